This design comes from an exercise in tuning for a short achievable clock period and few clock cycles per item on the open sky130 flow, not from production work.
RTL that was checked went through simulation tests only; none was proved equivalent to the original.
Runs are listed by start time; runs that overlapped did not see each other's results, and the first one shown may already differ from the original design.
Some runs may be left out. An edit can pass the tests and still lose a function that they never use.
Function not checked in runs 1 to 4 and 13: the RTL went through the layout flow alone.
The flow treats the clock pin as an ideal source, which a real chip does not have.
Power figures rest on the tool's default switching activity, not on a simulated workload.

==> flow/design.v <==
package scatter_cfg_pkg;
  localparam int APB_ADDR_W = 12;
  localparam int APB_DATA_W = 32;
  typedef logic [APB_ADDR_W-1:0] apb_addr_t;
  typedef logic [APB_DATA_W-1:0] apb_data_t;
  typedef logic [31:0] count_t;
  localparam apb_addr_t REG_CTRL         = 12'h000;
  localparam apb_addr_t REG_USE_CONN     = 12'h010;
  localparam apb_addr_t REG_PKG_BYTES    = 12'h014;
  localparam apb_addr_t REG_PKG_NUM      = 12'h018;
  localparam apb_addr_t REG_BASE_SESSION = 12'h01C;
  localparam apb_addr_t REG_TX_BYTES     = 12'h020;   
  localparam apb_addr_t REG_TX_PKTS      = 12'h024;   
  localparam apb_addr_t REG_STALL_CYCLES = 12'h028;   
  localparam int CTRL_START_BIT = 0;
  localparam int CTRL_DONE_BIT  = 1;
  localparam int CTRL_IDLE_BIT  = 2;
endpackage
package scatter_stream_pkg;
  localparam int DATA_W     = 64;
  localparam int KEEP_W     = DATA_W / 8;
  localparam int FIFO_DEPTH = 4;
  localparam int META_W     = 32;                   
  localparam int WORD_W     = DATA_W + KEEP_W + 1;  
  typedef logic [15:0] session_t;
  typedef logic [15:0] len_t;
  typedef struct packed {
    session_t session;
    len_t     length;   
  } tx_meta_t;
  typedef struct packed {
    logic [DATA_W-1:0] data;
    logic [KEEP_W-1:0] keep;   
    logic              last;
  } tx_word_t;
endpackage
module scatter_ctrl_regs (
  input  logic                                   ap_clk,
  input  logic                                   ap_rst_n,
  input  logic [scatter_cfg_pkg::APB_ADDR_W-1:0] paddr,
  input  logic                                   psel,
  input  logic                                   penable,
  input  logic                                   pwrite,
  input  logic [scatter_cfg_pkg::APB_DATA_W-1:0] pwdata,
  output logic [scatter_cfg_pkg::APB_DATA_W-1:0] prdata,
  output logic                                   run_start,
  output scatter_cfg_pkg::count_t                run_use_conn,
  output scatter_cfg_pkg::count_t                run_pkg_bytes,
  output scatter_cfg_pkg::count_t                run_pkg_num,
  output scatter_stream_pkg::session_t           run_base_session,
  input  logic                                   run_done,
  input  scatter_cfg_pkg::count_t                run_tx_bytes,
  input  scatter_cfg_pkg::count_t                run_tx_pkts,
  input  scatter_cfg_pkg::count_t                run_stall_cycles
);
  scatter_cfg_pkg::count_t       use_conn_q;
  scatter_cfg_pkg::count_t       pkg_bytes_q;
  scatter_cfg_pkg::count_t       pkg_num_q;
  scatter_stream_pkg::session_t  base_session_q;
  logic                          conn_nz_q;
  logic                          bytes_nz_q;
  logic                          num_nz_q;
  logic                          busy;
  logic                          done_q;
  logic                          setup;
  logic                          wsetup;
  scatter_cfg_pkg::apb_data_t    pwdata_q;
  logic                          wr_conn_q;
  logic                          wr_bytes_q;
  logic                          wr_num_q;
  logic                          wr_base_q;
  logic                          wr_start_q;
  scatter_cfg_pkg::apb_data_t    rd_mux;
  scatter_cfg_pkg::apb_data_t    prdata_q;
  assign setup  = psel & ~penable;
  assign wsetup = setup & pwrite;
  always_ff @(posedge ap_clk) begin
    pwdata_q   <= pwdata;
    wr_conn_q  <= wsetup && (paddr == scatter_cfg_pkg::REG_USE_CONN);
    wr_bytes_q <= wsetup && (paddr == scatter_cfg_pkg::REG_PKG_BYTES);
    wr_num_q   <= wsetup && (paddr == scatter_cfg_pkg::REG_PKG_NUM);
    wr_base_q  <= wsetup && (paddr == scatter_cfg_pkg::REG_BASE_SESSION);
    wr_start_q <= wsetup && (paddr == scatter_cfg_pkg::REG_CTRL) && pwdata[scatter_cfg_pkg::CTRL_START_BIT];
  end
  assign run_start = wr_start_q && !busy && conn_nz_q && bytes_nz_q && num_nz_q;
  always_ff @(posedge ap_clk) begin
    if (!ap_rst_n) begin
      use_conn_q     <= '0;
      pkg_bytes_q    <= '0;
      pkg_num_q      <= '0;
      base_session_q <= '0;
      conn_nz_q      <= 1'b0;
      bytes_nz_q     <= 1'b0;
      num_nz_q       <= 1'b0;
    end else if (!busy) begin
      if (wr_conn_q) begin
        use_conn_q <= pwdata_q;
        conn_nz_q  <= (pwdata_q != '0);
      end
      if (wr_bytes_q) begin
        pkg_bytes_q <= pwdata_q;
        bytes_nz_q  <= (pwdata_q != '0);
      end
      if (wr_num_q) begin
        pkg_num_q <= pwdata_q;
        num_nz_q  <= (pwdata_q != '0);
      end
      if (wr_base_q) base_session_q <= scatter_stream_pkg::session_t'(pwdata_q);
    end
  end
  always_ff @(posedge ap_clk) begin
    if (!ap_rst_n) begin
      busy   <= 1'b0;
      done_q <= 1'b0;
    end else if (run_start) begin
      busy   <= 1'b1;
      done_q <= 1'b0;
    end else if (busy && run_done) begin
      busy   <= 1'b0;
      done_q <= 1'b1;   
    end
  end
  assign run_use_conn     = use_conn_q;
  assign run_pkg_bytes    = pkg_bytes_q;
  assign run_pkg_num      = pkg_num_q;
  assign run_base_session = base_session_q;
  always_comb begin
    case (paddr)
      scatter_cfg_pkg::REG_CTRL:         rd_mux = {29'd0, ~busy, done_q, 1'b0};
      scatter_cfg_pkg::REG_USE_CONN:     rd_mux = use_conn_q;
      scatter_cfg_pkg::REG_PKG_BYTES:    rd_mux = pkg_bytes_q;
      scatter_cfg_pkg::REG_PKG_NUM:      rd_mux = pkg_num_q;
      scatter_cfg_pkg::REG_BASE_SESSION: rd_mux = scatter_cfg_pkg::apb_data_t'(base_session_q);
      scatter_cfg_pkg::REG_TX_BYTES:     rd_mux = run_tx_bytes;
      scatter_cfg_pkg::REG_TX_PKTS:      rd_mux = run_tx_pkts;
      scatter_cfg_pkg::REG_STALL_CYCLES: rd_mux = run_stall_cycles;
      default:                           rd_mux = '0;
    endcase
  end
  always_ff @(posedge ap_clk) begin
    if (!ap_rst_n) prdata_q <= (paddr == scatter_cfg_pkg::REG_CTRL) ? 32'h4 : 32'h0;
    else           prdata_q <= rd_mux;
  end
  assign prdata = prdata_q;
endmodule
module scatter_tx_gen (
  input  logic                         ap_clk,
  input  logic                         ap_rst_n,
  input  logic                         run_start,
  input  scatter_cfg_pkg::count_t      run_use_conn,
  input  scatter_cfg_pkg::count_t      run_pkg_bytes,
  input  scatter_cfg_pkg::count_t      run_pkg_num,
  input  scatter_stream_pkg::session_t run_base_session,
  output logic                         meta_valid,
  input  logic                         meta_ready,
  output scatter_stream_pkg::tx_meta_t meta_data,
  output logic                         meta_final,
  output logic                         word_valid,
  input  logic                         word_ready,
  output scatter_stream_pkg::tx_word_t word_data,
  output logic                         word_final,
  output logic [3:0]                   word_bytes
);
  logic [28:0]                           wm2_q;        
  logic                                  w1_q;         
  logic [scatter_stream_pkg::KEEP_W-1:0] tail_keep_q;  
  logic [3:0]                            tail_cnt_q;   
  scatter_cfg_pkg::count_t               nm2_q;        
  logic                                  n1_q;         
  scatter_cfg_pkg::count_t               cm2_q;        
  logic                                  c1_q;         
  always_ff @(posedge ap_clk) begin
    wm2_q       <= 29'((run_pkg_bytes - 32'd9) >> 3);
    w1_q        <= (run_pkg_bytes[31:4] == '0) && (!run_pkg_bytes[3] || run_pkg_bytes[2:0] == 3'd0);
    tail_keep_q <= (run_pkg_bytes[2:0] == 3'd0) ? {scatter_stream_pkg::KEEP_W{1'b1}}
                                                : ~({scatter_stream_pkg::KEEP_W{1'b1}} << run_pkg_bytes[2:0]);
    tail_cnt_q  <= (run_pkg_bytes[2:0] == 3'd0) ? 4'd8 : {1'b0, run_pkg_bytes[2:0]};
    nm2_q       <= run_pkg_num - 32'd2;
    n1_q        <= (run_pkg_num == 32'd1);
    cm2_q       <= run_use_conn - 32'd2;
    c1_q        <= (run_use_conn == 32'd1);
  end
  logic                         d_valid;
  logic [28:0]                  d_word;
  scatter_cfg_pkg::count_t      d_pkt;
  scatter_cfg_pkg::count_t      d_conn;
  logic                         d_cwrap;     
  scatter_stream_pkg::session_t d_sess;
  logic                         d_last;      
  logic                         d_lastpkt;   
  logic                         d_take;
  assign d_take = d_valid & word_ready;
  always_ff @(posedge ap_clk) begin
    if (!ap_rst_n) begin
      d_valid <= 1'b0;
    end else if (run_start) begin
      d_valid <= 1'b1;
    end else if (d_take && d_last && d_lastpkt) begin
      d_valid <= 1'b0;
    end
  end
  always_ff @(posedge ap_clk) begin
    if (run_start) begin
      d_word    <= '0;
      d_pkt     <= '0;
      d_conn    <= '0;
      d_cwrap   <= c1_q;
      d_sess    <= run_base_session;
      d_last    <= w1_q;
      d_lastpkt <= n1_q;
    end else if (d_take) begin
      if (d_last) begin
        d_word    <= '0;
        d_pkt     <= d_pkt + 32'd1;
        d_last    <= w1_q;
        d_lastpkt <= (d_pkt == nm2_q);
        d_conn    <= d_cwrap ? '0 : d_conn + 32'd1;
        d_cwrap   <= d_cwrap ? c1_q : (d_conn == cm2_q);
        d_sess    <= d_cwrap ? run_base_session : d_sess + 16'd1;
      end else begin
        d_word    <= d_word + 29'd1;
        d_last    <= (d_word == wm2_q);
      end
    end
  end
  assign word_valid      = d_valid;
  assign word_data.data  = {d_sess, d_pkt[15:0], 3'b000, d_word};
  assign word_data.keep  = d_last ? tail_keep_q : {scatter_stream_pkg::KEEP_W{1'b1}};
  assign word_data.last  = d_last;
  assign word_final      = d_last & d_lastpkt;
  assign word_bytes      = d_last ? tail_cnt_q : 4'd8;
  logic                         m_valid;
  scatter_cfg_pkg::count_t      m_pkt;
  scatter_cfg_pkg::count_t      m_conn;
  logic                         m_cwrap;
  scatter_stream_pkg::session_t m_sess;
  logic                         m_lastpkt;
  logic                         m_take;
  assign m_take = m_valid & meta_ready;
  always_ff @(posedge ap_clk) begin
    if (!ap_rst_n) begin
      m_valid <= 1'b0;
    end else if (run_start) begin
      m_valid <= 1'b1;
    end else if (m_take && m_lastpkt) begin
      m_valid <= 1'b0;
    end
  end
  always_ff @(posedge ap_clk) begin
    if (run_start) begin
      m_pkt     <= '0;
      m_conn    <= '0;
      m_cwrap   <= c1_q;
      m_sess    <= run_base_session;
      m_lastpkt <= n1_q;
    end else if (m_take) begin
      m_pkt     <= m_pkt + 32'd1;
      m_lastpkt <= (m_pkt == nm2_q);
      m_conn    <= m_cwrap ? '0 : m_conn + 32'd1;
      m_cwrap   <= m_cwrap ? c1_q : (m_conn == cm2_q);
      m_sess    <= m_cwrap ? run_base_session : m_sess + 16'd1;
    end
  end
  assign meta_valid = m_valid;
  assign meta_data  = {m_sess, scatter_stream_pkg::len_t'(run_pkg_bytes)};
  assign meta_final = m_lastpkt;
endmodule
module stream_fifo #(
  parameter int WIDTH = 1
) (
  input  logic             ap_clk,
  input  logic             ap_rst_n,
  input  logic             in_valid,
  output logic             in_ready,
  input  logic [WIDTH-1:0] in_data,
  output logic             out_valid,
  input  logic             out_ready,
  output logic [WIDTH-1:0] out_data
);
  logic             o_valid;
  logic [WIDTH-1:0] o_data;
  logic             s_valid;
  logic [WIDTH-1:0] s_data;
  logic             o_load;
  assign in_ready  = ~s_valid;
  assign out_valid = o_valid;
  assign out_data  = o_data;
  assign o_load    = ~o_valid | out_ready;
  always_ff @(posedge ap_clk) begin
    if (!ap_rst_n) begin
      o_valid <= 1'b0;
      s_valid <= 1'b0;
    end else if (o_load) begin
      o_valid <= s_valid | in_valid;
      s_valid <= 1'b0;
    end else if (in_valid && !s_valid) begin
      s_valid <= 1'b1;
    end
  end
  always_ff @(posedge ap_clk) begin
    if (o_load) o_data <= s_valid ? s_data : in_data;
  end
  always_ff @(posedge ap_clk) begin
    if (!s_valid) s_data <= in_data;
  end
endmodule
module scatter_tx_stats (
  input  logic                    ap_clk,
  input  logic                    ap_rst_n,
  input  logic                    run_start,
  output logic                    run_done,
  output scatter_cfg_pkg::count_t run_tx_bytes,
  output scatter_cfg_pkg::count_t run_tx_pkts,
  output scatter_cfg_pkg::count_t run_stall_cycles,
  input  logic                    word_take,
  input  logic                    word_last,
  input  logic [3:0]              word_bytes,
  input  logic                    tx_meta_valid,
  input  logic                    tx_meta_ready,
  input  logic                    tx_meta_final,
  input  logic                    tx_data_valid,
  input  logic                    tx_data_ready,
  input  logic                    tx_data_final
);
  logic stall_q;
  logic data_done_q;
  logic meta_done_q;
  logic data_end;
  logic meta_end;
  assign data_end = data_done_q | (tx_data_valid & tx_data_ready & tx_data_final);
  assign meta_end = meta_done_q | (tx_meta_valid & tx_meta_ready & tx_meta_final);
  assign run_done = data_end & meta_end;
  always_ff @(posedge ap_clk) begin
    if (!ap_rst_n) begin
      stall_q <= 1'b0;
    end else begin
      stall_q <= tx_data_valid & ~tx_data_ready;   
    end
  end
  always_ff @(posedge ap_clk) begin
    if (!ap_rst_n || run_start) begin
      run_tx_bytes     <= '0;
      run_tx_pkts      <= '0;
      run_stall_cycles <= '0;
      data_done_q      <= 1'b0;
      meta_done_q      <= 1'b0;
    end else begin
      data_done_q <= data_end;
      meta_done_q <= meta_end;
      if (word_take) run_tx_bytes <= run_tx_bytes + scatter_cfg_pkg::count_t'(word_bytes);
      if (word_take && word_last) run_tx_pkts <= run_tx_pkts + 32'd1;
      if (stall_q) run_stall_cycles <= run_stall_cycles + 32'd1;
    end
  end
endmodule
module scatter_top (
  input  logic                                             ap_clk,
  input  logic                                             ap_rst_n,
  input  logic [scatter_cfg_pkg::APB_ADDR_W-1:0]           paddr,
  input  logic                                             psel,
  input  logic                                             penable,
  input  logic                                             pwrite,
  input  logic [scatter_cfg_pkg::APB_DATA_W-1:0]           pwdata,
  output logic [scatter_cfg_pkg::APB_DATA_W-1:0]           prdata,
  output logic                                             tx_meta_valid,
  input  logic                                             tx_meta_ready,
  output logic [scatter_stream_pkg::META_W-1:0] tx_meta_data,
  output logic                                             tx_data_valid,
  input  logic                                             tx_data_ready,
  output logic [scatter_stream_pkg::DATA_W-1:0]            tx_data_data,
  output logic [scatter_stream_pkg::KEEP_W-1:0]            tx_data_keep,
  output logic                                             tx_data_last
);
  logic     gen_meta_valid;
  logic     gen_meta_ready;
  scatter_stream_pkg::tx_meta_t gen_meta_data;
  logic     gen_meta_final;
  logic     gen_word_valid;
  logic     gen_word_ready;
  scatter_stream_pkg::tx_word_t gen_word_data;
  logic     gen_word_final;
  logic [3:0] gen_word_bytes;
  scatter_stream_pkg::tx_meta_t buf_meta_data;
  logic     buf_meta_final;
  scatter_stream_pkg::tx_word_t buf_word_data;
  logic     buf_word_final;
  logic                    run_start;
  scatter_cfg_pkg::count_t run_use_conn;
  scatter_cfg_pkg::count_t run_pkg_bytes;
  scatter_cfg_pkg::count_t run_pkg_num;
  scatter_stream_pkg::session_t                run_base_session;
  logic                    run_done;
  scatter_cfg_pkg::count_t run_tx_bytes;
  scatter_cfg_pkg::count_t run_tx_pkts;
  scatter_cfg_pkg::count_t run_stall_cycles;
  scatter_ctrl_regs u_ctrl_regs (
    .ap_clk, .ap_rst_n, .paddr, .psel, .penable, .pwrite, .pwdata, .prdata,
    .run_start, .run_use_conn, .run_pkg_bytes, .run_pkg_num, .run_base_session,
    .run_done, .run_tx_bytes, .run_tx_pkts, .run_stall_cycles
  );
  scatter_tx_gen u_tx_gen (
    .ap_clk, .ap_rst_n,
    .run_start, .run_use_conn, .run_pkg_bytes, .run_pkg_num, .run_base_session,
    .meta_valid (gen_meta_valid),
    .meta_ready (gen_meta_ready),
    .meta_data  (gen_meta_data),
    .meta_final (gen_meta_final),
    .word_valid (gen_word_valid),
    .word_ready (gen_word_ready),
    .word_data  (gen_word_data),
    .word_final (gen_word_final),
    .word_bytes (gen_word_bytes)
  );
  stream_fifo #(.WIDTH(scatter_stream_pkg::META_W + 1)) u_meta_fifo (
    .ap_clk, .ap_rst_n,
    .in_valid  (gen_meta_valid),
    .in_ready  (gen_meta_ready),
    .in_data   ({gen_meta_data, gen_meta_final}),
    .out_valid (tx_meta_valid),
    .out_ready (tx_meta_ready),
    .out_data  ({buf_meta_data, buf_meta_final})
  );
  stream_fifo #(.WIDTH(scatter_stream_pkg::WORD_W + 1)) u_data_fifo (
    .ap_clk, .ap_rst_n,
    .in_valid  (gen_word_valid),
    .in_ready  (gen_word_ready),
    .in_data   ({gen_word_data, gen_word_final}),
    .out_valid (tx_data_valid),
    .out_ready (tx_data_ready),
    .out_data  ({buf_word_data, buf_word_final})
  );
  assign tx_meta_data = buf_meta_data;
  assign tx_data_data = buf_word_data.data;
  assign tx_data_keep = buf_word_data.keep;
  assign tx_data_last = buf_word_data.last;
  scatter_tx_stats u_tx_stats (
    .ap_clk, .ap_rst_n,
    .run_start,
    .run_done, .run_tx_bytes, .run_tx_pkts, .run_stall_cycles,
    .word_take     (gen_word_valid & gen_word_ready),
    .word_last     (gen_word_data.last),
    .word_bytes    (gen_word_bytes),
    .tx_meta_valid, .tx_meta_ready,
    .tx_meta_final (buf_meta_final),
    .tx_data_valid, .tx_data_ready,
    .tx_data_final (buf_word_final)
  );
endmodule
==> flow/run.sh <==
#!/bin/bash
# synth_recipe.tcl (not shown) runs the flow's synth.tcl, then flattens the netlist and writes it again
# the make line also repeats each setting of config.mk as NAME=value (left out here)
make -C /OpenROAD-flow-scripts/flow DESIGN_CONFIG=/design/flow/config.mk WORK_HOME=/design/flow/orfs CLKGATE_MAP_FILE= SYNTH_SCRIPT=/design/flow/synth_recipe.tcl finish
==> flow/config.mk <==
export PLATFORM = sky130hd
export DESIGN_NAME = scatter_top
export DESIGN_NICKNAME = scatter_top
export VERILOG_FILES = /design/flow/design.v
export SDC_FILE = /design/flow/constraint.sdc
export NUM_CORES = 4
export LEC_CHECK = 0
export ABC_CLOCK_PERIOD_IN_PS = 2500
export CAP_MARGIN = 20
export CORE_MARGIN = 2
export CORE_UTILIZATION = 40
export SETUP_SLACK_MARGIN = 5
export SLEW_MARGIN = 20
==> flow/constraint.sdc <==
create_clock -name core_clock -period 8.0 [get_ports {ap_clk}]
set_input_delay 1.6000 -clock core_clock [delete_from_list [all_inputs] [get_ports {ap_clk}]]
set_output_delay 1.6000 -clock core_clock [all_outputs]
set_load 0.01 [all_outputs]
==> results of run 1 <==
[worst min-delay path, delay by kind of cell, from the launching register on]
kind	cells	cell delay, ns
AO/OA/AOI/OAI	1	0.07
buffers and inverters	1	0.04
flip-flops	1	0.30
[per-layer routing]
| metal | GRT usage, % | vias to the layer above |
|---|---|---|
| met3 | 5.26 | 175 |
| met2 | 34.3 | 881 |
| met4 | 7.50 | 2 |
| met5 | 0 | - |
| li1 | - | 12200 |
| met1 | 32.3 | 12300 |
[metrics by stage]
stage                     util (%)  std cells
after floorplan                  -       3410
after global placement        43.7       4538
after detailed placement      43.8       4539
after CTS                     47.2       4709
after global routing          47.5       4720
final                         47.5       4720
[cell families after synthesis]
group / Yosys count / share of synthesized area [%]
adder cells (fa/ha/maj): 17 / 0.648
AND/OR/NAND/NOR: 1349 / 19.7
multiplexers: 142 / 4.78
other: 1 / 0.0112
AO/OA/AOI/OAI: 403 / 7.86
buffers and inverters: 233 / 2.62
XOR/XNOR: 458 / 11.9
flip-flops: 807 / 52.4
[layout by cell type (no fill, tap or decap), types with 8 or more instances in the layout]
master / instances
and2_1: 18
buf_4: 49
ha_1: 15
a21oi_1: 101
clkbuf_8: 11
clkbuf_1: 25
nand4_1: 117
o21ai_0: 76
clkdlybuf4s50_1: 39
dlygate4sd2_1: 139
a22oi_1: 36
mux2i_1: 40
or3_1: 37
a21boi_0: 116
edfxtp_1: 144
nand2_1: 410
nor3_1: 73
nand3_1: 93
o31ai_1: 12
and4_1: 33
and3_1: 30
nand3b_1: 8
or4_1: 16
nor4_1: 78
clkinv_2: 17
nor2_1: 332
mux2_2: 97
nand2b_1: 21
dfxtp_1: 654
xnor2_1: 259
nor3b_1: 9
inv_1: 55
dfxtp_2: 8
clkbuf_16: 89
xor2_1: 199
[what timing repair did]
| item | 4_1_cts | 5_1_grt |
|---|---|---|
| pin swaps | 6 | 9 |
| gates cloned | 2 | 2 |
| resized for setup | 173 | 14 |
| endpoints found under the setup margin | 234 | 55 |
| setup buffers | 10 | 8 |
[where the power goes]
group          switching, mW  leakage, nW  internal (mW)
clock                   1.70         1.41           2.36
combinational         0.0579         6.43         0.0474
sequential            0.0303         6.94           4.13
[sequential cells by signal, indices dropped and copies added, names as in the netlist, 33 cells and up]
register / flops
u_data_fifo.s_data: 74
u_meta_fifo.s_data: 33
u_meta_fifo.o_data: 33
u_data_fifo.o_data: 74
[worst max-delay path by stage]
stage / to / slack [ns] / depth (start not counted)
final: prdata[10] / 5.03 / 1
after global routing: u_ctrl_regs.prdata_q[2] / 4.91 / 8
after CTS: u_ctrl_regs.prdata_q[2] / 4.97 / 7
after detailed placement: u_ctrl_regs.prdata_q[2] / 3.48 / 7
after global placement: u_ctrl_regs.prdata_q[2] / 3.51 / 7
after floorplan: u_ctrl_regs.prdata_q[22] / 4.68 / 7
[cell type report]
class / count / share of cell area [%]
antenna: 1 / 0.00632
clock buffer: 123 / 6.12
clock inverter: 35 / 1.15
inverter: 56 / 0.540
multi-input combinational: 2370 / 38.5
sequential: 807 / 44.5
tap: 1080 / 3.41
timing repair buffer: 247 / 5.74
timing repair inverter: 1 / 0.0190
==> reports/metrics.cfg, run 1 <==
[status]
status=complete, no violations

[clocking]
clk_latency_ns=0.66
clk_path_buf_depth=3
htree_levels=3
clk_pin_slew_ns=0.06
numCtsBuffers=86
root_buffer=clkbuf_16
cts_hold_buf=0
cts_tree=done
clock-sinks=807

[die]
core-area_sq_um=83400
rows=106
dieArea_sq_um=86300
die_w_um=294
start_util_pct=40.2
io_pins=190
fp.dieH_um=294

[critical_path]
slowest_stage=dfxtp_1
crit_required_ns=6.40
worst-r2r-cell-count=6
cp.arrival_ns=1.37
rr_startpoint=u_ctrl_regs.busy
worst_r2r_endpoint=u_tx_gen.d_sess[1]
critPathLaunchType=register
path_max_fanout=1
critPathKind=reg2out
worst-path-buf-inv=1
max_stage_delay_ns=0.41
cpLargestDelayFamily=flip-flops
crit_chain=dlygate4sd2_1
startpoint=u_ctrl_regs.prdata_q[10]
cp-end-kind=output port
r2r_slack_ns=5.16

[synthesis]
synth.distinct_cells=74
yosysSeqAreaShare_pct=52.4
synth_common_cells=dfxtp_1 (663), nand2_1 (413), nor2_1 (336), xnor2_1 (259), xor2_1 (199)
synth-seq-cells=807
synth_top_area_cell=dfxtp_1
yosysMostFrequentCell=dfxtp_1
synth_area_leaders=dfxtp_1 (40%), edfxtp_1 (13%), xnor2_1 (6.8%)
synthCells=3410
async_flop_share_pct=0
synth_ff_type=dfxtp_1
synthesis.area_sq_um=33600
synth-edff-count=144
synth-warning-count=5
avgSynthCellArea_sq_um=9.85
synth_top_area_share_pct=39.5

[global_route]
grt_pass1_vias=23700
grt_pass1_wl_um=150000
grt_max_degree=98
grt_usage_pct=22.8
grt-ovfl-total=0
antenna_found_initial=3

[pwr]
powerDensity_nw_per_um2=210
peakVddDrop_v=0.000170
power.leakage_nw=14.8
fin_total_pwr_mw=8.32

[final_layout]
filler_cell_count=7837
finalNetCount=3636
drive_gt1_share_pct=9.81
fin_area_sq_um=39600
syn_to_final_growth_pct=17.9
multiInputGateArea_sq_um=15300
regArea_sq_um=17600

[sta]
max_freq_ghz=0.337
fin_crit_ns=2.97
fin_setup_tns_ns=0
rsz0062_at_grt=yes
max_slew.worst_pin.slew_ns=1.02
finalSetupViolCount=0
relSlewSlack_pct=32.3
setup_slack_ns=5.03
timing.final.crit_share_pct=37.1
hold_slack_ns=0.453
hold_violations=0
maxSlewViolCount=0
fin_skew_ns=0.0358

[drt]
wl_um=100000
drc_errors=0
final_antenna_net_count=0
wl_met1_um=45500
wl_met3_um=7990
first_iter_violations=2102
dr.pass1.iters=7
vias=25500
wl_met2_um=43300
post_drt_wl_per_cell_um=21.2
top_layer_used=met5
via_per_inst=5.40

[flow_run]
maxCapViolCount=0

[place]
dp_worst_setup_slack_ns=3.48
placed_area_sq_um=36500
portBuffers=189
globalplace.congestion=0.909
dp_hpwl_um=72700

[hold_path]
holdPathEnd=u_data_fifo.s_data[7]
worstHoldPathCells=2
min_path_type=reg2reg
hold_path_startpoint=u_data_fifo.s_data[7]

==> run 2, diff against run 1 <==
--- a/flow/design.v
+++ b/flow/design.v
@@ -66,3 +66,2 @@
   logic                          wsetup;
-  scatter_cfg_pkg::apb_data_t    pwdata_q;
   logic                          wr_conn_q;
@@ -77,3 +76,2 @@
   always_ff @(posedge ap_clk) begin
-    pwdata_q   <= pwdata;
     wr_conn_q  <= wsetup && (paddr == scatter_cfg_pkg::REG_USE_CONN);
@@ -82,5 +80,6 @@
     wr_base_q  <= wsetup && (paddr == scatter_cfg_pkg::REG_BASE_SESSION);
-    wr_start_q <= wsetup && (paddr == scatter_cfg_pkg::REG_CTRL) && pwdata[scatter_cfg_pkg::CTRL_START_BIT];
+    wr_start_q <= ap_rst_n && wsetup && (paddr == scatter_cfg_pkg::REG_CTRL) && pwdata[scatter_cfg_pkg::CTRL_START_BIT]
+                  && conn_nz_q && bytes_nz_q && num_nz_q;
   end
-  assign run_start = wr_start_q && !busy && conn_nz_q && bytes_nz_q && num_nz_q;
+  assign run_start = wr_start_q && !busy;
   always_ff @(posedge ap_clk) begin
@@ -96,14 +95,14 @@
       if (wr_conn_q) begin
-        use_conn_q <= pwdata_q;
-        conn_nz_q  <= (pwdata_q != '0);
+        use_conn_q <= pwdata;
+        conn_nz_q  <= (pwdata != '0);
       end
       if (wr_bytes_q) begin
-        pkg_bytes_q <= pwdata_q;
-        bytes_nz_q  <= (pwdata_q != '0);
+        pkg_bytes_q <= pwdata;
+        bytes_nz_q  <= (pwdata != '0);
       end
       if (wr_num_q) begin
-        pkg_num_q <= pwdata_q;
-        num_nz_q  <= (pwdata_q != '0);
+        pkg_num_q <= pwdata;
+        num_nz_q  <= (pwdata != '0);
       end
-      if (wr_base_q) base_session_q <= scatter_stream_pkg::session_t'(pwdata_q);
+      if (wr_base_q) base_session_q <= scatter_stream_pkg::session_t'(pwdata);
     end
==> run 2 against run 1 <==
  * Via count shrank 0.55%
  * Cell count shrank 2.5%
  * Highest routed layer is now met4
  * Register-to-register slack lost 0.02 ns
  * Critical path depth is the same
  * Global-route usage grew 1.0 points
  * Routed wire length grew 2.0%
  * Critical path type unchanged
  * Cell area shrank 2.8%
  * Clock skew shrank 0.015 ns
==> reports/metrics.cfg, run 2 <==
[status]
status=complete, no violations  ; unchanged

[sta]
hold_violations=0  ; unchanged
max_freq_ghz=0.335  ; was 0.337 GHz
timing.final.crit_share_pct=37.3  ; was 37.1%
fin_setup_tns_ns=0  ; unchanged
fin_crit_ns=2.98  ; was 2.97 ns
fin_skew_ns=0.0211  ; was 0.0358 ns
finalSetupViolCount=0  ; unchanged
setup_slack_ns=5.02  ; was 5.03 ns
rsz0062_at_grt=no  ; was yes
relSlewSlack_pct=24.1  ; was 32.3%
maxSlewViolCount=0  ; unchanged
max_slew.worst_pin.slew_ns=1.14  ; was 1.02 ns

[clocking]
root_buffer=clkbuf_16  ; unchanged
cts_tree=done  ; unchanged
clk_latency_ns=0.64  ; was 0.66 ns
clock-sinks=775  ; was 807
clk_pin_slew_ns=0.06  ; about the same
numCtsBuffers=84  ; was 86
clk_path_buf_depth=3  ; unchanged
htree_levels=3  ; unchanged

[place]
dp_worst_setup_slack_ns=3.43  ; was 3.48 ns
globalplace.congestion=0.937  ; was 0.909
portBuffers=189  ; unchanged
place_inst=4428  ; was 4539
dp_hpwl_um=72900  ; was 72700 um

[pwr]
peakVddDrop_v=0.000149  ; was 0.000170 V
power.leakage_nw=14.1  ; was 14.8 nW
powerDensity_nw_per_um2=214  ; was 210 nW/um^2

[global_route]
grt_pass1_vias=23300  ; was 23700
grt_pass1_wl_um=151000  ; was 150000 um
antenna_found_initial=0  ; was 3
grt_max_degree=92  ; was 98
grt_usage_pct=23.8  ; was 22.8%
grt-ovfl-total=0  ; unchanged

[critical_path]
crit_required_ns=6.40  ; about the same
cp-end-kind=output port  ; unchanged
critPathKind=reg2out  ; unchanged
r2r_slack_ns=5.14  ; was 5.16 ns
max_stage_delay_ns=0.40  ; was 0.41 ns
cpLargestDelayFamily=flip-flops  ; unchanged
critPathLaunchType=register  ; unchanged
worst-path-buf-inv=1  ; unchanged
path_max_fanout=1  ; unchanged
slowest_stage=dfxtp_1  ; unchanged
cp.arrival_ns=1.38  ; was 1.37 ns
crit_chain=dlygate4sd2_1  ; unchanged

[synthesis]
yosysMostFrequentCell=dfxtp_1  ; unchanged
synth-seq-cells=775  ; was 807
synth_top_area_cell=dfxtp_1  ; unchanged
synth.distinct_cells=65  ; was 74
synth-warning-count=5  ; unchanged
synth_top_area_share_pct=38.7  ; was 39.5%
synth_common_cells=dfxtp_1 (631), nand2_1 (414), nor2_1 (320), xor2_1 (285), xnor2_1 (193)  ; was dfxtp_1 (663), nand2_1 (413), nor2_1 (336), xnor2_1 (259), xor2_1 (199)
synth_area_leaders=dfxtp_1 (39%), edfxtp_1 (13%), xor2_1 (7.6%)  ; was dfxtp_1 (40%), edfxtp_1 (13%), xnor2_1 (6.8%)
synthesis.area_sq_um=32600  ; was 33600 sq um
synth_ff_type=dfxtp_1  ; unchanged
synthCells=3342  ; was 3410
avgSynthCellArea_sq_um=9.77  ; was 9.85 sq um
synth-edff-count=144  ; unchanged
yosysSeqAreaShare_pct=51.9  ; was 52.4%
async_flop_share_pct=0  ; unchanged

[drt]
dr.pass1.iters=6  ; was 7
vias=25400  ; was 25500
post_drt_wl_per_cell_um=22.2  ; was 21.2 um
via_per_inst=5.51  ; was 5.40
final_antenna_net_count=0  ; unchanged
drc_errors=0  ; unchanged
first_iter_violations=2685  ; was 2102
wl_um=102000  ; was 100000 um

[final_layout]
syn_to_final_growth_pct=17.9  ; about the same
instances_no_fill=4600  ; was 4720
mostFrequentLayoutCells=dfxtp_1 (624), nand2_1 (411), nor2_1 (318)  ; was dfxtp_1 (654), nand2_1 (410), nor2_1 (332)
layout_commonest_cell=dfxtp_1  ; unchanged
finalNetCount=3534  ; was 3636
largest_registers=u_data_fifo.o_data: 74 flops, u_data_fifo.s_data: 74 flops  ; unchanged
drive_gt1_share_pct=9.13  ; was 9.81%

[die]
start_util_pct=40.5  ; was 40.2%
io_pins=190  ; unchanged
dieArea_sq_um=83900  ; was 86300 sq um
core-area_sq_um=80700  ; was 83400 sq um
fp.dieH_um=290  ; was 294 um
rows=104  ; was 106
die_w_um=290  ; was 294 um

[hold_path]
min_path_type=reg2reg  ; unchanged

[flow_run]
maxCapViolCount=0  ; unchanged

## run 2: cell count changes after synthesis, moves of 26 or more
cell,before,now
a21oi_1,102,56
xor2_1,199,285
xnor2_1,259,193
a221oi_1,3,29
a22oi_1,36,62
dfxtp_1,663,631
mux2i_1,40,3
## run 2: worst reg2reg max path: cells and delay by family, from the launching register on
family / cells / cell delay [ns]
DFF: 1 / 0.57
xor gates and xnor gates: 1 / 0.36
and+or+nand+nor: 3 / 1.30
AOI/OAI and AO/OA: 1 / 0.50
## run 2: per-layer routing
layer	part of all wire, %	track usage [%]	wire [um]
met1	45	34.5	46200
met2	43	35.0	43400
met3	9.4	6.20	9590
met4	2.7	6.51	2760
met5	0	0	0
## run 2: cell families (layout without fill, tap and decap cells)
family | count (synthesis) | count (layout) | share of synthesized area [%]
DFF | 775 | 775 | 51.9
other | 1 | 3 | 0.0115
xor gates and xnor gates | 479 | 479 | 12.9
adders and majority gates | 17 | 17 | 0.667
muxes | 94 | 94 | 3.23
AOI/OAI and AO/OA | 401 | 401 | 8.33
and+or+nand+nor | 1334 | 1336 | 20.1
buffers and inverters | 241 | 435 | 2.82
## run 2: cell type report
type / instances / area, sq um
antenna: 2 / 5.00
clock buffer: 115 / 2350
clock inverter: 42 / 598
fill: 7612 / 42200
inverter: 50 / 191
multi-input combinational: 2328 / 14900
sequential: 775 / 17000
tap: 1060 / 1330
timing repair buffer: 227 / 2090
timing repair inverter: 1 / 5.00
## run 2: through the flow
stage                     hold slack [ns]  total power, mW  utilization (%)  instance area [sq um]
final                               0.376             8.23             47.7                  38500
after global routing                0.387             8.44             47.7                  38500
after CTS                           0.377             8.28             47.6                  38400
after detailed placement            0.363             4.19             44.0                  35500
after global placement              0.361             4.19             43.9                  35400
after floorplan                     0.351             4.12                -                  32700
## run 2: power breakdown
part | internal [mW] | switching (mW) | total, mW
logic | 0.0511 | 0.0825 | 0.134
clock network | 2.46 | 1.65 | 4.11
registers | 3.97 | 0.0124 | 3.98
total | 6.48 | 1.74 | 8.23
## run 2: final timing paths
check | endpoint | cells after the start | startpoint
max | prdata[11] | 1 | u_ctrl_regs.prdata_q[11]
min | u_tx_gen.nm2_q[0] | 0 | u_ctrl_regs.pkg_num_q[0]
max reg2reg | u_tx_gen.wm2_q[22] | 5 | u_ctrl_regs.pkg_bytes_q[1]
min reg2reg | u_tx_gen.nm2_q[0] | 0 | u_ctrl_regs.pkg_num_q[0]
## run 2: what timing repair did
| action | 4_1_cts | 5_1_grt |
|---|---|---|
| resized for setup | 172 | 12 |
| hold buffers | 0 | 0 |
| endpoints found under the setup margin | 309 | 80 |
| cloned | 1 | 3 |
| pin swaps | 2 | 2 |
| setup buffers | 7 | 2 |
==> run 3, diff against run 2 <==
==> flow/flow/run.sh (new file) <==
#!/bin/bash
set -euo pipefail
bash standard.sh SETUP_SLACK_MARGIN=6 finish > standard.log 2>&1
==> flow/standard.sh (new file) <==
#!/bin/bash
# synth_recipe.tcl (not shown) runs the flow's synth.tcl, then flattens the netlist and writes it again
# the make line also repeats each setting of config.mk as NAME=value (left out here)
make -C /OpenROAD-flow-scripts/flow DESIGN_CONFIG=/design/flow/config.mk WORK_HOME=/design/flow/orfs CLKGATE_MAP_FILE= SYNTH_SCRIPT=/design/flow/synth_recipe.tcl "${@:-finish}"
removed: flow/run.sh
==> run 3 against run 2 <==
  * Critical path depth unchanged
  * Clock skew about the same
  * Via count increased by 7.0%
  * Flip-flop and latch count unchanged
  * Die area unchanged
==> reports/metrics.cfg, run 3 <==
[synthesis]
yosysSeqAreaShare_pct=51.9  ; unchanged
yosysMostFrequentCell=dfxtp_1  ; unchanged
synth-edff-count=144  ; unchanged
synth_ff_type=dfxtp_1  ; unchanged
synthesis.area_sq_um=32600  ; unchanged
synth-warning-count=5  ; unchanged
synthCells=3342  ; unchanged
async_flop_share_pct=0  ; unchanged
synth.distinct_cells=65  ; unchanged
synth_common_cells=dfxtp_1 (631), nand2_1 (414), nor2_1 (320), xor2_1 (285), xnor2_1 (193)  ; unchanged
synth_top_area_cell=dfxtp_1  ; unchanged
synth_area_leaders=dfxtp_1 (39%), edfxtp_1 (13%), xor2_1 (7.6%)  ; unchanged
avgSynthCellArea_sq_um=9.77  ; unchanged
synth_top_area_share_pct=38.7  ; unchanged
synth-seq-cells=775  ; unchanged

[die]
dieArea_sq_um=83900  ; unchanged
rows=104  ; unchanged
io_pins=190  ; unchanged
die_w_um=290  ; unchanged
start_util_pct=40.5  ; unchanged
core-area_sq_um=80700  ; unchanged
fp.dieH_um=290  ; unchanged

[clocking]
cts_tree=done  ; unchanged
clk_pin_slew_ns=0.06  ; about the same
numCtsBuffers=85  ; was 84
clk_path_buf_depth=3  ; unchanged
cts_hold_buf=0  ; unchanged
clk_latency_ns=0.65  ; was 0.64 ns
root_buffer=clkbuf_16  ; unchanged
clock-sinks=775  ; unchanged
htree_levels=3  ; unchanged

[sta]
hold_slack_ns=0.400  ; was 0.376 ns
max_freq_ghz=0.354  ; was 0.335 GHz
rsz0062_at_grt=yes  ; was no
max_slew.worst_pin.slew_ns=1.11  ; was 1.14 ns
finalSetupViolCount=0  ; unchanged
fin_setup_tns_ns=0  ; unchanged
maxSlewViolCount=0  ; unchanged
fin_skew_ns=0.0215  ; was 0.0211 ns
timing.final.crit_share_pct=35.3  ; was 37.3%
hold_violations=0  ; unchanged
relSlewSlack_pct=26.0  ; was 24.1%
fin_crit_ns=2.82  ; was 2.98 ns

[drt]
drc_errors=0  ; unchanged
first_iter_violations=2874  ; was 2685
post_drt_wl_per_cell_um=23.6  ; was 22.2 um
dr.pass1.iters=6  ; unchanged
wl_um=114000  ; was 102000 um
via_per_inst=5.64  ; was 5.51
vias=27100  ; was 25400
final_antenna_net_count=0  ; unchanged

[critical_path]
crit_chain=buf_2  ; was dlygate4sd2_1
crit_required_ns=6.40  ; about the same
max_stage_delay_ns=0.42  ; was 0.40 ns
critPathKind=reg2out  ; unchanged
cp.arrival_ns=1.22  ; was 1.38 ns
path_max_fanout=1  ; unchanged
cp-end-kind=output port  ; unchanged
worst-path-buf-inv=1  ; unchanged
slowest_stage=edfxtp_1  ; was dfxtp_1
cpLargestDelayFamily=flip-flops  ; unchanged
critPathLaunchType=register  ; unchanged

[final_layout]
fin_area_sq_um=43500  ; was 38500 sq um
instances_no_fill=4811  ; was 4600
drive_gt1_share_pct=29.3  ; was 9.13%
largest_registers=u_data_fifo.o_data: 74 flops, u_data_fifo.s_data: 74 flops  ; unchanged
mostFrequentLayoutCells=dfxtp_1 (548), nand2_1 (390), nor2_1 (304)  ; was dfxtp_1 (624), nand2_1 (411), nor2_1 (318)
finalNetCount=3740  ; was 3534
layout_commonest_cell=dfxtp_1  ; unchanged
syn_to_final_growth_pct=33.3  ; was 17.9%

[place]
place_inst=4428  ; unchanged
portBuffers=189  ; unchanged
globalplace.congestion=0.920  ; was 0.937
placed_area_sq_um=35900  ; was 35500 sq um
dp_hpwl_um=72400  ; was 72900 um

[global_route]
grt_usage_pct=26.0  ; was 23.8%
grt-ovfl-total=0  ; unchanged
grt_pass1_vias=25400  ; was 23300
grt_pass1_wl_um=164000  ; was 151000 um
antenna_found_initial=5  ; was 0
grt_max_degree=76  ; was 92

[status]
status=complete, no violations  ; unchanged

[pwr]
powerDensity_nw_per_um2=187  ; was 214 nW/um^2
fin_total_pwr_mw=8.15  ; was 8.23 mW
power.leakage_nw=16.4  ; was 14.1 nW
peakVddDrop_v=0.000170  ; was 0.000149 V

[hold_path]
min_path_type=reg2reg  ; unchanged

[flow_run]
maxCapViolCount=0  ; unchanged

run 3: final timing paths:
check	startpoint	to	slack, ns	depth (start not counted)
worst min-delay path	u_ctrl_regs.pkg_num_q[0]	u_tx_gen.nm2_q[0]	0.40	0
worst min register to register	u_ctrl_regs.pkg_num_q[0]	u_tx_gen.nm2_q[0]	0.40	0
worst max register to register	u_tx_gen.d_last	u_tx_stats.run_tx_bytes[14]	5.60	11
worst max-delay path	u_meta_fifo.o_data[4]	tx_meta_data[3]	5.18	1
run 3: kinds of logic after synthesis:
logic type | share of synthesized area (%)
AOI/OAI and AO/OA | 8.33
xor gates and xnor gates | 12.9
and+or+nand+nor | 20.1
buffers and inverters | 2.82
adders and majority gates | 0.667
other | 0.0115
DFF | 51.9
muxes | 3.23
run 3: layout make-up:
cell class                      instances  area, sq um
Multi-Input combinational cell       2332        17500
Inverter                               50          191
Antenna cell                            7         17.5
Tap cell                             1060         1330
Timing Repair Buffer                  428         4500
Clock buffer                          118         2370
Sequential cell                       775        17200
Fill cell                            6989        37200
Clock inverter                         40          432
Timing Repair inverter                  1         7.51
run 3: timing repair:
action                      CTS  global route
setup endpoints to repair   731           420
gates resized for setup    1175           285
pin swaps                   140           173
gates cloned                 32             3
setup buffers               142            41
hold endpoints to repair      0             0
run 3: metrics by stage:
step,worst slack [ns],util (%)
after global routing,5.14,53.9
after floorplan,4.81,-
after CTS,5.14,51.7
after detailed placement,3.06,44.5
final,5.18,53.9
after global placement,3.05,44.5
run 3: power breakdown:
group,internal (mW),leakage [nW],switching (mW)
Clock,2.31,1.37,1.66
Sequential,3.95,6.72,0.0134
Combinational,0.0961,8.32,0.112
run 3: per-layer routing:
layer	share of wire (%)	track usage, %	vias up
met2	43	38.5	1245
met3	9.0	5.99	342
met1	42	35.8	13200
met5	0.0062	0	-
met4	5.4	12.2	2
li1	-	-	12300
==> run 4, diff against run 3 <==
--- a/flow/config.mk
+++ b/flow/config.mk
@@ -11,2 +11,4 @@
 export CORE_UTILIZATION = 40
+export CTS_CLUSTER_DIAMETER = 100
+export CTS_CLUSTER_SIZE = 30
 export SETUP_SLACK_MARGIN = 5
==> run 4 against run 3 <==
  * Combinational power is essentially flat
  * Worst setup slack improved by 0.015 ns
  * Hold slack gained 0.0083 ns
  * Clock skew increased by 0.024 ns
  * Sequential share of layout area is 1.7 points higher
  * Non-clock buffer count up 6
  * Clock power decreased by 44%
  * Critical endpoint is now tx_meta_data[10]
  * Largest cell class unchanged
  * Largest power group unchanged
==> reports/metrics.cfg, run 4 <==
[synthesis]
synth-adder-area-share_pct=0.667  ; unchanged
synthMuxAreaShare_pct=3.23  ; unchanged
synthXorXnorAreaFrac_pct=12.9  ; unchanged
synth-seq-cells=775  ; unchanged
synth-warning-count=5  ; unchanged
synth.distinct_cells=65  ; unchanged
yosysSeqAreaShare_pct=51.9  ; unchanged
synth-edff-count=144  ; unchanged
synth-simple-area-share_pct=20.1  ; unchanged
async_flop_share_pct=0  ; unchanged
avgSynthCellArea_sq_um=9.77  ; unchanged
synth_common_cells=dfxtp_1 (631), nand2_1 (414), nor2_1 (320), xor2_1 (285), xnor2_1 (193)  ; unchanged
synth_compound_area_share_pct=8.33  ; unchanged
synth_ff_type=dfxtp_1  ; unchanged
synth_comb_area_leader=simple AND/OR/NAND/NOR gates  ; unchanged
synth_top_area_share_pct=38.7  ; unchanged
yosysMostFrequentCell=dfxtp_1  ; unchanged
synth_area_leaders=dfxtp_1 (39%), edfxtp_1 (13%), xor2_1 (7.6%)  ; unchanged
synthCells=3342  ; unchanged
synthesis.area_sq_um=32600  ; unchanged
synth_top_area_cell=dfxtp_1  ; unchanged

[clocking]
clk_path_buf_depth=3  ; unchanged
root_buffer=clkbuf_16  ; unchanged
clock-sinks=775  ; unchanged
numCtsBuffers=34  ; was 85
cts_tree=done  ; unchanged
clk_pin_slew_ns=0.12  ; was 0.06 ns
htree_levels=2  ; was 3
cts_hold_buf=0  ; unchanged
clk_latency_ns=0.62  ; was 0.65 ns

[drt]
post_drt_wl_per_cell_um=23.7  ; was 23.6 um
drc_errors=0  ; unchanged
final_antenna_net_count=0  ; unchanged
via_per_inst=5.67  ; was 5.64
vias=26800  ; was 27100
wl_um=112000  ; was 114000 um
dr.pass1.iters=6  ; unchanged
first_iter_violations=2877  ; was 2874

[die]
rows=104  ; unchanged
start_util_pct=40.5  ; unchanged
dieArea_sq_um=83900  ; unchanged
fp.dieH_um=290  ; unchanged
core-area_sq_um=80700  ; unchanged
io_pins=190  ; unchanged
die_w_um=290  ; unchanged

[final_layout]
drive_gt1_share_pct=27.4  ; was 29.3%
largest_registers=u_data_fifo.o_data: 74 flops, u_data_fifo.s_data: 74 flops  ; unchanged
mostFrequentLayoutCells=dfxtp_1 (540), nand2_1 (391), nor2_1 (306)  ; was dfxtp_1 (548), nand2_1 (390), nor2_1 (304)
syn_to_final_growth_pct=27.8  ; was 33.3%
layout_commonest_cell=dfxtp_1  ; unchanged
finalNetCount=3699  ; was 3740

[pwr]
p_comb_share_pct=3.2  ; was 2.5%
powerDensity_nw_per_um2=153  ; was 187 nW/um^2
intPower_mw=4.96  ; was 6.36 mW
p_seq_share_pct=61.9  ; was 48.7%
p_sw_mw=1.45  ; was 1.79 mW
clkPwrFrac_pct=34.9  ; was 48.8%
power.leakage_nw=15.5  ; was 16.4 nW
swShare_pct=22.6  ; was 21.9%
peakVddDrop_v=0.000141  ; was 0.000170 V
fin_total_pwr_mw=6.40  ; was 8.15 mW

[sta]
fin_setup_tns_ns=0  ; unchanged
relSlewSlack_pct=30.5  ; was 26.0%
hold_violations=0  ; unchanged
fin_crit_ns=2.81  ; was 2.82 ns
rsz0062_at_grt=yes  ; unchanged
timing.final.crit_share_pct=35.1  ; was 35.3%
max_freq_ghz=0.356  ; was 0.354 GHz
setup_slack_ns=5.19  ; was 5.18 ns
finalSetupViolCount=0  ; unchanged
max_slew.worst_pin.slew_ns=1.04  ; was 1.11 ns
maxSlewViolCount=0  ; unchanged
fin_skew_ns=0.0456  ; was 0.0215 ns

[global_route]
grt_pass1_wl_um=161000  ; was 164000 um
use_met2_pct=38.0  ; was 38.5%
grt-ovfl-total=0  ; unchanged
grt_max_degree=76  ; unchanged
use_met1_pct=36.1  ; was 35.8%
antenna_found_initial=4  ; was 5
grt_pass1_vias=24700  ; was 25400
gr-max-usage-layer=met2  ; unchanged
grt_usage_pct=25.4  ; was 26.0%
grtUsageMet3_pct=4.52  ; was 5.99%

[critical_path]
cp.arrival_ns=1.21  ; was 1.22 ns
crit_chain=buf_2  ; unchanged
critPathLaunchType=register  ; unchanged
crit_required_ns=6.40  ; about the same
cp-end-kind=output port  ; unchanged
max_stage_delay_ns=0.44  ; was 0.42 ns
worst-path-buf-inv=1  ; unchanged
path_max_fanout=1  ; unchanged
slowest_stage=edfxtp_1  ; unchanged
cpLargestDelayFamily=flip-flops  ; unchanged
critPathKind=reg2out  ; unchanged

[place]
globalplace.congestion=0.920  ; unchanged
portBuffers=189  ; unchanged
dp_worst_setup_slack_ns=3.06  ; unchanged
dp_hpwl_um=72400  ; unchanged

[status]
status=complete, no violations  ; unchanged

[hold_path]
min_path_type=reg2reg  ; unchanged

[flow_run]
maxCapViolCount=0  ; unchanged

run 4: cell count changes in the layout (fill, tap and decap cells not counted), moves of 7 or more:
cell / previous run / this run
buf_6: 109 / 101
dfxtp_1: 548 / 540
clkbuf_1: 23 / 12
buf_4: 102 / 112
bufinv_16: 7 / 0
clkbuf_16: 89 / 46
nor3_1: 37 / 45
clkinv_2: 14 / 1
clkbuf_8: 8 / 0
a22oi_1: 17 / 26
a22oi_2: 45 / 36
run 4: cell families (layout without fill, tap and decap cells):
kind of cell               after synthesis  count (layout)
buffers and inverters                  241             544
xor gates and xnor gates               479             479
AOI/OAI and AO/OA                      401             401
DFF                                    775             775
and+or+nand+nor                       1334            1344
muxes                                   94              94
other                                    1              11
adders and majority gates               17              17
run 4: worst paths after layout:
check	cells past startpoint	slack [ns]	start	end
max reg2reg	11	5.63	u_tx_gen.d_last	u_tx_stats.run_tx_bytes[16]
min reg2reg	0	0.41	u_ctrl_regs.pkg_num_q[0]	u_tx_gen.nm2_q[0]
min	0	0.41	u_ctrl_regs.pkg_num_q[0]	u_tx_gen.nm2_q[0]
max	1	5.19	u_meta_fifo.o_data[11]	tx_meta_data[10]
run 4: layout make-up:
class,instances,area [sq um]
sequential,775,17200
antenna,10,25.0
clock buffer,50,996
fill,7223,39000
timing repair inverter,1,7.51
multi-input combinational,2336,17200
inverter,50,191
timing repair buffer,434,4610
tap,1060,1330
clock inverter,9,118
run 4: power groups by stage:
stage / registers, mW / logic, mW / clock network (mW)
floorplan: 4.06 / 0.0811 / 0
global placement: 4.07 / 0.123 / 0
detailed placement: 4.07 / 0.124 / 0
CTS: 3.96 / 0.187 / 2.27
global route: 3.97 / 0.213 / 2.40
finish: 3.96 / 0.208 / 2.23
run 4: repair_timing:
item	4_1_cts	5_1_grt
gates cloned	36	11
pin swaps	127	163
gates resized for setup	1150	286
setup buffers	140	41
endpoints found under the setup margin	763	463
run 4: routing by layer:
layer | part of all wire (%) | up-vias
met1 | 43 | 13100
met5 | 0 | -
li1 | - | 12200
met4 | 5.1 | 0
met3 | 9.0 | 293
met2 | 43 | 1208
run 4: metrics by stage:
stage / utilization [%] / hold slack [ns] / std cells / area [sq um]
final: 51.7 / 0.408 / 4725 / 41700
after global routing: 51.7 / 0.414 / 4715 / 41700
after CTS: 49.4 / 0.411 / 4663 / 39900
after detailed placement: 44.5 / 0.394 / 4428 / 35900
after global placement: 44.5 / 0.375 / 4427 / 35900
after floorplan: - / 0.351 / 3342 / 33700
==> run 5, diff against run 4 <==
--- a/flow/design.v
+++ b/flow/design.v
@@ -280,25 +280,17 @@
   logic [WIDTH-1:0] o_data;
-  logic             s_valid;
-  logic [WIDTH-1:0] s_data;
-  logic             o_load;
-  assign in_ready  = ~s_valid;
+  logic [WIDTH-1:0] h_data;
+  logic             o_hold;
+  assign o_hold    = o_valid & ~out_ready;
+  assign in_ready  = ~o_hold;
   assign out_valid = o_valid;
   assign out_data  = o_data;
-  assign o_load    = ~o_valid | out_ready;
   always_ff @(posedge ap_clk) begin
-    if (!ap_rst_n) begin
-      o_valid <= 1'b0;
-      s_valid <= 1'b0;
-    end else if (o_load) begin
-      o_valid <= s_valid | in_valid;
-      s_valid <= 1'b0;
-    end else if (in_valid && !s_valid) begin
-      s_valid <= 1'b1;
-    end
+    if (!ap_rst_n) o_valid <= 1'b0;
+    else           o_valid <= o_hold | in_valid;
   end
   always_ff @(posedge ap_clk) begin
-    if (o_load) o_data <= s_valid ? s_data : in_data;
+    if (!o_hold) h_data <= in_data;
   end
   always_ff @(posedge ap_clk) begin
-    if (!s_valid) s_data <= in_data;
+    o_data <= o_hold ? h_data : (in_valid ? in_data : '0);
   end
--- a/flow/config.mk
+++ b/flow/config.mk
@@ -7,3 +7,3 @@
 export LEC_CHECK = 0
-export ABC_CLOCK_PERIOD_IN_PS = 2500
+export ABC_CLOCK_PERIOD_IN_PS = 1000
 export CAP_MARGIN = 20
==> run 5 against run 4 <==
  * Clock power up 3%
  * Fmax rose by 2.7%
  * First-iteration DRC count is 27% higher
  * Core utilization increased by 5.0 points
  * Cell area grew 11%
  * Critical path depth is 6 higher
  * Combinational power is about 10% lower
  * Sequential power fell by 1%
  * Clock-buffer cell count decreased by 2
  * Worst setup slack better by 0.074 ns
  * Clock skew is 0.00087 ns lower
  * Highest routed layer is now met5
==> reports/metrics.cfg, run 5 <==
[status]
status=complete, no violations  ; unchanged

[sta]
fin_skew_ns=0.0447  ; was 0.0456 ns
rsz0062_at_grt=yes  ; unchanged
timing.final.crit_share_pct=34.2  ; was 35.1%
hold_slack_ns=0.434  ; was 0.408 ns
max_slew.worst_pin.slew_ns=0.892  ; was 1.04 ns
finalSetupViolCount=0  ; unchanged
max_freq_ghz=0.366  ; was 0.356 GHz
fin_crit_ns=2.73  ; was 2.81 ns
fin_setup_tns_ns=0  ; unchanged
hold_violations=0  ; unchanged
relSlewSlack_pct=40.4  ; was 30.5%
maxSlewViolCount=0  ; unchanged

[place]
portBuffers=186  ; was 189
globalplace.congestion=0.995  ; was 0.920
place_inst=4613  ; was 4428
dp_hpwl_um=78200  ; was 72400 um
placed_area_sq_um=37100  ; was 35900 sq um

[critical_path]
worst_r2r_endpoint=u_tx_stats.run_tx_bytes[26]  ; was u_tx_stats.run_tx_bytes[16]
startpoint=paddr[0]  ; was u_meta_fifo.o_data[11]
critPathKind=in2reg  ; was reg2out
path_max_fanout=3  ; was 1
cp.arrival_ns=3.26  ; was 1.21 ns
rr_startpoint=u_tx_gen.d_last  ; unchanged
critPathLaunchType=input port  ; was register
crit_required_ns=8.53  ; was 6.40 ns
cp-end-kind=register  ; was output port
worst-r2r-cell-count=9  ; was 11
r2r_slack_ns=5.49  ; was 5.63 ns
cp-endpoint=u_ctrl_regs.prdata_q[1]  ; was tx_meta_data[10]

[flow_run]
maxCapViolCount=0  ; unchanged

[synthesis]
synth.distinct_cells=87  ; was 65
synth_top_area_share_pct=37.8  ; was 38.7%
synth-warning-count=5  ; unchanged
synthCells=3518  ; was 3342
yosysMostFrequentCell=dfxtp_1  ; unchanged
avgSynthCellArea_sq_um=9.41  ; was 9.77 sq um
synthesis.area_sq_um=33100  ; was 32600 sq um
synth_area_leaders=dfxtp_1 (38%), edfxtp_1 (13%), nand2_1 (6.2%)  ; was dfxtp_1 (39%), edfxtp_1 (13%), xor2_1 (7.6%)
synth-edff-count=141  ; was 144
synth_ff_type=dfxtp_1  ; unchanged
synth-seq-cells=767  ; was 775
synth_common_cells=dfxtp_1 (626), nand2_1 (548), nor2_1 (301), xnor2_1 (231), xor2_1 (214)  ; was dfxtp_1 (631), nand2_1 (414), nor2_1 (320), xor2_1 (285), xnor2_1 (193)
yosysSeqAreaShare_pct=50.6  ; was 51.9%
async_flop_share_pct=0  ; unchanged
synth_top_area_cell=dfxtp_1  ; unchanged

[pwr]
powerDensity_nw_per_um2=138  ; was 153 nW/um^2
peakVddDrop_v=0.000166  ; was 0.000141 V
power.leakage_nw=18.2  ; was 15.5 nW
fin_total_pwr_mw=6.40  ; about the same

[final_layout]
drive_gt1_share_pct=35.3  ; was 27.4%
largest_registers=u_data_fifo.h_data: 71 flops, u_data_fifo.o_data: 71 flops  ; was u_data_fifo.o_data: 74 flops, u_data_fifo.s_data: 74 flops
syn_to_final_growth_pct=40.3  ; was 27.8%
mostFrequentLayoutCells=dfxtp_1 (512), nand2_1 (412), nor2_1 (259)  ; was dfxtp_1 (540), nand2_1 (391), nor2_1 (306)
fin_area_sq_um=46500  ; was 41700 sq um
instances_no_fill=5061  ; was 4725
finalNetCount=4033  ; was 3699
layout_commonest_cell=dfxtp_1  ; unchanged
filler_cell_count=6938  ; was 7223

[hold_path]
hold_path_startpoint=u_data_fifo.h_data[63]  ; was u_ctrl_regs.pkg_num_q[0]
min_path_type=reg2reg  ; unchanged

[drt]
first_iter_violations=3640  ; was 2877
final_antenna_net_count=0  ; unchanged
drc_errors=0  ; unchanged
via_per_inst=5.82  ; was 5.67
dr.pass1.iters=6  ; unchanged
post_drt_wl_per_cell_um=25.1  ; was 23.7 um
vias=29500  ; was 26800
wl_um=127000  ; was 112000 um

[global_route]
grt-ovfl-total=0  ; unchanged
grt_pass1_vias=26800  ; was 24700
grt_pass1_wl_um=179000  ; was 161000 um
grt_usage_pct=27.7  ; was 25.4%
grt_max_degree=87  ; was 76
antenna_found_initial=1  ; was 4

[clocking]
htree_levels=2  ; unchanged
numCtsBuffers=35  ; was 34
clk_pin_slew_ns=0.12  ; about the same
clock-sinks=767  ; was 775
root_buffer=clkbuf_16  ; unchanged
clk_path_buf_depth=3  ; unchanged
clk_latency_ns=0.62  ; about the same
cts_tree=done  ; unchanged

[die]
io_pins=190  ; unchanged
start_util_pct=40.4  ; was 40.5%
rows=105  ; was 104
dieArea_sq_um=85100  ; was 83900 sq um
core-area_sq_um=82000  ; was 80700 sq um
die_w_um=292  ; was 290 um
fp.dieH_um=292  ; was 290 um

run 5: report_power, final:
| part | total [mW] | internal (mW) | switching [mW] |
|---|---|---|---|
| logic | 0.187 | 0.0792 | 0.108 |
| registers | 3.92 | 3.91 | 0.00823 |
| clock network | 2.29 | 0.906 | 1.38 |
| total | 6.40 | 4.90 | 1.50 |
run 5: final cells by class:
class | count | area (sq um) | area share, %
antenna | 1 | 2.50 | 0.00538
sequential | 767 | 17000 | 36.5
multi-input combinational | 2521 | 19900 | 42.8
tap | 1070 | 1340 | 2.88
clock inverter | 13 | 161 | 0.347
inverter | 53 | 229 | 0.493
timing repair inverter | 18 | 245 | 0.528
timing repair buffer | 570 | 6680 | 14.4
clock buffer | 48 | 967 | 2.08
run 5: per-layer routing:
metal,track usage [%],vias up,routed length [um]
met3,4.99,323,12600
li1,-,13200,-
met1,39.3,14300,53000
met5,0,-,13
met2,41.0,1598,54300
met4,12.6,2,7090
run 5: timing repair:
item                                     CTS  global route
gates resized for setup                 1529           474
hold buffers                               0             0
cloned                                    52            25
setup buffers                            198           111
endpoints found under the setup margin   859           676
pin swaps                                223           299
run 5: through the flow:
stage	util, %	setup WS, ns
global placement	45.3	3.16
CTS	52.7	5.26
finish	56.7	5.27
global route	56.7	5.25
floorplan	-	4.76
detailed placement	45.3	3.17
run 5: worst min path at each step:
stage	to	slack (ns)	cells past startpoint
floorplan	u_tx_gen.nm2_q[0]	0.36	0
global placement	u_data_fifo.o_data[55]	0.42	2
detailed placement	u_data_fifo.o_data[63]	0.43	2
CTS	u_data_fifo.o_data[63]	0.43	2
global route	u_data_fifo.o_data[63]	0.46	2
finish	u_data_fifo.o_data[63]	0.43	2
run 5: cell families (layout without fill, tap and decap cells):
kind of cell	Yosys count	in the layout	share of synthesized area, %
xor gates and xnor gates	447	447	11.9
and+or+nand+nor	1540	1557	22.9
DFF	767	767	50.6
muxes	27	27	0.929
AOI/OAI and AO/OA	469	469	9.97
adders and majority gates	17	17	0.657
buffers and inverters	249	702	3.02
other	2	5	0.0227
run 5: worst max-delay path, stage by stage:
cell and delay [ns]:
buf_6 0.09, nor4_4 0.32, buf_6 0.18, nand3_4 0.08
or4b_4 0.57, a2bb2oi_2 0.16, a21oi_2 0.25
Testbench counts for the RTL of run 5, summed over its fixed seeds: cycles 114,480, words 113,382.
==> run 6, diff against run 5 <==
--- a/flow/config.mk
+++ b/flow/config.mk
@@ -10,5 +10,5 @@
 export CORE_MARGIN = 2
-export CORE_UTILIZATION = 40
-export CTS_CLUSTER_DIAMETER = 100
-export CTS_CLUSTER_SIZE = 30
+export CORE_UTILIZATION = 50
+export CTS_CLUSTER_DIAMETER = 80
+export CTS_CLUSTER_SIZE = 24
 export SETUP_SLACK_MARGIN = 5
==> run 6 against run 5 <==
  * Sequential power barely moved
  * Cell area rose by 2.4%
  * Routed wire length rose by 5.9%
  * Largest cell class unchanged
  * Largest power group unchanged
  * Hold slack improved by 0.018 ns
  * Core utilization rose by 16 points
  * Die area fell by 20%
==> reports/metrics.cfg, run 6 <==
[synthesis]
yosysMostFrequentCell=dfxtp_1  ; unchanged
synth_common_cells=dfxtp_1 (626), nand2_1 (548), nor2_1 (301), xnor2_1 (231), xor2_1 (214)  ; unchanged
synth-edff-count=141  ; unchanged
avgSynthCellArea_sq_um=9.41  ; unchanged
synth_top_area_cell=dfxtp_1  ; unchanged
yosysSeqAreaShare_pct=50.6  ; unchanged
synthesis.area_sq_um=33100  ; unchanged
async_flop_share_pct=0  ; unchanged
synth_ff_type=dfxtp_1  ; unchanged
synth_area_leaders=dfxtp_1 (38%), edfxtp_1 (13%), nand2_1 (6.2%)  ; unchanged
synth-warning-count=5  ; unchanged
synth.distinct_cells=87  ; unchanged
synth-seq-cells=767  ; unchanged
synth_top_area_share_pct=37.8  ; unchanged
synthCells=3518  ; unchanged

[global_route]
grt_usage_pct=36.9  ; was 27.7%
antenna_found_initial=4  ; was 1
grt-ovfl-total=0  ; unchanged
grt_pass1_wl_um=187000  ; was 179000 um
grt_max_degree=90  ; was 87
grt_pass1_vias=28400  ; was 26800

[die]
io_pins=190  ; unchanged
core-area_sq_um=65600  ; was 82000 sq um
rows=94  ; was 105
fp.dieH_um=261  ; was 292 um
die_w_um=261  ; was 292 um
dieArea_sq_um=68300  ; was 85100 sq um
start_util_pct=50.5  ; was 40.4%

[critical_path]
path_max_fanout=7  ; was 3
cp.arrival_ns=3.28  ; was 3.26 ns
critPathKind=in2reg  ; unchanged
r2r_slack_ns=5.48  ; was 5.49 ns
rr_startpoint=u_tx_stats.run_tx_bytes[6]  ; was u_tx_gen.d_last
crit_required_ns=8.51  ; was 8.53 ns
critPathLaunchType=input port  ; unchanged
slowest_stage=buf_6  ; was or4b_4
max_stage_delay_ns=0.25  ; was 0.57 ns
worst-r2r-cell-count=5  ; was 9
crit_chain=buf_8 -> nor2b_4 -> buf_12 -> buf_6 -> buf_12 -> inv_16 -> buf_8 -> nand4_1 -> buf_6 -> nor4_4 -> xnor2_1 -> nor2_1  ; was buf_6 -> nor4_4 -> buf_6 -> nand3_4 -> or4b_4 -> a2bb2oi_2 -> a21oi_2
cp-end-kind=register  ; unchanged
worst_r2r_endpoint=u_tx_stats.run_tx_bytes[26]  ; unchanged

[pwr]
p_sw_mw=1.50  ; about the same
p_seq_share_pct=59.0  ; was 61.3%
peakVddDrop_v=0.000150  ; was 0.000166 V
p_comb_share_pct=2.8  ; was 2.9%
powerDensity_nw_per_um2=140  ; was 138 nW/um^2
intPower_mw=5.15  ; was 4.90 mW
power.leakage_nw=18.9  ; was 18.2 nW
clkPwrFrac_pct=38.2  ; was 35.8%
fin_total_pwr_mw=6.64  ; was 6.40 mW
swShare_pct=22.5  ; was 23.4%

[sta]
maxSlewViolCount=0  ; unchanged
finalSetupViolCount=0  ; unchanged
hold_violations=0  ; unchanged
fin_skew_ns=0.0198  ; was 0.0447 ns
fin_crit_ns=2.77  ; was 2.73 ns
max_slew.worst_pin.slew_ns=1.09  ; was 0.892 ns
timing.final.crit_share_pct=34.6  ; was 34.2%
fin_setup_tns_ns=0  ; unchanged
max_freq_ghz=0.361  ; was 0.366 GHz
rsz0062_at_grt=yes  ; unchanged
relSlewSlack_pct=27.0  ; was 40.4%

[drt]
first_iter_violations=3379  ; was 3640
final_antenna_net_count=0  ; unchanged
post_drt_wl_per_cell_um=27.4  ; was 25.1 um
vias=30400  ; was 29500
drc_errors=0  ; unchanged
wl_um=135000  ; was 127000 um
dr.pass1.iters=9  ; was 6
via_per_inst=6.20  ; was 5.82

[hold_path]
min_path_type=reg2reg  ; unchanged
hold_path_startpoint=u_data_fifo.h_data[32]  ; was u_data_fifo.h_data[63]
holdPathEnd=u_data_fifo.o_data[32]  ; was u_data_fifo.o_data[63]
worstHoldPathCells=2  ; unchanged

[place]
globalplace.congestion=0.962  ; was 0.995
portBuffers=186  ; unchanged
dp_hpwl_um=80100  ; was 78200 um

[clocking]
clk_pin_slew_ns=0.11  ; was 0.12 ns
numCtsBuffers=41  ; was 35
clk_path_buf_depth=3  ; unchanged
cts_tree=done  ; unchanged
clk_latency_ns=0.62  ; about the same
cts_hold_buf=0  ; unchanged
root_buffer=clkbuf_16  ; unchanged
clock-sinks=767  ; unchanged
htree_levels=2  ; unchanged

[final_layout]
filler_cell_count=4527  ; was 6938
largest_registers=u_data_fifo.h_data: 71 flops, u_data_fifo.o_data: 71 flops  ; unchanged
mostFrequentLayoutCells=dfxtp_1 (506), nand2_1 (405), nor2_1 (251)  ; was dfxtp_1 (512), nand2_1 (412), nor2_1 (259)
drive_gt1_share_pct=36.8  ; was 35.3%
layout_commonest_cell=dfxtp_1  ; unchanged
finalNetCount=4075  ; was 4033
syn_to_final_growth_pct=43.8  ; was 40.3%

[flow_run]
maxCapViolCount=0  ; unchanged

[status]
status=complete, no violations  ; unchanged

-- run 6: layout make-up --
| type | instances | area, sq um | area share, % |
|---|---|---|---|
| clock buffers | 59 | 1160 | 2.43 |
| diodes | 1 | 2.50 | 0.00526 |
| repair inverters | 10 | 158 | 0.331 |
| well taps | 864 | 1080 | 2.27 |
| repair buffers | 620 | 7820 | 16.4 |
| inverters | 53 | 233 | 0.489 |
| multi-input cells | 2515 | 20000 | 42.0 |
| clock inverters | 15 | 218 | 0.457 |
| flip-flops and latches | 767 | 17000 | 35.6 |
-- run 6: worst max-delay path by stage --
| stage | to | startpoint | depth (start not counted) | slack (ns) |
|---|---|---|---|---|
| after detailed placement | u_tx_gen.d_pkt[21] | tx_data_ready | 7 | 3.24 |
| after floorplan | u_tx_gen.m_conn[21] | tx_meta_ready | 8 | 4.76 |
| after CTS | tx_meta_valid | u_meta_fifo.o_valid | 1 | 5.28 |
| after global placement | u_tx_gen.d_pkt[21] | tx_data_ready | 7 | 3.31 |
| final | u_tx_gen.d_word[20] | tx_data_ready | 12 | 5.23 |
| after global routing | u_tx_gen.d_word[20] | tx_data_ready | 12 | 5.22 |
-- run 6: worst max-delay path, delay by kind of cell --
kind	cells	cell delay (ns)
buffers and inverters	7	0.91
XOR/XNOR	1	0.23
AND/OR/NAND/NOR	4	0.52
-- run 6: cells by family (layout without fill, tap and decap cells) --
group,count (synthesis),in the layout,synth area share (%)
AOI/OAI and AO/OA,469,469,9.97
xor gates and xnor gates,447,447,11.9
adders and majority gates,17,17,0.657
buffers and inverters,249,757,3.02
DFF,767,767,50.6
muxes,27,27,0.929
other,2,5,0.0227
and+or+nand+nor,1540,1551,22.9
-- run 6: routing by layer --
metal  wire (um)  GRT usage (%)  vias up
li1            -              -    13300
met1       52700           49.0    14900
met2       60700           57.8     1755
met3       12300           6.17      423
met4        8710           19.2        6
met5          94          0.694        -
-- run 6: power groups by stage --
stage               Sequential (mW)  Clock [mW]  Combinational (mW)
global route                   3.92        2.68               0.186
finish                         3.92        2.54               0.186
detailed placement             4.01           0               0.124
CTS                            3.92        2.55               0.164
floorplan                      4.01           0              0.0659
global placement               4.01           0               0.123
-- run 6: stage by stage --
step | utilization [%] | cells | area [sq um] | hold WS (ns) | setup slack, ns
6_report | 72.5 | 4904 | 47600 | 0.453 | 5.23
3_3_place_gp | 56.2 | 4406 | 36900 | 0.424 | 3.31
2_1_floorplan | - | 3520 | 35100 | 0.359 | 4.76
4_1_cts | 67.4 | 4782 | 44200 | 0.453 | 5.28
5_1_grt | 72.5 | 4903 | 47600 | 0.471 | 5.22
3_5_place_dp | 56.2 | 4406 | 36900 | 0.426 | 3.24
-- run 6: repair_timing --
item / CTS / global route
hold endpoints to repair: 0 / 0
setup buffers: 228 / 95
gates resized for setup: 1537 / 486
setup endpoints to repair: 864 / 767
pin swaps: 275 / 254
gates cloned: 74 / 26
==> run 7, diff against run 6 <==
--- a/flow/config.mk
+++ b/flow/config.mk
@@ -7,8 +7,8 @@
 export LEC_CHECK = 0
-export ABC_CLOCK_PERIOD_IN_PS = 1000
+export ABC_CLOCK_PERIOD_IN_PS = 2500
 export CAP_MARGIN = 20
 export CORE_MARGIN = 2
-export CORE_UTILIZATION = 50
-export CTS_CLUSTER_DIAMETER = 80
-export CTS_CLUSTER_SIZE = 24
+export CORE_UTILIZATION = 40
+export CTS_CLUSTER_DIAMETER = 100
+export CTS_CLUSTER_SIZE = 30
 export SETUP_SLACK_MARGIN = 5
==> run 7 against run 6 <==
  * Still clean
  * Area after synthesis did not move
  * Routed wire length is 5.6% lower
  * Global-route usage shrank 9.1 points
  * Cell count rose by 3.2%
  * Critical endpoint is now u_ctrl_regs.prdata_q[1]
==> reports/metrics.cfg, run 7 <==
[die]
die_w_um=292  ; was 261 um
start_util_pct=40.4  ; was 50.5%
rows=105  ; was 94
fp.dieH_um=292  ; was 261 um
io_pins=190  ; unchanged
dieArea_sq_um=85100  ; was 68300 sq um
core-area_sq_um=82000  ; was 65600 sq um

[drt]
final_antenna_net_count=0  ; unchanged
drc_errors=0  ; unchanged
vias=29500  ; was 30400
via_per_inst=5.82  ; was 6.20
first_iter_violations=3640  ; was 3379
wl_um=127000  ; was 135000 um
post_drt_wl_per_cell_um=25.1  ; was 27.4 um
dr.pass1.iters=6  ; was 9

[synthesis]
yosysSeqAreaShare_pct=50.6  ; unchanged
synthesis.area_sq_um=33100  ; unchanged
synth-seq-cells=767  ; unchanged
synth-simple-area-share_pct=22.9  ; unchanged
synth_ff_type=dfxtp_1  ; unchanged
synth-edff-count=141  ; unchanged
synth_top_area_share_pct=37.8  ; unchanged
synth_comb_area_leader=simple AND/OR/NAND/NOR gates  ; unchanged
synthMuxAreaShare_pct=0.929  ; unchanged
yosysMostFrequentCell=dfxtp_1  ; unchanged
synth.distinct_cells=87  ; unchanged
synth_top_area_cell=dfxtp_1  ; unchanged
synth_area_leaders=dfxtp_1 (38%), edfxtp_1 (13%), nand2_1 (6.2%)  ; unchanged
synthXorXnorAreaFrac_pct=11.9  ; unchanged
synthCells=3518  ; unchanged
synth-adder-area-share_pct=0.657  ; unchanged
synth-warning-count=5  ; unchanged
synth_common_cells=dfxtp_1 (626), nand2_1 (548), nor2_1 (301), xnor2_1 (231), xor2_1 (214)  ; unchanged
synth_compound_area_share_pct=9.97  ; unchanged
async_flop_share_pct=0  ; unchanged
avgSynthCellArea_sq_um=9.41  ; unchanged

[final_layout]
mostFrequentLayoutCells=dfxtp_1 (512), nand2_1 (412), nor2_1 (259)  ; was dfxtp_1 (506), nand2_1 (405), nor2_1 (251)
drive_gt1_share_pct=35.3  ; was 36.8%
largest_registers=u_data_fifo.h_data: 71 flops, u_data_fifo.o_data: 71 flops  ; unchanged
instances_no_fill=5061  ; was 4904
final_util_pct=56.7  ; was 72.5%
finalNetCount=4033  ; was 4075
syn_to_final_growth_pct=40.3  ; was 43.8%
layout_commonest_cell=dfxtp_1  ; unchanged

[sta]
maxSlewViolCount=0  ; unchanged
max_freq_ghz=0.366  ; was 0.361 GHz
max_slew.worst_pin.slew_ns=0.892  ; was 1.09 ns
fin_crit_ns=2.73  ; was 2.77 ns
finalSetupViolCount=0  ; unchanged
rsz0062_at_grt=yes  ; unchanged
fin_skew_ns=0.0447  ; was 0.0198 ns
fin_setup_tns_ns=0  ; unchanged
relSlewSlack_pct=40.4  ; was 27.0%
hold_violations=0  ; unchanged
timing.final.crit_share_pct=34.2  ; was 34.6%

[flow_run]
maxCapViolCount=0  ; unchanged

[critical_path]
critPathLaunchType=input port  ; unchanged
cp.arrival_ns=3.26  ; was 3.28 ns
worst-path-buf-inv=2  ; was 7
max_stage_delay_ns=0.57  ; was 0.25 ns
cp-end-kind=register  ; unchanged
slowest_stage=or4b_4  ; was buf_6
path_max_fanout=3  ; was 7
cpMostUsedCell=buf_6
critPathKind=in2reg  ; unchanged
crit_required_ns=8.53  ; was 8.51 ns
cpLargestDelayFamily=simple AND/OR/NAND/NOR gates  ; was buffers and inverters
crit_chain=buf_6 -> nor4_4 -> buf_6 -> nand3_4 -> or4b_4 -> a2bb2oi_2 -> a21oi_2  ; was buf_8 -> nor2b_4 -> buf_12 -> buf_6 -> buf_12 -> inv_16 -> buf_8 -> nand4_1 -> buf_6 -> nor4_4 -> xnor2_1 -> nor2_1

[global_route]
grt-ovfl-total=0  ; unchanged
antenna_found_initial=1  ; was 4
grt_usage_pct=27.7  ; was 36.9%
grt_max_degree=87  ; was 90
grt_pass1_vias=26800  ; was 28400
grt_pass1_wl_um=179000  ; was 187000 um

[clocking]
clock-sinks=767  ; unchanged
htree_levels=2  ; unchanged
numCtsBuffers=35  ; was 41
root_buffer=clkbuf_16  ; unchanged
clk_path_buf_depth=3  ; unchanged
clk_latency_ns=0.62  ; about the same
cts_hold_buf=0  ; unchanged
cts_tree=done  ; unchanged
clk_pin_slew_ns=0.12  ; was 0.11 ns

[pwr]
peakVddDrop_v=0.000166  ; was 0.000150 V
power.leakage_nw=18.2  ; was 18.9 nW
powerDensity_nw_per_um2=138  ; was 140 nW/um^2

[place]
portBuffers=186  ; unchanged
place_inst=4613  ; was 4406
globalplace.congestion=0.995  ; was 0.962
dp_hpwl_um=78200  ; was 80100 um

[status]
status=complete, no violations  ; unchanged

[hold_path]
min_path_type=reg2reg  ; unchanged

==> run 7: cell types whose count changed in the layout (fill, tap and decap cells not counted), moves of 8 or more <==
cell and change:
buf_6 +14, nor2_1 +8, dfxtp_2 -11, buf_4 -16, clkbuf_16 -13, buf_12 -8
buf_16 -32
==> run 7: metrics by stage <==
stage | worst slack [ns] | hold WS (ns) | power, mW | instance area [sq um]
floorplan | 4.76 | 0.359 | 4.08 | 35100
global placement | 3.16 | 0.422 | 4.14 | 37100
detailed placement | 3.17 | 0.426 | 4.14 | 37100
CTS | 5.26 | 0.431 | 6.40 | 43200
global route | 5.25 | 0.461 | 6.54 | 46500
finish | 5.27 | 0.434 | 6.40 | 46500
==> run 7: worst paths after layout <==
path                           from                     endpoint  slack [ns]  cells after the start
max                        paddr[0]      u_ctrl_regs.prdata_q[1]        5.27                      7
max reg2reg         u_tx_gen.d_last  u_tx_stats.run_tx_bytes[26]        5.49                      9
min reg2reg  u_data_fifo.h_data[63]       u_data_fifo.o_data[63]        0.43                      2
min          u_data_fifo.h_data[63]       u_data_fifo.o_data[63]        0.43                      2
==> run 7: tightest hold or removal path, stage by stage (launching register included) <==
cell	delay (ns)
edfxtp_1	0.35
nand2_2	0.05
nand2_1	0.04
==> run 7: kinds of logic after synthesis <==
logic type	Yosys count
AND/OR/NAND/NOR	1540
flip-flops	767
AO/OA/AOI/OAI	469
XOR/XNOR	447
buffers and inverters	249
multiplexers	27
adder cells (fa/ha/maj)	17
other	2
==> run 7: metal layers <==
| layer | track usage, % | share of wire [%] | up-vias |
|---|---|---|---|
| li1 | - | - | 13200 |
| met5 | 0 | 0.010 | - |
| met4 | 12.6 | 5.6 | 2 |
| met3 | 4.99 | 9.9 | 323 |
| met1 | 39.3 | 42 | 14300 |
| met2 | 41.0 | 43 | 1598 |
==> run 7: power breakdown <==
part / total, mW / internal, mW / switching, mW / leakage (nW)
logic: 0.187 / 0.0792 / 0.108 / 11.0
clock network: 2.29 / 0.906 / 1.38 / 0.537
registers: 3.92 / 3.91 / 0.00823 / 6.63
==> run 7: timing repair <==
action / in CTS / in global routing
pin swaps: 223 / 299
resized for setup: 1529 / 474
setup endpoints to repair: 859 / 676
cloned: 52 / 25
setup buffers: 198 / 111
==> run 7: layout make-up <==
| cell class | instances | area (sq um) |
|---|---|---|
| Timing Repair Buffer | 570 | 6680 |
| Tap cell | 1070 | 1340 |
| Antenna cell | 1 | 2.50 |
| Multi-Input combinational cell | 2521 | 19900 |
| Inverter | 53 | 229 |
| Sequential cell | 767 | 17000 |
| Clock inverter | 13 | 161 |
| Fill cell | 6938 | 35500 |
| Clock buffer | 48 | 967 |
| Timing Repair inverter | 18 | 245 |
==> run 8, diff against run 7 <==
--- a/flow/design.v
+++ b/flow/design.v
@@ -59,5 +59,3 @@
   scatter_stream_pkg::session_t  base_session_q;
-  logic                          conn_nz_q;
-  logic                          bytes_nz_q;
-  logic                          num_nz_q;
+  logic                          cfg_ok_q;
   logic                          busy;
@@ -66,2 +64,3 @@
   logic                          wsetup;
+  logic                          addr_ok;
   logic                          wr_conn_q;
@@ -80,6 +79,8 @@
     wr_base_q  <= wsetup && (paddr == scatter_cfg_pkg::REG_BASE_SESSION);
-    wr_start_q <= ap_rst_n && wsetup && (paddr == scatter_cfg_pkg::REG_CTRL) && pwdata[scatter_cfg_pkg::CTRL_START_BIT]
-                  && conn_nz_q && bytes_nz_q && num_nz_q;
+    wr_start_q <= ap_rst_n && wsetup && (paddr == scatter_cfg_pkg::REG_CTRL) && pwdata[scatter_cfg_pkg::CTRL_START_BIT];
   end
-  assign run_start = wr_start_q && !busy;
+  always_ff @(posedge ap_clk) begin
+    cfg_ok_q <= ap_rst_n && (use_conn_q != '0) && (pkg_bytes_q != '0) && (pkg_num_q != '0);
+  end
+  assign run_start = wr_start_q && cfg_ok_q && !busy;
   always_ff @(posedge ap_clk) begin
@@ -90,18 +91,6 @@
       base_session_q <= '0;
-      conn_nz_q      <= 1'b0;
-      bytes_nz_q     <= 1'b0;
-      num_nz_q       <= 1'b0;
     end else if (!busy) begin
-      if (wr_conn_q) begin
-        use_conn_q <= pwdata;
-        conn_nz_q  <= (pwdata != '0);
-      end
-      if (wr_bytes_q) begin
-        pkg_bytes_q <= pwdata;
-        bytes_nz_q  <= (pwdata != '0);
-      end
-      if (wr_num_q) begin
-        pkg_num_q <= pwdata;
-        num_nz_q  <= (pwdata != '0);
-      end
+      if (wr_conn_q)  use_conn_q  <= pwdata;
+      if (wr_bytes_q) pkg_bytes_q <= pwdata;
+      if (wr_num_q)   pkg_num_q   <= pwdata;
       if (wr_base_q) base_session_q <= scatter_stream_pkg::session_t'(pwdata);
@@ -125,13 +114,14 @@
   assign run_base_session = base_session_q;
+  assign addr_ok = (paddr[11:6] == '0) && (paddr[1:0] == 2'b00);
   always_comb begin
-    case (paddr)
-      scatter_cfg_pkg::REG_CTRL:         rd_mux = {29'd0, ~busy, done_q, 1'b0};
-      scatter_cfg_pkg::REG_USE_CONN:     rd_mux = use_conn_q;
-      scatter_cfg_pkg::REG_PKG_BYTES:    rd_mux = pkg_bytes_q;
-      scatter_cfg_pkg::REG_PKG_NUM:      rd_mux = pkg_num_q;
-      scatter_cfg_pkg::REG_BASE_SESSION: rd_mux = scatter_cfg_pkg::apb_data_t'(base_session_q);
-      scatter_cfg_pkg::REG_TX_BYTES:     rd_mux = run_tx_bytes;
-      scatter_cfg_pkg::REG_TX_PKTS:      rd_mux = run_tx_pkts;
-      scatter_cfg_pkg::REG_STALL_CYCLES: rd_mux = run_stall_cycles;
-      default:                           rd_mux = '0;
+    case (paddr[5:2])
+      4'h0:    rd_mux = {29'd0, ~busy, done_q, 1'b0};
+      4'h4:    rd_mux = use_conn_q;
+      4'h5:    rd_mux = pkg_bytes_q;
+      4'h6:    rd_mux = pkg_num_q;
+      4'h7:    rd_mux = scatter_cfg_pkg::apb_data_t'(base_session_q);
+      4'h8:    rd_mux = run_tx_bytes;
+      4'h9:    rd_mux = run_tx_pkts;
+      4'hA:    rd_mux = run_stall_cycles;
+      default: rd_mux = '0;
     endcase
@@ -139,4 +129,5 @@
   always_ff @(posedge ap_clk) begin
-    if (!ap_rst_n) prdata_q <= (paddr == scatter_cfg_pkg::REG_CTRL) ? 32'h4 : 32'h0;
-    else           prdata_q <= rd_mux;
+    if (!addr_ok)       prdata_q <= '0;
+    else if (!ap_rst_n) prdata_q <= (paddr[5:2] == 4'h0) ? 32'h4 : 32'h0;
+    else                prdata_q <= rd_mux;
   end
@@ -281,16 +272,28 @@
   logic [WIDTH-1:0] h_data;
+  logic             s_valid;
+  logic [WIDTH-1:0] s_data;
   logic             o_hold;
+  logic [WIDTH-1:0] next_data;
   assign o_hold    = o_valid & ~out_ready;
-  assign in_ready  = ~o_hold;
+  assign in_ready  = ~s_valid;
   assign out_valid = o_valid;
   assign out_data  = o_data;
+  assign next_data = s_valid ? s_data : in_data;
+  always_ff @(posedge ap_clk) begin
+    if (!ap_rst_n) begin
+      o_valid <= 1'b0;
+      s_valid <= 1'b0;
+    end else begin
+      o_valid <= o_hold | s_valid | in_valid;
+      s_valid <= o_hold & (s_valid | in_valid);
+    end
+  end
   always_ff @(posedge ap_clk) begin
-    if (!ap_rst_n) o_valid <= 1'b0;
-    else           o_valid <= o_hold | in_valid;
+    if (!s_valid) s_data <= in_data;
   end
   always_ff @(posedge ap_clk) begin
-    if (!o_hold) h_data <= in_data;
+    if (!o_hold) h_data <= next_data;
   end
   always_ff @(posedge ap_clk) begin
-    o_data <= o_hold ? h_data : (in_valid ? in_data : '0);
+    o_data <= o_hold ? h_data : ((s_valid | in_valid) ? next_data : '0);
   end
==> run 8 against run 7 <==
  * Still clean
  * Hold slack better by 0.011 ns
  * Non-clock buffer count shrank 126
  * Area after synthesis up 6.6%
  * Critical path depth decreased by 6
  * Fmax shrank 0.32%
  * Critical path type is now reg2out
==> reports/metrics.cfg, run 8 <==
[place]
globalplace.congestion=0.925  ; was 0.995
dp_hpwl_um=73100  ; was 78200 um
portBuffers=189  ; was 186

[synthesis]
synth_common_cells=dfxtp_1 (736), nand2_1 (428), xor2_1 (292), nor2_1 (288), clkbuf_1 (177)  ; was dfxtp_1 (626), nand2_1 (548), nor2_1 (301), xnor2_1 (231), xor2_1 (214)
yosysSeqAreaShare_pct=54.0  ; was 50.6%
synth_ff_type=dfxtp_1  ; unchanged
synth-seq-cells=880  ; was 767
synth_area_leaders=dfxtp_1 (42%), edfxtp_1 (12%), xor2_1 (7.2%)  ; was dfxtp_1 (38%), edfxtp_1 (13%), nand2_1 (6.2%)
synth-warning-count=5  ; unchanged
yosysMostFrequentCell=dfxtp_1  ; unchanged
synthCells=3503  ; was 3518
synth_top_area_cell=dfxtp_1  ; unchanged
avgSynthCellArea_sq_um=10.1  ; was 9.41 sq um
synth.distinct_cells=62  ; was 87
synthesis.area_sq_um=35300  ; was 33100 sq um
synth_top_area_share_pct=41.7  ; was 37.8%
synth-edff-count=144  ; was 141
async_flop_share_pct=0  ; unchanged

[die]
dieArea_sq_um=90700  ; was 85100 sq um
fp.dieH_um=301  ; was 292 um
core-area_sq_um=87200  ; was 82000 sq um
io_pins=190  ; unchanged
start_util_pct=40.5  ; was 40.4%
rows=108  ; was 105
die_w_um=301  ; was 292 um

[final_layout]
multiInputGateArea_sq_um=17400  ; was 19900 sq um
regArea_sq_um=19300  ; was 17000 sq um
largest_registers=u_data_fifo.h_data: 74 flops, u_data_fifo.o_data: 74 flops, u_data_fifo.s_data: 74 flops  ; was u_data_fifo.h_data: 71 flops, u_data_fifo.o_data: 71 flops
syn_to_final_growth_pct=26.3  ; was 40.3%
diodes=0  ; was 1
filler_cell_count=7728  ; was 6938
mostFrequentLayoutCells=dfxtp_1 (595), nand2_1 (418), xor2_1 (292)  ; was dfxtp_1 (512), nand2_1 (412), nor2_1 (259)
drive_gt1_share_pct=25.4  ; was 35.3%
finalNetCount=3882  ; was 4033
layout_commonest_cell=dfxtp_1  ; unchanged

[hold_path]
min_path_type=reg2reg  ; unchanged
hold_path_startpoint=u_data_fifo.h_data[39]  ; was u_data_fifo.h_data[63]
worstHoldPathCells=2  ; unchanged
holdPathEnd=u_data_fifo.o_data[39]  ; was u_data_fifo.o_data[63]

[sta]
rsz0062_at_grt=yes  ; unchanged
timing.final.crit_share_pct=34.3  ; was 34.2%
max_freq_ghz=0.364  ; was 0.366 GHz
max_slew.worst_pin.slew_ns=0.722  ; was 0.892 ns
fin_skew_ns=0.0522  ; was 0.0447 ns
fin_setup_tns_ns=0  ; unchanged
hold_violations=0  ; unchanged
relSlewSlack_pct=51.6  ; was 40.4%
finalSetupViolCount=0  ; unchanged
fin_crit_ns=2.74  ; was 2.73 ns
maxSlewViolCount=0  ; unchanged

[clocking]
cts_hold_buf=0  ; unchanged
clk_path_buf_depth=3  ; unchanged
root_buffer=clkbuf_16  ; unchanged
htree_levels=2  ; unchanged
clk_latency_ns=0.64  ; was 0.62 ns
cts_tree=done  ; unchanged
clock-sinks=880  ; was 767
clk_pin_slew_ns=0.12  ; about the same
numCtsBuffers=37  ; was 35

[global_route]
antenna_found_initial=1  ; unchanged
grt_pass1_vias=25200  ; was 26800
grt_usage_pct=23.6  ; was 27.7%
grt_max_degree=76  ; was 87
grt_pass1_wl_um=163000  ; was 179000 um
grt-ovfl-total=0  ; unchanged

[critical_path]
cp-end-kind=output port  ; was register
path_max_fanout=1  ; was 3
worst_r2r_endpoint=u_ctrl_regs.cfg_ok_q  ; was u_tx_stats.run_tx_bytes[26]
critPathLaunchType=register  ; was input port
crit_required_ns=6.40  ; was 8.53 ns
r2r_slack_ns=5.38  ; was 5.49 ns
worst-r2r-cell-count=5  ; was 9
slowest_stage=dfxtp_4  ; was or4b_4
critPathKind=reg2out  ; was in2reg
cp.arrival_ns=1.14  ; was 3.26 ns
max_stage_delay_ns=0.38  ; was 0.57 ns
cpLargestDelayFamily=flip-flops  ; was simple AND/OR/NAND/NOR gates
worst-path-buf-inv=1  ; was 2
rr_startpoint=u_ctrl_regs.pkg_bytes_q[23]  ; was u_tx_gen.d_last
crit_chain=buf_6  ; was buf_6 -> nor4_4 -> buf_6 -> nand3_4 -> or4b_4 -> a2bb2oi_2 -> a21oi_2

[drt]
post_drt_wl_per_cell_um=22.9  ; was 25.1 um
dr.pass1.iters=8  ; was 6
wl_um=115000  ; was 127000 um
via_per_inst=5.58  ; was 5.82
top_layer_used=met5  ; unchanged
drc_errors=0  ; unchanged
wl_met3_um=9590  ; was 12600 um
final_antenna_net_count=0  ; unchanged
first_iter_violations=3005  ; was 3640
wl_met2_um=50700  ; was 54300 um
wl_met1_um=51200  ; was 53000 um
vias=27900  ; was 29500

[status]
status=complete, no violations  ; unchanged

[flow_run]
maxCapViolCount=0  ; unchanged

## run 8: cell type report
type | instances | share of cell area, %
multi-input cells | 2407 | 38.9
repair inverters | 3 | 0.0505
inverters | 42 | 0.390
clock buffers | 54 | 2.22
repair buffers | 444 | 11.5
well taps | 1155 | 3.24
flip-flops and latches | 880 | 43.3
clock inverters | 10 | 0.300
## run 8: worst max path at each step
stage	from	to	depth (start not counted)
2_1_floorplan	tx_data_ready	u_data_fifo.h_data[0]	4
3_3_place_gp	paddr[4]	u_ctrl_regs.prdata_q[2]	6
3_5_place_dp	paddr[4]	u_ctrl_regs.prdata_q[2]	6
4_1_cts	u_ctrl_regs.prdata_q[26]	prdata[26]	1
5_1_grt	u_ctrl_regs.prdata_q[19]	prdata[19]	1
6_report	u_ctrl_regs.prdata_q[12]	prdata[12]	1
## run 8: stage by stage
stage / setup slack, ns / hold slack (ns) / utilization [%] / cells / instance area, sq um
CTS: 5.23 / 0.450 / 48.5 / 4884 / 42300
global placement: 3.96 / 0.425 / 44.2 / 4685 / 38500
finish: 5.26 / 0.445 / 51.2 / 4995 / 44600
floorplan: 4.52 / 0.372 / - / 3503 / 36100
detailed placement: 4.00 / 0.429 / 44.2 / 4685 / 38500
global route: 5.24 / 0.481 / 51.2 / 4995 / 44600
## run 8: repair_timing
item                       4_1_cts  5_1_grt
setup buffers                  103       79
setup endpoints to repair      802      608
pin swaps                      106      118
cloned                          32       32
resized for setup             1088      271
## run 8: routing by layer
layer	global-route usage, %	up-vias
met4	5.96	2
met2	36.1	1122
met1	34.6	13700
li1	-	12900
met3	3.90	162
met5	0	-
## run 8: worst reg2reg max path: stages, from the launching register on
cell and delay [ns]:
dfxtp_1 0.52, or4_1 0.70, or3_1 0.50, nand4bb_1 0.26, o41ai_2 0.39, nor3_1 0.11
## run 8: cell families after synthesis
| kind of cell | Yosys count | synth area share, % |
|---|---|---|
| AOI/OAI and AO/OA | 514 | 10.3 |
| xor gates and xnor gates | 460 | 11.4 |
| adders and majority gates | 17 | 0.616 |
| buffers and inverters | 237 | 2.54 |
| DFF | 880 | 54.0 |
| muxes | 94 | 2.98 |
| other | 1 | 0.0106 |
| and+or+nand+nor | 1300 | 18.1 |
Testbench counts for the RTL of run 8, summed over its fixed seeds: cycles 114,480, words 113,382.
Power of run 8 is not shown: the default activity estimate is doubtful for this run.
==> run 9, diff against run 8 <==
==> flow/flow/run.sh (replaced) <==
#!/bin/bash
set -euo pipefail
M=SETUP_SLACK_MARGIN=6
bash standard.sh $M cts > standard_cts.log 2>&1
R=$(ls -d orfs/results/*/scatter_top/base)
RESULTS_DIR=$R openroad -no_init -exit flow/clk_root.tcl > clk_root.log 2>&1
bash standard.sh $M finish > standard_finish.log 2>&1
==> flow/flow/clk_root.tcl (new file) <==
set results $::env(RESULTS_DIR)
read_db $results/4_cts.odb
set block [ord::get_db_block]
set clk_net [$block findNet ap_clk]
set roots {}
foreach it [$clk_net getITerms] {
  if {[$it isInputSignal]} { lappend roots [$it getInst] }
}
puts "clock port loads: [llength $roots]"
if {[llength $roots] != 1} {
  puts "clock port does not feed a single root buffer; layout left as it is"
  exit 0
}
set root [lindex $roots 0]
set master [[$root getMaster] getName]
puts "root [$root getName] ($master)"
if {![string match "sky130_fd_sc_hd__clkbuf_*" $master]} {
  puts "root is not a clock buffer; layout left as it is"
  exit 0
}
set out_net ""
foreach it [$root getITerms] {
  if {[$it isOutputSignal]} { set out_net [$it getNet] }
}
set loads {}
foreach it [$out_net getITerms] {
  if {[$it isInputSignal]} { lappend loads $it }
}
puts "root buffer loads: [llength $loads]"
if {[llength $loads] > 4 || [llength [$out_net getBTerms]] > 0} {
  puts "root buffer feeds more than four pins; layout left as it is"
  exit 0
}
foreach it $loads {
  puts "  [[$it getInst] getName]/[[$it getMTerm] getName]"
  $it disconnect
  $it connect $clk_net
}
odb::dbInst_destroy $root
odb::dbNet_destroy $out_net
write_db $results/4_cts.odb
puts "root buffer removed"
==> run 9 against run 8 <==
  * Non-clock buffer count is 7 higher
  * Global-route usage is 0.081 points lower
  * Routed wire length is 0.76% higher
  * Sequential share of layout area is 0.25 points lower
  * Worst setup slack better by 0.13 ns
  * First-iteration DRC count is 3.4% higher
  * Die area stayed put
  * Cell area is 0.56% higher
  * Clock-buffer cell count is 1 lower
  * Critical endpoint is now u_ctrl_regs.prdata_q[7]
  * Largest cell class unchanged
==> reports/metrics.cfg, run 9 <==
[critical_path]
slowest_stage=or4_4  ; was dfxtp_4
critPathKind=in2reg  ; was reg2out
max_stage_delay_ns=0.53  ; was 0.38 ns
cp-end-kind=register  ; was output port
cp.arrival_ns=2.96  ; was 1.14 ns
crit_required_ns=8.35  ; was 6.40 ns
cpLargestDelayFamily=simple AND/OR/NAND/NOR gates  ; was flip-flops
cpMostUsedCell=buf_12
crit_chain=buf_6 -> or4_4 -> nor2_4 -> buf_12 -> buf_12 -> nand3_4 -> a31oi_2  ; was buf_6
path_max_fanout=8  ; was 1
worst-path-buf-inv=3  ; was 1
r2r_slack_ns=5.43  ; was 5.38 ns
critPathLaunchType=input port  ; was register

[synthesis]
synth_ff_type=dfxtp_1  ; unchanged
async_flop_share_pct=0  ; unchanged
yosysMostFrequentCell=dfxtp_1  ; unchanged
synth.distinct_cells=62  ; unchanged
synth_top_area_share_pct=41.7  ; unchanged
synth-warning-count=5  ; unchanged
synth_top_area_cell=dfxtp_1  ; unchanged
synth_area_leaders=dfxtp_1 (42%), edfxtp_1 (12%), xor2_1 (7.2%)  ; unchanged
avgSynthCellArea_sq_um=10.1  ; unchanged
synthCells=3503  ; unchanged
synth-edff-count=144  ; unchanged
synth_common_cells=dfxtp_1 (736), nand2_1 (428), xor2_1 (292), nor2_1 (288), clkbuf_1 (177)  ; unchanged
synthesis.area_sq_um=35300  ; unchanged
synth-seq-cells=880  ; unchanged
yosysSeqAreaShare_pct=54.0  ; unchanged

[die]
start_util_pct=40.5  ; unchanged
dieArea_sq_um=90700  ; unchanged
io_pins=190  ; unchanged
core-area_sq_um=87200  ; unchanged
rows=108  ; unchanged
die_w_um=301  ; unchanged
fp.dieH_um=301  ; unchanged

[drt]
dr.pass1.iters=6  ; was 8
wl_um=115000  ; about the same
via_per_inst=5.60  ; was 5.58
vias=28000  ; was 27900
first_iter_violations=3107  ; was 3005
final_antenna_net_count=0  ; unchanged
drc_errors=0  ; unchanged
post_drt_wl_per_cell_um=23.1  ; was 22.9 um

[sta]
setup_slack_ns=5.39  ; was 5.26 ns
fin_crit_ns=2.61  ; was 2.74 ns
hold_violations=0  ; unchanged
fin_setup_tns_ns=0  ; unchanged
max_slew.worst_pin.slew_ns=0.751  ; was 0.722 ns
max_freq_ghz=0.383  ; was 0.364 GHz
fin_skew_ns=0.0510  ; was 0.0522 ns
rsz0062_at_grt=yes  ; unchanged
finalSetupViolCount=0  ; unchanged
timing.final.crit_share_pct=32.6  ; was 34.3%
maxSlewViolCount=0  ; unchanged
relSlewSlack_pct=49.7  ; was 51.6%

[place]
portBuffers=189  ; unchanged
dp_hpwl_um=73100  ; unchanged
placed_area_sq_um=38500  ; unchanged
globalplace.congestion=0.925  ; unchanged
dp_worst_setup_slack_ns=4.00  ; unchanged

[final_layout]
filler_cell_count=7711  ; was 7728
syn_to_final_growth_pct=27.0  ; was 26.3%
final_util_pct=51.4  ; was 51.2%
largest_registers=u_data_fifo.h_data: 74 flops, u_data_fifo.o_data: 74 flops, u_data_fifo.s_data: 74 flops  ; unchanged
layout_commonest_cell=dfxtp_1  ; unchanged
drive_gt1_share_pct=25.7  ; was 25.4%
finalNetCount=3888  ; was 3882
fin_area_sq_um=44800  ; was 44600 sq um
mostFrequentLayoutCells=dfxtp_1 (593), nand2_1 (419), xor2_1 (292)  ; was dfxtp_1 (595), nand2_1 (418), xor2_1 (292)

[global_route]
antenna_found_initial=6  ; was 1
grt-ovfl-total=0  ; unchanged
grt_max_degree=76  ; unchanged
grt_pass1_vias=25200  ; about the same
grt_pass1_wl_um=163000  ; about the same
grt_usage_pct=23.5  ; was 23.6%

[clocking]
clk_latency_ns=0.44  ; was 0.64 ns
root_buffer=clkbuf_16  ; unchanged
clk_pin_slew_ns=0.12  ; about the same
cts_tree=done  ; unchanged
clk_path_buf_depth=3  ; unchanged
numCtsBuffers=37  ; unchanged
htree_levels=2  ; unchanged
clock-sinks=880  ; unchanged

[flow_run]
maxCapViolCount=0  ; unchanged

[hold_path]
min_path_type=reg2reg  ; unchanged

[status]
status=complete, no violations  ; unchanged

-- run 9: cell counts after synthesis --
Identical to the previous run, type by type.
-- run 9: metal layers --
metal	global-route usage (%)	part of all wire, %
met1	34.6	44
met2	36.1	44
met3	3.72	8.4
met4	5.53	2.8
met5	0	0.011
-- run 9: path summary, 6_finish.rpt --
path                                from                      end  cells after the start
max                             paddr[9]  u_ctrl_regs.prdata_q[7]                      7
min               u_data_fifo.h_data[39]   u_data_fifo.o_data[39]                      2
min reg2reg       u_data_fifo.h_data[39]   u_data_fifo.o_data[39]                      2
max reg2reg  u_ctrl_regs.pkg_bytes_q[23]     u_ctrl_regs.cfg_ok_q                      5
-- run 9: layout make-up --
cell class                      count  area (sq um)  area share (%)
Antenna cell                        2          5.00          0.0112
Clock buffer                       53           965            2.15
Clock inverter                     10           134           0.299
Inverter                           42           174           0.388
Multi-Input combinational cell   2407         17400            38.8
Sequential cell                   880         19300            43.1
Tap cell                         1155          1450            3.22
Timing Repair Buffer              451          5390            12.0
Timing Repair inverter              3          22.5          0.0502
-- run 9: repair_timing --
item / CTS / global route
endpoints found under the setup margin: 802 / 769
pin swaps: 106 / 121
cloned: 32 / 35
setup buffers: 103 / 83
hold buffers: 0 / 0
gates resized for setup: 1088 / 316
-- run 9: logic make-up after synthesis --
family / count (synthesis) / synth area share [%]
DFF: 880 / 54.0
AOI/OAI and AO/OA: 514 / 10.3
xor gates and xnor gates: 460 / 11.4
adders and majority gates: 17 / 0.616
other: 1 / 0.0106
buffers and inverters: 237 / 2.54
and+or+nand+nor: 1300 / 18.1
muxes: 94 / 2.98
-- run 9: through the flow --
stage,instances,hold WS [ns]
final,5003,0.445
after global routing,5001,0.481
after CTS,4884,0.450
after detailed placement,4685,0.429
after global placement,4685,0.425
after floorplan,3503,0.372
-- run 9: worst reg2reg max path, delay by kind of cell (launching register included) --
| family | cells | cell delay (ns) |
|---|---|---|
| AO/OA/AOI/OAI | 1 | 0.34 |
| flip-flops | 1 | 0.51 |
| AND/OR/NAND/NOR | 4 | 1.58 |
Power of run 9 is not shown: the default activity estimate is doubtful for this run.
==> run 10, diff against run 9 <==
--- a/flow/flow/run.sh
+++ b/flow/flow/run.sh
@@ -2,3 +2,3 @@
 set -euo pipefail
-M=SETUP_SLACK_MARGIN=6
+M="SETUP_SLACK_MARGIN=6 PRE_IO_PLACEMENT_TCL=$PWD/flow/io.tcl"
 bash standard.sh $M cts > standard_cts.log 2>&1
==> flow/flow/io.tcl (new file) <==
# Pin sides: the APB port on the left, the data stream on the right, the
# metadata stream at the bottom, so each port's pins sit by the logic
# they feed.
set apb {ap_rst_n psel penable pwrite}
for {set i 0} {$i < 12} {incr i} { lappend apb "paddr\[$i\]" }
for {set i 0} {$i < 32} {incr i} { lappend apb "pwdata\[$i\]" "prdata\[$i\]" }
set dat {tx_data_valid tx_data_ready tx_data_last}
for {set i 0} {$i < 64} {incr i} { lappend dat "tx_data_data\[$i\]" }
for {set i 0} {$i < 8} {incr i} { lappend dat "tx_data_keep\[$i\]" }
set met {tx_meta_valid tx_meta_ready ap_clk}
for {set i 0} {$i < 32} {incr i} { lappend met "tx_meta_data\[$i\]" }
set_io_pin_constraint -pin_names $apb -region left:*
set_io_pin_constraint -pin_names $dat -region right:*
set_io_pin_constraint -pin_names $met -region bottom:*
==> run 10 against run 9 <==
  * Worst setup slack worse by 0.019 ns
  * Area after synthesis unchanged
  * Routed wire length down 0.46%
  * Via count down 1.2%
  * Clock skew down 0.00076 ns
  * Critical path depth unchanged
  * First-iteration DRC count down 9.6%
  * Sequential share of layout area down 0.076 points
  * Fmax down 0.71%
  * Register-to-register slack better by 0.06 ns
  * Critical path type unchanged
==> reports/metrics.cfg, run 10 <==
[status]
status=complete, no violations  ; unchanged

[final_layout]
syn_to_final_growth_pct=27.1  ; was 27.0%
finalNetCount=3890  ; was 3888
instances_no_fill=5005  ; was 5003
drive_gt1_share_pct=25.6  ; was 25.7%
filler_cell_count=7735  ; was 7711
mostFrequentLayoutCells=dfxtp_1 (589), nand2_1 (416), xor2_1 (289)  ; was dfxtp_1 (593), nand2_1 (419), xor2_1 (292)
largest_registers=u_data_fifo.h_data: 74 flops, u_data_fifo.o_data: 74 flops, u_data_fifo.s_data: 74 flops  ; unchanged
fin_area_sq_um=44900  ; was 44800 sq um
layout_commonest_cell=dfxtp_1  ; unchanged

[clocking]
numCtsBuffers=37  ; unchanged
clk_latency_ns=0.45  ; was 0.44 ns
clk_path_buf_depth=3  ; unchanged
htree_levels=2  ; unchanged
cts_hold_buf=0  ; unchanged
clock-sinks=880  ; unchanged
cts_tree=done  ; unchanged
clk_pin_slew_ns=0.11  ; was 0.12 ns
root_buffer=clkbuf_16  ; unchanged

[synthesis]
synth_area_leaders=dfxtp_1 (42%), edfxtp_1 (12%), xor2_1 (7.2%)  ; unchanged
synth_common_cells=dfxtp_1 (736), nand2_1 (428), xor2_1 (292), nor2_1 (288), clkbuf_1 (177)  ; unchanged
synth_ff_type=dfxtp_1  ; unchanged
synth.distinct_cells=62  ; unchanged
yosysMostFrequentCell=dfxtp_1  ; unchanged
synth_top_area_cell=dfxtp_1  ; unchanged
synth-seq-cells=880  ; unchanged
synth-warning-count=5  ; unchanged
avgSynthCellArea_sq_um=10.1  ; unchanged
synthCells=3503  ; unchanged
yosysSeqAreaShare_pct=54.0  ; unchanged
synth_top_area_share_pct=41.7  ; unchanged
synth-edff-count=144  ; unchanged
synthesis.area_sq_um=35300  ; unchanged
async_flop_share_pct=0  ; unchanged

[place]
portBuffers=189  ; unchanged
placed_area_sq_um=38600  ; was 38500 sq um
place_inst=4684  ; was 4685
dp_hpwl_um=73600  ; was 73100 um
globalplace.congestion=0.929  ; was 0.925

[drt]
wl_um=115000  ; about the same
dr.pass1.iters=6  ; unchanged
via_per_inst=5.54  ; was 5.60
first_iter_violations=2810  ; was 3107
post_drt_wl_per_cell_um=23.0  ; was 23.1 um
vias=27700  ; was 28000
final_antenna_net_count=0  ; unchanged
drc_errors=0  ; unchanged

[die]
die_w_um=301  ; unchanged
io_pins=190  ; unchanged
rows=108  ; unchanged
core-area_sq_um=87200  ; unchanged
start_util_pct=40.5  ; unchanged
dieArea_sq_um=90700  ; unchanged
fp.dieH_um=301  ; unchanged

[global_route]
grt-ovfl-total=0  ; unchanged
antenna_found_initial=2  ; was 6
grt_pass1_wl_um=161000  ; was 163000 um
grt_usage_pct=23.3  ; was 23.5%
grt_pass1_vias=24700  ; was 25200
grt_max_degree=76  ; unchanged

[critical_path]
critPathLaunchType=input port  ; unchanged
cp-end-kind=register  ; unchanged
cp.arrival_ns=2.98  ; was 2.96 ns
critPathKind=in2reg  ; unchanged
crit_required_ns=8.35  ; about the same
path_max_fanout=8  ; unchanged

[sta]
fin_setup_tns_ns=0  ; unchanged
hold_violations=0  ; unchanged
rsz0062_at_grt=yes  ; unchanged
finalSetupViolCount=0  ; unchanged
max_freq_ghz=0.380  ; was 0.383 GHz
max_slew.worst_pin.slew_ns=0.947  ; was 0.751 ns
timing.final.crit_share_pct=32.9  ; was 32.6%
fin_skew_ns=0.0503  ; was 0.0510 ns
relSlewSlack_pct=36.8  ; was 49.7%
maxSlewViolCount=0  ; unchanged
fin_crit_ns=2.63  ; was 2.61 ns

[flow_run]
maxCapViolCount=0  ; unchanged

[pwr]
powerDensity_nw_per_um2=156
fin_total_pwr_mw=7.02
power.leakage_nw=17.0
peakVddDrop_v=0.000204

[hold_path]
min_path_type=reg2reg  ; unchanged

[run 10: through the flow]
| stage | util, % | hold WS (ns) | setup slack, ns |
|---|---|---|---|
| global placement | 44.2 | 0.416 | 3.80 |
| finish | 51.5 | 0.437 | 5.37 |
| global route | 51.5 | 0.451 | 5.36 |
| CTS | 48.7 | 0.440 | 5.23 |
| detailed placement | 44.2 | 0.419 | 3.77 |
| floorplan | - | 0.372 | 4.52 |
[run 10: critical path, stage by stage]
cell and delay [ns]:
buf_6 0.09, or4_4 0.53, nor2_4 0.14, buf_12 0.12, nand3_4 0.14, buf_12 0.20
a31oi_1 0.16
[run 10: repair_timing]
action,CTS,global route
cloned,33,32
setup buffers,102,89
setup endpoints to repair,848,727
gates resized for setup,1081,268
pin swaps,82,122
[run 10: path summary, 6_finish.rpt]
kind / from / end / slack [ns] / cells past startpoint
max: paddr[1] / u_ctrl_regs.prdata_q[26] / 5.37 / 7
min: u_meta_fifo.h_data[20] / u_meta_fifo.o_data[20] / 0.44 / 1
max reg2reg: u_tx_gen.d_last / u_tx_stats.run_tx_bytes[31] / 5.49 / 12
min reg2reg: u_meta_fifo.h_data[20] / u_meta_fifo.o_data[20] / 0.44 / 1
[run 10: power breakdown]
part | switching, mW | internal [mW]
clock | 1.44 | 0.935
sequential | 0.00981 | 4.48
combinational | 0.0864 | 0.0668
total | 1.53 | 5.48
[run 10: area by class of cell]
type / instances / area, sq um / area share (%)
multi-input combinational: 2400 / 17400 / 38.7
sequential: 880 / 19300 / 43.0
clock inverter: 8 / 135 / 0.301
clock buffer: 54 / 1020 / 2.28
antenna: 3 / 7.51 / 0.0167
tap: 1155 / 1450 / 3.22
timing repair buffer: 460 / 5390 / 12.0
inverter: 42 / 170 / 0.379
timing repair inverter: 3 / 22.5 / 0.0502
[run 10: cell families (layout without fill, tap and decap cells)]
| family | count (synthesis) | count (layout) | share of synthesized area [%] |
|---|---|---|---|
| and+or+nand+nor | 1300 | 1314 | 18.1 |
| DFF | 880 | 880 | 54.0 |
| AOI/OAI and AO/OA | 514 | 514 | 10.3 |
| xor gates and xnor gates | 460 | 460 | 11.4 |
| buffers and inverters | 237 | 567 | 2.54 |
| muxes | 94 | 94 | 2.98 |
| adders and majority gates | 17 | 17 | 0.616 |
| other | 1 | 4 | 0.0106 |
[run 10: metal layers]
layer | wire [um] | up-vias | global-route usage [%]
li1 | - | 12900 | -
met4 | 3730 | 0 | 5.64
met1 | 51800 | 13400 | 35.1
met3 | 11300 | 161 | 4.66
met2 | 48100 | 1224 | 33.7
met5 | 0 | - | 0
==> run 11, diff against run 10 <==
--- a/flow/config.mk
+++ b/flow/config.mk
@@ -10,5 +10,5 @@
 export CORE_MARGIN = 2
-export CORE_UTILIZATION = 40
-export CTS_CLUSTER_DIAMETER = 100
-export CTS_CLUSTER_SIZE = 30
+export CORE_UTILIZATION = 50
+export CTS_CLUSTER_DIAMETER = 80
+export CTS_CLUSTER_SIZE = 24
 export SETUP_SLACK_MARGIN = 5
==> run 11 against run 10 <==
  * Sequential share of layout area about the same
  * Global-route usage up 7.2 points
  * Clock power increased by 8.9%
  * Cell count is 4.5% lower
  * Via count rose by 3.1%
  * Largest power group unchanged
  * Cell area hardly changed
  * First-iteration DRC count is 19% higher
  * Largest cell class unchanged
  * Register-to-register slack better by 0.11 ns
==> reports/metrics.cfg, run 11 <==
[critical_path]
cpLargestDelayFamily=compound AO/OA/AOI/OAI gates  ; was simple AND/OR/NAND/NOR gates
path_max_fanout=32  ; was 8
cp-end-kind=register  ; unchanged
slowest_stage=buf_6  ; was or4_4
critPathKind=in2reg  ; unchanged
r2r_slack_ns=5.60  ; was 5.49 ns
max_stage_delay_ns=0.33  ; was 0.53 ns
critPathLaunchType=input port  ; unchanged
crit_chain=buf_4 -> nor4bb_4 -> buf_6 -> a22o_1 -> a221oi_2 -> a21boi_0 -> o21a_1  ; was buf_6 -> or4_4 -> nor2_4 -> buf_12 -> nand3_4 -> buf_12 -> a31oi_1
crit_required_ns=8.39  ; was 8.35 ns
worst-path-buf-inv=2  ; was 3
cp.arrival_ns=3.05  ; was 2.98 ns

[final_layout]
instances_no_fill=4782  ; was 5005
drive_gt1_share_pct=26.0  ; was 25.6%
syn_to_final_growth_pct=27.1  ; about the same
diodes=0  ; was 3
largest_registers=u_data_fifo.h_data: 74 flops, u_data_fifo.o_data: 74 flops, u_data_fifo.s_data: 74 flops  ; unchanged
mostFrequentLayoutCells=dfxtp_1 (614), nand2_1 (414), xor2_1 (290)  ; was dfxtp_1 (589), nand2_1 (416), xor2_1 (289)
layout_commonest_cell=dfxtp_1  ; unchanged
finalNetCount=3877  ; was 3890
fin_area_sq_um=44900  ; about the same

[sta]
fin_skew_ns=0.0382  ; was 0.0503 ns
relSlewSlack_pct=34.2  ; was 36.8%
fin_setup_tns_ns=0  ; unchanged
hold_slack_ns=0.427  ; was 0.437 ns
max_slew.worst_pin.slew_ns=0.985  ; was 0.947 ns
rsz0062_at_grt=yes  ; unchanged
hold_violations=0  ; unchanged
max_freq_ghz=0.376  ; was 0.380 GHz
maxSlewViolCount=0  ; unchanged
finalSetupViolCount=0  ; unchanged
fin_crit_ns=2.66  ; was 2.63 ns
timing.final.crit_share_pct=33.2  ; was 32.9%

[drt]
via_per_inst=5.97  ; was 5.54
dr.pass1.iters=6  ; unchanged
first_iter_violations=3347  ; was 2810
post_drt_wl_per_cell_um=25.6  ; was 23.0 um
vias=28600  ; was 27700
final_antenna_net_count=0  ; unchanged
drc_errors=0  ; unchanged
wl_um=123000  ; was 115000 um

[place]
dp_hpwl_um=76200  ; was 73600 um
globalplace.congestion=0.944  ; was 0.929
placed_area_sq_um=38300  ; was 38600 sq um
place_inst=4466  ; was 4684
portBuffers=189  ; unchanged

[pwr]
power.leakage_nw=17.0  ; about the same
powerDensity_nw_per_um2=161  ; was 156 nW/um^2
peakVddDrop_v=0.000156  ; was 0.000204 V

[die]
fp.dieH_um=270  ; was 301 um
dieArea_sq_um=72800  ; was 90700 sq um
die_w_um=270  ; was 301 um
rows=97  ; was 108
start_util_pct=50.4  ; was 40.5%
io_pins=190  ; unchanged
core-area_sq_um=70000  ; was 87200 sq um

[synthesis]
synth-edff-count=144  ; unchanged
synth_area_leaders=dfxtp_1 (42%), edfxtp_1 (12%), xor2_1 (7.2%)  ; unchanged
synth-seq-cells=880  ; unchanged
async_flop_share_pct=0  ; unchanged
synth.distinct_cells=62  ; unchanged
synth_top_area_share_pct=41.7  ; unchanged
synth_ff_type=dfxtp_1  ; unchanged
synth_common_cells=dfxtp_1 (736), nand2_1 (428), xor2_1 (292), nor2_1 (288), clkbuf_1 (177)  ; unchanged
yosysSeqAreaShare_pct=54.0  ; unchanged
synth_top_area_cell=dfxtp_1  ; unchanged
synthesis.area_sq_um=35300  ; unchanged
synthCells=3503  ; unchanged
yosysMostFrequentCell=dfxtp_1  ; unchanged
avgSynthCellArea_sq_um=10.1  ; unchanged
synth-warning-count=5  ; unchanged

[clocking]
clk_pin_slew_ns=0.10  ; was 0.11 ns
clk_latency_ns=0.44  ; was 0.45 ns
root_buffer=clkbuf_16  ; unchanged
numCtsBuffers=45  ; was 37
htree_levels=2  ; unchanged
cts_hold_buf=0  ; unchanged
cts_tree=done  ; unchanged
clk_path_buf_depth=3  ; unchanged
clock-sinks=880  ; unchanged

[global_route]
grt-ovfl-total=0  ; unchanged
grt_pass1_vias=26000  ; was 24700
antenna_found_initial=1  ; was 2
grt_pass1_wl_um=169000  ; was 161000 um
grt_max_degree=76  ; unchanged
grt_usage_pct=30.5  ; was 23.3%

[hold_path]
min_path_type=reg2reg  ; unchanged

[flow_run]
maxCapViolCount=0  ; unchanged

[status]
status=complete, no violations  ; unchanged

[run 11: cell counts after synthesis]
No cell type changed its count.
[run 11: power by group]
| group | switching, mW | internal [mW] |
|---|---|---|
| sequential | 0.00971 | 4.47 |
| combinational | 0.0895 | 0.0569 |
| clock | 1.48 | 1.10 |
[run 11: metal layers]
metal | up-vias | global-route usage [%] | wire length, um | part of all wire, %
li1 | 12900 | - | - | -
met1 | 14100 | 44.7 | 53300 | 43
met2 | 1344 | 45.2 | 53200 | 43
met3 | 227 | 6.45 | 11700 | 9.5
met4 | 2 | 8.65 | 4380 | 3.6
met5 | - | 0 | 9 | 0.0073
[run 11: path summary, 6_finish.rpt]
| kind | startpoint | cells past startpoint | end |
|---|---|---|---|
| worst max-delay path | paddr[3] | 7 | u_ctrl_regs.prdata_q[2] |
| worst min-delay path | u_ctrl_regs.pkg_bytes_q[2] | 0 | u_tx_gen.tail_cnt_q[2] |
| worst max register to register | u_tx_stats.run_tx_bytes[5] | 6 | u_tx_stats.run_tx_bytes[31] |
| worst min register to register | u_ctrl_regs.pkg_bytes_q[2] | 0 | u_tx_gen.tail_cnt_q[2] |
[run 11: worst register-to-register path: cells and delay by family, from the launching register on]
family          cells  cell delay [ns]
flops               1             0.53
compound gates      1             0.13
buf+inv             1             0.19
simple gates        4             1.51
[run 11: per-stage QoR]
stage / worst slack [ns] / total power, mW / utilization, %
final: 5.34 / 7.21 / 64.1
after global routing: 5.30 / 7.40 / 64.1
after CTS: 5.24 / 7.28 / 60.2
after detailed placement: 3.82 / 4.71 / 54.6
after global placement: 4.02 / 4.71 / 54.6
after floorplan: 4.52 / 4.66 / -
[run 11: logic make-up after synthesis]
kind of cell	count (synthesis)	synth area share (%)
simple gates	1300	18.1
flops	880	54.0
compound gates	514	10.3
xor+xnor	460	11.4
buf+inv	237	2.54
mux	94	2.98
fa+ha+maj	17	0.616
other cells	1	0.0106
[run 11: area by class of cell]
cell class / instances / area (sq um)
fillers: 5597 / 25100
well taps: 940 / 1180
flip-flops and latches: 880 / 19300
inverters: 42 / 168
repair buffers: 440 / 5060
clock inverters: 12 / 135
repair inverters: 1 / 7.51
multi-input cells: 2401 / 17800
clock buffers: 66 / 1220
[run 11: timing repair]
| item | CTS | global route |
|---|---|---|
| setup buffers | 114 | 59 |
| resized for setup | 1044 | 330 |
| endpoints found under the setup margin | 880 | 774 |
| pin swaps | 87 | 133 |
| gates cloned | 27 | 38 |
==> run 12, diff against run 11 <==
--- a/flow/flow/run.sh
+++ b/flow/flow/run.sh
@@ -2,3 +2,3 @@
 set -euo pipefail
-M="SETUP_SLACK_MARGIN=6 PRE_IO_PLACEMENT_TCL=$PWD/flow/io.tcl"
+M="SETUP_SLACK_MARGIN=6 POST_FLOORPLAN_TCL=$PWD/flow/rmp.tcl"
 bash standard.sh $M cts > standard_cts.log 2>&1
==> flow/flow/rmp.tcl (new file) <==
# Re-map the logic cones of the endpoints with the least slack for delay
# (the synthesis maps them for area).
set lib [lindex $::env(LIB_FILES) 0]
report_worst_slack -max
restructure -target timing -slack_threshold 5.3 -depth_threshold 3 \
  -liberty_file $lib \
  -tielo_port sky130_fd_sc_hd__conb_1/LO -tiehi_port sky130_fd_sc_hd__conb_1/HI \
  -work_dir $::env(OBJECTS_DIR)/rmp
report_worst_slack -max
--- a/flow/config.mk
+++ b/flow/config.mk
@@ -10,5 +10,5 @@
 export CORE_MARGIN = 2
-export CORE_UTILIZATION = 50
+export CORE_UTILIZATION = 40
 export CTS_CLUSTER_DIAMETER = 80
-export CTS_CLUSTER_SIZE = 24
+export CTS_CLUSTER_SIZE = 20
 export SETUP_SLACK_MARGIN = 5
removed: flow/flow/io.tcl
==> run 12 against run 11 <==
  * The run now fails in 2_1_floorplan
  * Synthesized cell count stayed put
  * Area after synthesis stayed put
==> reports/metrics.cfg, run 12 <==
[synthesis]
synth_top_area_share_pct=41.7  ; unchanged
synth_top_area_cell=dfxtp_1  ; unchanged
yosysMostFrequentCell=dfxtp_1  ; unchanged
synth-warning-count=5  ; unchanged
synthCells=3503  ; unchanged
synth_common_cells=dfxtp_1 (736), nand2_1 (428), xor2_1 (292), nor2_1 (288), clkbuf_1 (177)  ; unchanged
async_flop_share_pct=0  ; unchanged
avgSynthCellArea_sq_um=10.1  ; unchanged
synth_area_leaders=dfxtp_1 (42%), edfxtp_1 (12%), xor2_1 (7.2%)  ; unchanged
synth.distinct_cells=62  ; unchanged
synth-edff-count=144  ; unchanged
synthesis.area_sq_um=35300  ; unchanged
synth-seq-cells=880  ; unchanged
yosysSeqAreaShare_pct=54.0  ; unchanged
synth_ff_type=dfxtp_1  ; unchanged

[status]
failed_stage=2_1_floorplan
error_line=[ERROR RMP-0003] Cannot open file /design/flow/orfs/objects/sky130hd/scatter_top/base/rmp/scatter_top0ord_abc_script.tcl for writing.
status=aborted with a tool error  ; was complete, no violations

[die]
start_util_pct=40.5  ; was 50.4%
rows=108  ; was 97
fp.dieH_um=301  ; was 270 um
die_w_um=301  ; was 270 um

==> run 12: cell counts after synthesis <==
No cell type changed its count.
==> run 12: cells by family after synthesis <==
group	Yosys count	synth area share [%]
other cells	1	0.0106
compound gates	514	10.3
mux	94	2.98
simple gates	1300	18.1
buf+inv	237	2.54
flops	880	54.0
xor+xnor	460	11.4
fa+ha+maj	17	0.616
==> run 13, diff against run 12 <==
--- a/flow/design.v
+++ b/flow/design.v
@@ -65,7 +65,10 @@
   logic                          addr_ok;
-  logic                          wr_conn_q;
-  logic                          wr_bytes_q;
-  logic                          wr_num_q;
-  logic                          wr_base_q;
-  logic                          wr_start_q;
+  scatter_cfg_pkg::apb_addr_t    paddr_q;
+  logic                          wsetup_q;
+  logic                          start_bit_q;
+  logic                          wr_conn;
+  logic                          wr_bytes;
+  logic                          wr_num;
+  logic                          wr_base;
+  logic                          wr_start;
   scatter_cfg_pkg::apb_data_t    rd_mux;
@@ -75,8 +78,11 @@
   always_ff @(posedge ap_clk) begin
-    wr_conn_q  <= wsetup && (paddr == scatter_cfg_pkg::REG_USE_CONN);
-    wr_bytes_q <= wsetup && (paddr == scatter_cfg_pkg::REG_PKG_BYTES);
-    wr_num_q   <= wsetup && (paddr == scatter_cfg_pkg::REG_PKG_NUM);
-    wr_base_q  <= wsetup && (paddr == scatter_cfg_pkg::REG_BASE_SESSION);
-    wr_start_q <= ap_rst_n && wsetup && (paddr == scatter_cfg_pkg::REG_CTRL) && pwdata[scatter_cfg_pkg::CTRL_START_BIT];
+    paddr_q     <= paddr;
+    wsetup_q    <= wsetup;
+    start_bit_q <= ap_rst_n && pwdata[scatter_cfg_pkg::CTRL_START_BIT];
   end
+  assign wr_conn  = wsetup_q && (paddr_q == scatter_cfg_pkg::REG_USE_CONN);
+  assign wr_bytes = wsetup_q && (paddr_q == scatter_cfg_pkg::REG_PKG_BYTES);
+  assign wr_num   = wsetup_q && (paddr_q == scatter_cfg_pkg::REG_PKG_NUM);
+  assign wr_base  = wsetup_q && (paddr_q == scatter_cfg_pkg::REG_BASE_SESSION);
+  assign wr_start = wsetup_q && (paddr_q == scatter_cfg_pkg::REG_CTRL) && start_bit_q;
   always_ff @(posedge ap_clk) begin
@@ -84,3 +90,3 @@
   end
-  assign run_start = wr_start_q && cfg_ok_q && !busy;
+  assign run_start = wr_start && cfg_ok_q && !busy;
   always_ff @(posedge ap_clk) begin
@@ -92,6 +98,6 @@
     end else if (!busy) begin
-      if (wr_conn_q)  use_conn_q  <= pwdata;
-      if (wr_bytes_q) pkg_bytes_q <= pwdata;
-      if (wr_num_q)   pkg_num_q   <= pwdata;
-      if (wr_base_q) base_session_q <= scatter_stream_pkg::session_t'(pwdata);
+      if (wr_conn)  use_conn_q  <= pwdata;
+      if (wr_bytes) pkg_bytes_q <= pwdata;
+      if (wr_num)   pkg_num_q   <= pwdata;
+      if (wr_base) base_session_q <= scatter_stream_pkg::session_t'(pwdata);
     end
--- a/flow/flow/run.sh
+++ b/flow/flow/run.sh
@@ -2,3 +2,3 @@
 set -euo pipefail
-M="SETUP_SLACK_MARGIN=6 POST_FLOORPLAN_TCL=$PWD/flow/rmp.tcl"
+M=SETUP_SLACK_MARGIN=6
 bash standard.sh $M cts > standard_cts.log 2>&1
removed: flow/flow/rmp.tcl
==> run 13 against run 12 <==
  * Now clean on timing, DRC and antenna
  * Area after synthesis shrank 0.32%
  * Synthesized cell count fell by 2.4%
==> reports/metrics.cfg, run 13 <==
[synthesis]
async_flop_share_pct=0  ; unchanged
synth_area_leaders=dfxtp_1 (42%), edfxtp_1 (12%), xor2_1 (8.2%)  ; was dfxtp_1 (42%), edfxtp_1 (12%), xor2_1 (7.2%)
synth.distinct_cells=57  ; was 62
synth_compound_area_share_pct=8.32  ; was 10.3%
synth-seq-cells=889  ; was 880
synthXorXnorAreaFrac_pct=11.8  ; was 11.4%
avgSynthCellArea_sq_um=10.3  ; was 10.1 sq um
synth_common_cells=dfxtp_1 (745), nor2_1 (373), xor2_1 (329), nand2_1 (214), clkbuf_1 (173)  ; was dfxtp_1 (736), nand2_1 (428), xor2_1 (292), nor2_1 (288), clkbuf_1 (177)
synth_ff_type=dfxtp_1  ; unchanged
synth-warning-count=5  ; unchanged
synth_top_area_share_pct=42.4  ; was 41.7%
synth-simple-area-share_pct=17.2  ; was 18.1%
synthesis.area_sq_um=35200  ; was 35300 sq um
yosysSeqAreaShare_pct=54.6  ; was 54.0%
synth-adder-area-share_pct=0.618  ; was 0.616%
synth_top_area_cell=dfxtp_1  ; unchanged
synth-edff-count=144  ; unchanged
yosysMostFrequentCell=dfxtp_1  ; unchanged
synthCells=3418  ; was 3503
synthMuxAreaShare_pct=4.72  ; was 2.98%
synth_comb_area_leader=simple AND/OR/NAND/NOR gates  ; unchanged

[clocking]
cts_hold_buf=0
clk_path_buf_depth=3
numCtsBuffers=53
root_buffer=clkbuf_16
clk_latency_ns=0.46
cts_tree=done
htree_levels=2
clk_pin_slew_ns=0.09
clock-sinks=889

[place]
globalplace.congestion=0.920
portBuffers=189
dp_worst_setup_slack_ns=4.16
dp_hpwl_um=73100
place_inst=4606

[global_route]
grt_pass1_vias=25800
grt_usage_pct=24.1
grt_pass1_wl_um=168000
antenna_found_initial=1
grt_max_degree=73
grt-ovfl-total=0

[drt]
post_drt_wl_per_cell_um=24.2
first_iter_violations=3016
wl_um=122000
via_per_inst=5.65
final_antenna_net_count=0
drc_errors=0
dr.pass1.iters=12
vias=28400

[status]
status=complete, no violations  ; was aborted with a tool error

[sta]
fin_skew_ns=0.0393
rsz0062_at_grt=yes
maxSlewViolCount=0
relSlewSlack_pct=50.1
max_freq_ghz=0.377
hold_violations=0
timing.final.crit_share_pct=33.2
max_slew.worst_pin.slew_ns=0.742
setup_slack_ns=5.35
finalSetupViolCount=0
fin_setup_tns_ns=0
fin_crit_ns=2.65

[die]
rows=108  ; unchanged
dieArea_sq_um=90400
die_w_um=301  ; about the same
start_util_pct=40.5  ; about the same
io_pins=190
fp.dieH_um=301  ; about the same
core-area_sq_um=87000

[critical_path]
path_max_fanout=7
worst-r2r-cell-count=11
critPathKind=in2reg
crit_required_ns=8.38
cp.arrival_ns=3.03
cp-end-kind=register
critPathLaunchType=input port

[hold_path]
min_path_type=reg2reg
worstHoldPathCells=1

[final_layout]
instances_no_fill=5018
layout_commonest_cell=dfxtp_1
finalNetCount=3891
mostFrequentLayoutCells=dfxtp_1 (595), xor2_1 (327), nor2_1 (264)
largest_registers=u_data_fifo.h_data: 74 flops, u_data_fifo.o_data: 74 flops, u_data_fifo.s_data: 74 flops
syn_to_final_growth_pct=35.9
final_util_pct=55.0
drive_gt1_share_pct=33.1

[pwr]
powerDensity_nw_per_um2=157
power.leakage_nw=18.2
peakVddDrop_v=0.000177

[flow_run]
maxCapViolCount=0

run 13: cell types whose count changed after synthesis, sizes merged, moves of 37 or more:
cell | before | now
mux2i | 5 | 66
xor2 | 292 | 329
nor2 | 288 | 373
o21ai | 80 | 126
a21boi | 116 | 0
nand3 | 93 | 156
nand2 | 428 | 214
run 13: what timing repair did:
item / CTS / global route
setup buffers: 137 / 81
gates resized for setup: 1188 / 538
pin swaps: 125 / 252
gates cloned: 48 / 53
setup endpoints to repair: 911 / 864
run 13: cells by family after synthesis:
family	Yosys count
and+or+nand+nor	1207
DFF	889
xor gates and xnor gates	476
AOI/OAI and AO/OA	427
buffers and inverters	246
muxes	155
adders and majority gates	17
other	1
run 13: through the flow:
step / hold slack (ns) / instance area, sq um / power (mW)
after global routing: 0.474 / 47900 / 7.73
after global placement: 0.421 / 38700 / 4.78
after CTS: 0.454 / 44000 / 7.59
after detailed placement: 0.428 / 38700 / 4.78
final: 0.450 / 47900 / 7.51
after floorplan: 0.372 / 36300 / 4.73
run 13: cell type report:
class	instances	area (sq um)
clock buffer	76	1390
antenna	2	5.00
timing repair buffer	527	6900
clock inverter	15	159
tap	1155	1450
timing repair inverter	2	23.8
fill	7330	39200
sequential	889	19500
inverter	52	234
multi-input combinational	2300	18200
run 13: final timing paths:
path                               start                          end  slack [ns]
hold reg to reg   u_data_fifo.h_data[30]       u_data_fifo.o_data[30]        0.45
setup reg to reg         u_tx_gen.d_last  u_tx_stats.run_tx_bytes[22]        5.47
hold / removal    u_data_fifo.h_data[30]       u_data_fifo.o_data[30]        0.45
setup / recovery                paddr[2]      u_ctrl_regs.prdata_q[5]        5.35
run 13: routing by layer:
metal | track usage (%) | vias up | routed length [um]
li1 | - | 12900 | -
met1 | 34.8 | 13900 | 51400
met2 | 37.4 | 1229 | 54900
met3 | 3.24 | 250 | 10300
met4 | 7.74 | 0 | 4880
met5 | 0 | - | 0
run 13: report_power, final:
group	internal, mW	leakage, nW	switching [mW]
sequential	4.52	7.67	0.0177
clock	1.26	0.748	1.51
combinational	0.0869	9.80	0.105
total	5.88	18.2	1.64
run 13: critical path: stages:
cell     delay [ns]
buf_12         0.11
buf_8          0.12
maj3_2         0.31
o21ai_2        0.13
nand4_1        0.12
buf_6          0.18
buf_4          0.15
buf_16         0.14
a31oi_1        0.17
==> run 14, diff against run 13 <==
--- a/flow/design.v
+++ b/flow/design.v
@@ -65,10 +65,7 @@
   logic                          addr_ok;
-  scatter_cfg_pkg::apb_addr_t    paddr_q;
-  logic                          wsetup_q;
-  logic                          start_bit_q;
-  logic                          wr_conn;
-  logic                          wr_bytes;
-  logic                          wr_num;
-  logic                          wr_base;
-  logic                          wr_start;
+  logic                          wr_conn_q;
+  logic                          wr_bytes_q;
+  logic                          wr_num_q;
+  logic                          wr_base_q;
+  logic                          wr_start_q;
   scatter_cfg_pkg::apb_data_t    rd_mux;
@@ -78,11 +75,8 @@
   always_ff @(posedge ap_clk) begin
-    paddr_q     <= paddr;
-    wsetup_q    <= wsetup;
-    start_bit_q <= ap_rst_n && pwdata[scatter_cfg_pkg::CTRL_START_BIT];
+    wr_conn_q  <= wsetup && (paddr == scatter_cfg_pkg::REG_USE_CONN);
+    wr_bytes_q <= wsetup && (paddr == scatter_cfg_pkg::REG_PKG_BYTES);
+    wr_num_q   <= wsetup && (paddr == scatter_cfg_pkg::REG_PKG_NUM);
+    wr_base_q  <= wsetup && (paddr == scatter_cfg_pkg::REG_BASE_SESSION);
+    wr_start_q <= ap_rst_n && wsetup && (paddr == scatter_cfg_pkg::REG_CTRL) && pwdata[scatter_cfg_pkg::CTRL_START_BIT];
   end
-  assign wr_conn  = wsetup_q && (paddr_q == scatter_cfg_pkg::REG_USE_CONN);
-  assign wr_bytes = wsetup_q && (paddr_q == scatter_cfg_pkg::REG_PKG_BYTES);
-  assign wr_num   = wsetup_q && (paddr_q == scatter_cfg_pkg::REG_PKG_NUM);
-  assign wr_base  = wsetup_q && (paddr_q == scatter_cfg_pkg::REG_BASE_SESSION);
-  assign wr_start = wsetup_q && (paddr_q == scatter_cfg_pkg::REG_CTRL) && start_bit_q;
   always_ff @(posedge ap_clk) begin
@@ -90,3 +84,3 @@
   end
-  assign run_start = wr_start && cfg_ok_q && !busy;
+  assign run_start = wr_start_q && cfg_ok_q && !busy;
   always_ff @(posedge ap_clk) begin
@@ -98,6 +92,6 @@
     end else if (!busy) begin
-      if (wr_conn)  use_conn_q  <= pwdata;
-      if (wr_bytes) pkg_bytes_q <= pwdata;
-      if (wr_num)   pkg_num_q   <= pwdata;
-      if (wr_base) base_session_q <= scatter_stream_pkg::session_t'(pwdata);
+      if (wr_conn_q)  use_conn_q  <= pwdata;
+      if (wr_bytes_q) pkg_bytes_q <= pwdata;
+      if (wr_num_q)   pkg_num_q   <= pwdata;
+      if (wr_base_q) base_session_q <= scatter_stream_pkg::session_t'(pwdata);
     end
--- a/flow/flow/run.sh
+++ b/flow/flow/run.sh
@@ -2,3 +2,3 @@
 set -euo pipefail
-M=SETUP_SLACK_MARGIN=6
+M="SETUP_SLACK_MARGIN=6 POST_FLOORPLAN_TCL=$PWD/flow/rmp.tcl"
 bash standard.sh $M cts > standard_cts.log 2>&1
==> flow/flow/rmp.tcl (new file) <==
# Re-map the logic cones of the endpoints with the least slack for delay
# (the synthesis maps them for area).
file mkdir $::env(OBJECTS_DIR)/rmp
set lib [lindex $::env(LIB_FILES) 0]
report_worst_slack -max
restructure -target timing -slack_threshold 5.6 -depth_threshold 2 \
  -liberty_file $lib \
  -tielo_port sky130_fd_sc_hd__conb_1/LO -tiehi_port sky130_fd_sc_hd__conb_1/HI \
  -work_dir $::env(OBJECTS_DIR)/rmp
report_worst_slack -max
==> run 14 against run 13 <==
  * Still clean
  * Sequential share of layout area is 1.5 points higher
  * Routed wire length is 4.8% lower
  * Critical path depth is 2 lower
  * Critical path type unchanged
==> reports/metrics.cfg, run 14 <==
[drt]
vias=28200  ; was 28400
final_antenna_net_count=0  ; unchanged
drc_errors=0  ; unchanged
post_drt_wl_per_cell_um=22.9  ; was 24.2 um
dr.pass1.iters=11  ; was 12
wl_um=116000  ; was 122000 um
via_per_inst=5.58  ; was 5.65
first_iter_violations=2930  ; was 3016

[synthesis]
synth.distinct_cells=62  ; was 57
synth_top_area_share_pct=41.7  ; was 42.4%
synthesis.area_sq_um=35300  ; was 35200 sq um
synthCells=3503  ; was 3418
synth_top_area_cell=dfxtp_1  ; unchanged
synth_common_cells=dfxtp_1 (736), nand2_1 (428), xor2_1 (292), nor2_1 (288), clkbuf_1 (177)  ; was dfxtp_1 (745), nor2_1 (373), xor2_1 (329), nand2_1 (214), clkbuf_1 (173)
synth_area_leaders=dfxtp_1 (42%), edfxtp_1 (12%), xor2_1 (7.2%)  ; was dfxtp_1 (42%), edfxtp_1 (12%), xor2_1 (8.2%)
synth_ff_type=dfxtp_1  ; unchanged
async_flop_share_pct=0  ; unchanged
synth-seq-cells=880  ; was 889
avgSynthCellArea_sq_um=10.1  ; was 10.3 sq um
yosysSeqAreaShare_pct=54.0  ; was 54.6%
synth-warning-count=5  ; unchanged
yosysMostFrequentCell=dfxtp_1  ; unchanged
synth-edff-count=144  ; unchanged

[clocking]
clk_path_buf_depth=3  ; unchanged
clk_pin_slew_ns=0.09  ; about the same
cts_tree=done  ; unchanged
htree_levels=2  ; unchanged
numCtsBuffers=52  ; was 53
clk_latency_ns=0.46  ; about the same
root_buffer=clkbuf_16  ; unchanged
clock-sinks=880  ; was 889
cts_hold_buf=0  ; unchanged

[die]
die_w_um=301  ; about the same
core-area_sq_um=87200  ; was 87000 sq um
fp.dieH_um=301  ; about the same
rows=108  ; unchanged
dieArea_sq_um=90700  ; was 90400 sq um
start_util_pct=40.5  ; about the same
io_pins=190  ; unchanged

[sta]
fin_crit_ns=2.56  ; was 2.65 ns
relSlewSlack_pct=52.1  ; was 50.1%
rsz0062_at_grt=yes  ; unchanged
setup_slack_ns=5.44  ; was 5.35 ns
hold_violations=0  ; unchanged
timing.final.crit_share_pct=32.1  ; was 33.2%
maxSlewViolCount=0  ; unchanged
fin_skew_ns=0.0315  ; was 0.0393 ns
fin_setup_tns_ns=0  ; unchanged
max_freq_ghz=0.390  ; was 0.377 GHz
max_slew.worst_pin.slew_ns=0.715  ; was 0.742 ns
finalSetupViolCount=0  ; unchanged

[place]
portBuffers=189  ; unchanged
dp_worst_setup_slack_ns=4.00  ; was 4.16 ns
globalplace.congestion=0.925  ; was 0.920
dp_hpwl_um=73100  ; about the same

[final_layout]
largest_registers=u_data_fifo.h_data: 74 flops, u_data_fifo.o_data: 74 flops, u_data_fifo.s_data: 74 flops  ; unchanged
layout_commonest_cell=dfxtp_1  ; unchanged
multiInputGateArea_sq_um=17500  ; was 18200 sq um
finalNetCount=3923  ; was 3891
mostFrequentLayoutCells=dfxtp_1 (599), nand2_1 (411), xor2_1 (292)  ; was dfxtp_1 (595), xor2_1 (327), nor2_1 (264)
filler_cell_count=7572  ; was 7330
regArea_sq_um=19300  ; was 19500 sq um
syn_to_final_growth_pct=29.4  ; was 35.9%
drive_gt1_share_pct=26.8  ; was 33.1%
final_util_pct=52.4  ; was 55.0%

[hold_path]
hold_path_startpoint=u_data_fifo.h_data[39]  ; was u_data_fifo.h_data[30]
worstHoldPathCells=2  ; was 1
min_path_type=reg2reg  ; unchanged

[critical_path]
cp.arrival_ns=2.96  ; was 3.03 ns
critPathLaunchType=input port  ; unchanged
path_max_fanout=6  ; was 7
rr_startpoint=u_tx_gen.d_last  ; unchanged
critPathKind=in2reg  ; unchanged
startpoint=paddr[9]  ; was paddr[2]
cp-end-kind=register  ; unchanged
crit_required_ns=8.39  ; was 8.38 ns
worst-r2r-cell-count=11  ; unchanged

[status]
status=complete, no violations  ; unchanged

[global_route]
grt_pass1_wl_um=166000  ; was 168000 um
antenna_found_initial=5  ; was 1
grt-ovfl-total=0  ; unchanged
grt_max_degree=76  ; was 73
grt_pass1_vias=25600  ; was 25800
grt_usage_pct=24.0  ; was 24.1%

[flow_run]
maxCapViolCount=0  ; unchanged

run 14: cell count changes in the layout (fill, tap and decap cells not counted), sizes merged, moves of 12 or more:
cell    previous run  this run
and2              18        34
xnor2            147       168
o21ai            126        80
or4               11        23
xor2             329       292
nand2            224       432
mux2i             66         5
nand3            157        96
buf              457       421
a21oi             47        59
nor2             373       288
nor4              98        79
a21boi             0       116
run 14: logic make-up after synthesis:
family                     count (synthesis)  synth area share (%)
and+or+nand+nor                         1300                  18.1
DFF                                      880                  54.0
AOI/OAI and AO/OA                        514                  10.3
xor gates and xnor gates                 460                  11.4
buffers and inverters                    237                  2.54
muxes                                     94                  2.98
adders and majority gates                 17                 0.616
other                                      1                0.0106
run 14: worst paths after layout:
| path | endpoint | slack [ns] |
|---|---|---|
| setup reg to reg | u_tx_stats.run_tx_bytes[31] | 5.50 |
| hold reg to reg | u_data_fifo.o_data[39] | 0.45 |
| setup / recovery | u_ctrl_regs.wr_conn_q | 5.44 |
| hold / removal | u_data_fifo.o_data[39] | 0.45 |
run 14: per-stage QoR:
stage	hold slack, ns	area [sq um]	std cells
2_1_floorplan	0.372	36100	3503
3_3_place_gp	0.425	38500	4685
3_5_place_dp	0.429	38500	4685
4_1_cts	0.444	43200	4938
5_1_grt	0.466	45700	5048
6_report	0.449	45700	5052
run 14: final cells by class:
class / count / area share, %
antenna: 4 / 0.0219
clock buffer: 79 / 3.09
clock inverter: 11 / 0.252
inverter: 42 / 0.367
multi-input combinational: 2405 / 38.3
sequential: 880 / 42.3
tap: 1155 / 3.16
timing repair buffer: 473 / 12.4
timing repair inverter: 3 / 0.0493
run 14: repair_timing:
item                       in CTS  in global routing
resized for setup            1097                354
cloned                         47                 21
setup buffers                 115                 90
pin swaps                      94                139
setup endpoints to repair     797                786
run 14: routing by layer:
| metal | vias to the layer above | wire (um) | GRT usage, % |
|---|---|---|---|
| met5 | - | 13 | 0 |
| met4 | 2 | 3180 | 5.47 |
| met1 | 13900 | 51600 | 35.3 |
| li1 | 13000 | - | - |
| met3 | 184 | 9690 | 3.43 |
| met2 | 1072 | 51100 | 37.0 |
run 14: critical path, stage by stage:
cell and delay (ns):
buf_6 0.09, or4_4 0.53, nor2_4 0.15, buf_12 0.15, nand4b_1 0.13, buf_6 0.17
nor2b_1 0.13
Testbench counts for the RTL of run 14, summed over its fixed seeds: cycles 114,480, words 113,382.
Power of run 14 is not shown: the default activity estimate is doubtful for this run.
==> run 15, diff against run 14 <==
--- a/flow/flow/run.sh
+++ b/flow/flow/run.sh
@@ -2,3 +2,3 @@
 set -euo pipefail
-M="SETUP_SLACK_MARGIN=6 POST_FLOORPLAN_TCL=$PWD/flow/rmp.tcl"
+M=SETUP_SLACK_MARGIN=6
 bash standard.sh $M cts > standard_cts.log 2>&1
removed: flow/flow/rmp.tcl
==> run 15 against run 14 <==
  * Highest routed layer unchanged
  * Non-clock buffer count unchanged
  * Fmax unchanged
  * First-iteration DRC count did not move
==> reports/metrics.cfg, run 15 <==
[synthesis]
synth_area_leaders=dfxtp_1 (42%), edfxtp_1 (12%), xor2_1 (7.2%)  ; unchanged
synth-edff-count=144  ; unchanged
synth-seq-cells=880  ; unchanged
async_flop_share_pct=0  ; unchanged
synth_top_area_cell=dfxtp_1  ; unchanged
synth_comb_area_leader=simple AND/OR/NAND/NOR gates  ; unchanged
synthMuxAreaShare_pct=2.98  ; unchanged
synth-warning-count=5  ; unchanged
synthCells=3503  ; unchanged
yosysMostFrequentCell=dfxtp_1  ; unchanged
synth_compound_area_share_pct=10.3  ; unchanged
synthXorXnorAreaFrac_pct=11.4  ; unchanged
synth-simple-area-share_pct=18.1  ; unchanged
synth_common_cells=dfxtp_1 (736), nand2_1 (428), xor2_1 (292), nor2_1 (288), clkbuf_1 (177)  ; unchanged
synth_ff_type=dfxtp_1  ; unchanged
yosysSeqAreaShare_pct=54.0  ; unchanged
synth.distinct_cells=62  ; unchanged
synthesis.area_sq_um=35300  ; unchanged
synth_top_area_share_pct=41.7  ; unchanged
avgSynthCellArea_sq_um=10.1  ; unchanged
synth-adder-area-share_pct=0.616  ; unchanged

[die]
fp.dieH_um=301  ; unchanged
start_util_pct=40.5  ; unchanged
die_w_um=301  ; unchanged
dieArea_sq_um=90700  ; unchanged
core-area_sq_um=87200  ; unchanged
io_pins=190  ; unchanged
rows=108  ; unchanged

[final_layout]
filler_cell_count=7572  ; unchanged
layout_commonest_cell=dfxtp_1  ; unchanged
syn_to_final_growth_pct=29.4  ; unchanged
instances_no_fill=5052  ; unchanged
final_util_pct=52.4  ; unchanged
drive_gt1_share_pct=26.8  ; unchanged
finalNetCount=3923  ; unchanged
mostFrequentLayoutCells=dfxtp_1 (599), nand2_1 (411), xor2_1 (292)  ; unchanged
fin_area_sq_um=45700  ; unchanged
largest_registers=u_data_fifo.h_data: 74 flops, u_data_fifo.o_data: 74 flops, u_data_fifo.s_data: 74 flops  ; unchanged

[drt]
vias=28200  ; unchanged
wl_um=116000  ; unchanged
post_drt_wl_per_cell_um=22.9  ; unchanged
drc_errors=0  ; unchanged
dr.pass1.iters=11  ; unchanged
via_per_inst=5.58  ; unchanged
final_antenna_net_count=0  ; unchanged
first_iter_violations=2930  ; unchanged

[sta]
fin_setup_tns_ns=0  ; unchanged
rsz0062_at_grt=yes  ; unchanged
hold_violations=0  ; unchanged
fin_skew_ns=0.0315  ; unchanged
relSlewSlack_pct=52.1  ; unchanged
timing.final.crit_share_pct=32.1  ; unchanged
maxSlewViolCount=0  ; unchanged
finalSetupViolCount=0  ; unchanged
fin_crit_ns=2.56  ; unchanged
max_slew.worst_pin.slew_ns=0.715  ; unchanged
max_freq_ghz=0.390  ; unchanged

[clocking]
clock-sinks=880  ; unchanged
numCtsBuffers=52  ; unchanged
clk_latency_ns=0.46  ; about the same
htree_levels=2  ; unchanged
clk_path_buf_depth=3  ; unchanged
cts_tree=done  ; unchanged
clk_pin_slew_ns=0.09  ; about the same
root_buffer=clkbuf_16  ; unchanged

[place]
dp_hpwl_um=73100  ; unchanged
place_inst=4685  ; unchanged
placed_area_sq_um=38500  ; unchanged
globalplace.congestion=0.925  ; unchanged
portBuffers=189  ; unchanged

[critical_path]
critPathKind=in2reg  ; unchanged
crit_required_ns=8.39  ; about the same
cp-end-kind=register  ; unchanged
path_max_fanout=6  ; unchanged
critPathLaunchType=input port  ; unchanged
cp.arrival_ns=2.96  ; about the same

[hold_path]
min_path_type=reg2reg  ; unchanged

[flow_run]
maxCapViolCount=0  ; unchanged

[global_route]
grt_pass1_vias=25600  ; unchanged
grt_max_degree=76  ; unchanged
grt-ovfl-total=0  ; unchanged
grt_usage_pct=24.0  ; unchanged
antenna_found_initial=5  ; unchanged
grt_pass1_wl_um=166000  ; unchanged

[status]
status=complete, no violations  ; unchanged

[run 15: cell counts after synthesis]
No cell type changed its count.
[run 15: routing by layer]
metal | GRT usage [%] | wire length [um] | vias up
met3 | 3.43 | 9690 | 184
met2 | 37.0 | 51100 | 1072
met5 | 0 | 13 | -
met4 | 5.47 | 3180 | 2
li1 | - | - | 13000
met1 | 35.3 | 51600 | 13900
[run 15: through the flow]
| step | worst slack (ns) | hold WS, ns |
|---|---|---|
| after detailed placement | 4.00 | 0.429 |
| after global placement | 3.96 | 0.425 |
| after global routing | 5.43 | 0.466 |
| final | 5.44 | 0.449 |
| after floorplan | 4.52 | 0.372 |
| after CTS | 5.24 | 0.444 |
[run 15: cell type report]
class | count | area, sq um | area share (%)
flip-flops and latches | 880 | 19300 | 42.3
clock buffers | 79 | 1410 | 3.09
multi-input cells | 2405 | 17500 | 38.3
repair inverters | 3 | 22.5 | 0.0493
repair buffers | 473 | 5680 | 12.4
diodes | 4 | 10.0 | 0.0219
well taps | 1155 | 1450 | 3.16
inverters | 42 | 168 | 0.367
clock inverters | 11 | 115 | 0.252
[run 15: cells by family after synthesis]
kind of cell             count (synthesis)
AND/OR/NAND/NOR                       1300
flip-flops                             880
AO/OA/AOI/OAI                          514
XOR/XNOR                               460
buffers and inverters                  237
multiplexers                            94
adder cells (fa/ha/maj)                 17
other                                    1
[run 15: final timing paths]
kind	startpoint	end	slack [ns]	cells past startpoint
worst min-delay path	u_data_fifo.h_data[39]	u_data_fifo.o_data[39]	0.45	2
worst min register to register	u_data_fifo.h_data[39]	u_data_fifo.o_data[39]	0.45	2
worst max register to register	u_tx_gen.d_last	u_tx_stats.run_tx_bytes[31]	5.50	11
worst max-delay path	paddr[9]	u_ctrl_regs.wr_conn_q	5.44	7
[run 15: timing repair]
item,in CTS,in global routing
endpoints found under the setup margin,797,786
gates cloned,47,21
gates resized for setup,1097,354
pin swaps,94,139
hold buffers,0,0
setup buffers,115,90
[run 15: critical path: stages]
cell and delay (ns):
buf_6 0.09, or4_4 0.53, nor2_4 0.15, buf_12 0.15, nand4b_1 0.13, buf_6 0.17
nor2b_1 0.13
Power of run 15 is not shown: the default activity estimate is doubtful for this run.
==> run 16, diff against run 15 <==
--- a/flow/config.mk
+++ b/flow/config.mk
@@ -11,4 +11,4 @@
 export CORE_UTILIZATION = 40
-export CTS_CLUSTER_DIAMETER = 80
-export CTS_CLUSTER_SIZE = 20
+export CTS_CLUSTER_DIAMETER = 60
+export CTS_CLUSTER_SIZE = 16
 export SETUP_SLACK_MARGIN = 5
==> run 16 against run 15 <==
  * Core utilization up 0.83 points
  * Cell area up 1.6%
  * Clock skew up 0.037 ns
  * Routed wire length up 0.25%
  * Fmax down 7.2%
  * Non-clock buffer count down 5
  * Clock-buffer cell count up 26
  * Register-to-register slack better by 0.04 ns
  * Cell count up 0.75%
  * Highest routed layer unchanged
==> reports/metrics.cfg, run 16 <==
[critical_path]
rr_startpoint=u_tx_gen.d_last  ; unchanged
path_max_fanout=1  ; was 6
crit_required_ns=6.40  ; was 8.39 ns
crit_chain=buf_6  ; was buf_6 -> or4_4 -> nor2_4 -> buf_12 -> nand4b_1 -> buf_6 -> nor2b_1
critPathLaunchType=register  ; was input port
max_stage_delay_ns=0.37  ; was 0.53 ns
worst-path-buf-inv=1  ; was 3
cpLargestDelayFamily=flip-flops  ; was simple AND/OR/NAND/NOR gates
cp-end-kind=output port  ; was register
critPathKind=reg2out  ; was in2reg
worst-r2r-cell-count=12  ; was 11
slowest_stage=dfxtp_4  ; was or4_4
startpoint=u_ctrl_regs.prdata_q[13]  ; was paddr[9]
r2r_slack_ns=5.54  ; was 5.50 ns
cp.arrival_ns=1.16  ; was 2.96 ns
worst_r2r_endpoint=u_tx_stats.run_tx_bytes[25]  ; was u_tx_stats.run_tx_bytes[31]

[clocking]
numCtsBuffers=76  ; was 52
clk_path_buf_depth=3  ; unchanged
root_buffer=clkbuf_16  ; unchanged
clk_latency_ns=0.67  ; was 0.46 ns
clock-sinks=880  ; unchanged
clk_pin_slew_ns=0.07  ; was 0.09 ns
cts_tree=done  ; unchanged
cts_hold_buf=0  ; unchanged
htree_levels=3  ; was 2

[final_layout]
syn_to_final_growth_pct=31.4  ; was 29.4%
drive_gt1_share_pct=27.7  ; was 26.8%
mostFrequentLayoutCells=dfxtp_1 (593), nand2_1 (414), xor2_1 (291)  ; was dfxtp_1 (599), nand2_1 (411), xor2_1 (292)
layout_commonest_cell=dfxtp_1  ; unchanged
finalNetCount=3942  ; was 3923
largest_registers=u_data_fifo.h_data: 74 flops, u_data_fifo.o_data: 74 flops, u_data_fifo.s_data: 74 flops  ; unchanged
filler_cell_count=7518  ; was 7572

[synthesis]
avgSynthCellArea_sq_um=10.1  ; unchanged
synth_top_area_cell=dfxtp_1  ; unchanged
yosysMostFrequentCell=dfxtp_1  ; unchanged
synth-seq-cells=880  ; unchanged
synth_common_cells=dfxtp_1 (736), nand2_1 (428), xor2_1 (292), nor2_1 (288), clkbuf_1 (177)  ; unchanged
synth_top_area_share_pct=41.7  ; unchanged
synthesis.area_sq_um=35300  ; unchanged
synth.distinct_cells=62  ; unchanged
synth_ff_type=dfxtp_1  ; unchanged
synth-warning-count=5  ; unchanged
synth_area_leaders=dfxtp_1 (42%), edfxtp_1 (12%), xor2_1 (7.2%)  ; unchanged
synthCells=3503  ; unchanged
yosysSeqAreaShare_pct=54.0  ; unchanged
synth-edff-count=144  ; unchanged
async_flop_share_pct=0  ; unchanged

[sta]
finalSetupViolCount=0  ; unchanged
relSlewSlack_pct=50.9  ; was 52.1%
rsz0062_at_grt=yes  ; unchanged
hold_violations=0  ; unchanged
max_slew.worst_pin.slew_ns=0.734  ; was 0.715 ns
fin_crit_ns=2.76  ; was 2.56 ns
fin_skew_ns=0.0681  ; was 0.0315 ns
timing.final.crit_share_pct=34.6  ; was 32.1%
maxSlewViolCount=0  ; unchanged
max_freq_ghz=0.362  ; was 0.390 GHz
fin_setup_tns_ns=0  ; unchanged

[flow_run]
maxCapViolCount=0  ; unchanged

[place]
dp_hpwl_um=73100  ; unchanged
portBuffers=189  ; unchanged
globalplace.congestion=0.925  ; unchanged

[drt]
first_iter_violations=2959  ; was 2930
wl_um=116000  ; about the same
post_drt_wl_per_cell_um=22.8  ; was 22.9 um
via_per_inst=5.55  ; was 5.58
drc_errors=0  ; unchanged
vias=28300  ; was 28200
dr.pass1.iters=8  ; was 11
final_antenna_net_count=0  ; unchanged

[die]
die_w_um=301  ; unchanged
fp.dieH_um=301  ; unchanged
rows=108  ; unchanged
io_pins=190  ; unchanged
core-area_sq_um=87200  ; unchanged
start_util_pct=40.5  ; unchanged
dieArea_sq_um=90700  ; unchanged

[global_route]
grt_max_degree=76  ; unchanged
grt_pass1_vias=25700  ; was 25600
grt-ovfl-total=0  ; unchanged
grt_usage_pct=23.9  ; was 24.0%
grt_pass1_wl_um=165000  ; was 166000 um
antenna_found_initial=2  ; was 5

[hold_path]
hold_path_startpoint=u_data_fifo.h_data[39]  ; unchanged
holdPathEnd=u_data_fifo.o_data[39]  ; unchanged
worstHoldPathCells=2  ; unchanged
min_path_type=reg2reg  ; unchanged

[status]
status=complete, no violations  ; unchanged

## run 16: routing by layer
layer / share of wire, % / vias up / routed length (um) / track usage [%]
met2: 44 / 1096 / 51400 / 36.0
met3: 8.5 / 202 / 9870 / 4.35
met4: 3.0 / 4 / 3430 / 7.36
met5: 0.022 / - / 26 / 0
li1: - / 13100 / - / -
met1: 44 / 13900 / 51200 / 34.6
## run 16: logic make-up after synthesis
group                    Yosys count  share of synthesized area (%)
AO/OA/AOI/OAI                    514                           10.3
XOR/XNOR                         460                           11.4
adder cells (fa/ha/maj)           17                          0.616
buffers and inverters            237                           2.54
flip-flops                       880                           54.0
multiplexers                      94                           2.98
other                              1                         0.0106
AND/OR/NAND/NOR                 1300                           18.1
## run 16: repair_timing
action	4_1_cts	5_1_grt
cloned	31	27
endpoints found under the setup margin	801	587
pin swaps	91	167
setup buffers	114	95
gates resized for setup	1094	313
## run 16: area by class of cell
cell class              count  area [sq um]  area share, %
diodes                      1          2.50        0.00539
flip-flops and latches    880         19300           41.7
clock inverters            32           445          0.960
inverters                  42           174          0.375
multi-input cells        2404         17600           37.8
repair buffers            468          5280           11.4
clock buffers             105          2150           4.64
repair inverters            3          22.5         0.0485
well taps                1155          1450           3.11
## run 16: how the worst max path moves through the flow
| stage | to | slack (ns) | cells past startpoint |
|---|---|---|---|
| finish | prdata[13] | 5.24 | 1 |
| global route | prdata[0] | 5.22 | 1 |
| CTS | prdata[9] | 5.23 | 1 |
| detailed placement | u_ctrl_regs.prdata_q[2] | 4.00 | 6 |
| global placement | u_ctrl_regs.prdata_q[2] | 3.96 | 6 |
| floorplan | u_data_fifo.h_data[0] | 4.52 | 4 |
## run 16: through the flow
step / setup slack, ns / area (sq um) / cells / hold WS (ns) / util [%]
floorplan: 4.52 / 36100 / 3503 / 0.372 / -
global placement: 3.96 / 38500 / 4685 / 0.425 / 44.2
detailed placement: 4.00 / 38500 / 4685 / 0.429 / 44.2
CTS: 5.23 / 43800 / 4967 / 0.449 / 50.3
global route: 5.22 / 46400 / 5089 / 0.467 / 53.3
finish: 5.24 / 46400 / 5090 / 0.446 / 53.3
## run 16: tightest hold or removal path: stages (launching register included)
cell	delay [ns]
edfxtp_1	0.32
nand2_1	0.05
nand2_1	0.05
Power of run 16 is not shown: the default activity estimate is doubtful for this run.
==> run 17, diff against run 16 <==
--- a/flow/config.mk
+++ b/flow/config.mk
@@ -11,4 +11,4 @@
 export CORE_UTILIZATION = 40
-export CTS_CLUSTER_DIAMETER = 60
-export CTS_CLUSTER_SIZE = 16
+export CTS_CLUSTER_DIAMETER = 80
+export CTS_CLUSTER_SIZE = 24
 export SETUP_SLACK_MARGIN = 5
==> run 17 against run 16 <==
  * Still clean
  * Global-route usage rose by 0.24 points
  * Fmax rose by 5.1%
  * Worst setup slack improved by 0.13 ns
  * Area after synthesis did not move
  * Sequential share of layout area rose by 0.68 points
==> reports/metrics.cfg, run 17 <==
[status]
status=complete, no violations  ; unchanged

[drt]
first_iter_violations=2822  ; was 2959
wl_um=116000  ; about the same
drc_errors=0  ; unchanged
dr.pass1.iters=6  ; was 8
final_antenna_net_count=0  ; unchanged
via_per_inst=5.57  ; was 5.55
vias=28100  ; was 28300
post_drt_wl_per_cell_um=23.1  ; was 22.8 um

[hold_path]
min_path_type=reg2reg  ; unchanged
holdPathEnd=u_data_fifo.o_data[39]  ; unchanged
hold_path_startpoint=u_data_fifo.h_data[39]  ; unchanged
worstHoldPathCells=2  ; unchanged

[clocking]
cts_tree=done  ; unchanged
htree_levels=2  ; was 3
clock-sinks=880  ; unchanged
clk_pin_slew_ns=0.10  ; was 0.07 ns
numCtsBuffers=47  ; was 76
clk_latency_ns=0.46  ; was 0.67 ns
root_buffer=clkbuf_16  ; unchanged
clk_path_buf_depth=3  ; unchanged

[die]
start_util_pct=40.5  ; unchanged
dieArea_sq_um=90700  ; unchanged
io_pins=190  ; unchanged
rows=108  ; unchanged
core-area_sq_um=87200  ; unchanged
die_w_um=301  ; unchanged
fp.dieH_um=301  ; unchanged

[critical_path]
cp-end-kind=register  ; was output port
worst_r2r_endpoint=u_tx_stats.run_tx_bytes[23]  ; was u_tx_stats.run_tx_bytes[25]
cp.arrival_ns=3.02  ; was 1.16 ns
worst-r2r-cell-count=12  ; unchanged
critPathLaunchType=input port  ; was register
crit_required_ns=8.39  ; was 6.40 ns
rr_startpoint=u_tx_gen.d_last  ; unchanged
critPathKind=in2reg  ; was reg2out
r2r_slack_ns=5.57  ; was 5.54 ns
path_max_fanout=5  ; was 1

[place]
placed_area_sq_um=38500  ; unchanged
portBuffers=189  ; unchanged
dp_hpwl_um=73100  ; unchanged
globalplace.congestion=0.925  ; unchanged

[sta]
hold_violations=0  ; unchanged
rsz0062_at_grt=yes  ; unchanged
timing.final.crit_share_pct=32.9  ; was 34.6%
max_slew.worst_pin.slew_ns=0.725  ; was 0.734 ns
maxSlewViolCount=0  ; unchanged
fin_crit_ns=2.63  ; was 2.76 ns
fin_skew_ns=0.0545  ; was 0.0681 ns
fin_setup_tns_ns=0  ; unchanged
finalSetupViolCount=0  ; unchanged
max_freq_ghz=0.380  ; was 0.362 GHz
relSlewSlack_pct=51.5  ; was 50.9%

[synthesis]
synthesis.area_sq_um=35300  ; unchanged
synth_area_leaders=dfxtp_1 (42%), edfxtp_1 (12%), xor2_1 (7.2%)  ; unchanged
yosysSeqAreaShare_pct=54.0  ; unchanged
synthCells=3503  ; unchanged
async_flop_share_pct=0  ; unchanged
synth-seq-cells=880  ; unchanged
synth_top_area_cell=dfxtp_1  ; unchanged
synth-edff-count=144  ; unchanged
synth-warning-count=5  ; unchanged
synth_common_cells=dfxtp_1 (736), nand2_1 (428), xor2_1 (292), nor2_1 (288), clkbuf_1 (177)  ; unchanged
avgSynthCellArea_sq_um=10.1  ; unchanged
synth_top_area_share_pct=41.7  ; unchanged
synth_ff_type=dfxtp_1  ; unchanged
synth.distinct_cells=62  ; unchanged
yosysMostFrequentCell=dfxtp_1  ; unchanged

[flow_run]
maxCapViolCount=0  ; unchanged

[final_layout]
syn_to_final_growth_pct=29.3  ; was 31.4%
multiInputGateArea_sq_um=17500  ; was 17600 sq um
filler_cell_count=7602  ; was 7518
finalNetCount=3920  ; was 3942
largest_registers=u_data_fifo.h_data: 74 flops, u_data_fifo.o_data: 74 flops, u_data_fifo.s_data: 74 flops  ; unchanged
fin_area_sq_um=45700  ; was 46400 sq um
mostFrequentLayoutCells=dfxtp_1 (590), nand2_1 (410), xor2_1 (292)  ; was dfxtp_1 (593), nand2_1 (414), xor2_1 (291)
regArea_sq_um=19300  ; about the same
drive_gt1_share_pct=26.7  ; was 27.7%
layout_commonest_cell=dfxtp_1  ; unchanged

[global_route]
antenna_found_initial=7  ; was 2
grt_pass1_wl_um=167000  ; was 165000 um
grt_max_degree=76  ; unchanged
grt_pass1_vias=25600  ; was 25700
grt-ovfl-total=0  ; unchanged
grt_usage_pct=24.1  ; was 23.9%

run 17: changes by cell type in the layout (fill, tap and decap cells not counted), moves of 5 or more:
cell / previous run / this run
clkbuf_16: 93 / 59
clkdlybuf4s50_1: 34 / 3
dlymetal6s2s_1: 1 / 32
buf_16: 12 / 22
buf_4: 137 / 129
clkbuf_8: 10 / 2
inv_6: 6 / 0
clkinv_2: 6 / 1
nand2_2: 7 / 12
nor2_2: 14 / 9
run 17: layout make-up:
cell class	count	area share [%]
sequential	880	42.3
multi-input combinational	2405	38.3
timing repair buffer	475	12.4
tap	1155	3.16
clock buffer	70	2.83
clock inverter	14	0.468
inverter	42	0.367
timing repair inverter	3	0.0493
antenna	3	0.0164
run 17: worst max path at each step:
stage	slack [ns]	end	from	cells past startpoint
floorplan	4.52	u_data_fifo.h_data[0]	tx_data_ready	4
detailed placement	4.00	u_ctrl_regs.prdata_q[2]	paddr[4]	6
global placement	3.96	u_ctrl_regs.prdata_q[2]	paddr[4]	6
global route	5.35	u_ctrl_regs.wr_num_q	paddr[9]	8
finish	5.37	u_ctrl_regs.wr_num_q	paddr[9]	8
CTS	5.23	prdata[26]	u_ctrl_regs.prdata_q[26]	1
run 17: critical path: stages:
cell      delay, ns
buf_6          0.09
or4_4          0.53
nor2_4         0.14
buf_12         0.14
buf_8          0.10
nand4b_1       0.12
buf_6          0.17
nor2b_1        0.12
run 17: per-stage QoR:
| step | cells | hold slack [ns] | utilization [%] | setup slack, ns |
|---|---|---|---|---|
| final | 5047 | 0.451 | 52.4 | 5.37 |
| after floorplan | 3503 | 0.372 | - | 4.52 |
| after global routing | 5044 | 0.469 | 52.4 | 5.35 |
| after global placement | 4685 | 0.425 | 44.2 | 3.96 |
| after CTS | 4946 | 0.455 | 49.9 | 5.23 |
| after detailed placement | 4685 | 0.429 | 44.2 | 4.00 |
run 17: kinds of logic after synthesis:
family                   share of synthesized area, %
other                                          0.0106
adder cells (fa/ha/maj)                         0.616
AO/OA/AOI/OAI                                    10.3
XOR/XNOR                                         11.4
buffers and inverters                            2.54
flip-flops                                       54.0
AND/OR/NAND/NOR                                  18.1
multiplexers                                     2.98
run 17: metal layers:
metal	routed length, um	vias up	global-route usage (%)
met4	3640	4	6.21
met2	51300	1128	36.9
met3	10300	183	3.98
met1	51100	13800	35.2
li1	-	13000	-
met5	25	-	0
run 17: repair_timing:
action,4_1_cts,5_1_grt
endpoints found under the setup margin,799,745
pin swaps,107,135
setup buffers,132,81
gates cloned,44,18
hold buffers,0,0
gates resized for setup,1129,313
Power of run 17 is not shown: the default activity estimate is doubtful for this run.
==> run 18, diff against run 17 <==
--- a/flow/config.mk
+++ b/flow/config.mk
@@ -10,5 +10,5 @@
 export CORE_MARGIN = 2
-export CORE_UTILIZATION = 40
+export CORE_UTILIZATION = 45
 export CTS_CLUSTER_DIAMETER = 80
-export CTS_CLUSTER_SIZE = 24
+export CTS_CLUSTER_SIZE = 20
 export SETUP_SLACK_MARGIN = 5
==> run 18 against run 17 <==
  * Clock skew fell by 0.023 ns
  * Still clean
  * Cell count decreased by 1.8%
  * Die area is 11% lower
  * Non-clock buffer count is 23 higher
  * Area after synthesis unchanged
  * Clock-buffer cell count is 10 higher
  * Highest routed layer unchanged
  * Via count fell by 0.37%
==> reports/metrics.cfg, run 18 <==
[status]
status=complete, no violations  ; unchanged

[sta]
max_slew.worst_pin.slew_ns=0.713  ; was 0.725 ns
finalSetupViolCount=0  ; unchanged
relSlewSlack_pct=52.4  ; was 51.5%
fin_skew_ns=0.0310  ; was 0.0545 ns
maxSlewViolCount=0  ; unchanged
max_freq_ghz=0.380  ; about the same
hold_violations=0  ; unchanged
fin_setup_tns_ns=0  ; unchanged
timing.final.crit_share_pct=32.9  ; about the same
fin_crit_ns=2.63  ; about the same
rsz0062_at_grt=yes  ; unchanged

[critical_path]
cpMostUsedCell=buf_12  ; was buf_6
cp-end-kind=register  ; unchanged
cp.arrival_ns=2.98  ; was 3.02 ns
crit_required_ns=8.36  ; was 8.39 ns
max_stage_delay_ns=0.18  ; was 0.53 ns
path_max_fanout=8  ; was 5
critPathLaunchType=input port  ; unchanged
critPathKind=in2reg  ; unchanged
crit_chain=buf_6 -> nor2b_4 -> buf_12 -> buf_12 -> buf_16 -> nor2_4 -> buf_12 -> buf_16 -> buf_12 -> buf_16 -> a22o_1  ; was buf_6 -> or4_4 -> nor2_4 -> buf_12 -> buf_8 -> nand4b_1 -> buf_6 -> nor2b_1
slowest_stage=a22o_1  ; was or4_4

[clocking]
clock-sinks=880  ; unchanged
root_buffer=clkbuf_16  ; unchanged
numCtsBuffers=51  ; was 47
cts_tree=done  ; unchanged
clk_path_buf_depth=3  ; unchanged
clk_latency_ns=0.47  ; was 0.46 ns
htree_levels=2  ; unchanged
clk_pin_slew_ns=0.08  ; was 0.10 ns
cts_hold_buf=0  ; unchanged

[die]
core-area_sq_um=77600  ; was 87200 sq um
start_util_pct=45.5  ; was 40.5%
fp.dieH_um=284  ; was 301 um
dieArea_sq_um=80700  ; was 90700 sq um
io_pins=190  ; unchanged
die_w_um=284  ; was 301 um
rows=102  ; was 108

[final_layout]
finalNetCount=3942  ; was 3920
fin_area_sq_um=46100  ; was 45700 sq um
largest_registers=u_data_fifo.h_data: 74 flops, u_data_fifo.o_data: 74 flops, u_data_fifo.s_data: 74 flops  ; unchanged
filler_cell_count=6495  ; was 7602
multiInputGateArea_sq_um=17600  ; was 17500 sq um
mostFrequentLayoutCells=dfxtp_1 (595), nand2_1 (416), xor2_1 (290)  ; was dfxtp_1 (590), nand2_1 (410), xor2_1 (292)
drive_gt1_share_pct=27.1  ; was 26.7%
layout_commonest_cell=dfxtp_1  ; unchanged
syn_to_final_growth_pct=30.4  ; was 29.3%
regArea_sq_um=19400  ; was 19300 sq um

[synthesis]
synth-seq-cells=880  ; unchanged
synth_ff_type=dfxtp_1  ; unchanged
avgSynthCellArea_sq_um=10.1  ; unchanged
synth_common_cells=dfxtp_1 (736), nand2_1 (428), xor2_1 (292), nor2_1 (288), clkbuf_1 (177)  ; unchanged
synth-edff-count=144  ; unchanged
synth_area_leaders=dfxtp_1 (42%), edfxtp_1 (12%), xor2_1 (7.2%)  ; unchanged
yosysMostFrequentCell=dfxtp_1  ; unchanged
synth_top_area_share_pct=41.7  ; unchanged
synthesis.area_sq_um=35300  ; unchanged
async_flop_share_pct=0  ; unchanged
yosysSeqAreaShare_pct=54.0  ; unchanged
synth.distinct_cells=62  ; unchanged
synth-warning-count=5  ; unchanged
synth_top_area_cell=dfxtp_1  ; unchanged
synthCells=3503  ; unchanged

[drt]
vias=28000  ; was 28100
via_per_inst=5.65  ; was 5.57
drc_errors=0  ; unchanged
final_antenna_net_count=0  ; unchanged
post_drt_wl_per_cell_um=23.3  ; was 23.1 um
first_iter_violations=2655  ; was 2822
wl_um=115000  ; was 116000 um
dr.pass1.iters=7  ; was 6

[global_route]
grt_usage_pct=27.3  ; was 24.1%
grt_pass1_vias=25800  ; was 25600
antenna_found_initial=8  ; was 7
gr-max-usage-layer=met2  ; unchanged
use_met2_pct=42.7  ; was 36.9%
grt_max_degree=87  ; was 76
grt_pass1_wl_um=169000  ; was 167000 um
grt-ovfl-total=0  ; unchanged
grtUsageMet3_pct=4.37  ; was 3.98%
use_met1_pct=39.5  ; was 35.2%

[hold_path]
min_path_type=reg2reg  ; unchanged

[place]
portBuffers=189  ; unchanged
dp_hpwl_um=73300  ; was 73100 um
placed_area_sq_um=38400  ; was 38500 sq um
globalplace.congestion=0.918  ; was 0.925

[flow_run]
maxCapViolCount=0  ; unchanged

[run 18: routing by layer]
| metal | routed length, um | share of wire [%] | vias up |
|---|---|---|---|
| li1 | - | - | 13100 |
| met1 | 50500 | 44 | 13700 |
| met2 | 52000 | 45 | 1018 |
| met3 | 9320 | 8.1 | 182 |
| met4 | 3570 | 3.1 | 4 |
| met5 | 21 | 0.018 | - |
[run 18: area by class of cell]
class | count | share of cell area [%]
Timing Repair inverter | 1 | 0.0163
Timing Repair Buffer | 498 | 13.3
Clock buffer | 80 | 3.03
Tap cell | 1040 | 2.82
Clock inverter | 8 | 0.201
Multi-Input combinational cell | 2402 | 38.2
Inverter | 42 | 0.364
Sequential cell | 880 | 42.0
Antenna cell | 7 | 0.0380
[run 18: stage by stage]
stage,setup slack [ns],utilization [%],instances,hold slack (ns)
after floorplan,4.52,-,3503,0.372
after global placement,3.85,49.5,4571,0.436
after detailed placement,3.84,49.5,4571,0.436
after CTS,5.22,56.8,4860,0.450
after global routing,5.35,59.3,4951,0.482
final,5.37,59.4,4958,0.452
[run 18: path summary, 6_finish.rpt]
kind | endpoint | start | slack, ns | cells after the start
min reg2reg | u_data_fifo.o_data[39] | u_data_fifo.h_data[39] | 0.45 | 2
max reg2reg | u_tx_stats.run_tx_bytes[31] | u_tx_gen.d_last | 5.53 | 11
min | u_data_fifo.o_data[39] | u_data_fifo.h_data[39] | 0.45 | 2
max | u_data_fifo.o_data[17] | tx_data_ready | 5.37 | 11
[run 18: cells by family after synthesis]
group | after synthesis | synth area share, %
muxes | 94 | 2.98
buffers and inverters | 237 | 2.54
adders and majority gates | 17 | 0.616
DFF | 880 | 54.0
other | 1 | 0.0106
and+or+nand+nor | 1300 | 18.1
xor gates and xnor gates | 460 | 11.4
AOI/OAI and AO/OA | 514 | 10.3
[run 18: worst max-delay path: cells and delay by family]
kind | cells | cell delay (ns)
buffers and inverters | 8 | 1.02
and+or+nand+nor | 2 | 0.16
AOI/OAI and AO/OA | 1 | 0.18
[run 18: what timing repair did]
| item | 4_1_cts | 5_1_grt |
|---|---|---|
| resized for setup | 1179 | 278 |
| pin swaps | 126 | 131 |
| gates cloned | 52 | 11 |
| setup endpoints to repair | 829 | 789 |
| setup buffers | 148 | 81 |
Power of run 18 is not shown: the default activity estimate is doubtful for this run.
==> run 19, diff against run 18 <==
--- a/flow/flow/run.sh
+++ b/flow/flow/run.sh
@@ -2,3 +2,3 @@
 set -euo pipefail
-M=SETUP_SLACK_MARGIN=6
+M=SETUP_SLACK_MARGIN=5.6
 bash standard.sh $M cts > standard_cts.log 2>&1
--- a/flow/config.mk
+++ b/flow/config.mk
@@ -10,3 +10,3 @@
 export CORE_MARGIN = 2
-export CORE_UTILIZATION = 45
+export CORE_UTILIZATION = 40
 export CTS_CLUSTER_DIAMETER = 80
==> run 19 against run 18 <==
  * Cell count down 1.8%
  * First-iteration DRC count increased by 12%
  * Clock skew increased by 0.0016 ns
  * Hold slack worse by 0.0078 ns
  * Die area is 12% higher
  * Core utilization is 11 points lower
  * Non-clock buffer count is 192 lower
  * Global-route usage is 5.1 points lower
  * Worst setup slack gained 0.067 ns
  * Via count is 5.1% lower
  * Critical endpoint is now u_ctrl_regs.prdata_q[25]
==> reports/metrics.cfg, run 19 <==
[synthesis]
avgSynthCellArea_sq_um=10.1  ; unchanged
synth-seq-cells=880  ; unchanged
synth_ff_type=dfxtp_1  ; unchanged
yosysMostFrequentCell=dfxtp_1  ; unchanged
synth_common_cells=dfxtp_1 (736), nand2_1 (428), xor2_1 (292), nor2_1 (288), clkbuf_1 (177)  ; unchanged
synth_area_leaders=dfxtp_1 (42%), edfxtp_1 (12%), xor2_1 (7.2%)  ; unchanged
synth_top_area_cell=dfxtp_1  ; unchanged
synth_top_area_share_pct=41.7  ; unchanged
synth.distinct_cells=62  ; unchanged
synthesis.area_sq_um=35300  ; unchanged
synth-warning-count=5  ; unchanged
yosysSeqAreaShare_pct=54.0  ; unchanged
synthCells=3503  ; unchanged
async_flop_share_pct=0  ; unchanged
synth-edff-count=144  ; unchanged

[critical_path]
crit_chain=buf_6 -> or4_4 -> nor2_4 -> buf_12 -> nand3_4 -> a31oi_1  ; was buf_6 -> nor2b_4 -> buf_12 -> buf_12 -> buf_16 -> nor2_4 -> buf_12 -> buf_16 -> buf_12 -> buf_16 -> a22o_1
critPathLaunchType=input port  ; unchanged
cp.arrival_ns=2.92  ; was 2.98 ns
slowest_stage=or4_4  ; was a22o_1
cpLargestDelayFamily=simple AND/OR/NAND/NOR gates  ; was buffers and inverters
worst-path-buf-inv=2  ; was 8
max_stage_delay_ns=0.53  ; was 0.18 ns
crit_required_ns=8.36  ; about the same
critPathKind=in2reg  ; unchanged
cp-end-kind=register  ; unchanged
path_max_fanout=8  ; unchanged

[clocking]
cts_hold_buf=0  ; unchanged
clk_pin_slew_ns=0.09  ; was 0.08 ns
clock-sinks=880  ; unchanged
cts_tree=done  ; unchanged
htree_levels=2  ; unchanged
clk_latency_ns=0.45  ; was 0.47 ns
root_buffer=clkbuf_16  ; unchanged
clk_path_buf_depth=3  ; unchanged
numCtsBuffers=53  ; was 51

[die]
io_pins=190  ; unchanged
core-area_sq_um=87200  ; was 77600 sq um
rows=108  ; was 102
start_util_pct=40.5  ; was 45.5%
die_w_um=301  ; was 284 um
dieArea_sq_um=90700  ; was 80700 sq um
fp.dieH_um=301  ; was 284 um

[sta]
relSlewSlack_pct=21.4  ; was 52.4%
timing.final.crit_share_pct=32.0  ; was 32.9%
hold_violations=0  ; unchanged
max_freq_ghz=0.390  ; was 0.380 GHz
fin_crit_ns=2.56  ; was 2.63 ns
rsz0062_at_grt=yes  ; unchanged
finalSetupViolCount=0  ; unchanged
fin_skew_ns=0.0326  ; was 0.0310 ns
maxSlewViolCount=0  ; unchanged
max_slew.worst_pin.slew_ns=1.18  ; was 0.713 ns
fin_setup_tns_ns=0  ; unchanged

[drt]
dr.pass1.iters=10  ; was 7
drc_errors=0  ; unchanged
first_iter_violations=2985  ; was 2655
vias=26600  ; was 28000
final_antenna_net_count=0  ; unchanged
post_drt_wl_per_cell_um=21.6  ; was 23.3 um
via_per_inst=5.46  ; was 5.65
wl_um=105000  ; was 115000 um

[final_layout]
mostFrequentLayoutCells=dfxtp_1 (622), nand2_1 (425), xor2_1 (292)  ; was dfxtp_1 (595), nand2_1 (416), xor2_1 (290)
filler_cell_count=8001  ; was 6495
fin_area_sq_um=41700  ; was 46100 sq um
drive_gt1_share_pct=17.7  ; was 27.1%
layout_commonest_cell=dfxtp_1  ; unchanged
multiInputGateArea_sq_um=16100  ; was 17600 sq um
syn_to_final_growth_pct=18.2  ; was 30.4%
finalNetCount=3746  ; was 3942
largest_registers=u_data_fifo.h_data: 74 flops, u_data_fifo.o_data: 74 flops, u_data_fifo.s_data: 74 flops  ; unchanged
regArea_sq_um=19300  ; was 19400 sq um

[place]
dp_hpwl_um=72900  ; was 73300 um
globalplace.congestion=0.911  ; was 0.918
placed_area_sq_um=38300  ; was 38400 sq um
portBuffers=189  ; unchanged

[global_route]
grt_max_degree=76  ; was 87
grt_pass1_vias=24100  ; was 25800
grt-ovfl-total=0  ; unchanged
antenna_found_initial=3  ; was 8
grt_pass1_wl_um=154000  ; was 169000 um
grt_usage_pct=22.2  ; was 27.3%

[status]
status=complete, no violations  ; unchanged

[hold_path]
min_path_type=reg2reg  ; unchanged

[flow_run]
maxCapViolCount=0  ; unchanged

run 19: cell counts after synthesis:
No cell type changed its count.
run 19: timing repair:
| item | CTS | global route |
|---|---|---|
| endpoints found under the setup margin | 693 | 558 |
| setup buffers | 36 | 38 |
| resized for setup | 889 | 132 |
| cloned | 14 | 7 |
| pin swaps | 16 | 38 |
run 19: layer usage:
layer | part of all wire [%] | global-route usage, % | vias up
met1 | 46 | 32.7 | 12900
met2 | 44 | 33.9 | 925
met3 | 7.8 | 3.47 | 149
met4 | 2.6 | 5.28 | 4
met5 | 0.027 | 0 | -
li1 | - | - | 12600
run 19: logic make-up after synthesis:
kind of cell / after synthesis / synth area share (%)
other: 1 / 0.0106
adder cells (fa/ha/maj): 17 / 0.616
AO/OA/AOI/OAI: 514 / 10.3
multiplexers: 94 / 2.98
XOR/XNOR: 460 / 11.4
AND/OR/NAND/NOR: 1300 / 18.1
buffers and inverters: 237 / 2.54
flip-flops: 880 / 54.0
run 19: area by class of cell:
cell class	count	share of cell area, %
antenna	1	0.00600
multi-input combinational	2395	38.7
inverter	42	0.396
timing repair inverter	2	0.0360
tap	1155	3.46
sequential	880	46.2
timing repair buffer	306	7.56
clock inverter	11	0.267
clock buffer	78	3.40
run 19: worst paths after layout:
kind | from | end | slack [ns] | cells past startpoint
min reg2reg | u_data_fifo.h_data[40] | u_data_fifo.o_data[40] | 0.44 | 2
max reg2reg | u_tx_gen.d_last | u_tx_stats.run_tx_bytes[27] | 5.55 | 10
min | u_data_fifo.h_data[40] | u_data_fifo.o_data[40] | 0.44 | 2
max | paddr[9] | u_ctrl_regs.prdata_q[25] | 5.44 | 6
run 19: per-stage QoR:
stage	setup slack [ns]	std cells	hold WS (ns)	util (%)
global route	5.42	4869	0.464	47.9
detailed placement	3.76	4685	0.431	44.0
CTS	5.23	4825	0.451	46.9
global placement	3.80	4685	0.429	44.0
floorplan	4.52	3503	0.372	-
finish	5.44	4870	0.444	47.9
run 19: worst register-to-register path: cells and delay by family (launching register included):
| family | cells | cell delay [ns] |
|---|---|---|
| simple gates | 4 | 0.91 |
| buf+inv | 3 | 0.49 |
| flops | 1 | 0.41 |
| compound gates | 2 | 0.28 |
| fa+ha+maj | 1 | 0.27 |
Power of run 19 is not shown: the default activity estimate is doubtful for this run.
==> run 20, diff against run 19 <==
--- a/flow/flow/run.sh
+++ b/flow/flow/run.sh
@@ -2,3 +2,3 @@
 set -euo pipefail
-M=SETUP_SLACK_MARGIN=5.6
+M=SETUP_SLACK_MARGIN=6.5
 bash standard.sh $M cts > standard_cts.log 2>&1
==> run 20 against run 19 <==
  * First-iteration DRC count is 8.5% higher
  * Still clean
  * Area after synthesis unchanged
  * Highest routed layer unchanged
  * Synthesized cell count is the same
  * Clock-buffer cell count down 1
  * Critical path type is now reg2out
  * Worst setup slack lost 0.0044 ns
  * Cell area rose by 23%
  * Register-to-register slack worse by 0.09 ns
  * Critical path depth fell by 5
  * Fmax decreased by 0.17%
==> reports/metrics.cfg, run 20 <==
[place]
dp_worst_setup_slack_ns=3.98  ; was 3.76 ns
globalplace.congestion=0.909  ; was 0.911
dp_hpwl_um=73700  ; was 72900 um
portBuffers=189  ; unchanged

[critical_path]
worst-r2r-cell-count=12  ; was 10
cp-end-kind=output port  ; was register
worst_r2r_endpoint=u_tx_stats.run_tx_bytes[15]  ; was u_tx_stats.run_tx_bytes[27]
path_max_fanout=1  ; was 8
crit_chain=buf_6  ; was buf_6 -> or4_4 -> nor2_4 -> buf_12 -> nand3_4 -> a31oi_1
rr_startpoint=u_tx_gen.d_last  ; unchanged
worst-path-buf-inv=1  ; was 2
critPathKind=reg2out  ; was in2reg
r2r_slack_ns=5.46  ; was 5.55 ns
cpLargestDelayFamily=flip-flops  ; was simple AND/OR/NAND/NOR gates
cp.arrival_ns=0.97  ; was 2.92 ns
crit_required_ns=6.40  ; was 8.36 ns
critPathLaunchType=register  ; was input port
slowest_stage=dfxtp_2  ; was or4_4
max_stage_delay_ns=0.39  ; was 0.53 ns

[synthesis]
yosysSeqAreaShare_pct=54.0  ; unchanged
synth-warning-count=5  ; unchanged
synth_top_area_share_pct=41.7  ; unchanged
synth_area_leaders=dfxtp_1 (42%), edfxtp_1 (12%), xor2_1 (7.2%)  ; unchanged
yosysMostFrequentCell=dfxtp_1  ; unchanged
synth_common_cells=dfxtp_1 (736), nand2_1 (428), xor2_1 (292), nor2_1 (288), clkbuf_1 (177)  ; unchanged
synth_top_area_cell=dfxtp_1  ; unchanged
synth_ff_type=dfxtp_1  ; unchanged
avgSynthCellArea_sq_um=10.1  ; unchanged
async_flop_share_pct=0  ; unchanged
synth-edff-count=144  ; unchanged
synth.distinct_cells=62  ; unchanged
synth-seq-cells=880  ; unchanged
synthesis.area_sq_um=35300  ; unchanged
synthCells=3503  ; unchanged

[drt]
post_drt_wl_per_cell_um=24.9  ; was 21.6 um
final_antenna_net_count=0  ; unchanged
drc_errors=0  ; unchanged
vias=30200  ; was 26600
via_per_inst=5.72  ; was 5.46
first_iter_violations=3239  ; was 2985
dr.pass1.iters=7  ; was 10
wl_um=131000  ; was 105000 um

[die]
fp.dieH_um=301  ; unchanged
dieArea_sq_um=90700  ; unchanged
core-area_sq_um=87200  ; unchanged
rows=108  ; unchanged
die_w_um=301  ; unchanged
start_util_pct=40.5  ; unchanged
io_pins=190  ; unchanged

[clocking]
clock-sinks=880  ; unchanged
cts_tree=done  ; unchanged
clk_path_buf_depth=3  ; unchanged
clk_latency_ns=0.48  ; was 0.45 ns
htree_levels=2  ; unchanged
clk_pin_slew_ns=0.09  ; about the same
numCtsBuffers=53  ; unchanged
root_buffer=clkbuf_16  ; unchanged

[final_layout]
mostFrequentLayoutCells=dfxtp_1 (473), nand2_1 (367), xor2_1 (283), buf_6 (283), nor2_1 (216)  ; was dfxtp_1 (622), nand2_1 (425), xor2_1 (292)
syn_to_final_growth_pct=45.2  ; was 18.2%
largest_registers=u_data_fifo.h_data: 74 flops, u_data_fifo.o_data: 74 flops, u_data_fifo.s_data: 74 flops  ; unchanged
filler_cell_count=6831  ; was 8001
layout_commonest_cell=dfxtp_1  ; unchanged
drive_gt1_share_pct=39.9  ; was 17.7%
multiInputGateArea_sq_um=19500  ; was 16100 sq um
finalNetCount=4148  ; was 3746
final_util_pct=58.8  ; was 47.9%
regArea_sq_um=19600  ; was 19300 sq um

[flow_run]
maxCapViolCount=0  ; unchanged

[pwr]
powerDensity_nw_per_um2=146
peakVddDrop_v=0.000179
fin_total_pwr_mw=7.50
power.leakage_nw=19.6

[sta]
max_slew.worst_pin.slew_ns=0.683  ; was 1.18 ns
fin_setup_tns_ns=0  ; unchanged
maxSlewViolCount=0  ; unchanged
fin_crit_ns=2.57  ; was 2.56 ns
fin_skew_ns=0.0401  ; was 0.0326 ns
finalSetupViolCount=0  ; unchanged
setup_slack_ns=5.43  ; was 5.44 ns
rsz0062_at_grt=yes  ; unchanged
max_freq_ghz=0.390  ; about the same
relSlewSlack_pct=54.4  ; was 21.4%
hold_slack_ns=0.446  ; was 0.444 ns
hold_violations=0  ; unchanged
timing.final.crit_share_pct=32.1  ; was 32.0%

[global_route]
grt_usage_pct=27.0  ; was 22.2%
antenna_found_initial=3  ; unchanged
grt_max_degree=38  ; was 76
grt_pass1_wl_um=185000  ; was 154000 um
grt_pass1_vias=28000  ; was 24100
grt-ovfl-total=0  ; unchanged

[hold_path]
hold_path_startpoint=u_data_fifo.h_data[39]  ; was u_data_fifo.h_data[40]
min_path_type=reg2reg  ; unchanged
worstHoldPathCells=2  ; unchanged
holdPathEnd=u_data_fifo.o_data[39]  ; was u_data_fifo.o_data[40]

[status]
status=complete, no violations  ; unchanged

-- run 20: cell counts after synthesis --
No cell type changed its count.
-- run 20: where the power goes --
group	switching, mW	internal (mW)	leakage (nW)	total, mW
combinational	0.105	0.0991	11.2	0.204
clock	1.57	1.26	0.757	2.83
sequential	0.0111	4.46	7.66	4.47
-- run 20: what timing repair did --
item / in CTS / in global routing
setup buffers: 282 / 94
hold endpoints to repair: 0 / 0
endpoints found under the setup margin: 1047 / 960
pin swaps: 238 / 218
gates cloned: 102 / 21
gates resized for setup: 1580 / 510
hold buffers: 0 / 0
-- run 20: how the worst max path moves through the flow --
| stage | startpoint | endpoint | slack [ns] | cells after the start |
|---|---|---|---|---|
| after floorplan | tx_data_ready | u_data_fifo.h_data[0] | 4.52 | 4 |
| after global placement | paddr[4] | u_ctrl_regs.prdata_q[2] | 3.98 | 6 |
| after detailed placement | paddr[4] | u_ctrl_regs.prdata_q[2] | 3.98 | 6 |
| after CTS | u_data_fifo.o_data[69] | tx_data_data[59] | 5.22 | 1 |
| after global routing | u_tx_gen.d_last | u_tx_stats.run_tx_bytes[22] | 5.41 | 12 |
| final | u_ctrl_regs.prdata_q[17] | prdata[17] | 5.43 | 1 |
-- run 20: layout make-up --
| class | count | area share, % |
|---|---|---|
| clock buffer | 77 | 2.76 |
| sequential | 880 | 38.2 |
| inverter | 42 | 0.346 |
| timing repair buffer | 680 | 17.6 |
| tap | 1155 | 2.82 |
| timing repair inverter | 1 | 0.0146 |
| multi-input combinational | 2424 | 37.9 |
| clock inverter | 12 | 0.317 |
| antenna | 2 | 0.00976 |
-- run 20: layer usage --
layer	GRT usage [%]	share of wire, %
met3	5.44	9.3
met1	37.0	41
met5	0	0.0099
met4	12.2	5.1
met2	41.1	44
-- run 20: worst reg2reg max path: stages, from the launching register on --
cell and delay (ns):
edfxtp_1 0.45, buf_12 0.18, and2_4 0.17, ha_4 0.16, buf_6 0.11, buf_6 0.10, a21o_1 0.21, a211o_1 0.36
buf_6 0.14, buf_6 0.12, nand4_1 0.17, xor2_1 0.20, nor2_1 0.05
-- run 20: cells by family (layout without fill, tap and decap cells) --
logic type / after synthesis / count (layout) / share of synthesized area [%]
AND/OR/NAND/NOR: 1300 / 1338 / 18.1
flip-flops: 880 / 880 / 54.0
XOR/XNOR: 460 / 460 / 11.4
other: 1 / 3 / 0.0106
buffers and inverters: 237 / 812 / 2.54
adder cells (fa/ha/maj): 17 / 17 / 0.616
multiplexers: 94 / 94 / 2.98
AO/OA/AOI/OAI: 514 / 514 / 10.3
-- run 20: through the flow --
| stage | cells | instance area, sq um |
|---|---|---|
| finish | 5273 | 51300 |
| global route | 5273 | 51300 |
| CTS | 5157 | 48400 |
| detailed placement | 4683 | 39500 |
| global placement | 4683 | 39500 |
| floorplan | 3503 | 37400 |

## separate check: timing with driven ports
In the flow no input, the clock included, has a driving cell. The finished layouts below were timed again as built, in two steps. Step 1: set_driving_cell puts a clkbuf_16 on ap_clk and a buf_2 on each other input, an assumption about the parent block. Step 2, shift: input delay + t, output delay - t, t = (earliest + latest rising clock arrival at the registers) / 2. This alone moves slack from input paths to output paths. Three values: no drivers, after step 1, after step 2; two values: the first two.
run	t, ns	setup WS [ns]	worst setup path after step 2	cell pins on the clock port's net
run 1	0.707	5.033 / 4.966 / 4.382	input to register	1
run 2	0.696	5.016 / 4.953 / 4.381	input to register	1
run 3	0.700	5.176 / 5.113 / 4.889	input to register	1
run 4	0.670	5.192 / 5.119 / 4.893	input to register	1
run 5	0.659	5.265 / 5.214 / 4.636	input to register	1
run 6	0.678	5.232 / 5.211 / 4.532	input to register	1
run 7	0.659	5.265 / 5.214 / 4.636	input to register	1
run 8	0.679	5.256 / 5.189 / 4.891	input to register	1
run 9	0.550	5.389 / 5.314 / 4.895	input to register	4
run 10	0.550	5.371 / 5.297 / 4.904	input to register	4
run 11	0.554	5.343 / 5.313 / 4.893	input to register	4
run 13	0.564	5.345 / 5.313 / 4.838	input to register	4
run 14	0.571	5.435 / 5.317 / 4.960	input to register	4
run 15	0.571	5.435 / 5.317 / 4.960	input to register	4
run 16	0.702	5.235 / 5.169 / 4.900	input to register	1
run 17	0.561	5.369 / 5.319 / 4.905	input to register	4
run 18	0.585	5.371 / 5.295 / 4.888	input to register	4
run 19	0.562	5.437 / 5.323 / 4.929	input to register	4
run 20	0.591	5.433 / 5.299 / 4.957	input to register	4
After both steps every run listed still meets setup and hold. The setup slack of run 6, which loses most, moves by -0.021 ns with the drivers and by -0.700 ns with both steps.
